Source: an optimization exercise on an open RTL-to-GDS flow (aim: small area and a short achievable clock period). Production flows keep margins and buffers that such runs may drop. Only simulation tests tie the RTL to the original design; equivalence was not proved. Order is by start time. A run may have started before the one above it ended, and the first run may already hold edits. Some runs may be left out. An edit can pass the tests and still lose a function that they never use. Power figures rest on the tool's default switching activity, not on a simulated workload.

File: design/flow/run.sh
#!/bin/bash
# synth_recipe.tcl (not shown) runs the flow's synth.tcl, then flattens the netlist and writes it again
# the make line also repeats each setting of config.mk as NAME=value (left out here)
make -C /OpenROAD-flow-scripts/flow DESIGN_CONFIG=/design/flow/config.mk WORK_HOME=/design/flow/orfs CLKGATE_MAP_FILE= SYNTH_SCRIPT=/design/flow/synth_recipe.tcl finish
File: design/flow/config.mk
export PLATFORM = sky130hd
export DESIGN_NAME = vector_wavegen
export DESIGN_NICKNAME = vector_wavegen
export VERILOG_FILES = /design/flow/design.v
export SDC_FILE = /design/flow/constraint.sdc
export NUM_CORES = 4
export LEC_CHECK = 0
export CAP_MARGIN = 20
export CORE_MARGIN = 2
export CORE_UTILIZATION = 40
export SLEW_MARGIN = 20
File: design/flow/constraint.sdc
create_clock -name core_clock -period 12.0 [get_ports {clk}]
set_input_delay 2.4000 -clock core_clock [delete_from_list [all_inputs] [get_ports {clk}]]
set_output_delay 2.4000 -clock core_clock [all_outputs]
set_load 0.01 [all_outputs]
File: design/flow/design.v
`default_nettype none
package wavegen_pkg;
    localparam int pos_w        = 8;     
    localparam int list_depth   = 16;    
    localparam int index_w      = 4;     
    localparam int clks_per_bit = 16;    
    localparam logic [7:0] hdr_byte = 8'hAA;
    localparam logic [7:0] trl_byte = 8'h55;
    localparam logic [2:0] op_nop       = 3'd0;
    localparam logic [2:0] op_line      = 3'd1;
    localparam logic [2:0] op_incr      = 3'd2;
    localparam logic [2:0] op_decr      = 3'd3;
    localparam logic [2:0] op_jump      = 3'd4;
    localparam logic [2:0] op_x_rect    = 3'd5;
    localparam logic [2:0] op_y_rect    = 3'd6;
    localparam logic [2:0] op_line_down = 3'd7;
    localparam logic [1:0] mv_up   = 2'd0;
    localparam logic [1:0] mv_down = 2'd1;
    localparam logic [1:0] mv_hold = 2'd2;
    localparam logic [2:0] ph_start = 3'd0;
    localparam logic [2:0] ph_one   = 3'd1;
    localparam logic [2:0] ph_two   = 3'd2;
    localparam logic [2:0] ph_three = 3'd3;
    localparam logic [2:0] ph_done  = 3'd4;
    localparam logic [1:0] fld_op = 2'd0;
    localparam logic [1:0] fld_a  = 2'd1;
    localparam logic [1:0] fld_b  = 2'd2;
    localparam logic [1:0] fld_c  = 2'd3;
    localparam int entry_w = 3 + 3 * pos_w;
    localparam int list_wr_w = 1 + 1 + 2 + index_w + pos_w;
endpackage
`default_nettype wire
`timescale 1ns/1ps
`default_nettype none
import wavegen_pkg::*;
module uart_rx (
    input  logic             clk,
    input  logic             reset,
    input  logic             rxd,
    output logic [pos_w-1:0] rx_byte,
    output logic             rx_valid
);
    localparam logic [1:0] rx_idle  = 2'd0;
    localparam logic [1:0] rx_start = 2'd1;
    localparam logic [1:0] rx_data  = 2'd2;
    localparam logic [1:0] rx_stop  = 2'd3;
    logic [1:0]                      state;
    logic [1:0]                      sync;       
    logic [$clog2(clks_per_bit)-1:0] tick;       
    logic [2:0]                      bit_cnt;
    logic [pos_w-1:0]                shift;
    logic                            rx_bit;
    logic                            half_end;
    logic                            full_end;
    assign rx_bit   = sync[1];
    assign half_end = (tick == clks_per_bit / 2 - 1);
    assign full_end = (tick == clks_per_bit - 1);
    always_ff @(posedge clk) begin
        if (reset) begin
            sync     <= 2'b11;       
            state    <= rx_idle;
            tick     <= '0;
            bit_cnt  <= '0;
            rx_valid <= 1'b0;
        end else begin
            sync     <= {sync[0], rxd};
            rx_valid <= 1'b0;
            case (state)
                rx_idle: begin
                    tick <= '0;
                    if (!rx_bit)
                        state <= rx_start;
                end
                rx_start: begin
                    tick <= tick + 1'b1;
                    if (half_end) begin          
                        tick    <= '0;
                        bit_cnt <= '0;
                        state   <= rx_bit ? rx_idle : rx_data;   
                    end
                end
                rx_data: begin
                    tick <= tick + 1'b1;
                    if (full_end) begin
                        tick    <= '0;
                        bit_cnt <= bit_cnt + 1'b1;
                        if (bit_cnt == 3'd7)
                            state <= rx_stop;
                    end
                end
                default: begin                   
                    tick <= tick + 1'b1;
                    if (full_end) begin
                        rx_valid <= rx_bit;      
                        state    <= rx_idle;
                    end
                end
            endcase
        end
    end
    always_ff @(posedge clk) begin
        if (state == rx_data && full_end)
            shift <= {rx_bit, shift[pos_w-1:1]};
    end
    assign rx_byte = shift;
endmodule
`default_nettype wire
`timescale 1ns/1ps
`default_nettype none
import wavegen_pkg::*;
module program_loader (
    input  logic                 clk,
    input  logic                 reset,
    input  logic [pos_w-1:0]     rx_byte,
    input  logic                 rx_valid,
    output logic [list_wr_w-1:0] list_wr,    
    output logic                 loaded
);
    localparam logic [1:0] ld_idle    = 2'd0;
    localparam logic [1:0] ld_type    = 2'd1;
    localparam logic [1:0] ld_data    = 2'd2;
    localparam logic [1:0] ld_trailer = 2'd3;
    logic [1:0]         state;
    logic [2:0]         sel;         
    logic [index_w-1:0] count;       
    logic               wr_valid;
    logic               wr_axis;
    logic [1:0]         wr_field;
    logic [index_w-1:0] wr_index;
    logic [pos_w-1:0]   wr_data;
    always_ff @(posedge clk) begin
        if (reset) begin
            state    <= ld_idle;
            count    <= '0;
            loaded   <= 1'b0;
            wr_valid <= 1'b0;
        end else begin
            wr_valid <= 1'b0;        
            if (rx_valid) begin
                case (state)
                    ld_idle: begin
                        if (rx_byte == hdr_byte)
                            state <= ld_type;
                    end
                    ld_type: begin
                        sel   <= rx_byte[2:0];
                        count <= '0;
                        state <= ld_data;
                    end
                    ld_data: begin
                        wr_valid <= 1'b1;
                        wr_axis  <= sel[2];
                        wr_field <= sel[1:0];
                        wr_index <= count;
                        wr_data  <= rx_byte;
                        count    <= count + 1'b1;
                        if (count == index_w'(list_depth - 1))
                            state <= ld_trailer;
                    end
                    default: begin           
                        if (rx_byte == trl_byte)
                            loaded <= 1'b1;
                        state <= ld_idle;
                    end
                endcase
            end
        end
    end
    assign list_wr = {wr_valid, wr_axis, wr_field, wr_index, wr_data};
endmodule
`default_nettype wire
`timescale 1ns/1ps
`default_nettype none
import wavegen_pkg::*;
module display_list (
    input  logic                 clk,
    input  logic                 reset,
    input  logic [list_wr_w-1:0] list_wr,    
    input  logic                 x_done,
    input  logic                 y_done,
    input  logic                 run,
    output logic [entry_w-1:0]   x_entry,    
    output logic [entry_w-1:0]   y_entry,
    output logic                 advance,
    output logic [index_w-1:0]   list_index
);
    logic [entry_w-1:0] x_tab [list_depth];
    logic [entry_w-1:0] y_tab [list_depth];
    logic               wr_valid;
    logic               wr_axis;
    logic [1:0]         wr_field;
    logic [index_w-1:0] wr_index;
    logic [pos_w-1:0]   wr_data;
    assign {wr_valid, wr_axis, wr_field, wr_index, wr_data} = list_wr;
    function automatic logic [entry_w-1:0] put_field(input logic [entry_w-1:0] old,
                                                     input logic [1:0]         field,
                                                     input logic [pos_w-1:0]   data);
        logic [entry_w-1:0] e;
        e = old;
        case (field)
            fld_op:  e[entry_w-1 -: 3]     = data[2:0];      
            fld_a:   e[3*pos_w-1 -: pos_w] = data;
            fld_b:   e[2*pos_w-1 -: pos_w] = data;
            default: e[pos_w-1:0]          = data;           
        endcase
        put_field = e;
    endfunction
    always_ff @(posedge clk) begin
        if (reset) begin
            for (int i = 0; i < list_depth; i++) begin
                x_tab[i] <= '0;      
                y_tab[i] <= '0;
            end
        end else if (wr_valid) begin
            if (wr_axis)
                y_tab[wr_index] <= put_field(y_tab[wr_index], wr_field, wr_data);
            else
                x_tab[wr_index] <= put_field(x_tab[wr_index], wr_field, wr_data);
        end
    end
    assign x_entry = x_tab[list_index];
    assign y_entry = y_tab[list_index];
    always_ff @(posedge clk) begin
        if (reset) begin
            list_index <= '0;
            advance    <= 1'b0;
        end else begin
            advance <= run && x_done && y_done && !advance;
            if (run && advance)
                list_index <= list_index + 1'b1;     
        end
    end
endmodule
`default_nettype wire
`timescale 1ns/1ps
`default_nettype none
import wavegen_pkg::*;
module axis_sequencer (
    input  logic               clk,
    input  logic               reset,
    input  logic               run,
    input  logic               advance,
    input  logic [entry_w-1:0] entry,    
    output logic [pos_w-1:0]   pos,
    output logic               done
);
    logic [2:0]       e_op;
    logic [pos_w-1:0] e_a;
    logic [pos_w-1:0] e_b;
    logic [pos_w-1:0] e_c;
    logic [2:0]       phase;
    logic [pos_w-1:0] cnt;           
    logic [pos_w-1:0] cnt_inc;
    logic [pos_w-1:0] cnt_nxt;
    logic [pos_w-1:0] pos_nxt;
    logic [2:0]       phase_nxt;
    logic [2:0]       cur;           
    logic [1:0]       mv;
    logic             load;          
    logic             last;          
    assign {e_op, e_a, e_b, e_c} = entry;
    function automatic logic [pos_w-1:0] phase_len(input logic [2:0]       p,
                                                   input logic [pos_w-1:0] a,
                                                   input logic [pos_w-1:0] b);
        phase_len = (p == ph_start || p == ph_two) ? a : b;
    endfunction
    function automatic logic [2:0] skip_empty(input logic [2:0]       p,
                                              input logic [pos_w-1:0] a,
                                              input logic [pos_w-1:0] b);
        logic [2:0] q;
        q = p;
        for (int i = 0; i < 4; i++) begin
            if (q != ph_done && phase_len(q, a, b) == '0)
                q = q + 3'd1;
        end
        skip_empty = q;
    endfunction
    always_comb begin
        mv        = mv_hold;
        load      = 1'b0;
        last      = 1'b0;
        cur       = phase;
        phase_nxt = phase;
        cnt_inc   = cnt + 1'b1;
        cnt_nxt   = cnt_inc;
        case (e_op)
            op_nop: last = 1'b1;
            op_jump: begin
                load = 1'b1;
                last = 1'b1;
            end
            op_line, op_line_down: begin
                if (phase == ph_start) begin
                    load      = 1'b1;
                    phase_nxt = ph_one;
                    cnt_nxt   = '0;
                    last      = (e_b == '0);
                end else begin
                    mv   = (e_op == op_line) ? mv_up : mv_down;
                    last = (cnt_inc == e_b);
                end
            end
            op_incr, op_decr: begin
                if (e_a != '0)
                    mv = (e_op == op_incr) ? mv_up : mv_down;
                last = (e_a == '0) || (cnt_inc == e_a);     
            end
            default: begin       
                cur = skip_empty(phase, e_a, e_b);
                if (cur == ph_done) begin
                    last = 1'b1;                 
                end else begin
                    if (e_op == op_x_rect)
                        mv = (cur == ph_start) ? mv_up : (cur == ph_two) ? mv_down : mv_hold;
                    else
                        mv = (cur == ph_one) ? mv_up : (cur == ph_three) ? mv_down : mv_hold;
                    phase_nxt = cur;
                    if (cnt_inc == phase_len(cur, e_a, e_b)) begin
                        phase_nxt = cur + 3'd1;
                        cnt_nxt   = '0;
                        last      = (skip_empty(cur + 3'd1, e_a, e_b) == ph_done);
                    end
                end
            end
        endcase
        case (mv)
            mv_up:   pos_nxt = pos + e_c;        
            mv_down: pos_nxt = pos - e_c;
            default: pos_nxt = pos;
        endcase
        if (load)
            pos_nxt = e_a;
    end
    always_ff @(posedge clk) begin
        if (reset) begin
            phase <= ph_start;
            cnt   <= '0;
            pos   <= '0;
            done  <= 1'b0;
        end else if (run) begin
            if (advance) begin
                phase <= ph_start;
                cnt   <= '0;
                done  <= 1'b0;
            end else if (!done) begin
                pos   <= pos_nxt;
                cnt   <= cnt_nxt;
                phase <= last ? ph_done : phase_nxt;
                done  <= last;       
            end
        end
    end
endmodule
`default_nettype wire
`timescale 1ns/1ps
`default_nettype none
import wavegen_pkg::*;
module vector_wavegen (
    input  logic               clk,
    input  logic               reset,
    input  logic               enable,
    input  logic               rxd,
    output logic [pos_w-1:0]   xdac,
    output logic [pos_w-1:0]   ydac,
    output logic [index_w-1:0] list_index,
    output logic               loaded
);
    logic [pos_w-1:0]     rx_byte;
    logic                 rx_valid;
    logic [list_wr_w-1:0] list_wr;
    logic [entry_w-1:0]   x_entry;
    logic [entry_w-1:0]   y_entry;
    logic                 advance;
    logic                 x_done;
    logic                 y_done;
    logic                 run;
    assign run = enable || loaded;
    uart_rx rx0 (
        .clk      (clk),
        .reset    (reset),
        .rxd      (rxd),
        .rx_byte  (rx_byte),
        .rx_valid (rx_valid)
    );
    program_loader loader0 (
        .clk      (clk),
        .reset    (reset),
        .rx_byte  (rx_byte),
        .rx_valid (rx_valid),
        .list_wr  (list_wr),
        .loaded   (loaded)
    );
    display_list list0 (
        .clk        (clk),
        .reset      (reset),
        .list_wr    (list_wr),
        .x_done     (x_done),
        .y_done     (y_done),
        .run        (run),
        .x_entry    (x_entry),
        .y_entry    (y_entry),
        .advance    (advance),
        .list_index (list_index)
    );
    axis_sequencer x_axis (
        .clk     (clk),
        .reset   (reset),
        .run     (run),
        .advance (advance),
        .entry   (x_entry),
        .pos     (xdac),
        .done    (x_done)
    );
    axis_sequencer y_axis (
        .clk     (clk),
        .reset   (reset),
        .run     (run),
        .advance (advance),
        .entry   (y_entry),
        .pos     (ydac),
        .done    (y_done)
    );
endmodule
`default_nettype wire
==> results of run 1 <==
-- final cells by class --
class,count,share of cell area (%)
sequential,959,51.95
multi-input combinational,2302,35.09
clock buffer,144,5.289
tap,1612,3.726
timing repair buffer,130,2.277
clock inverter,50,1.197
inverter,68,0.4716
-- worst max-delay path, delay by kind of cell, from the launching register on --
family                     cells  cell delay (ps)
and+or+nand+nor               12             2560
DFF                            1              530
muxes                          5             1610
AOI/OAI and AO/OA             14             3130
adders and majority gates      8             1890
buffers and inverters          4              810
xor gates and xnor gates       3              620
-- layer usage --
layer,track usage (%),up-vias,share of wire (%)
met2,34.23,729,50
met5,0,-,0
met1,26.99,14460,43
li1,-,13110,-
met4,5.045,0,2.1
met3,3.186,156,5.6
-- worst min-delay path by stage --
stage	start	endpoint	depth (start not counted)
3_3_place_gp	loader0.sel[1]	loader0.wr_field[1]	0
6_report	loader0.sel[1]	loader0.wr_field[1]	0
2_1_floorplan	rx0.sync[0]	rx0.sync[1]	1
3_5_place_dp	loader0.sel[1]	loader0.wr_field[1]	0
5_1_grt	loader0.sel[1]	loader0.wr_field[1]	0
4_1_cts	loader0.sel[1]	loader0.wr_field[1]	0
-- what timing repair did --
item                       in CTS  in global routing
setup endpoints to repair       4                  8
setup buffers                   4                  8
gates resized for setup         3                 67
pin swaps                       0                  5
gates cloned                    0                  2
-- kinds of logic (layout without fill, tap and decap cells) --
group / count (synthesis) / count (layout)
flip-flops: 959 / 959
AND/OR/NAND/NOR: 1500 / 1500
adder cells (fa/ha/maj): 84 / 84
AO/OA/AOI/OAI: 341 / 341
buffers and inverters: 289 / 392
XOR/XNOR: 89 / 89
multiplexers: 288 / 288
-- sequential cells by signal (all words and copies together), names as in the netlist, 2 cells and up, named ones only --
name and count:
y_axis.cnt 8, x_axis.phase 3, rx0.tick 4, x_axis.cnt 8, x_axis.pos 8, y_axis.phase 3
loader0.wr_data 8, rx0.bit_cnt 3, rx0.shift 8, loader0.state 2, loader0.count 4, y_axis.pos 8
list0.y_tab 432, list0.list_index 4, loader0.sel 3, rx0.state 2, loader0.wr_index 4, rx0.sync 2
list0.x_tab 432, loader0.wr_field 2
-- synth_stat cells (7+ instances only) --
library cell | number | share of area, %
nor2_1 | 216 | 1.7
nor3b_1 | 10 | 0.16
and3_1 | 105 | 1.4
and2_1 | 781 | 10
a311oi_1 | 7 | 0.13
a221oi_1 | 12 | 0.22
edfxtp_1 | 890 | 56
inv_1 | 68 | 0.53
a22oi_1 | 57 | 0.89
nand4_1 | 11 | 0.14
a31oi_1 | 8 | 0.10
nor2b_1 | 29 | 0.38
xor2_1 | 41 | 0.75
nand3_1 | 25 | 0.26
nor4_1 | 11 | 0.14
or2_2 | 101 | 1.3
o21ai_0 | 47 | 0.49
clkbuf_1 | 175 | 1.4
a21oi_1 | 70 | 0.73
buf_6 | 7 | 0.16
nand2_1 | 97 | 0.76
buf_2 | 17 | 0.18
a211oi_1 | 11 | 0.17
a21o_1 | 55 | 0.86
mux2i_1 | 51 | 1.1
or3_1 | 12 | 0.16
buf_1 | 20 | 0.16
xnor2_1 | 45 | 0.82
dfxtp_1 | 69 | 2.9
nand2b_1 | 32 | 0.42
nor3_1 | 33 | 0.34
mux4_2 | 231 | 11
ha_1 | 82 | 2.1
-- where the power goes --
part / leakage (nW) / internal, W / total, W / switching [W]
Sequential: 9.11 / 0.00379 / 0.00386 / 0.0000677
Combinational: 8.41 / 0.000202 / 0.000474 / 0.000272
Clock: 1.70 / 0.00195 / 0.00330 / 0.00135
Total: 19.2 / 0.00595 / 0.00764 / 0.00169
-- per-stage QoR --
step                      TNS, ps  instance area, sq um  worst slack (ps)  hold slack, ps  total power [W]
final                           0                 54130             684.9           418.8         0.007639
after global routing       -412.9                 54130            -148.8           428.0         0.007865
after CTS                       0                 53690             9.015           420.3         0.007688
after detailed placement   -358.7                 50110            -164.2           404.5         0.004397
after global placement          0                 50100             2.756           404.5         0.004390
after floorplan                 0                 47960             492.4           389.5         0.004228
==> flow_metrics.env, run 1 <==
export IMPL_outcome="timing/DRC/antenna clean"
export IMPL_ys_types=96
export IMPL_io_pins=25
export IMPL_final_util_pct=45.30
export IMPL_syn_to_final_growth_pct=12.86
export IMPL_wl_per_cell_um=23.55
export IMPL_end_kind="register"
export IMPL_die_height_um=350.3
export IMPL_synth_xor_area_share_pct=1.685
export IMPL_setup_viol=0
export IMPL_synth_comb_area_leader="simple AND/OR/NAND/NOR gates"
export IMPL_cts_inserted_buffers=102
export IMPL_drc=0
export IMPL_start_kind="register"
export IMPL_track_usage_pct=20.14
export IMPL_reg2regPathDepth=46
export IMPL_multi_input_area_sq_um=18990
export IMPL_finClkSkew_ps=26.00
export IMPL_fill_cells=10540
export IMPL_h_tree_depth=3
export IMPL_crit_fanout=23
export IMPL_finalCriticalPeriod_ps=11320
export IMPL_antenna_cells=0
export IMPL_cp_slowest_stage_delay_ps=570
export IMPL_fin_crit_sh_pct=94.29
export IMPL_worstPathRequired_ps=12590
export IMPL_vias_per_cell=5.406
export IMPL_cts_path_max_buffers=3
export IMPL_gp_congestion=0.8605
export IMPL_synth_area_mux_share_pct=12.05
export IMPL_core_sq_um=119500
export IMPL_fmax_ghz=0.08838
export IMPL_p_leak_nw=19.22
export IMPL_worst_path_most_repeated_cell="ha_1"
export IMPL_ff_latch_area_sq_um=28120
export IMPL_yosysSeqAreaShare_pct=58.61
export IMPL_synth_adder_area_share_pct=2.223
export IMPL_hold_viol=0
export IMPL_synth_edf_count=890
export IMPL_synthFlopType="edfxtp_1"
export IMPL_hold_class="register to register"
export IMPL_cp_endpoint="x_axis.done"
export IMPL_cts_root_buf="clkbuf_16"
export IMPL_cts_tree="done"
export IMPL_io_buffer_count=24
export IMPL_syn_inst=3550
export IMPL_die_x_um=350.3
export IMPL_place_hpwl_um=81590
export IMPL_drive_gt1_share_pct=18.61
export IMPL_dpl_cell_count=5056
export IMPL_mostFrequentLayoutCells="edfxtp_1 (890), and2_1 (780), mux4_2 (231), nor2_1 (213), clkbuf_16 (106)"
export IMPL_grt_pass1_vias=28380
export IMPL_num_rows=127
export IMPL_relSlewSlack_pct=21.21
export IMPL_postCtsHoldBufs=0
export IMPL_worst_pin_slew_ps=1182
export IMPL_syn_cell_area_sq_um=47960
export IMPL_cp_slowest_cell="a2111o_1"
export IMPL_fin_cells=5265
export IMPL_crit_arrival_ps=11900
export IMPL_ir_drop_v=0.0001006
export IMPL_yosysWarnings=4
export IMPL_path_clk_slew_ps=60
export IMPL_r2r_slack_ps=680
export IMPL_via_count=28460
export IMPL_yosys_register_bits=959
export IMPL_drt_pass1_iter_count=5
export IMPL_start_util_pct=40.13
export IMPL_synthArstFlopShare_pct=0
export IMPL_grt_ovfl_total=0
export IMPL_dr_first_iter_drc_count=2540
export IMPL_r2r_end="x_axis.done"
export IMPL_clkSinkCount=959
export IMPL_cap_violations=0
export IMPL_clk_latency_ps=690
export IMPL_synthSimpleGateAreaFrac_pct=18.05
export IMPL_syn_avg_cell_area_sq_um=13.51
export IMPL_synthesis_nets=3638
export IMPL_final_common_cell="edfxtp_1"
export IMPL_ant_nets=0
export IMPL_p_per_area_nw_per_um2=141.1
export IMPL_critical_path_class="register to register"
export IMPL_wirelength_um=124000
export IMPL_dieArea_sq_um=122700
export IMPL_grt_max_degree=84
export IMPL_grt_pass1_wl_um=186100
export IMPL_antenna_found_initial=2
export IMPL_synth_compound_area_share_pct=4.952
export IMPL_final_nets=3651
export IMPL_drv_slew=0
==> run 2: changes to the inputs <==
==> design/flow/design.v (replaced) <==
`timescale 1ns/1ps
`default_nettype none
module axis_sequencer (
    input  logic       clk,
    input  logic       reset,
    input  logic       run,
    input  logic       advance,
    input  logic       clr,          
    input  logic [2:0] e_op_raw,
    input  logic [7:0] e_a,
    input  logic [7:0] e_b,
    input  logic [7:0] e_c,
    output logic [7:0] pos,
    output logic       done
);
    logic [1:0] phase;
    logic [7:0] cnt;
    logic [2:0] e_op;
    logic       a0, b0, eqa, eqb;
    logic [7:0] cnt_inc;
    logic [7:0] pos_up, pos_dn;
    logic       last;
    logic       clr_cnt;
    logic [1:0] phase_nxt;
    logic [7:0] pos_nxt;
    logic       mv_up, mv_dn, load;
    logic [1:0] cur;
    logic       cur_done;
    logic       len_eq;
    assign e_op    = clr ? 3'd0 : e_op_raw;
    assign a0      = (e_a == 8'd0);
    assign b0      = (e_b == 8'd0);
    assign cnt_inc = cnt + 8'd1;
    assign eqa     = (cnt_inc == e_a);
    assign eqb     = (cnt_inc == e_b);
    assign pos_up  = pos + e_c;
    assign pos_dn  = pos - e_c;
    always_comb begin
        case (phase)
            2'd0:    cur = a0 ? 2'd1 : 2'd0;
            2'd1:    cur = b0 ? 2'd2 : 2'd1;
            2'd2:    cur = a0 ? 2'd3 : 2'd2;
            default: cur = 2'd3;
        endcase
    end
    assign cur_done = (a0 && b0) || (phase == 2'd3 && b0);
    assign len_eq   = cur[0] ? eqb : eqa;
    always_comb begin
        mv_up     = 1'b0;
        mv_dn     = 1'b0;
        load      = 1'b0;
        last      = 1'b0;
        clr_cnt   = 1'b0;
        phase_nxt = phase;
        case (e_op)
            3'd0: last = 1'b1;
            3'd4: begin
                load = 1'b1;
                last = 1'b1;
            end
            3'd1, 3'd7: begin
                if (phase == 2'd0) begin
                    load      = 1'b1;
                    phase_nxt = 2'd1;
                    clr_cnt   = 1'b1;
                    last      = b0;
                end else begin
                    mv_up = (e_op == 3'd1);
                    mv_dn = (e_op == 3'd7);
                    last  = eqb;
                end
            end
            3'd2, 3'd3: begin
                mv_up = !a0 && (e_op == 3'd2);
                mv_dn = !a0 && (e_op == 3'd3);
                last  = a0 || eqa;
            end
            default: begin       
                if (cur_done) begin
                    last = 1'b1;
                end else begin
                    if (e_op == 3'd5) begin
                        mv_up = (cur == 2'd0);
                        mv_dn = (cur == 2'd2);
                    end else begin
                        mv_up = (cur == 2'd1);
                        mv_dn = (cur == 2'd3);
                    end
                    phase_nxt = cur;
                    if (len_eq) begin
                        phase_nxt = cur + 2'd1;
                        clr_cnt   = 1'b1;
                        last      = (cur == 2'd3) || (cur == 2'd2 && b0);
                    end
                end
            end
        endcase
        if (load)
            pos_nxt = e_a;
        else if (mv_up)
            pos_nxt = pos_up;
        else if (mv_dn)
            pos_nxt = pos_dn;
        else
            pos_nxt = pos;
    end
    always_ff @(posedge clk) begin
        if (reset) begin
            phase <= 2'd0;
            cnt   <= 8'd0;
            pos   <= 8'd0;
            done  <= 1'b0;
        end else if (run) begin
            if (advance) begin
                phase <= 2'd0;
                cnt   <= 8'd0;
                done  <= 1'b0;
            end else if (!done) begin
                pos   <= pos_nxt;
                cnt   <= clr_cnt ? 8'd0 : cnt_inc;
                phase <= phase_nxt;
                done  <= last;
            end
        end
    end
endmodule
`default_nettype wire
`timescale 1ns/1ps
`default_nettype none
module vector_wavegen (
    input  logic       clk,
    input  logic       reset,
    input  logic       enable,
    input  logic       rxd,
    output logic [7:0] xdac,
    output logic [7:0] ydac,
    output logic [3:0] list_index,
    output logic       loaded
);
    logic run;
    assign run = enable || loaded;
    logic rst_q;
    always_ff @(posedge clk)
        rst_q <= reset;
    localparam logic [1:0] rx_idle  = 2'd0;
    localparam logic [1:0] rx_start = 2'd1;
    localparam logic [1:0] rx_data  = 2'd2;
    localparam logic [1:0] rx_stop  = 2'd3;
    logic [1:0] rstate;
    logic [1:0] sync;
    logic [3:0] tick;
    logic [2:0] bit_cnt;
    logic [7:0] shift;
    logic       rx_valid;
    logic       rx_bit;
    logic       half_end, full_end;
    assign rx_bit   = sync[1];
    assign half_end = (tick == 4'd7);
    assign full_end = (tick == 4'd15);
    always_ff @(posedge clk) begin
        if (reset) begin
            sync     <= 2'b11;
            rstate   <= rx_idle;
            tick     <= 4'd0;
            bit_cnt  <= 3'd0;
            rx_valid <= 1'b0;
        end else begin
            sync     <= {sync[0], rxd};
            rx_valid <= 1'b0;
            case (rstate)
                rx_idle: begin
                    tick <= 4'd0;
                    if (!rx_bit)
                        rstate <= rx_start;
                end
                rx_start: begin
                    tick <= tick + 4'd1;
                    if (half_end) begin
                        tick    <= 4'd0;
                        bit_cnt <= 3'd0;
                        rstate  <= rx_bit ? rx_idle : rx_data;
                    end
                end
                rx_data: begin
                    tick <= tick + 4'd1;
                    if (full_end) begin
                        tick    <= 4'd0;
                        bit_cnt <= bit_cnt + 3'd1;
                        if (bit_cnt == 3'd7)
                            rstate <= rx_stop;
                    end
                end
                default: begin
                    tick <= tick + 4'd1;
                    if (full_end) begin
                        rx_valid <= rx_bit;
                        rstate   <= rx_idle;
                    end
                end
            endcase
        end
    end
    always_ff @(posedge clk) begin
        if (rstate == rx_data && full_end)
            shift <= {rx_bit, shift[7:1]};
    end
    localparam logic [1:0] ld_idle    = 2'd0;
    localparam logic [1:0] ld_type    = 2'd1;
    localparam logic [1:0] ld_data    = 2'd2;
    localparam logic [1:0] ld_trailer = 2'd3;
    logic [1:0] lstate;
    logic [2:0] sel;
    logic [3:0] count;       
    logic       wr_valid;
    always_ff @(posedge clk) begin
        if (reset) begin
            lstate   <= ld_idle;
            count    <= 4'd0;
            loaded   <= 1'b0;
            wr_valid <= 1'b0;
        end else begin
            wr_valid <= rx_valid && (lstate == ld_data);
            if (wr_valid)
                count <= count + 4'd1;
            if (rx_valid) begin
                case (lstate)
                    ld_idle: begin
                        if (shift == 8'hAA)
                            lstate <= ld_type;
                    end
                    ld_type: begin
                        sel    <= shift[2:0];
                        lstate <= ld_data;
                    end
                    ld_data: begin
                        if (count == 4'd15)
                            lstate <= ld_trailer;
                    end
                    default: begin
                        if (shift == 8'h55)
                            loaded <= 1'b1;
                        lstate <= ld_idle;
                    end
                endcase
            end
        end
    end
    logic [2:0] x_op [16];
    logic [7:0] x_a  [16];
    logic [7:0] x_b  [16];
    logic [7:0] x_c  [16];
    logic [2:0] y_op [16];
    logic [7:0] y_a  [16];
    logic [7:0] y_b  [16];
    logic [7:0] y_c  [16];
    logic [7:0] wbus;
    assign wbus = rst_q ? 8'd0 : shift;
    always_ff @(posedge clk) begin
        for (int i = 0; i < 16; i++) begin
            if (rst_q || (wr_valid && sel == 3'd0 && count == 4'(i))) x_op[i] <= wbus[2:0];
            if (rst_q || (wr_valid && sel == 3'd1 && count == 4'(i))) x_a[i]  <= wbus;
            if (rst_q || (wr_valid && sel == 3'd2 && count == 4'(i))) x_b[i]  <= wbus;
            if (rst_q || (wr_valid && sel == 3'd3 && count == 4'(i))) x_c[i]  <= wbus;
            if (rst_q || (wr_valid && sel == 3'd4 && count == 4'(i))) y_op[i] <= wbus[2:0];
            if (rst_q || (wr_valid && sel == 3'd5 && count == 4'(i))) y_a[i]  <= wbus;
            if (rst_q || (wr_valid && sel == 3'd6 && count == 4'(i))) y_b[i]  <= wbus;
            if (rst_q || (wr_valid && sel == 3'd7 && count == 4'(i))) y_c[i]  <= wbus;
        end
    end
    logic advance;
    logic x_done, y_done;
    always_ff @(posedge clk) begin
        if (reset) begin
            list_index <= 4'd0;
            advance    <= 1'b0;
        end else begin
            advance <= run && x_done && y_done && !advance;
            if (run && advance)
                list_index <= list_index + 4'd1;
        end
    end
    axis_sequencer x_axis (
        .clk      (clk),
        .reset    (reset),
        .run      (run),
        .advance  (advance),
        .clr      (rst_q),
        .e_op_raw (x_op[list_index]),
        .e_a      (x_a[list_index]),
        .e_b      (x_b[list_index]),
        .e_c      (x_c[list_index]),
        .pos      (xdac),
        .done     (x_done)
    );
    axis_sequencer y_axis (
        .clk      (clk),
        .reset    (reset),
        .run      (run),
        .advance  (advance),
        .clr      (rst_q),
        .e_op_raw (y_op[list_index]),
        .e_a      (y_a[list_index]),
        .e_b      (y_b[list_index]),
        .e_c      (y_c[list_index]),
        .pos      (ydac),
        .done     (y_done)
    );
endmodule
`default_nettype wire
==> run 2 against run 1 <==
Against the previous run: synthesized cell count down 21%; utilization up 0.55 points; clock power down 7.0%; first-iteration DRC count up 64%; sequential power down 2%; sequential share of layout area up 9.1 points; routed wire length up 5.0%; via count down 4.8%; synthesized area down 17%; hold slack worse by 13 ps; still clean; cell area down 17%.
==> flow_metrics.env, run 2 <==
export IMPL_syn_inst=2819
export IMPL_p_per_area_nw_per_um2=160.0
export IMPL_synth_most_common_cell="edfxtp_1"
export IMPL_wl_per_cell_um=30.55
export IMPL_dr_first_iter_drc_count=4161
export IMPL_cts_root_buf="clkbuf_16"
export IMPL_critical_path_class="register to register"
export IMPL_fin_crit_sh_pct=66.64
export IMPL_crit_arrival_ps=8580
export IMPL_antenna_found_initial=7
export IMPL_yosys_top_cells_count="edfxtp_1 (875), o21ai_0 (205), nand2_1 (162), a22oi_1 (146), nor2_1 (126)"
export IMPL_syn_avg_cell_area_sq_um=14.13
export IMPL_outcome="timing/DRC/antenna clean"
export IMPL_relSlewSlack_pct=22.58
export IMPL_via_count=27090
export IMPL_final_nets=2942
export IMPL_hold_viol=0
export IMPL_synth_edf_count=875
export IMPL_cts_tree="done"
export IMPL_finClkSkew_ps=34.63
export IMPL_end_kind="register"
export IMPL_place_hpwl_um=82150
export IMPL_wirelength_um=130200
export IMPL_synthesis_nets=2872
export IMPL_cts_setup_buffers=0
export IMPL_p_leak_nw=15.36
export IMPL_core_sq_um=98560
export IMPL_syn_cell_area_sq_um=39840
export IMPL_grt_ovfl_total=0
export IMPL_worstPathRequired_ps=12580
export IMPL_io_pins=25
export IMPL_crit_fanout=67
export IMPL_ys_types=98
export IMPL_setup_viol=0
export IMPL_yosysWarnings=18
export IMPL_clk_latency_ps=680
export IMPL_hold_class="register to register"
export IMPL_path_clk_slew_ps=60
export IMPL_track_usage_pct=25.11
export IMPL_final_util_pct=45.84
export IMPL_ff_latch_area_sq_um=27560
export IMPL_syn_to_final_growth_pct=13.41
export IMPL_yosysSeqAreaShare_pct=69.16
export IMPL_start_kind="register"
export IMPL_multi_input_area_sq_um=11330
export IMPL_synth_top_area_share_pct=65.95
export IMPL_cap_violations=0
export IMPL_synthArstFlopShare_pct=0
export IMPL_yosysTopAreaCell="edfxtp_1"
export IMPL_clkSinkCount=939
export IMPL_gp_congestion=0.9326
export IMPL_mostFrequentLayoutCells="edfxtp_1 (875), o21ai_0 (174), nand2_1 (162), a22oi_1 (146), buf_4 (127)"
export IMPL_synth_area_top_cells="edfxtp_1 (66%), dfxtp_1 (3.2%), a22oi_1 (2.8%)"
export IMPL_start_util_pct=40.42
export IMPL_io_buffer_count=24
export IMPL_ant_nets=0
export IMPL_num_rows=115
export IMPL_fill_cells=8545
export IMPL_cp_slowest_stage_delay_ps=940
export IMPL_die_height_um=319.6
export IMPL_grt_pass1_wl_um=187000
export IMPL_vias_per_cell=6.357
export IMPL_postCtsHoldBufs=0
export IMPL_grt_pass1_vias=25640
export IMPL_drv_slew=0
export IMPL_dieArea_sq_um=102100
export IMPL_cp_slowest_cell="nor2b_1"
export IMPL_synthFlopType="edfxtp_1"
export IMPL_cts_inserted_buffers=97
export IMPL_grt_max_degree=100
export IMPL_finalCriticalPeriod_ps=7996
export IMPL_cts_path_max_buffers=3
export IMPL_worst_pin_slew_ps=1154
export IMPL_yosys_register_bits=939
export IMPL_rsz0062_at_grt="false"
export IMPL_fmax_ghz=0.1251
export IMPL_drt_pass1_iter_count=8
export IMPL_drc=0
export IMPL_worst_path_most_repeated_cell="a21oi_1"
export IMPL_drive_gt1_share_pct=12.04
export IMPL_post_cts_resized=0
export IMPL_h_tree_depth=3
export IMPL_die_x_um=319.6
export IMPL_setup_tns_ps=0
export IMPL_ir_drop_v=0.0001086
export IMPL_final_common_cell="edfxtp_1"
==> run 2: cell count changes after synthesis, moves of 39 or more <==
cell,before,now
mux4_2,231,2
a222oi_1,0,51
o21ai_0,47,205
nand2_1,97,162
nor2_1,216,126
nand3_1,25,92
or2_2,101,10
clkbuf_1,175,85
and3_1,105,19
a22o_1,2,41
a22oi_1,57,146
a21oi_1,70,109
and2_1,781,15
a21o_1,55,7
==> run 2: per-stage QoR <==
stage          setup WS, ps  hold WS [ps]  cell area (sq um)  std cells  total power [W]
6_report               4004         405.6              45180       4262         0.007230
3_3_place_gp           4122         399.8              41860       4075         0.004216
2_1_floorplan          5839         389.5              39840       2819         0.004055
4_1_cts                4140         409.3              45110       4258         0.007255
5_1_grt                3400         424.2              45180       4260         0.007436
3_5_place_dp           4152         395.2              41880       4075         0.004225
==> run 2: worst paths after layout <==
kind	cells past startpoint	from	slack, ps	endpoint
max	26	list_index[0]	4000	x_axis.pos[7]
min reg2reg	1	sync[0]	410	sync[1]
min	1	sync[0]	410	sync[1]
max reg2reg	26	list_index[0]	4000	x_axis.pos[7]
==> run 2: cell type report <==
type                       instances  share of cell area [%]
sequential                       939                   61.00
multi-input combinational       1650                   25.09
timing repair buffer             156                   2.830
antenna                            2                 0.01108
inverter                          45                  0.3738
clock inverter                    65                   1.445
clock buffer                     118                   5.688
tap                             1287                   3.564
==> run 2: routing by layer <==
metal	part of all wire, %	global-route usage [%]
met2	45	38.35
met5	0.060	0
met3	11	5.528
met1	40	34.91
met4	4.0	9.958
==> run 2: cell families (layout without fill, tap and decap cells) <==
kind of cell | after synthesis | in the layout | share of synthesized area [%]
adders and majority gates | 49 | 49 | 1.576
and+or+nand+nor | 575 | 575 | 7.160
muxes | 85 | 85 | 2.292
xor gates and xnor gates | 86 | 86 | 1.891
AOI/OAI and AO/OA | 855 | 855 | 15.12
DFF | 939 | 939 | 69.16
buffers and inverters | 230 | 384 | 2.792
other | 0 | 2 | 0
==> run 2: worst max-delay path: cells and delay by family (launching register included) <==
kind,cells,cell delay (ps)
simple gates,4,1520
compound gates,13,3040
xor+xnor,1,160
flops,1,400
mux,2,610
buf+inv,3,1070
fa+ha+maj,3,980
==> run 2: where the power goes <==
group	switching (W)	internal [W]	leakage, nW
Combinational	0.000268	0.000130	4.25
Sequential	0.0000531	0.00371	9.53
Clock	0.00130	0.00177	1.57
==> run 3: changes to the inputs <==
--- a/design/flow/config.mk
+++ b/design/flow/config.mk
@@ -9,3 +9,4 @@
 export CORE_MARGIN = 2
 export CORE_UTILIZATION = 40
+export SETUP_SLACK_MARGIN = 5
 export SLEW_MARGIN = 20
==> run 3 against run 2 <==
Against the previous run: still clean on timing, DRC and antenna; power increased by 0.24%; utilization increased by 0.62 points; synthesized cell count unchanged; global-route usage increased by 0.34 points; clock skew increased by 2.4 ps; count of clock-buffer cells in the layout unchanged; cell count increased by 0.66%; cell area increased by 1.4%; largest power group unchanged; highest routed layer unchanged.
==> flow_metrics.env, run 3 <==
export IMPL_mostFrequentLayoutCells="edfxtp_1 (875), o21ai_0 (170), nand2_1 (159), a22oi_1 (146), buf_4 (139)"
export IMPL_final_common_cell="edfxtp_1"
export IMPL_core_sq_um=98560
export IMPL_multi_input_area_sq_um=11500
export IMPL_synthArstFlopShare_pct=0
export IMPL_ys_types=98
export IMPL_dieArea_sq_um=102100
export IMPL_cts_tree="done"
export IMPL_cap_violations=0
export IMPL_syn_to_final_growth_pct=14.94
export IMPL_finalInstanceArea_sq_um=45800
export IMPL_outcome="timing/DRC/antenna clean"
export IMPL_synth_top_area_share_pct=65.95
export IMPL_drive_gt1_share_pct=14.26
export IMPL_path_clk_slew_ps=70
export IMPL_path_buf_inv=2
export IMPL_dr_first_iter_drc_count=4465
export IMPL_cp_slowest_stage_delay_ps=550
export IMPL_io_buffer_count=24
export IMPL_start_kind="register"
export IMPL_drv_slew=0
export IMPL_gp_congestion=0.9326
export IMPL_fill_cells=8488
export IMPL_grt_ovfl_total=0
export IMPL_met2_usage_pct=38.88
export IMPL_wirelength_um=133000
export IMPL_postCtsHoldBufs=0
export IMPL_grt_pass1_wl_um=189300
export IMPL_crit_family="compound AO/OA/AOI/OAI gates"
export IMPL_syn_inst=2819
export IMPL_crit_arrival_ps=7330
export IMPL_dpl_cell_count=4075
export IMPL_hold_viol=0
export IMPL_cts_path_max_buffers=3
export IMPL_worst_pin_slew_ps=1183
export IMPL_r2r_slack_ps=5280
export IMPL_start_util_pct=40.42
export IMPL_synth_edf_count=875
export IMPL_setup_tns_ps=0
export IMPL_fin_cells=4290
export IMPL_hold_class="register to register"
export IMPL_yosysWarnings=18
export IMPL_grt_max_degree=96
export IMPL_die_height_um=319.6
export IMPL_setup_viol=0
export IMPL_grt_pass1_vias=25720
export IMPL_ff_latch_area_sq_um=27570
export IMPL_p_per_area_nw_per_um2=158.3
export IMPL_wl_per_cell_um=31.00
export IMPL_yosysTopAreaCell="edfxtp_1"
export IMPL_synthFlopType="edfxtp_1"
export IMPL_cp_slowest_cell="or4_4"
export IMPL_p_leak_nw=15.62
export IMPL_use_met1_pct=35.28
export IMPL_vias_per_cell=6.395
export IMPL_yosys_top_cells_count="edfxtp_1 (875), o21ai_0 (205), nand2_1 (162), a22oi_1 (146), nor2_1 (126)"
export IMPL_grt_use_met3_pct=5.946
export IMPL_end_kind="register"
export IMPL_worstPathRequired_ps=12610
export IMPL_clk_latency_ps=690
export IMPL_final_nets=2971
export IMPL_die_x_um=319.6
export IMPL_fmax_ghz=0.1487
export IMPL_rsz0062_at_grt="false"
export IMPL_synth_most_common_cell="edfxtp_1"
export IMPL_h_tree_depth=3
export IMPL_cts_root_buf="clkbuf_16"
export IMPL_drc=0
export IMPL_relSlewSlack_pct=20.57
export IMPL_ir_drop_v=0.0001085
export IMPL_drt_pass1_iter_count=7
export IMPL_finalCriticalPeriod_ps=6723
export IMPL_synthesis_nets=2872
export IMPL_syn_cell_area_sq_um=39840
export IMPL_busiest_layer="met2"
export IMPL_via_count=27440
export IMPL_syn_avg_cell_area_sq_um=14.13
export IMPL_cts_inserted_buffers=97
export IMPL_io_pins=25
export IMPL_clkSinkCount=939
export IMPL_hold_slack_ps=405.6
export IMPL_yosys_register_bits=939
export IMPL_yosysSeqAreaShare_pct=69.16
export IMPL_place_hpwl_um=82150
export IMPL_track_usage_pct=25.44
export IMPL_finClkSkew_ps=37.00
export IMPL_critical_path_class="register to register"
export IMPL_fin_crit_sh_pct=56.02
export IMPL_antenna_found_initial=9
export IMPL_placed_area_sq_um=41880
export IMPL_crit_fanout=50
export IMPL_ant_nets=0
export IMPL_synth_area_top_cells="edfxtp_1 (66%), dfxtp_1 (3.2%), a22oi_1 (2.8%)"
export IMPL_num_rows=115
## run 3: cell counts after synthesis
Identical to the previous run, type by type.
## run 3: path summary, 6_finish.rpt
kind / from / cells after the start / end
max: list_index[1] / 27 / y_axis.pos[6]
min: sync[0] / 1 / sync[1]
max reg2reg: list_index[1] / 27 / y_axis.pos[6]
min reg2reg: sync[0] / 1 / sync[1]
## run 3: kinds of logic (layout without fill, tap and decap cells)
group                    count (synthesis)  in the layout  share of synthesized area, %
other                                    0              1                             0
AO/OA/AOI/OAI                          855            855                         15.12
multiplexers                            85             85                         2.292
adder cells (fa/ha/maj)                 49             49                         1.576
buffers and inverters                  230            413                         2.792
XOR/XNOR                                86             86                         1.891
flip-flops                             939            939                         69.16
AND/OR/NAND/NOR                        575            575                         7.160
## run 3: timing repair
action	4_1_cts	5_1_grt
setup buffers	6	20
gates cloned	1	1
pin swaps	3	13
gates resized for setup	27	49
endpoints found under the setup margin	10	8
## run 3: area by class of cell
class                      instances  share of cell area [%]
antenna                            1                0.005464
inverter                          45                  0.3770
timing repair buffer             185                   3.743
tap                             1287                   3.516
clock buffer                     118                   5.612
multi-input combinational       1650                   25.11
sequential                       939                   60.21
clock inverter                    65                   1.426
## run 3: metal layers
metal  up-vias  part of all wire (%)
met2      1844                    45
met5         -                 0.055
met1     13840                    40
met3       273                    12
met4        10                   3.8
li1      11470                     -
## run 3: power by group
| group | switching [W] | internal [W] |
|---|---|---|
| sequential | 0.0000536 | 0.00371 |
| clock | 0.00130 | 0.00177 |
| combinational | 0.000272 | 0.000137 |
## run 3: stage by stage
step           util, %  worst slack, ps  total power, W
2_1_floorplan        -             5839        0.004055
6_report         46.46             5277        0.007248
5_1_grt          46.46             4899        0.007446
3_5_place_dp     42.49             4152        0.004225
4_1_cts          45.99             5003        0.007255
3_3_place_gp     42.47             4122        0.004216
==> run 4: changes to the inputs <==
--- a/design/flow/config.mk
+++ b/design/flow/config.mk
@@ -9,4 +9,5 @@
 export CORE_MARGIN = 2
 export CORE_UTILIZATION = 40
+export CTS_BUF_LIST = sky130_fd_sc_hd__clkbuf_4 sky130_fd_sc_hd__clkbuf_8
 export SETUP_SLACK_MARGIN = 5
 export SLEW_MARGIN = 20
==> run 4 against run 3 <==
Against the previous run: still clean on timing, DRC and antenna; flip-flop and latch count unchanged; synthesized area did not move; cell area decreased by 0.41%; utilization decreased by 0.19 points; combinational power about the same; count of clock-buffer cells in the layout increased by 83; sequential power about the same; clock power fell by about 10%; clock skew rose by 31 ps; die area stayed put; critical path depth down 3.
==> flow_metrics.env, run 4 <==
export IMPL_relSlewSlack_pct=19.94
export IMPL_wl_per_cell_um=30.49
export IMPL_drc=0
export IMPL_placed_area_sq_um=41880
export IMPL_yosysSeqAreaShare_pct=69.16
export IMPL_p_per_area_nw_per_um2=152.0
export IMPL_clk_latency_ps=860
export IMPL_synth_area_top_cells="edfxtp_1 (66%), dfxtp_1 (3.2%), a22oi_1 (2.8%)"
export IMPL_ant_nets=0
export IMPL_fmax_ghz=0.1478
export IMPL_core_sq_um=98560
export IMPL_io_pins=25
export IMPL_die_x_um=319.6
export IMPL_hold_class="register to register"
export IMPL_cts_tree="done"
export IMPL_rsz0062_at_grt="false"
export IMPL_power_total_w=0.006933
export IMPL_cts_inserted_buffers=154
export IMPL_crit_family="compound AO/OA/AOI/OAI gates"
export IMPL_dieArea_sq_um=102100
export IMPL_dpl_cell_count=4075
export IMPL_p_leak_nw=15.65
export IMPL_wirelength_um=134000
export IMPL_via_count=27680
export IMPL_die_height_um=319.6
export IMPL_synthArstFlopShare_pct=0
export IMPL_mostFrequentLayoutCells="edfxtp_1 (875), o21ai_0 (168), nand2_1 (160), clkbuf_8 (157), a22oi_1 (146)"
export IMPL_hold_slack_ps=405.0
export IMPL_dr_first_iter_drc_count=4560
export IMPL_cts_path_max_buffers=3
export IMPL_hold_viol=0
export IMPL_cp_slowest_stage_delay_ps=550
export IMPL_yosysTopAreaCell="edfxtp_1"
export IMPL_synthFlopType="edfxtp_1"
export IMPL_drv_slew=0
export IMPL_setup_tns_ps=0
export IMPL_cp_cell_sequence="buf_12 -> inv_2 -> buf_4 -> a311o_1 -> nand4_1 -> o41ai_1 -> and3_1 -> a21o_1 -> inv_1 -> ha_1 -> mux2_2 -> o211ai_1 -> nand2_1 -> mux2_2 -> fa_1 -> a21oi_1 -> nor2_1 -> nor2_1 -> o21bai_1 -> a21oi_1 -> xnor2_1 -> o22ai_1 -> a2111o_1 -> mux2i_1"
export IMPL_setup_viol=0
export IMPL_crit_arrival_ps=7530
export IMPL_synth_top_area_share_pct=65.95
export IMPL_yosys_register_bits=939
export IMPL_grt_ovfl_total=0
export IMPL_cts_root_buf="clkbuf_8"
export IMPL_end_kind="register"
export IMPL_critical_path_class="register to register"
export IMPL_io_buffer_count=24
export IMPL_syn_to_final_growth_pct=14.47
export IMPL_worst_pin_slew_ps=1193
export IMPL_grt_max_degree=96
export IMPL_drive_gt1_share_pct=17.00
export IMPL_multi_input_area_sq_um=11540
export IMPL_finalCriticalPeriod_ps=6765
export IMPL_synth_edf_count=875
export IMPL_clkSinkCount=939
export IMPL_fin_cells=4393
export IMPL_finalInstanceArea_sq_um=45610
export IMPL_yosys_top_cells_count="edfxtp_1 (875), o21ai_0 (205), nand2_1 (162), a22oi_1 (146), nor2_1 (126)"
export IMPL_synth_most_common_cell="edfxtp_1"
export IMPL_grt_pass1_vias=26300
export IMPL_worstPathRequired_ps=12770
export IMPL_grt_pass1_wl_um=190300
export IMPL_syn_avg_cell_area_sq_um=14.13
export IMPL_final_nets=3032
export IMPL_fill_cells=8566
export IMPL_synthesis_nets=2872
export IMPL_track_usage_pct=25.68
export IMPL_ir_drop_v=0.0001031
export IMPL_syn_cell_area_sq_um=39840
export IMPL_place_hpwl_um=82150
export IMPL_start_kind="register"
export IMPL_vias_per_cell=6.300
export IMPL_cp_slowest_cell="o41ai_1"
export IMPL_final_common_cell="edfxtp_1"
export IMPL_outcome="timing/DRC/antenna clean"
export IMPL_fin_crit_sh_pct=56.37
export IMPL_gp_congestion=0.9326
export IMPL_antenna_found_initial=6
export IMPL_ff_latch_area_sq_um=27570
export IMPL_finClkSkew_ps=67.71
export IMPL_yosysWarnings=18
export IMPL_syn_inst=2819
export IMPL_crit_fanout=56
export IMPL_ys_types=98
export IMPL_drt_pass1_iter_count=8
export IMPL_path_clk_slew_ps=60
export IMPL_num_rows=115
export IMPL_cap_violations=0
export IMPL_path_buf_inv=4
export IMPL_h_tree_depth=4
export IMPL_start_util_pct=40.42
-- run 4: cell counts after synthesis --
No cell type changed its count.
-- run 4: path summary, 6_finish.rpt --
path                   end  slack (ps)           from  cells after the start
max          x_axis.pos[6]        5240  list_index[2]                     24
min                sync[1]         410        sync[0]                      1
max reg2reg  x_axis.pos[6]        5240  list_index[2]                     24
min reg2reg        sync[1]         410        sync[0]                      1
-- run 4: report_power, final --
part	leakage [nW]	switching (W)	internal, W	total, W
Clock	1.57	0.00132	0.00143	0.00276
Sequential	9.53	0.0000539	0.00371	0.00377
Combinational	4.54	0.000272	0.000137	0.000409
Total	15.6	0.00165	0.00529	0.00693
-- run 4: routing by layer --
metal	vias up	global-route usage (%)	share of wire, %	routed length [um]
li1	11600	-	-	-
met4	8	10.88	4.1	5467
met1	13920	35.25	39	52670
met3	321	6.301	12	15780
met2	1831	38.95	45	59980
met5	-	0	0.044	59
-- run 4: timing repair --
action | 4_1_cts | 5_1_grt
pin swaps | 3 | 14
endpoints found under the setup margin | 10 | 8
hold buffers | 0 | 0
resized for setup | 28 | 52
setup buffers | 6 | 24
hold endpoints to repair | 0 | 0
gates cloned | 1 | 2
-- run 4: through the flow --
stage,util [%],setup WS (ps)
4_1_cts,45.74,4997
5_1_grt,46.26,4985
3_5_place_dp,42.49,4152
3_3_place_gp,42.47,4122
6_report,46.27,5235
2_1_floorplan,-,5839
-- run 4: cells by family (layout without fill, tap and decap cells) --
group | after synthesis | in the layout | share of synthesized area, %
flip-flops | 939 | 939 | 69.16
AO/OA/AOI/OAI | 855 | 855 | 15.12
AND/OR/NAND/NOR | 575 | 576 | 7.160
buffers and inverters | 230 | 510 | 2.792
XOR/XNOR | 86 | 86 | 1.891
multiplexers | 85 | 85 | 2.292
adder cells (fa/ha/maj) | 49 | 49 | 1.576
other | 0 | 6 | 0
-- run 4: area by class of cell --
class                   instances  share of cell area (%)
diodes                          6                 0.03292
clock buffers                 201                   5.462
clock inverters                76                   1.086
inverters                      45                  0.3786
multi-input cells            1651                   25.30
flip-flops and latches        939                   60.45
well taps                    1287                   3.531
repair buffers                188                   3.756
==> run 5: changes to the inputs <==
--- a/design/flow/design.v
+++ b/design/flow/design.v
@@ -6,17 +6,16 @@
     input  logic       run,
     input  logic       advance,
-    input  logic       clr,          
-    input  logic [2:0] e_op_raw,
+    input  logic [2:0] e_op,
     input  logic [7:0] e_a,
     input  logic [7:0] e_b,
     input  logic [7:0] e_c,
+    input  logic       a0,           
+    input  logic       b0,           
     output logic [7:0] pos,
     output logic       done
 );
     logic [1:0] phase;
-    logic [7:0] cnt;
-    logic [2:0] e_op;
-    logic       a0, b0, eqa, eqb;
-    logic [7:0] cnt_inc;
+    logic [7:0] k;       
+    logic       eqa, eqb;
     logic [7:0] pos_up, pos_dn;
     logic       last;
@@ -28,10 +27,6 @@
     logic       cur_done;
     logic       len_eq;
-    assign e_op    = clr ? 3'd0 : e_op_raw;
-    assign a0      = (e_a == 8'd0);
-    assign b0      = (e_b == 8'd0);
-    assign cnt_inc = cnt + 8'd1;
-    assign eqa     = (cnt_inc == e_a);
-    assign eqb     = (cnt_inc == e_b);
+    assign eqa     = (k == e_a);
+    assign eqb     = (k == e_b);
     assign pos_up  = pos + e_c;
     assign pos_dn  = pos - e_c;
@@ -108,5 +103,5 @@
         if (reset) begin
             phase <= 2'd0;
-            cnt   <= 8'd0;
+            k     <= 8'd1;
             pos   <= 8'd0;
             done  <= 1'b0;
@@ -114,9 +109,9 @@
             if (advance) begin
                 phase <= 2'd0;
-                cnt   <= 8'd0;
+                k     <= 8'd1;
                 done  <= 1'b0;
             end else if (!done) begin
                 pos   <= pos_nxt;
-                cnt   <= clr_cnt ? 8'd0 : cnt_inc;
+                k     <= clr_cnt ? 8'd1 : k + 8'd1;
                 phase <= phase_nxt;
                 done  <= last;
@@ -270,4 +265,6 @@
     logic advance;
     logic x_done, y_done;
+    logic step;
+    assign step = run && advance;
     always_ff @(posedge clk) begin
         if (reset) begin
@@ -276,33 +273,78 @@
         end else begin
             advance <= run && x_done && y_done && !advance;
-            if (run && advance)
+            if (step)
                 list_index <= list_index + 4'd1;
         end
     end
+    logic [3:0] idx_p1;
+    logic       hit_cur, hit_nxt;
+    assign idx_p1  = list_index + 4'd1;
+    assign hit_cur = wr_valid && (count == list_index);
+    assign hit_nxt = wr_valid && (count == idx_p1);
+    logic [2:0] xe_op, ye_op;
+    logic [7:0] xe_a, xe_b, xe_c, ye_a, ye_b, ye_c;
+    logic       xe_a0, xe_b0, ye_a0, ye_b0;
+    logic [2:0] xn_op, yn_op;
+    logic [7:0] xn_a, xn_b, xn_c, yn_a, yn_b, yn_c;
+    always_comb begin
+        if (step) begin
+            xn_op = (hit_nxt && sel == 3'd0) ? shift[2:0] : x_op[idx_p1];
+            xn_a  = (hit_nxt && sel == 3'd1) ? shift      : x_a[idx_p1];
+            xn_b  = (hit_nxt && sel == 3'd2) ? shift      : x_b[idx_p1];
+            xn_c  = (hit_nxt && sel == 3'd3) ? shift      : x_c[idx_p1];
+            yn_op = (hit_nxt && sel == 3'd4) ? shift[2:0] : y_op[idx_p1];
+            yn_a  = (hit_nxt && sel == 3'd5) ? shift      : y_a[idx_p1];
+            yn_b  = (hit_nxt && sel == 3'd6) ? shift      : y_b[idx_p1];
+            yn_c  = (hit_nxt && sel == 3'd7) ? shift      : y_c[idx_p1];
+        end else begin
+            xn_op = (hit_cur && sel == 3'd0) ? shift[2:0] : xe_op;
+            xn_a  = (hit_cur && sel == 3'd1) ? shift      : xe_a;
+            xn_b  = (hit_cur && sel == 3'd2) ? shift      : xe_b;
+            xn_c  = (hit_cur && sel == 3'd3) ? shift      : xe_c;
+            yn_op = (hit_cur && sel == 3'd4) ? shift[2:0] : ye_op;
+            yn_a  = (hit_cur && sel == 3'd5) ? shift      : ye_a;
+            yn_b  = (hit_cur && sel == 3'd6) ? shift      : ye_b;
+            yn_c  = (hit_cur && sel == 3'd7) ? shift      : ye_c;
+        end
+    end
+    always_ff @(posedge clk) begin
+        if (reset) begin
+            xe_op <= 3'd0; xe_a <= 8'd0; xe_b <= 8'd0; xe_c <= 8'd0;
+            ye_op <= 3'd0; ye_a <= 8'd0; ye_b <= 8'd0; ye_c <= 8'd0;
+            xe_a0 <= 1'b1; xe_b0 <= 1'b1; ye_a0 <= 1'b1; ye_b0 <= 1'b1;
+        end else begin
+            xe_op <= xn_op; xe_a <= xn_a; xe_b <= xn_b; xe_c <= xn_c;
+            ye_op <= yn_op; ye_a <= yn_a; ye_b <= yn_b; ye_c <= yn_c;
+            xe_a0 <= (xn_a == 8'd0); xe_b0 <= (xn_b == 8'd0);
+            ye_a0 <= (yn_a == 8'd0); ye_b0 <= (yn_b == 8'd0);
+        end
+    end
     axis_sequencer x_axis (
-        .clk      (clk),
-        .reset    (reset),
-        .run      (run),
-        .advance  (advance),
-        .clr      (rst_q),
-        .e_op_raw (x_op[list_index]),
-        .e_a      (x_a[list_index]),
-        .e_b      (x_b[list_index]),
-        .e_c      (x_c[list_index]),
-        .pos      (xdac),
-        .done     (x_done)
+        .clk     (clk),
+        .reset   (reset),
+        .run     (run),
+        .advance (advance),
+        .e_op    (xe_op),
+        .e_a     (xe_a),
+        .e_b     (xe_b),
+        .e_c     (xe_c),
+        .a0      (xe_a0),
+        .b0      (xe_b0),
+        .pos     (xdac),
+        .done    (x_done)
     );
     axis_sequencer y_axis (
-        .clk      (clk),
-        .reset    (reset),
-        .run      (run),
-        .advance  (advance),
-        .clr      (rst_q),
-        .e_op_raw (y_op[list_index]),
-        .e_a      (y_a[list_index]),
-        .e_b      (y_b[list_index]),
-        .e_c      (y_c[list_index]),
-        .pos      (ydac),
-        .done     (y_done)
+        .clk     (clk),
+        .reset   (reset),
+        .run     (run),
+        .advance (advance),
+        .e_op    (ye_op),
+        .e_a     (ye_a),
+        .e_b     (ye_b),
+        .e_c     (ye_c),
+        .a0      (ye_a0),
+        .b0      (ye_b0),
+        .pos     (ydac),
+        .done    (y_done)
     );
 endmodule
==> design/flow/flow/run.sh (new file) <==
#!/bin/bash
# The standard layout, but with repair aiming at a larger setup margin
set -euo pipefail
W=$PWD
MARGIN=${MARGIN:-8.5}
make -C "$FLOW_HOME" DESIGN_CONFIG=$W/config.mk WORK_HOME=$W/orfs CLKGATE_MAP_FILE= \
    SYNTH_SCRIPT=$W/synth_recipe.tcl CAP_MARGIN=20 CORE_MARGIN=2 CORE_UTILIZATION=40 \
    SETUP_SLACK_MARGIN=$MARGIN SLEW_MARGIN=20 finish > $W/make_finish.log 2>&1
R=$W/orfs/results/$FLOW_PLATFORM/vector_wavegen/base
: # left out here: write the final layout as DEF
==> design/flow/standard.sh (new file) <==
#!/bin/bash
# synth_recipe.tcl (not shown) runs the flow's synth.tcl, then flattens the netlist and writes it again
# the make line also repeats each setting of config.mk as NAME=value (left out here)
make -C /OpenROAD-flow-scripts/flow DESIGN_CONFIG=/design/flow/config.mk WORK_HOME=/design/flow/orfs CLKGATE_MAP_FILE= SYNTH_SCRIPT=/design/flow/synth_recipe.tcl "${@:-finish}"
--- a/design/flow/config.mk
+++ b/design/flow/config.mk
@@ -9,5 +9,3 @@
 export CORE_MARGIN = 2
 export CORE_UTILIZATION = 40
-export CTS_BUF_LIST = sky130_fd_sc_hd__clkbuf_4 sky130_fd_sc_hd__clkbuf_8
-export SETUP_SLACK_MARGIN = 5
 export SLEW_MARGIN = 20
removed: design/flow/run.sh
==> run 5 against run 4 <==
Against the previous run: still clean on timing, DRC and antenna; non-clock buffer count increased by 22; count of clock-buffer cells in the layout decreased by 75; clock skew decreased by 50 ps; first-iteration DRC count decreased by 1.6%; utilization increased by 1.2 points; register-to-register slack improved by 3100 ps; hold slack improved by 18 ps; cell count increased by 1.7%; sequential share of layout area decreased by 0.97 points; largest cell class unchanged; largest power group unchanged.
==> flow_metrics.env, run 5 <==
export IMPL_drv_slew=0
export IMPL_synth_top_area_share_pct=63.73
export IMPL_multi_input_area_sq_um=12520
export IMPL_die_height_um=325.1
export IMPL_crit_family="flip-flops"
export IMPL_ir_drop_v=0.0001141
export IMPL_gp_congestion=0.9397
export IMPL_syn_to_final_growth_pct=17.41
export IMPL_dieArea_sq_um=105700
export IMPL_combPwrFrac_pct=3.7
export IMPL_grt_max_degree=83
export IMPL_grt_ovfl_total=0
export IMPL_cts_root_buf="clkbuf_16"
export IMPL_synth_area_top_cells="edfxtp_1 (64%), dfxtp_1 (5.9%), a22oi_1 (3.4%)"
export IMPL_final_common_cell="edfxtp_1"
export IMPL_wirelength_um=148700
export IMPL_die_x_um=325.1
export IMPL_cts_tree="done"
export IMPL_seq_power_share_pct=53.9
export IMPL_synth_comb_area_leader="compound AO/OA/AOI/OAI gates"
export IMPL_end_kind="output pin"
export IMPL_core_sq_um=102000
export IMPL_outcome="timing/DRC/antenna clean"
export IMPL_clk_latency_ps=680
export IMPL_finalCriticalPeriod_ps=3684
export IMPL_path_buf_inv=2
export IMPL_relSlewSlack_pct=16.23
export IMPL_p_per_area_nw_per_um2=151.8
export IMPL_synth_xor_area_share_pct=1.593
export IMPL_syn_inst=2889
export IMPL_final_nets=3074
export IMPL_drc=0
export IMPL_finClkSkew_ps=17.66
export IMPL_finalInstanceArea_sq_um=48410
export IMPL_io_buffer_count=24
export IMPL_h_tree_depth=3
export IMPL_swShare_pct=21.78
export IMPL_ant_nets=0
export IMPL_ys_types=90
export IMPL_yosysTopAreaCell="edfxtp_1"
export IMPL_rsz0062_at_grt="true"
export IMPL_wl_per_cell_um=33.29
export IMPL_antenna_found_initial=1
export IMPL_start_util_pct=40.41
export IMPL_synthFlopType="edfxtp_1"
export IMPL_critical_path_class="register to output pin"
export IMPL_crit_arrival_ps=1280
export IMPL_hold_class="register to register"
export IMPL_via_count=29130
export IMPL_setup_viol=0
export IMPL_yosysSeqAreaShare_pct=69.65
export IMPL_syn_avg_cell_area_sq_um=14.27
export IMPL_cts_path_max_buffers=3
export IMPL_antenna_cells=0
export IMPL_p_int_w=0.005749
export IMPL_cap_violations=0
export IMPL_drt_pass1_iter_count=9
export IMPL_synth_edf_count=875
export IMPL_vias_per_cell=6.519
export IMPL_synth_adder_area_share_pct=1.614
export IMPL_fin_crit_sh_pct=30.70
export IMPL_clkSinkCount=997
export IMPL_setup_ws_ps=8316
export IMPL_worstPathRequired_ps=9600
export IMPL_switchingPower_w=0.001601
export IMPL_cp_cell_sequence="buf_12 -> buf_6"
export IMPL_synth_compound_area_share_pct=16.48
export IMPL_cts_inserted_buffers=98
export IMPL_setup_tns_ps=0
export IMPL_cp_slowest_cell="dfxtp_4"
export IMPL_synthSimpleGateAreaFrac_pct=7.644
export IMPL_place_hpwl_um=89940
export IMPL_yosys_register_bits=997
export IMPL_worst_pin_slew_ps=1253
export IMPL_cp_slowest_stage_delay_ps=360
export IMPL_fill_cells=8744
export IMPL_grt_pass1_vias=28010
export IMPL_synthArstFlopShare_pct=0
export IMPL_fmax_ghz=0.2715
export IMPL_io_pins=25
export IMPL_place_ws_ps=7022
export IMPL_clkPwrFrac_pct=42.4
export IMPL_yosys_top_cells_count="edfxtp_1 (875), a22oi_1 (184), nand2_1 (167), nor2_1 (154), o21bai_1 (129)"
export IMPL_num_rows=117
export IMPL_dr_first_iter_drc_count=4488
export IMPL_syn_cell_area_sq_um=41230
export IMPL_mostFrequentLayoutCells="edfxtp_1 (875), a22oi_1 (184), nand2_1 (156), buf_4 (149), nor2_1 (146)"
export IMPL_yosysWarnings=10
export IMPL_placed_area_sq_um=43630
export IMPL_track_usage_pct=27.24
export IMPL_synth_area_mux_share_pct=0.7738
export IMPL_ff_latch_area_sq_um=28800
export IMPL_synth_most_common_cell="edfxtp_1"
export IMPL_path_clk_slew_ps=70
export IMPL_hold_viol=0
export IMPL_synthesis_nets=2945
export IMPL_p_leak_nw=16.98
export IMPL_start_kind="register"
export IMPL_crit_fanout=3
export IMPL_grt_pass1_wl_um=208100
export IMPL_drive_gt1_share_pct=18.23
## run 5: cell types whose count changed after synthesis, sizes merged, moves of 31 or more
| cell | change |
|---|---|
| a21oi | -41 |
| mux2i | -42 |
| o21bai | +118 |
| a22o | +45 |
| a221oi | +42 |
| buf | -31 |
| dfxtp | +58 |
| a22oi | +38 |
| o21ai | -154 |
| nand4 | +59 |
## run 5: repair_timing
action                                  4_1_cts  5_1_grt
gates cloned                                  4        2
setup buffers                                70       17
hold buffers                                  0        0
pin swaps                                    17       25
resized for setup                           245       71
endpoints found under the setup margin      211      148
## run 5: final timing paths
path | start | end | slack [ps] | cells after the start
worst min register to register | sync[0] | sync[1] | 420 | 1
worst max-delay path | list_index[3] | list_index[3] | 8320 | 2
worst max register to register | list_index[1] | xe_b0 | 8340 | 13
worst min-delay path | sync[0] | sync[1] | 420 | 1
## run 5: through the flow
stage	hold slack (ps)	power, W	utilization [%]	instances
6_report	422.7	0.007350	47.45	4468
2_1_floorplan	389.5	0.004167	-	2889
3_5_place_dp	396.3	0.004295	42.76	4193
3_3_place_gp	407.8	0.004280	42.64	4190
4_1_cts	420.8	0.007359	46.99	4449
5_1_grt	440.2	0.007513	47.45	4468
## run 5: cell type report
type,instances,area share (%)
flip-flops and latches,997,59.48
well taps,1368,3.536
clock inverters,56,1.104
clock buffers,126,5.518
repair buffers,210,4.177
multi-input cells,1672,25.87
inverters,39,0.3153
## run 5: kinds of logic after synthesis
kind of cell               count (synthesis)
muxes                                     31
AOI/OAI and AO/OA                        876
xor gates and xnor gates                  75
DFF                                      997
buffers and inverters                    222
adders and majority gates                 52
and+or+nand+nor                          636
## run 5: power by group through the flow
stage          clock network (W)  registers (W)  logic (W)
4_1_cts                  0.00313        0.00396   0.000268
6_report                 0.00311        0.00396   0.000274
2_1_floorplan                  0        0.00401   0.000157
3_3_place_gp                   0        0.00403   0.000249
3_5_place_dp                   0        0.00404   0.000259
5_1_grt                  0.00325        0.00397   0.000290
## run 5: routing by layer
metal  track usage [%]  share of wire (%)  vias up
met5                 0                  0        -
met4             12.65                4.9        0
met3             5.122                 11      381
met2             42.94                 46     1964
met1             36.53                 39    14820
li1                  -                  -    11970
==> run 6: changes to the inputs <==
==> design/flow/design.v (replaced) <==
`timescale 1ns/1ps
`default_nettype none
module uart_rx (
    input  logic       clk,
    input  logic       reset,
    input  logic       rxd,
    output logic [7:0] rx_byte,      
    output logic       rx_valid
);
    localparam logic [1:0] rx_idle  = 2'd0;
    localparam logic [1:0] rx_start = 2'd1;
    localparam logic [1:0] rx_data  = 2'd2;
    localparam logic [1:0] rx_stop  = 2'd3;
    logic [1:0] state;
    logic [1:0] sync;
    logic [3:0] tick;
    logic [2:0] bit_cnt;
    logic       rx_bit;
    logic       half_end, full_end;
    assign rx_bit   = sync[1];
    assign half_end = (tick == 4'd7);
    assign full_end = (tick == 4'd15);
    always_ff @(posedge clk) begin
        if (reset) begin
            sync     <= 2'b11;
            state    <= rx_idle;
            tick     <= 4'd0;
            bit_cnt  <= 3'd0;
            rx_valid <= 1'b0;
        end else begin
            sync     <= {sync[0], rxd};
            rx_valid <= 1'b0;
            case (state)
                rx_idle: begin
                    tick <= 4'd0;
                    if (!rx_bit)
                        state <= rx_start;
                end
                rx_start: begin
                    tick <= tick + 4'd1;
                    if (half_end) begin
                        tick    <= 4'd0;
                        bit_cnt <= 3'd0;
                        state   <= rx_bit ? rx_idle : rx_data;
                    end
                end
                rx_data: begin
                    tick <= tick + 4'd1;
                    if (full_end) begin
                        tick    <= 4'd0;
                        bit_cnt <= bit_cnt + 3'd1;
                        if (bit_cnt == 3'd7)
                            state <= rx_stop;
                    end
                end
                default: begin
                    tick <= tick + 4'd1;
                    if (full_end) begin
                        rx_valid <= rx_bit;
                        state    <= rx_idle;
                    end
                end
            endcase
        end
    end
    always_ff @(posedge clk) begin
        if (state == rx_data && full_end)
            rx_byte <= {rx_bit, rx_byte[7:1]};
    end
endmodule
`default_nettype wire
`timescale 1ns/1ps
`default_nettype none
module program_loader (
    input  logic       clk,
    input  logic       reset,
    input  logic [7:0] rx_byte,
    input  logic       rx_valid,
    output logic       wr_valid,
    output logic [2:0] sel,          
    output logic [3:0] count,
    output logic       loaded
);
    localparam logic [1:0] ld_idle    = 2'd0;
    localparam logic [1:0] ld_type    = 2'd1;
    localparam logic [1:0] ld_data    = 2'd2;
    localparam logic [1:0] ld_trailer = 2'd3;
    logic [1:0] state;
    always_ff @(posedge clk) begin
        if (reset) begin
            state    <= ld_idle;
            count    <= 4'd0;
            loaded   <= 1'b0;
            wr_valid <= 1'b0;
        end else begin
            wr_valid <= rx_valid && (state == ld_data);
            if (wr_valid)
                count <= count + 4'd1;       
            if (rx_valid) begin
                case (state)
                    ld_idle: begin
                        if (rx_byte == 8'hAA)
                            state <= ld_type;
                    end
                    ld_type: begin
                        sel   <= rx_byte[2:0];
                        state <= ld_data;
                    end
                    ld_data: begin
                        if (count == 4'd15)
                            state <= ld_trailer;
                    end
                    default: begin
                        if (rx_byte == 8'h55)
                            loaded <= 1'b1;
                        state <= ld_idle;
                    end
                endcase
            end
        end
    end
endmodule
`default_nettype wire
`timescale 1ns/1ps
`default_nettype none
module display_list (
    input  logic        clk,
    input  logic        clr,         
    input  logic        wr_valid,
    input  logic [2:0]  sel,         
    input  logic [3:0]  wr_index,
    input  logic [7:0]  wr_data,
    input  logic [3:0]  rd_index,
    output logic [26:0] x_rd,        
    output logic [26:0] y_rd
);
    logic [2:0] x_op [16];
    logic [7:0] x_a  [16];
    logic [7:0] x_b  [16];
    logic [7:0] x_c  [16];
    logic [2:0] y_op [16];
    logic [7:0] y_a  [16];
    logic [7:0] y_b  [16];
    logic [7:0] y_c  [16];
    logic [7:0] wbus;
    assign wbus = clr ? 8'd0 : wr_data;
    always_ff @(posedge clk) begin
        for (int i = 0; i < 16; i++) begin
            if (clr || (wr_valid && sel == 3'd0 && wr_index == 4'(i))) x_op[i] <= wbus[2:0];
            if (clr || (wr_valid && sel == 3'd1 && wr_index == 4'(i))) x_a[i]  <= wbus;
            if (clr || (wr_valid && sel == 3'd2 && wr_index == 4'(i))) x_b[i]  <= wbus;
            if (clr || (wr_valid && sel == 3'd3 && wr_index == 4'(i))) x_c[i]  <= wbus;
            if (clr || (wr_valid && sel == 3'd4 && wr_index == 4'(i))) y_op[i] <= wbus[2:0];
            if (clr || (wr_valid && sel == 3'd5 && wr_index == 4'(i))) y_a[i]  <= wbus;
            if (clr || (wr_valid && sel == 3'd6 && wr_index == 4'(i))) y_b[i]  <= wbus;
            if (clr || (wr_valid && sel == 3'd7 && wr_index == 4'(i))) y_c[i]  <= wbus;
        end
    end
    logic [3:0] sel_lo, sel_hi;
    assign sel_lo = 4'd1 << rd_index[1:0];
    assign sel_hi = 4'd1 << rd_index[3:2];
    always_comb begin
        x_rd = 27'd0;
        y_rd = 27'd0;
        for (int i = 0; i < 16; i++) begin
            if (sel_lo[i % 4] && sel_hi[i / 4]) begin
                x_rd = x_rd | {x_op[i], x_a[i], x_b[i], x_c[i]};
                y_rd = y_rd | {y_op[i], y_a[i], y_b[i], y_c[i]};
            end
        end
    end
endmodule
`default_nettype wire
`timescale 1ns/1ps
`default_nettype none
module axis_sequencer (
    input  logic       clk,
    input  logic       reset,
    input  logic       run,
    input  logic       advance,
    input  logic [2:0] e_op,
    input  logic [7:0] e_a,
    input  logic [7:0] e_b,
    input  logic [7:0] e_c,
    input  logic       a0,           
    input  logic       b0,           
    output logic [7:0] pos,
    output logic       done
);
    logic [1:0] phase;
    logic [7:0] k;       
    logic       eqa, eqb;
    logic [7:0] pos_up, pos_dn;
    logic       last;
    logic       clr_cnt;
    logic [1:0] phase_nxt;
    logic [7:0] pos_nxt;
    logic       mv_up, mv_dn, load;
    logic [1:0] cur;
    logic       cur_done;
    logic       len_eq;
    assign eqa     = (k == e_a);
    assign eqb     = (k == e_b);
    assign pos_up  = pos + e_c;
    assign pos_dn  = pos - e_c;
    always_comb begin
        case (phase)
            2'd0:    cur = a0 ? 2'd1 : 2'd0;
            2'd1:    cur = b0 ? 2'd2 : 2'd1;
            2'd2:    cur = a0 ? 2'd3 : 2'd2;
            default: cur = 2'd3;
        endcase
    end
    assign cur_done = (a0 && b0) || (phase == 2'd3 && b0);
    assign len_eq   = cur[0] ? eqb : eqa;
    always_comb begin
        mv_up     = 1'b0;
        mv_dn     = 1'b0;
        load      = 1'b0;
        last      = 1'b0;
        clr_cnt   = 1'b0;
        phase_nxt = phase;
        case (e_op)
            3'd0: last = 1'b1;
            3'd4: begin
                load = 1'b1;
                last = 1'b1;
            end
            3'd1, 3'd7: begin
                if (phase == 2'd0) begin
                    load      = 1'b1;
                    phase_nxt = 2'd1;
                    clr_cnt   = 1'b1;
                    last      = b0;
                end else begin
                    mv_up = (e_op == 3'd1);
                    mv_dn = (e_op == 3'd7);
                    last  = eqb;
                end
            end
            3'd2, 3'd3: begin
                mv_up = !a0 && (e_op == 3'd2);
                mv_dn = !a0 && (e_op == 3'd3);
                last  = a0 || eqa;
            end
            default: begin       
                if (cur_done) begin
                    last = 1'b1;
                end else begin
                    if (e_op == 3'd5) begin
                        mv_up = (cur == 2'd0);
                        mv_dn = (cur == 2'd2);
                    end else begin
                        mv_up = (cur == 2'd1);
                        mv_dn = (cur == 2'd3);
                    end
                    phase_nxt = cur;
                    if (len_eq) begin
                        phase_nxt = cur + 2'd1;
                        clr_cnt   = 1'b1;
                        last      = (cur == 2'd3) || (cur == 2'd2 && b0);
                    end
                end
            end
        endcase
        if (load)
            pos_nxt = e_a;
        else if (mv_up)
            pos_nxt = pos_up;
        else if (mv_dn)
            pos_nxt = pos_dn;
        else
            pos_nxt = pos;
    end
    always_ff @(posedge clk) begin
        if (reset) begin
            phase <= 2'd0;
            k     <= 8'd1;
            pos   <= 8'd0;
            done  <= 1'b0;
        end else if (run) begin
            if (advance) begin
                phase <= 2'd0;
                k     <= 8'd1;
                done  <= 1'b0;
            end else if (!done) begin
                pos   <= pos_nxt;
                k     <= clr_cnt ? 8'd1 : k + 8'd1;
                phase <= phase_nxt;
                done  <= last;
            end
        end
    end
endmodule
`default_nettype wire
`timescale 1ns/1ps
`default_nettype none
module vector_wavegen (
    input  logic       clk,
    input  logic       reset,
    input  logic       enable,
    input  logic       rxd,
    output logic [7:0] xdac,
    output logic [7:0] ydac,
    output logic [3:0] list_index,
    output logic       loaded
);
    logic run;
    assign run = enable || loaded;
    logic rst_q;
    always_ff @(posedge clk)
        rst_q <= reset;
    logic [7:0] rx_byte;
    logic       rx_valid;
    logic       wr_valid;
    logic [2:0] sel;
    logic [3:0] count;
    uart_rx rx0 (
        .clk      (clk),
        .reset    (reset),
        .rxd      (rxd),
        .rx_byte  (rx_byte),
        .rx_valid (rx_valid)
    );
    program_loader loader0 (
        .clk      (clk),
        .reset    (reset),
        .rx_byte  (rx_byte),
        .rx_valid (rx_valid),
        .wr_valid (wr_valid),
        .sel      (sel),
        .count    (count),
        .loaded   (loaded)
    );
    logic [3:0] idx_p1;      
    logic       advance;
    logic       x_done, y_done;
    logic       step;
    assign step = run && advance;
    always_ff @(posedge clk) begin
        if (reset) begin
            list_index <= 4'd0;
            idx_p1     <= 4'd1;
            advance    <= 1'b0;
        end else begin
            advance <= run && x_done && y_done && !advance;
            if (step) begin
                list_index <= idx_p1;            
                idx_p1     <= idx_p1 + 4'd1;
            end
        end
    end
    logic [26:0] x_next, y_next;
    display_list list0 (
        .clk      (clk),
        .clr      (rst_q),
        .wr_valid (wr_valid),
        .sel      (sel),
        .wr_index (count),
        .wr_data  (rx_byte),
        .rd_index (idx_p1),
        .x_rd     (x_next),
        .y_rd     (y_next)
    );
    logic       hit_cur, hit_nxt;
    assign hit_cur = wr_valid && (count == list_index);
    assign hit_nxt = wr_valid && (count == idx_p1);
    logic [26:0] xe, ye, xn, yn;
    logic        xe_a0, xe_b0, ye_a0, ye_b0;
    function automatic logic [26:0] merge(input logic [26:0] e, input logic hit,
                                          input logic [1:0] f, input logic [7:0] d);
        logic [26:0] m;
        m = e;
        if (hit) begin
            case (f)
                2'd0:    m[26:24] = d[2:0];
                2'd1:    m[23:16] = d;
                2'd2:    m[15:8]  = d;
                default: m[7:0]   = d;
            endcase
        end
        merge = m;
    endfunction
    always_comb begin
        if (step) begin
            xn = merge(x_next, hit_nxt && !sel[2], sel[1:0], rx_byte);
            yn = merge(y_next, hit_nxt &&  sel[2], sel[1:0], rx_byte);
        end else begin
            xn = merge(xe, hit_cur && !sel[2], sel[1:0], rx_byte);
            yn = merge(ye, hit_cur &&  sel[2], sel[1:0], rx_byte);
        end
    end
    always_ff @(posedge clk) begin
        if (reset) begin
            xe    <= 27'd0;
            ye    <= 27'd0;
            xe_a0 <= 1'b1;
            xe_b0 <= 1'b1;
            ye_a0 <= 1'b1;
            ye_b0 <= 1'b1;
        end else begin
            xe    <= xn;
            ye    <= yn;
            xe_a0 <= (xn[23:16] == 8'd0);
            xe_b0 <= (xn[15:8]  == 8'd0);
            ye_a0 <= (yn[23:16] == 8'd0);
            ye_b0 <= (yn[15:8]  == 8'd0);
        end
    end
    axis_sequencer x_axis (
        .clk     (clk),
        .reset   (reset),
        .run     (run),
        .advance (advance),
        .e_op    (xe[26:24]),
        .e_a     (xe[23:16]),
        .e_b     (xe[15:8]),
        .e_c     (xe[7:0]),
        .a0      (xe_a0),
        .b0      (xe_b0),
        .pos     (xdac),
        .done    (x_done)
    );
    axis_sequencer y_axis (
        .clk     (clk),
        .reset   (reset),
        .run     (run),
        .advance (advance),
        .e_op    (ye[26:24]),
        .e_a     (ye[23:16]),
        .e_b     (ye[15:8]),
        .e_c     (ye[7:0]),
        .a0      (ye_a0),
        .b0      (ye_b0),
        .pos     (ydac),
        .done    (y_done)
    );
endmodule
`default_nettype wire
==> design/flow/flow/run.sh (replaced) <==
#!/bin/bash
# The standard layout (same synthesis script and steps), with the repair
# margin, abc delay target and clock-tree options from params.sh
set -euo pipefail
W=$PWD
source $W/flow/params.sh
export CTS_ARGS
make -C "$FLOW_HOME" DESIGN_CONFIG=$W/config.mk WORK_HOME=$W/orfs CLKGATE_MAP_FILE= \
    SYNTH_SCRIPT=$W/synth_recipe.tcl CAP_MARGIN=20 CORE_MARGIN=2 CORE_UTILIZATION=$UTIL \
    SLEW_MARGIN=20 $EXTRA_MAKE_ARGS finish > $W/make_finish.log 2>&1
R=$W/orfs/results/$FLOW_PLATFORM/vector_wavegen/base
: # left out here: write the final layout as DEF
==> design/flow/flow/params.sh (new file) <==
UTIL=60
EXTRA_MAKE_ARGS="SETUP_SLACK_MARGIN=8.3 ABC_CLOCK_PERIOD_IN_PS=1000"
CTS_ARGS="-sink_clustering_enable -repair_clock_nets -dont_use_dummy_load -sink_clustering_size 30 -sink_clustering_max_diameter 100"
--- a/design/flow/config.mk
+++ b/design/flow/config.mk
@@ -8,4 +8,4 @@
 export CAP_MARGIN = 20
 export CORE_MARGIN = 2
-export CORE_UTILIZATION = 40
+export CORE_UTILIZATION = 60
 export SLEW_MARGIN = 20
==> run 6 against run 5 <==
Against the previous run: still clean on timing, DRC and antenna; first-iteration DRC count shrank 12%; power shrank 20%; combinational power rose by 3%; synthesized area fell by 0.46%; sequential share of layout area rose by 6.4 points; utilization increased by 18 points; global-route usage grew 8.2 points; cell area shrank 9.6%; routed wire length shrank 16%; die area fell by 33%; hold slack lost 6.4 ps; flip-flop and latch count is 4 higher; largest power group unchanged.
==> flow_metrics.env, run 6 <==
export IMPL_final_nets=2859
export IMPL_finalCriticalPeriod_ps=3663
export IMPL_syn_avg_cell_area_sq_um=14.40
export IMPL_crit_arrival_ps=1260
export IMPL_synthFlopType="edfxtp_1"
export IMPL_finClkSkew_ps=86.84
export IMPL_final_common_cell="edfxtp_1"
export IMPL_drv_slew=0
export IMPL_ir_drop_v=0.0001260
export IMPL_cts_inserted_buffers=42
export IMPL_synth_adder_area_share_pct=1.469
export IMPL_io_pins=25
export IMPL_track_usage_pct=35.46
export IMPL_crit_fanout=3
export IMPL_dr_first_iter_drc_count=3962
export IMPL_yosysSeqAreaShare_pct=70.16
export IMPL_rsz0062_at_grt="true"
export IMPL_h_tree_depth=2
export IMPL_io_buffer_count=24
export IMPL_grt_ovfl_total=0
export IMPL_clkSinkCount=1001
export IMPL_wirelength_um=125100
export IMPL_wl_per_cell_um=34.00
export IMPL_dieArea_sq_um=70510
export IMPL_fill_cells=4882
export IMPL_syn_cell_area_sq_um=41040
export IMPL_crit_family="flip-flops"
export IMPL_hold_start="rx0.sync[0]"
export IMPL_drt_pass1_iter_count=6
export IMPL_gp_congestion=0.9115
export IMPL_critical_path_class="register to output pin"
export IMPL_antenna_found_initial=2
export IMPL_end_kind="output pin"
export IMPL_cap_violations=0
export IMPL_synth_top_area_share_pct=64.02
export IMPL_fin_cells=3679
export IMPL_place_ws_ps=6730
export IMPL_reg2regPathDepth=11
export IMPL_place_hpwl_um=75390
export IMPL_yosys_register_bits=1001
export IMPL_hold_viol=0
export IMPL_start_kind="register"
export IMPL_r2r_slack_ps=8420
export IMPL_cp_slowest_cell="dfxtp_1"
export IMPL_synthesis_nets=2902
export IMPL_p_int_w=0.004624
export IMPL_syn_inst=2851
export IMPL_synthSimpleGateAreaFrac_pct=7.142
export IMPL_worst_pin_slew_ps=1146
export IMPL_cts_tree="done"
export IMPL_via_count=26650
export IMPL_yosysWarnings=13
export IMPL_vias_per_cell=7.243
export IMPL_hold_class="register to register"
export IMPL_r2r_end="ye_a0"
export IMPL_worstPathRequired_ps=9600
export IMPL_syn_to_final_growth_pct=6.667
export IMPL_grt_pass1_wl_um=179500
export IMPL_holdPathStages=1
export IMPL_fin_crit_sh_pct=30.52
export IMPL_fmax_ghz=0.2730
export IMPL_switchingPower_w=0.001264
export IMPL_ys_types=86
export IMPL_postCtsHoldBufs=0
export IMPL_core_sq_um=67400
export IMPL_p_per_area_nw_per_um2=134.5
export IMPL_cts_root_buf="clkbuf_16"
export IMPL_grt_max_degree=97
export IMPL_mostFrequentLayoutCells="edfxtp_1 (875), nor2_1 (167), a22oi_1 (150), nand2_1 (147), dfxtp_1 (102)"
export IMPL_grt_pass1_vias=25360
export IMPL_clkPwrFrac_pct=27.9
export IMPL_antenna_cells=0
export IMPL_yosysTopAreaCell="edfxtp_1"
export IMPL_cp_cell_sequence="dlygate4sd2_1"
export IMPL_outcome="timing/DRC/antenna clean"
export IMPL_setup_ws_ps=8337
export IMPL_synth_comb_area_leader="compound AO/OA/AOI/OAI gates"
export IMPL_setup_tns_ps=0
export IMPL_p_leak_nw=15.14
export IMPL_clk_latency_ps=640
export IMPL_synth_most_common_cell="edfxtp_1"
export IMPL_synth_edf_count=875
export IMPL_combPwrFrac_pct=4.8
export IMPL_start_util_pct=60.90
export IMPL_cp_slowest_stage_delay_ps=390
export IMPL_path_buf_inv=1
export IMPL_yosys_top_cells_count="edfxtp_1 (875), nor2_1 (173), nand2_1 (152), a22oi_1 (151), dfxtp_1 (126)"
export IMPL_synth_area_mux_share_pct=2.134
export IMPL_die_height_um=265.5
export IMPL_num_rows=95
export IMPL_cts_path_max_buffers=3
export IMPL_setup_viol=0
export IMPL_swShare_pct=21.47
export IMPL_synth_compound_area_share_pct=14.89
export IMPL_dpl_cell_count=3615
export IMPL_die_x_um=265.5
export IMPL_relSlewSlack_pct=23.42
export IMPL_synth_area_top_cells="edfxtp_1 (64%), dfxtp_1 (6.1%), a22oi_1 (2.8%)"
export IMPL_power_total_w=0.005888
export IMPL_seq_power_share_pct=67.3
export IMPL_hold_end="rx0.sync[1]"
export IMPL_drive_gt1_share_pct=9.622
export IMPL_ant_nets=0
export IMPL_synth_xor_area_share_pct=1.664
export IMPL_synthArstFlopShare_pct=0
export IMPL_drc=0
export IMPL_path_clk_slew_ps=90
export IMPL_worstReg2RegStart="idx_p1[1]"
==> run 6: power by group through the flow <==
stage,clock network [W],logic (W),registers [W]
2_1_floorplan,0,0.000175,0.00402
3_3_place_gp,0,0.000265,0.00403
3_5_place_dp,0,0.000272,0.00404
4_1_cts,0.00165,0.000278,0.00396
5_1_grt,0.00176,0.000302,0.00397
6_report,0.00165,0.000282,0.00396
==> run 6: through the flow <==
| stage | area, sq um | hold WS, ps | utilization, % |
|---|---|---|---|
| 6_report | 43780 | 416.3 | 64.96 |
| 5_1_grt | 43780 | 429.2 | 64.96 |
| 4_1_cts | 43600 | 419.3 | 64.70 |
| 3_5_place_dp | 42180 | 397.1 | 62.58 |
| 3_3_place_gp | 42140 | 391.9 | 62.52 |
| 2_1_floorplan | 41150 | 389.5 | - |
==> run 6: layout make-up <==
class                   instances  area (sq um)  area share (%)
clock buffers                  42          1051           2.401
inverters                      32         123.9          0.2829
multi-input cells            1620         11630           26.56
flip-flops and latches       1001         28860           65.91
well taps                     873          1092           2.495
repair buffers                111          1032           2.358
==> run 6: worst max-delay path by stage <==
stage	from	end	slack, ps	depth (start not counted)
floorplan	enable	xe_b0	8110	9
global placement	enable	xe[1]	6800	9
detailed placement	enable	y_axis.k[2]	6730	8
CTS	ye_a0	y_axis.pos[7]	8310	18
global route	ye_a0	y_axis.pos[7]	8270	18
finish	y_axis.pos[7]	ydac[7]	8340	1
==> run 6: logic make-up after synthesis <==
kind of cell             Yosys count
buffers and inverters            230
flip-flops                      1001
AO/OA/AOI/OAI                    816
AND/OR/NAND/NOR                  605
multiplexers                      74
XOR/XNOR                          78
adder cells (fa/ha/maj)           47
==> run 6: layer usage <==
metal  wire length, um  vias to the layer above  part of all wire [%]  global-route usage [%]
met5                 0                        -                     0                       0
met4              4396                        0                   3.5                   11.24
met3             14330                      228                    11                   6.277
met2             56940                     1777                    46                   54.39
met1             49420                    13490                    40                   52.20
li1                  -                    11150                     -                       -
==> run 6: timing repair <==
action	4_1_cts	5_1_grt
gates cloned	1	0
endpoints found under the setup margin	107	19
setup buffers	13	7
resized for setup	100	26
pin swaps	9	4
==> run 6: worst register-to-register path, delay by kind of cell, from the launching register on <==
family / cells / cell delay, ps
buffers and inverters: 2 / 560
adder cells (fa/ha/maj): 1 / 460
flip-flops: 1 / 390
AND/OR/NAND/NOR: 4 / 1350
AO/OA/AOI/OAI: 4 / 720
==> run 7: changes to the inputs <==
--- a/design/flow/flow/run.sh
+++ b/design/flow/flow/run.sh
@@ -7,5 +7,5 @@
 export CTS_ARGS
 make -C "$FLOW_HOME" DESIGN_CONFIG=$W/config.mk WORK_HOME=$W/orfs CLKGATE_MAP_FILE= \
-    SYNTH_SCRIPT=$W/synth_recipe.tcl CAP_MARGIN=20 CORE_MARGIN=2 CORE_UTILIZATION=$UTIL \
+    SYNTH_SCRIPT=$W/synth_recipe.tcl CAP_MARGIN=20 CORE_MARGIN=2 CORE_UTILIZATION=40 \
     SLEW_MARGIN=20 $EXTRA_MAKE_ARGS finish > $W/make_finish.log 2>&1
 R=$W/orfs/results/$FLOW_PLATFORM/vector_wavegen/base
==> design/flow/flow/params.sh (replaced) <==
EXTRA_MAKE_ARGS="SETUP_SLACK_MARGIN=8.3 ABC_CLOCK_PERIOD_IN_PS=1000"
CTS_ARGS="-sink_clustering_enable -repair_clock_nets -dont_use_dummy_load"
--- a/design/flow/config.mk
+++ b/design/flow/config.mk
@@ -8,4 +8,4 @@
 export CAP_MARGIN = 20
 export CORE_MARGIN = 2
-export CORE_UTILIZATION = 60
+export CORE_UTILIZATION = 40
 export SLEW_MARGIN = 20
==> run 7 against run 6 <==
Against the previous run: non-clock buffer count is 10 lower; hold slack worse by 2.4 ps; sequential power is essentially flat; via count hardly changed; critical endpoint is now list_index[1].
==> flow_metrics.env, run 7 <==
export IMPL_drive_gt1_share_pct=11.98
export IMPL_track_usage_pct=23.80
export IMPL_finalCriticalPeriod_ps=3664
export IMPL_gp_congestion=0.9237
export IMPL_dieArea_sq_um=105200
export IMPL_met2_usage_pct=37.88
export IMPL_ir_drop_v=0.00009138
export IMPL_setup_tns_ps=0
export IMPL_yosysTopAreaCell="edfxtp_1"
export IMPL_synth_top_area_share_pct=64.02
export IMPL_drc=0
export IMPL_via_count=26620
export IMPL_fin_crit_sh_pct=30.53
export IMPL_syn_inst=2851
export IMPL_grt_max_degree=97
export IMPL_hold_viol=0
export IMPL_path_buf_inv=1
export IMPL_holdPathStages=1
export IMPL_dr_first_iter_drc_count=3722
export IMPL_relSlewSlack_pct=14.73
export IMPL_clkSinkCount=1001
export IMPL_ant_nets=0
export IMPL_core_sq_um=101700
export IMPL_end_kind="output pin"
export IMPL_reg2regPathDepth=9
export IMPL_yosysWarnings=13
export IMPL_setup_viol=0
export IMPL_p_int_w=0.005450
export IMPL_wirelength_um=129100
export IMPL_final_nets=2907
export IMPL_crit_fanout=3
export IMPL_swShare_pct=21.12
export IMPL_cp_slowest_cell="dfxtp_4"
export IMPL_cp_cell_sequence="clkdlybuf4s15_2"
export IMPL_grt_ovfl_total=0
export IMPL_path_clk_slew_ps=60
export IMPL_start_util_pct=40.34
export IMPL_syn_cell_area_sq_um=41040
export IMPL_cts_path_max_buffers=3
export IMPL_worstPathRequired_ps=9600
export IMPL_synthFlopType="edfxtp_1"
export IMPL_use_met1_pct=32.80
export IMPL_syn_to_final_growth_pct=11.80
export IMPL_drt_pass1_iter_count=6
export IMPL_cp_slowest_stage_delay_ps=380
export IMPL_cts_root_buf="clkbuf_16"
export IMPL_p_per_area_nw_per_um2=150.6
export IMPL_antenna_found_initial=1
export IMPL_vias_per_cell=6.305
export IMPL_switchingPower_w=0.001459
export IMPL_path_depth=1
export IMPL_critical_path_class="register to output pin"
export IMPL_drv_slew=0
export IMPL_fmax_ghz=0.2730
export IMPL_combPwrFrac_pct=4.0
export IMPL_place_hpwl_um=77330
export IMPL_synth_most_common_cell="edfxtp_1"
export IMPL_place_ws_ps=6670
export IMPL_h_tree_depth=3
export IMPL_fin_cells=4223
export IMPL_final_common_cell="edfxtp_1"
export IMPL_grt_pass1_vias=25610
export IMPL_synth_edf_count=875
export IMPL_yosys_top_cells_count="edfxtp_1 (875), nor2_1 (173), nand2_1 (152), a22oi_1 (151), dfxtp_1 (126)"
export IMPL_worstReg2RegStart="idx_p1[1]"
export IMPL_grt_pass1_wl_um=183500
export IMPL_crit_family="flip-flops"
export IMPL_die_height_um=324.3
export IMPL_hold_class="register to register"
export IMPL_start_kind="register"
export IMPL_clkPwrFrac_pct=38.5
export IMPL_clk_latency_ps=680
export IMPL_busiest_layer="met2"
export IMPL_num_rows=117
export IMPL_finClkSkew_ps=54.30
export IMPL_dpl_cell_count=4091
export IMPL_ys_types=86
export IMPL_yosysSeqAreaShare_pct=70.16
export IMPL_rsz0062_at_grt="true"
export IMPL_mostFrequentLayoutCells="edfxtp_1 (875), nor2_1 (166), a22oi_1 (150), nand2_1 (148), clkbuf_16 (101)"
export IMPL_seq_power_share_pct=57.5
export IMPL_syn_avg_cell_area_sq_um=14.40
export IMPL_cts_tree="done"
export IMPL_outcome="timing/DRC/antenna clean"
export IMPL_p_leak_nw=15.78
export IMPL_cap_violations=0
export IMPL_yosys_register_bits=1001
export IMPL_synthesis_nets=2902
export IMPL_startpoint="list_index[1]"
export IMPL_worst_pin_slew_ps=1276
export IMPL_grt_use_met3_pct=3.994
export IMPL_synth_area_top_cells="edfxtp_1 (64%), dfxtp_1 (6.1%), a22oi_1 (2.8%)"
export IMPL_hold_start="rx0.sync[0]"
export IMPL_synthArstFlopShare_pct=0
export IMPL_die_x_um=324.3
export IMPL_crit_arrival_ps=1260
export IMPL_setup_ws_ps=8336
export IMPL_wl_per_cell_um=30.57
export IMPL_io_pins=25
export IMPL_io_buffer_count=24
export IMPL_cts_inserted_buffers=100
[run 7: power groups by stage]
stage               clock, W  combinational (W)  sequential [W]
finish               0.00266           0.000277         0.00397
global route         0.00279           0.000298         0.00398
CTS                  0.00268           0.000273         0.00397
detailed placement         0           0.000269         0.00404
global placement           0           0.000262         0.00404
floorplan                  0           0.000175         0.00402
[run 7: final cells by class]
type | instances | area [sq um]
fill | 8778 | 55850
antenna | 1 | 2.502
inverter | 32 | 123.9
clock buffer | 100 | 2502
tap | 1368 | 1712
sequential | 1001 | 28860
multi-input combinational | 1620 | 11680
timing repair buffer | 101 | 1006
[run 7: cells by family after synthesis]
family | after synthesis | share of synthesized area [%]
buffers and inverters | 230 | 2.539
flip-flops | 1001 | 70.16
multiplexers | 74 | 2.134
AND/OR/NAND/NOR | 605 | 7.142
AO/OA/AOI/OAI | 816 | 14.89
XOR/XNOR | 78 | 1.664
adder cells (fa/ha/maj) | 47 | 1.469
[run 7: path summary, 6_finish.rpt]
check        slack, ps            end
max               8340  list_index[1]
min                410    rx0.sync[1]
max reg2reg       8340          ye_a0
min reg2reg        410    rx0.sync[1]
[run 7: per-stage QoR]
step,hold slack (ps),util (%),total power (W),area [sq um]
3_3_place_gp,407.0,41.89,0.004299,42620
2_1_floorplan,389.5,-,0.004196,41150
6_report,413.9,45.10,0.006909,45890
3_5_place_dp,407.4,41.93,0.004312,42660
5_1_grt,432.1,45.10,0.007072,45880
4_1_cts,421.2,44.77,0.006922,45550
[run 7: routing by layer]
metal | wire length, um | vias to the layer above
li1 | - | 11270
met1 | 51430 | 13550
met2 | 60400 | 1542
met3 | 12870 | 254
met4 | 4377 | 2
met5 | 13 | -
[run 7: timing repair]
item,4_1_cts,5_1_grt
hold endpoints to repair,0,0
hold buffers,0,0
gates resized for setup,133,40
gates cloned,0,1
endpoints found under the setup margin,107,38
setup buffers,14,14
pin swaps,4,11
==> run 8: changes to the inputs <==
--- a/design/flow/design.v
+++ b/design/flow/design.v
@@ -366,6 +366,8 @@
     assign hit_cur = wr_valid && (count == list_index);
     assign hit_nxt = wr_valid && (count == idx_p1);
-    logic [26:0] xe, ye, xn, yn;
+    logic [26:0] xe, ye;
     logic        xe_a0, xe_b0, ye_a0, ye_b0;
+    logic [26:0] xs, ys, xh, yh;
+    logic        xs_a0, xs_b0, ys_a0, ys_b0, xh_a0, xh_b0, yh_a0, yh_b0;
     function automatic logic [26:0] merge(input logic [26:0] e, input logic hit,
                                           input logic [1:0] f, input logic [7:0] d);
@@ -382,13 +384,16 @@
         merge = m;
     endfunction
-    always_comb begin
-        if (step) begin
-            xn = merge(x_next, hit_nxt && !sel[2], sel[1:0], rx_byte);
-            yn = merge(y_next, hit_nxt &&  sel[2], sel[1:0], rx_byte);
-        end else begin
-            xn = merge(xe, hit_cur && !sel[2], sel[1:0], rx_byte);
-            yn = merge(ye, hit_cur &&  sel[2], sel[1:0], rx_byte);
-        end
-    end
+    assign xs = merge(x_next, hit_nxt && !sel[2], sel[1:0], rx_byte);
+    assign ys = merge(y_next, hit_nxt &&  sel[2], sel[1:0], rx_byte);
+    assign xh = merge(xe,     hit_cur && !sel[2], sel[1:0], rx_byte);
+    assign yh = merge(ye,     hit_cur &&  sel[2], sel[1:0], rx_byte);
+    assign xs_a0 = (xs[23:16] == 8'd0);
+    assign xs_b0 = (xs[15:8]  == 8'd0);
+    assign ys_a0 = (ys[23:16] == 8'd0);
+    assign ys_b0 = (ys[15:8]  == 8'd0);
+    assign xh_a0 = (xh[23:16] == 8'd0);
+    assign xh_b0 = (xh[15:8]  == 8'd0);
+    assign yh_a0 = (yh[23:16] == 8'd0);
+    assign yh_b0 = (yh[15:8]  == 8'd0);
     always_ff @(posedge clk) begin
         if (reset) begin
@@ -399,11 +404,18 @@
             ye_a0 <= 1'b1;
             ye_b0 <= 1'b1;
+        end else if (step) begin
+            xe    <= xs;
+            ye    <= ys;
+            xe_a0 <= xs_a0;
+            xe_b0 <= xs_b0;
+            ye_a0 <= ys_a0;
+            ye_b0 <= ys_b0;
         end else begin
-            xe    <= xn;
-            ye    <= yn;
-            xe_a0 <= (xn[23:16] == 8'd0);
-            xe_b0 <= (xn[15:8]  == 8'd0);
-            ye_a0 <= (yn[23:16] == 8'd0);
-            ye_b0 <= (yn[15:8]  == 8'd0);
+            xe    <= xh;
+            ye    <= yh;
+            xe_a0 <= xh_a0;
+            xe_b0 <= xh_b0;
+            ye_a0 <= yh_a0;
+            ye_b0 <= yh_b0;
         end
     end
--- a/design/flow/flow/run.sh
+++ b/design/flow/flow/run.sh
@@ -5,7 +5,7 @@
 W=$PWD
 source $W/flow/params.sh
-export CTS_ARGS
+export CTS_ARGS BUFFER_PORTS_ARGS
 make -C "$FLOW_HOME" DESIGN_CONFIG=$W/config.mk WORK_HOME=$W/orfs CLKGATE_MAP_FILE= \
-    SYNTH_SCRIPT=$W/synth_recipe.tcl CAP_MARGIN=20 CORE_MARGIN=2 CORE_UTILIZATION=40 \
+    SYNTH_SCRIPT=$W/synth_recipe.tcl CAP_MARGIN=20 CORE_MARGIN=2 CORE_UTILIZATION=$UTIL \
     SLEW_MARGIN=20 $EXTRA_MAKE_ARGS finish > $W/make_finish.log 2>&1
 R=$W/orfs/results/$FLOW_PLATFORM/vector_wavegen/base
==> design/flow/flow/params.sh (replaced) <==
UTIL=60
EXTRA_MAKE_ARGS="SETUP_SLACK_MARGIN=8.3 ABC_CLOCK_PERIOD_IN_PS=1000"
CTS_ARGS="-sink_clustering_enable -repair_clock_nets -dont_use_dummy_load -sink_clustering_size 24 -sink_clustering_max_diameter 80"
BUFFER_PORTS_ARGS="-buffer_cell sky130_fd_sc_hd__buf_2"
--- a/design/flow/config.mk
+++ b/design/flow/config.mk
@@ -8,4 +8,4 @@
 export CAP_MARGIN = 20
 export CORE_MARGIN = 2
-export CORE_UTILIZATION = 40
+export CORE_UTILIZATION = 60
 export SLEW_MARGIN = 20
==> run 8 against run 7 <==
Against the previous run: still clean; die area is 33% lower; sequential power hardly changed; hold slack better by 4.2 ps; critical path type is now register to register; highest routed layer unchanged.
==> flow_metrics.env, run 8 <==
export IMPL_outcome="timing/DRC/antenna clean"
export IMPL_worstPathRequired_ps=12510
export IMPL_cts_path_max_buffers=3
export IMPL_synthArstFlopShare_pct=0
export IMPL_drv_slew=0
export IMPL_fin_crit_sh_pct=30.78
export IMPL_finClkSkew_ps=64.14
export IMPL_synthesis_nets=2925
export IMPL_fmax_ghz=0.2707
export IMPL_postCtsHoldBufs=0
export IMPL_via_count=26830
export IMPL_clkSinkCount=1001
export IMPL_relSlewSlack_pct=17.12
export IMPL_syn_cell_area_sq_um=41260
export IMPL_hold_slack_ps=418.1
export IMPL_yosysSeqAreaShare_pct=69.80
export IMPL_h_tree_depth=2
export IMPL_p_leak_nw=15.00
export IMPL_synth_area_top_cells="edfxtp_1 (64%), dfxtp_1 (6.1%), a22oi_1 (3.3%)"
export IMPL_synthFlopType="edfxtp_1"
export IMPL_vias_per_cell=7.228
export IMPL_ys_types=79
export IMPL_mostFrequentLayoutCells="edfxtp_1 (875), a22oi_1 (182), nor2_1 (141), nand2_1 (131), dfxtp_1 (112)"
export IMPL_dr_first_iter_drc_count=3920
export IMPL_syn_avg_cell_area_sq_um=14.35
export IMPL_grt_max_degree=102
export IMPL_wl_per_cell_um=34.23
export IMPL_synth_top_area_share_pct=63.69
export IMPL_cp_slowest_cell="or4b_4"
export IMPL_grt_ovfl_total=0
export IMPL_r2r_slack_ps=8310
export IMPL_dieArea_sq_um=70870
export IMPL_hold_class="register to register"
export IMPL_antenna_found_initial=3
export IMPL_antenna_cells=0
export IMPL_synth_edf_count=875
export IMPL_cts_tree="done"
export IMPL_yosysTopAreaCell="edfxtp_1"
export IMPL_syn_to_final_growth_pct=6.781
export IMPL_num_rows=96
export IMPL_place_hpwl_um=76330
export IMPL_cts_root_buf="clkbuf_16"
export IMPL_cts_inserted_buffers=50
export IMPL_final_nets=2883
export IMPL_die_height_um=266.2
export IMPL_wirelength_um=127100
export IMPL_grt_pass1_vias=25340
export IMPL_worst_pin_slew_ps=1241
export IMPL_cp_slowest_stage_delay_ps=480
export IMPL_start_kind="register"
export IMPL_final_common_cell="edfxtp_1"
export IMPL_setup_tns_ps=0
export IMPL_p_per_area_nw_per_um2=136.8
export IMPL_grt_pass1_wl_um=180300
export IMPL_yosys_top_cells_count="edfxtp_1 (875), a22oi_1 (182), nor2_1 (143), o21bai_1 (136), nand2_1 (131)"
export IMPL_ir_drop_v=0.0001604
export IMPL_hold_viol=0
export IMPL_setup_viol=0
export IMPL_ant_nets=0
export IMPL_drc=0
export IMPL_gp_congestion=0.8937
export IMPL_yosys_register_bits=1001
export IMPL_start_util_pct=60.36
export IMPL_io_pins=25
export IMPL_finalCriticalPeriod_ps=3694
export IMPL_critical_path_class="register to register"
export IMPL_die_x_um=266.2
export IMPL_crit_arrival_ps=4210
export IMPL_rsz0062_at_grt="true"
export IMPL_cap_violations=0
export IMPL_drive_gt1_share_pct=10.21
export IMPL_syn_inst=2874
export IMPL_synth_most_common_cell="edfxtp_1"
export IMPL_crit_fanout=6
export IMPL_track_usage_pct=35.41
export IMPL_drt_pass1_iter_count=7
export IMPL_clk_latency_ps=650
export IMPL_end_kind="register"
export IMPL_io_buffer_count=24
export IMPL_path_clk_slew_ps=100
export IMPL_core_sq_um=68350
export IMPL_yosysWarnings=13
export IMPL_final_util_pct=64.46
export IMPL_cp_cell_sequence="or2_2 -> and2_4 -> inv_2 -> ha_1 -> nand3b_1 -> a22o_4 -> mux2i_4 -> mux2_4 -> ha_1 -> a21oi_2 -> o21ai_1 -> a21oi_2 -> o21bai_1 -> a21o_1 -> or4b_4 -> a31oi_2"
-- run 8: repair_timing --
item,4_1_cts,5_1_grt
endpoints found under the setup margin,46,23
pin swaps,2,7
setup buffers,7,14
cloned,0,2
gates resized for setup,34,34
-- run 8: metrics by stage --
stage / setup WS [ps] / power [W] / cells / instance area (sq um)
after floorplan: 8301 / 0.004186 / 2874 / 41320
after global placement: 7468 / 0.004296 / 3634 / 42210
after detailed placement: 7480 / 0.004309 / 3636 / 42280
after CTS: 8214 / 0.006021 / 3693 / 43700
after global routing: 8179 / 0.006162 / 3712 / 44050
final: 8306 / 0.006028 / 3712 / 44050
-- run 8: cell type report --
cell class,instances,area (sq um)
Tap cell,882,1104
Inverter,45,170.2
Timing Repair Buffer,109,879.6
Clock buffer,50,1251
Fill cell,4994,24290
Multi-Input combinational cell,1625,11820
Sequential cell,1001,28830
-- run 8: worst paths after layout --
| path | start | to | depth (start not counted) |
|---|---|---|---|
| setup / recovery | xe_a0 | x_axis.pos[7] | 16 |
| hold / removal | rx0.sync[0] | rx0.sync[1] | 1 |
| setup reg to reg | xe_a0 | x_axis.pos[7] | 16 |
| hold reg to reg | rx0.sync[0] | rx0.sync[1] | 1 |
-- run 8: logic make-up after synthesis --
| logic type | Yosys count | synth area share, % |
|---|---|---|
| flip-flops | 1001 | 69.80 |
| AO/OA/AOI/OAI | 864 | 15.62 |
| AND/OR/NAND/NOR | 538 | 6.481 |
| buffers and inverters | 248 | 2.505 |
| multiplexers | 98 | 2.478 |
| XOR/XNOR | 78 | 1.656 |
| adder cells (fa/ha/maj) | 47 | 1.462 |
-- run 8: per-layer routing --
metal / vias to the layer above / global-route usage [%] / wire length, um / share of wire [%]
li1: 11270 / - / - / -
met1: 13640 / 51.23 / 49700 / 39
met2: 1668 / 55.81 / 59500 / 47
met3: 255 / 5.712 / 13630 / 11
met4: 2 / 10.69 / 4226 / 3.3
met5: - / 0 / 17 / 0.013
-- run 8: worst max-delay path, delay by kind of cell, from the launching register on --
kind,cells,cell delay [ps]
flops,1,370
compound gates,7,1140
simple gates,4,1000
buf+inv,1,50
fa+ha+maj,2,420
mux,2,590
-- run 8: where the power goes --
group	switching (W)	internal, W
sequential	0.0000496	0.00391
combinational	0.000204	0.0000740
clock	0.00104	0.000744
total	0.00130	0.00473
==> run 9: changes to the inputs <==
--- a/design/flow/design.v
+++ b/design/flow/design.v
@@ -366,8 +366,6 @@
     assign hit_cur = wr_valid && (count == list_index);
     assign hit_nxt = wr_valid && (count == idx_p1);
-    logic [26:0] xe, ye;
+    logic [26:0] xe, ye, xn, yn;
     logic        xe_a0, xe_b0, ye_a0, ye_b0;
-    logic [26:0] xs, ys, xh, yh;
-    logic        xs_a0, xs_b0, ys_a0, ys_b0, xh_a0, xh_b0, yh_a0, yh_b0;
     function automatic logic [26:0] merge(input logic [26:0] e, input logic hit,
                                           input logic [1:0] f, input logic [7:0] d);
@@ -384,16 +382,13 @@
         merge = m;
     endfunction
-    assign xs = merge(x_next, hit_nxt && !sel[2], sel[1:0], rx_byte);
-    assign ys = merge(y_next, hit_nxt &&  sel[2], sel[1:0], rx_byte);
-    assign xh = merge(xe,     hit_cur && !sel[2], sel[1:0], rx_byte);
-    assign yh = merge(ye,     hit_cur &&  sel[2], sel[1:0], rx_byte);
-    assign xs_a0 = (xs[23:16] == 8'd0);
-    assign xs_b0 = (xs[15:8]  == 8'd0);
-    assign ys_a0 = (ys[23:16] == 8'd0);
-    assign ys_b0 = (ys[15:8]  == 8'd0);
-    assign xh_a0 = (xh[23:16] == 8'd0);
-    assign xh_b0 = (xh[15:8]  == 8'd0);
-    assign yh_a0 = (yh[23:16] == 8'd0);
-    assign yh_b0 = (yh[15:8]  == 8'd0);
+    always_comb begin
+        if (step) begin
+            xn = merge(x_next, hit_nxt && !sel[2], sel[1:0], rx_byte);
+            yn = merge(y_next, hit_nxt &&  sel[2], sel[1:0], rx_byte);
+        end else begin
+            xn = merge(xe, hit_cur && !sel[2], sel[1:0], rx_byte);
+            yn = merge(ye, hit_cur &&  sel[2], sel[1:0], rx_byte);
+        end
+    end
     always_ff @(posedge clk) begin
         if (reset) begin
@@ -404,18 +399,11 @@
             ye_a0 <= 1'b1;
             ye_b0 <= 1'b1;
-        end else if (step) begin
-            xe    <= xs;
-            ye    <= ys;
-            xe_a0 <= xs_a0;
-            xe_b0 <= xs_b0;
-            ye_a0 <= ys_a0;
-            ye_b0 <= ys_b0;
         end else begin
-            xe    <= xh;
-            ye    <= yh;
-            xe_a0 <= xh_a0;
-            xe_b0 <= xh_b0;
-            ye_a0 <= yh_a0;
-            ye_b0 <= yh_b0;
+            xe    <= xn;
+            ye    <= yn;
+            xe_a0 <= (xn[23:16] == 8'd0);
+            xe_b0 <= (xn[15:8]  == 8'd0);
+            ye_a0 <= (yn[23:16] == 8'd0);
+            ye_b0 <= (yn[15:8]  == 8'd0);
         end
     end
==> design/flow/flow/params.sh (replaced) <==
UTIL=60
EXTRA_MAKE_ARGS="SETUP_SLACK_MARGIN=8.3 ABC_CLOCK_PERIOD_IN_PS=1000"
CTS_ARGS="-sink_clustering_enable -repair_clock_nets -dont_use_dummy_load -sink_clustering_size 24 -sink_clustering_max_diameter 80"
BUFFER_PORTS_ARGS=""
==> run 9 against run 8 <==
Against the previous run: critical endpoint is now ydac[7]; hold slack worse by 7.3 ps; synthesized cell count down 0.80%; non-clock buffer count increased by 5; cell area about the same; combinational power is 1% higher; sequential share of layout area about the same; die area fell by 0.51%; count of clock-buffer cells in the layout grew 1; flip-flop and latch count did not move; first-iteration DRC count rose by 1.1%; via count fell by 0.83%.
==> flow_metrics.env, run 9 <==
export IMPL_via_count=26610
export IMPL_place_hpwl_um=75390
export IMPL_grt_max_degree=97
export IMPL_dpl_cell_count=3615
export IMPL_gp_congestion=0.9115
export IMPL_hold_viol=0
export IMPL_cp_slowest_stage_delay_ps=390
export IMPL_crit_fanout=3
export IMPL_synth_most_common_cell="edfxtp_1"
export IMPL_postCtsHoldBufs=0
export IMPL_final_nets=2871
export IMPL_mostFrequentLayoutCells="edfxtp_1 (875), nor2_1 (167), a22oi_1 (150), nand2_1 (148), dfxtp_1 (101)"
export IMPL_multi_input_area_sq_um=11630
export IMPL_syn_inst=2851
export IMPL_p_per_area_nw_per_um2=137.3
export IMPL_yosysWarnings=13
export IMPL_die_x_um=265.5
export IMPL_path_buf_inv=1
export IMPL_wl_per_cell_um=33.96
export IMPL_finalCriticalPeriod_ps=3677
export IMPL_drv_slew=0
export IMPL_synthArstFlopShare_pct=0
export IMPL_antenna_found_initial=3
export IMPL_relSlewSlack_pct=22.35
export IMPL_io_buffer_count=24
export IMPL_finClkSkew_ps=88.54
export IMPL_start_util_pct=60.90
export IMPL_wirelength_um=125300
export IMPL_ir_drop_v=0.0001190
export IMPL_start_kind="register"
export IMPL_ff_latch_area_sq_um=28850
export IMPL_yosys_top_cells_count="edfxtp_1 (875), nor2_1 (173), nand2_1 (152), a22oi_1 (151), dfxtp_1 (126)"
export IMPL_p_leak_nw=15.28
export IMPL_cts_tree="done"
export IMPL_fill_cells=4866
export IMPL_path_clk_slew_ps=70
export IMPL_yosysSeqAreaShare_pct=70.16
export IMPL_drt_pass1_iter_count=8
export IMPL_synth_edf_count=875
export IMPL_syn_avg_cell_area_sq_um=14.40
export IMPL_dieArea_sq_um=70510
export IMPL_io_pins=25
export IMPL_grt_pass1_vias=25410
export IMPL_synthesis_nets=2902
export IMPL_dr_first_iter_drc_count=3963
export IMPL_syn_cell_area_sq_um=41040
export IMPL_critical_path_class="register to output pin"
export IMPL_vias_per_cell=7.209
export IMPL_fin_crit_sh_pct=30.65
export IMPL_clkSinkCount=1001
export IMPL_ys_types=86
export IMPL_cp_cell_sequence="dlygate4sd2_1"
export IMPL_yosys_register_bits=1001
export IMPL_hold_class="register to register"
export IMPL_die_height_um=265.5
export IMPL_worst_pin_slew_ps=1162
export IMPL_place_ws_ps=6730
export IMPL_setup_tns_ps=0
export IMPL_synthFlopType="edfxtp_1"
export IMPL_setup_viol=0
export IMPL_rsz0062_at_grt="true"
export IMPL_yosysTopAreaCell="edfxtp_1"
export IMPL_clk_latency_ps=670
export IMPL_crit_arrival_ps=1280
export IMPL_grt_ovfl_total=0
export IMPL_drc=0
export IMPL_antenna_cells=0
export IMPL_cts_root_buf="clkbuf_16"
export IMPL_drive_gt1_share_pct=10.04
export IMPL_ant_nets=0
export IMPL_track_usage_pct=35.41
export IMPL_cts_path_max_buffers=3
export IMPL_synth_area_top_cells="edfxtp_1 (64%), dfxtp_1 (6.1%), a22oi_1 (2.8%)"
export IMPL_cp_slowest_cell="dfxtp_1"
export IMPL_grt_pass1_wl_um=179300
export IMPL_setup_ws_ps=8323
export IMPL_core_sq_um=67400
export IMPL_syn_to_final_growth_pct=7.335
export IMPL_worstPathRequired_ps=9600
export IMPL_end_kind="output pin"
export IMPL_crit_family="flip-flops"
export IMPL_fmax_ghz=0.2719
export IMPL_synth_top_area_share_pct=64.02
export IMPL_outcome="timing/DRC/antenna clean"
export IMPL_final_common_cell="edfxtp_1"
export IMPL_cap_violations=0
export IMPL_cts_inserted_buffers=51
export IMPL_h_tree_depth=2
export IMPL_num_rows=95
export IMPL_fin_cells=3691
run 9: timing repair:
item / 4_1_cts / 5_1_grt
pin swaps: 6 / 7
gates resized for setup: 90 / 28
cloned: 1 / 1
setup endpoints to repair: 107 / 22
setup buffers: 11 / 11
run 9: path summary, 6_finish.rpt:
kind                      start     endpoint  slack [ps]  cells after the start
setup / recovery  y_axis.pos[7]      ydac[7]        8320                      1
hold / removal      rx0.sync[0]  rx0.sync[1]         410                      1
setup reg to reg      idx_p1[2]        ye_a0        8360                     11
hold reg to reg     rx0.sync[0]  rx0.sync[1]         410                      1
run 9: layout make-up:
cell class              count  share of cell area, %
flip-flops and latches   1001                  65.48
multi-input cells        1620                  26.41
inverters                  32                 0.2726
well taps                 873                  2.479
repair buffers            114                  2.457
clock buffers              51                  2.897
run 9: where the power goes:
group / leakage, nW / internal [W] / switching, W
clock network: 0.628 / 0.000757 / 0.00105
registers: 10.0 / 0.00391 / 0.0000503
logic: 4.61 / 0.0000798 / 0.000202
run 9: logic make-up after synthesis:
family / share of synthesized area, %
XOR/XNOR: 1.664
AND/OR/NAND/NOR: 7.142
buffers and inverters: 2.539
adder cells (fa/ha/maj): 1.469
multiplexers: 2.134
AO/OA/AOI/OAI: 14.89
flip-flops: 70.16
run 9: routing by layer:
metal  share of wire, %  track usage (%)  vias to the layer above  routed length (um)
li1                   -                -                    11190                   -
met1                 39            51.42                    13420               48640
met2                 45            54.08                     1741               56510
met3                 12            6.989                      256               15280
met4                3.9            12.17                        0                4920
met5                  0                0                        -                   0
run 9: per-stage QoR:
step                util [%]  power (W)  hold slack [ps]  instance area, sq um
finish                 65.37   0.006048            410.9                 44050
global route           65.37   0.006186            420.7                 44050
CTS                    64.99   0.006046            413.1                 43800
detailed placement     62.58   0.004313            397.1                 42180
global placement       62.52   0.004300            391.9                 42140
floorplan                  -   0.004196            389.5                 41150
==> run 10: changes to the inputs <==
--- a/design/flow/design.v
+++ b/design/flow/design.v
@@ -366,6 +366,8 @@
     assign hit_cur = wr_valid && (count == list_index);
     assign hit_nxt = wr_valid && (count == idx_p1);
-    logic [26:0] xe, ye, xn, yn;
+    logic [26:0] xe, ye;
     logic        xe_a0, xe_b0, ye_a0, ye_b0;
+    logic [26:0] xs, ys, xh, yh;
+    logic        xs_a0, xs_b0, ys_a0, ys_b0, xh_a0, xh_b0, yh_a0, yh_b0;
     function automatic logic [26:0] merge(input logic [26:0] e, input logic hit,
                                           input logic [1:0] f, input logic [7:0] d);
@@ -382,13 +384,16 @@
         merge = m;
     endfunction
-    always_comb begin
-        if (step) begin
-            xn = merge(x_next, hit_nxt && !sel[2], sel[1:0], rx_byte);
-            yn = merge(y_next, hit_nxt &&  sel[2], sel[1:0], rx_byte);
-        end else begin
-            xn = merge(xe, hit_cur && !sel[2], sel[1:0], rx_byte);
-            yn = merge(ye, hit_cur &&  sel[2], sel[1:0], rx_byte);
-        end
-    end
+    assign xs = merge(x_next, hit_nxt && !sel[2], sel[1:0], rx_byte);
+    assign ys = merge(y_next, hit_nxt &&  sel[2], sel[1:0], rx_byte);
+    assign xh = merge(xe,     hit_cur && !sel[2], sel[1:0], rx_byte);
+    assign yh = merge(ye,     hit_cur &&  sel[2], sel[1:0], rx_byte);
+    assign xs_a0 = (xs[23:16] == 8'd0);
+    assign xs_b0 = (xs[15:8]  == 8'd0);
+    assign ys_a0 = (ys[23:16] == 8'd0);
+    assign ys_b0 = (ys[15:8]  == 8'd0);
+    assign xh_a0 = (xh[23:16] == 8'd0);
+    assign xh_b0 = (xh[15:8]  == 8'd0);
+    assign yh_a0 = (yh[23:16] == 8'd0);
+    assign yh_b0 = (yh[15:8]  == 8'd0);
     always_ff @(posedge clk) begin
         if (reset) begin
@@ -399,11 +404,18 @@
             ye_a0 <= 1'b1;
             ye_b0 <= 1'b1;
+        end else if (step) begin
+            xe    <= xs;
+            ye    <= ys;
+            xe_a0 <= xs_a0;
+            xe_b0 <= xs_b0;
+            ye_a0 <= ys_a0;
+            ye_b0 <= ys_b0;
         end else begin
-            xe    <= xn;
-            ye    <= yn;
-            xe_a0 <= (xn[23:16] == 8'd0);
-            xe_b0 <= (xn[15:8]  == 8'd0);
-            ye_a0 <= (yn[23:16] == 8'd0);
-            ye_b0 <= (yn[15:8]  == 8'd0);
+            xe    <= xh;
+            ye    <= yh;
+            xe_a0 <= xh_a0;
+            xe_b0 <= xh_b0;
+            ye_a0 <= yh_a0;
+            ye_b0 <= yh_b0;
         end
     end
==> design/flow/flow/params.sh (replaced) <==
UTIL=60
EXTRA_MAKE_ARGS="SETUP_SLACK_MARGIN=8.3 ABC_CLOCK_PERIOD_IN_PS=1000"
CTS_ARGS="-sink_clustering_enable -repair_clock_nets -dont_use_dummy_load -sink_clustering_size 30 -sink_clustering_max_diameter 100"
BUFFER_PORTS_ARGS=""
==> run 10 against run 9 <==
Against the previous run: still clean; routed wire length increased by 3.5%; sequential share of layout area decreased by 0.24 points; clock skew increased by 5.7 ps; largest power group unchanged.
==> flow_metrics.env, run 10 <==
export IMPL_io_buffer_count=24
export IMPL_relSlewSlack_pct=21.95
export IMPL_ff_latch_area_sq_um=28840
export IMPL_cts_root_buf="clkbuf_16"
export IMPL_antenna_found_initial=1
export IMPL_drt_pass1_iter_count=6
export IMPL_clkPwrFrac_pct=27.9
export IMPL_yosys_top_cells_count="edfxtp_1 (875), a22oi_1 (182), nor2_1 (143), o21bai_1 (136), nand2_1 (131)"
export IMPL_cp_slowest_stage_delay_ps=370
export IMPL_hold_end="rx0.sync[1]"
export IMPL_syn_to_final_growth_pct=7.151
export IMPL_via_count=27100
export IMPL_yosysSeqAreaShare_pct=69.80
export IMPL_place_hpwl_um=77680
export IMPL_finalCriticalPeriod_ps=3667
export IMPL_p_leak_nw=15.01
export IMPL_hold_slack_ps=414.0
export IMPL_crit_arrival_ps=1270
export IMPL_cts_inserted_buffers=41
export IMPL_wl_per_cell_um=34.94
export IMPL_multi_input_area_sq_um=12000
export IMPL_io_pins=25
export IMPL_num_rows=96
export IMPL_start_kind="register"
export IMPL_drc=0
export IMPL_setup_tns_ps=0
export IMPL_reg2regPathDepth=16
export IMPL_yosysTopAreaCell="edfxtp_1"
export IMPL_hold_class="register to register"
export IMPL_ys_types=79
export IMPL_synth_compound_area_share_pct=15.62
export IMPL_rsz0062_at_grt="true"
export IMPL_track_usage_pct=36.42
export IMPL_holdPathStages=1
export IMPL_synthesis_nets=2925
export IMPL_final_common_cell="edfxtp_1"
export IMPL_die_height_um=266.2
export IMPL_fin_crit_sh_pct=30.56
export IMPL_synthArstFlopShare_pct=0
export IMPL_hold_viol=0
export IMPL_p_int_w=0.004607
export IMPL_synth_comb_area_leader="compound AO/OA/AOI/OAI gates"
export IMPL_core_sq_um=68350
export IMPL_cts_path_max_buffers=3
export IMPL_final_nets=2885
export IMPL_path_buf_inv=1
export IMPL_cp_slowest_cell="dfxtp_1"
export IMPL_synth_adder_area_share_pct=1.462
export IMPL_final_util_pct=64.68
export IMPL_ant_nets=0
export IMPL_synthFlopType="edfxtp_1"
export IMPL_grt_max_degree=97
export IMPL_synth_area_top_cells="edfxtp_1 (64%), dfxtp_1 (6.1%), a22oi_1 (3.3%)"
export IMPL_cts_tree="done"
export IMPL_crit_fanout=3
export IMPL_synth_xor_area_share_pct=1.656
export IMPL_syn_cell_area_sq_um=41260
export IMPL_critical_path_class="register to output pin"
export IMPL_finClkSkew_ps=94.20
export IMPL_p_per_area_nw_per_um2=133.1
export IMPL_dr_first_iter_drc_count=4150
export IMPL_postCtsHoldBufs=0
export IMPL_grt_pass1_wl_um=183900
export IMPL_end_kind="output pin"
export IMPL_cp_cell_sequence="dlygate4sd2_1"
export IMPL_cap_violations=0
export IMPL_h_tree_depth=2
export IMPL_die_x_um=266.2
export IMPL_antenna_cells=0
export IMPL_combPwrFrac_pct=4.8
export IMPL_synth_edf_count=875
export IMPL_seq_power_share_pct=67.3
export IMPL_outcome="timing/DRC/antenna clean"
export IMPL_grt_ovfl_total=0
export IMPL_switchingPower_w=0.001278
export IMPL_synthSimpleGateAreaFrac_pct=6.481
export IMPL_r2r_end="x_axis.pos[7]"
export IMPL_drv_slew=0
export IMPL_r2r_slack_ps=8340
export IMPL_yosysWarnings=13
export IMPL_mostFrequentLayoutCells="edfxtp_1 (875), a22oi_1 (182), nor2_1 (138), nand2_1 (131), o21bai_1 (110)"
export IMPL_worst_pin_slew_ps=1168
export IMPL_vias_per_cell=7.297
export IMPL_dpl_cell_count=3639
export IMPL_fin_cells=3714
export IMPL_path_clk_slew_ps=80
export IMPL_start_util_pct=60.36
export IMPL_synth_most_common_cell="edfxtp_1"
export IMPL_gp_congestion=0.9016
export IMPL_syn_avg_cell_area_sq_um=14.35
export IMPL_synth_area_mux_share_pct=2.478
export IMPL_wirelength_um=129800
export IMPL_fill_cells=4977
export IMPL_synth_top_area_share_pct=63.69
export IMPL_fmax_ghz=0.2727
export IMPL_clkSinkCount=1001
export IMPL_grt_pass1_vias=25440
export IMPL_ir_drop_v=0.0001471
export IMPL_worstPathRequired_ps=9600
export IMPL_dieArea_sq_um=70870
export IMPL_syn_inst=2874
export IMPL_worstReg2RegStart="xe_a0"
export IMPL_setup_viol=0
export IMPL_swShare_pct=21.72
export IMPL_crit_family="flip-flops"
export IMPL_drive_gt1_share_pct=10.52
export IMPL_hold_start="rx0.sync[0]"
export IMPL_clk_latency_ps=650
export IMPL_yosys_register_bits=1001
-- run 10: layout make-up --
type	count	share of cell area (%)
flip-flops and latches	1001	65.25
multi-input cells	1628	27.15
well taps	882	2.496
repair buffers	117	2.395
clock buffers	41	2.321
inverters	45	0.3963
-- run 10: layer usage --
| metal | up-vias | part of all wire, % | GRT usage [%] |
|---|---|---|---|
| li1 | 11270 | - | - |
| met1 | 13690 | 39 | 52.43 |
| met2 | 1834 | 45 | 55.90 |
| met3 | 302 | 12 | 7.218 |
| met4 | 2 | 4.0 | 12.69 |
| met5 | - | 0.013 | 0 |
-- run 10: timing repair --
action | 4_1_cts | 5_1_grt
gates cloned | 3 | 1
pin swaps | 9 | 15
setup buffers | 16 | 11
setup endpoints to repair | 100 | 32
resized for setup | 81 | 61
-- run 10: kinds of logic after synthesis --
| kind of cell | count (synthesis) |
|---|---|
| fa+ha+maj | 47 |
| mux | 98 |
| compound gates | 864 |
| flops | 1001 |
| buf+inv | 248 |
| xor+xnor | 78 |
| simple gates | 538 |
-- run 10: worst max-delay path by stage --
stage / from / cells past startpoint / to
after floorplan: enable / 6 / x_axis.pos[7]
after global placement: enable / 9 / xe_a0
after detailed placement: enable / 9 / xe_a0
after CTS: enable / 9 / xe_a0
after global routing: xe_a0 / 17 / x_axis.pos[7]
final: x_axis.pos[6] / 1 / xdac[6]
-- run 10: metrics by stage --
stage | worst slack (ps) | total power, W | instance area, sq um
6_report | 8333 | 0.005884 | 44210
5_1_grt | 8235 | 0.006013 | 44210
4_1_cts | 8197 | 0.005874 | 43790
3_5_place_dp | 6737 | 0.004311 | 42420
3_3_place_gp | 6727 | 0.004298 | 42370
2_1_floorplan | 8301 | 0.004186 | 41320
-- run 10: power by group through the flow --
stage	registers [W]	clock network (W)	logic, W
final	0.00396	0.00164	0.000282
after global routing	0.00397	0.00174	0.000300
after CTS	0.00396	0.00164	0.000273
after detailed placement	0.00404	0	0.000269
after global placement	0.00404	0	0.000262
after floorplan	0.00402	0	0.000166
-- run 10: worst register-to-register path, stage by stage, from the launching register on --
cell	delay [ps]
dfxtp_4	370
or2_4	230
and2_4	190
inv_4	70
ha_4	110
nand3b_1	80
a22o_4	260
mux2i_4	240
mux2_4	370
ha_4	230
a21oi_4	140
o21ai_2	80
a21oi_2	180
o21bai_1	90
a21o_1	200
or4b_4	530
a31oi_4	150
==> run 11: changes to the inputs <==
==> design/flow/flow/params.sh (replaced) <==
UTIL=60
EXTRA_MAKE_ARGS="SETUP_SLACK_MARGIN=8.4 ABC_CLOCK_PERIOD_IN_PS=1000 ADDER_MAP_FILE="
CTS_ARGS="-sink_clustering_enable -repair_clock_nets -dont_use_dummy_load -sink_clustering_size 24 -sink_clustering_max_diameter 80"
BUFFER_PORTS_ARGS=""
==> run 11 against run 10 <==
Against the previous run: register-to-register slack better by 170 ps; sequential share of layout area is 1.3 points higher; die area is 1.3% lower; global-route usage is 4.2 points lower; hold slack better by 18 ps; via count is 4.0% lower; cell area is 1.7% lower; power is 1.3% higher; combinational power is 16% lower; utilization hardly changed; non-clock buffer count is 16 lower; largest cell class unchanged; flip-flop and latch count stayed put.
==> flow_metrics.env, run 11 <==
export IMPL_syn_inst=2880
export IMPL_fin_crit_sh_pct=29.71
export IMPL_grt_pass1_vias=24840
export IMPL_start_kind="register"
export IMPL_final_nets=2827
export IMPL_syn_avg_cell_area_sq_um=14.13
export IMPL_yosysWarnings=13
export IMPL_place_hpwl_um=68340
export IMPL_grt_ovfl_total=0
export IMPL_synth_area_top_cells="edfxtp_1 (65%), dfxtp_1 (6.2%), a22oi_1 (3.6%)"
export IMPL_ant_nets=0
export IMPL_hold_viol=0
export IMPL_fmax_ghz=0.2805
export IMPL_cp_slowest_cell="dfxtp_2"
export IMPL_clkSinkCount=1001
export IMPL_outcome="timing/DRC/antenna clean"
export IMPL_crit_family="flip-flops"
export IMPL_relSlewSlack_pct=24.54
export IMPL_p_per_area_nw_per_um2=137.2
export IMPL_path_buf_inv=1
export IMPL_clk_latency_ps=640
export IMPL_via_count=26020
export IMPL_worst_pin_slew_ps=1123
export IMPL_yosys_top_cells_count="edfxtp_1 (875), nor2_1 (247), a22oi_1 (196), clkbuf_1 (184), a221oi_1 (139)"
export IMPL_critical_path_class="register to output pin"
export IMPL_grt_pass1_wl_um=165000
export IMPL_finalCriticalPeriod_ps=3565
export IMPL_setup_viol=0
export IMPL_drt_pass1_iter_count=6
export IMPL_synth_edf_count=875
export IMPL_ys_types=80
export IMPL_yosysSeqAreaShare_pct=70.75
export IMPL_vias_per_cell=7.044
export IMPL_num_rows=95
export IMPL_track_usage_pct=32.18
export IMPL_setup_tns_ps=0
export IMPL_finalInstanceArea_sq_um=43440
export IMPL_io_pins=25
export IMPL_crit_fanout=2
export IMPL_wirelength_um=112500
export IMPL_postCtsHoldBufs=0
export IMPL_drc=0
export IMPL_drive_gt1_share_pct=9.855
export IMPL_die_height_um=264.5
export IMPL_synthArstFlopShare_pct=0
export IMPL_core_sq_um=67160
export IMPL_finClkSkew_ps=63.19
export IMPL_cap_violations=0
export IMPL_cts_tree="done"
export IMPL_crit_arrival_ps=1170
export IMPL_path_clk_slew_ps=90
export IMPL_yosys_register_bits=1001
export IMPL_ff_latch_area_sq_um=28890
export IMPL_syn_to_final_growth_pct=6.713
export IMPL_cp_cell_sequence="clkdlybuf4s15_2"
export IMPL_antenna_found_initial=0
export IMPL_cp_slowest_stage_delay_ps=340
export IMPL_drv_slew=0
export IMPL_synth_top_area_share_pct=64.55
export IMPL_antenna_cells=0
export IMPL_worstPathRequired_ps=9600
export IMPL_dieArea_sq_um=69940
export IMPL_start_util_pct=60.61
export IMPL_grt_max_degree=113
export IMPL_fin_cells=3694
export IMPL_yosysTopAreaCell="edfxtp_1"
export IMPL_multi_input_area_sq_um=11370
export IMPL_synthFlopType="edfxtp_1"
export IMPL_io_buffer_count=24
export IMPL_p_leak_nw=14.87
export IMPL_hold_class="register to register"
export IMPL_h_tree_depth=2
export IMPL_end_kind="output pin"
export IMPL_fill_cells=4915
export IMPL_mostFrequentLayoutCells="edfxtp_1 (875), nor2_1 (225), a22oi_1 (196), a221oi_1 (139), a22o_1 (124)"
export IMPL_dr_first_iter_drc_count=3327
export IMPL_cts_root_buf="clkbuf_16"
export IMPL_gp_congestion=0.8674
export IMPL_die_x_um=264.5
export IMPL_final_common_cell="edfxtp_1"
export IMPL_wl_per_cell_um=30.46
export IMPL_rsz0062_at_grt="true"
export IMPL_ir_drop_v=0.0001655
export IMPL_synthesis_nets=2884
export IMPL_cts_path_max_buffers=3
export IMPL_dpl_cell_count=3609
export IMPL_cts_inserted_buffers=50
export IMPL_syn_cell_area_sq_um=40700
export IMPL_placed_area_sq_um=41810
export IMPL_synth_most_common_cell="edfxtp_1"
run 11: cell types whose count changed in the layout (fill, tap and decap cells not counted), sizes merged, moves of 24 or more:
cell,before,now
a21o,13,103
a222oi,25,1
a221oi,81,139
ha,45,0
o21bai,136,35
nor2,145,255
mux2i,74,50
nand2,131,92
a22o,79,124
inv,43,15
nand2b,14,39
run 11: worst paths after layout:
path | to | from | slack [ps] | depth (start not counted)
max | xdac[6] | x_axis.pos[6] | 8430 | 1
min | rx0.sync[1] | rx0.sync[0] | 430 | 1
max reg2reg | ye_b0 | idx_p1[1] | 8510 | 10
min reg2reg | rx0.sync[1] | rx0.sync[0] | 430 | 1
run 11: cell families after synthesis:
kind of cell	Yosys count	share of synthesized area, %
DFF	1001	70.75
AOI/OAI and AO/OA	879	16.36
and+or+nand+nor	633	7.571
buffers and inverters	231	2.195
xor gates and xnor gates	81	1.761
muxes	52	1.285
adders and majority gates	3	0.07992
run 11: metal layers:
layer | global-route usage [%] | up-vias | share of wire (%)
met5 | 0 | - | 0
met3 | 6.512 | 215 | 11
met1 | 47.16 | 13150 | 41
met2 | 49.26 | 1373 | 45
met4 | 9.705 | 0 | 3.3
li1 | - | 11290 | -
run 11: what timing repair did:
action                     4_1_cts  5_1_grt
setup buffers                   25        5
resized for setup              137       23
pin swaps                        6        1
cloned                           5        0
setup endpoints to repair      115       64
run 11: power breakdown:
group / internal (W) / total [W] / switching [W]
logic: 0.0000621 / 0.000236 / 0.000174
registers: 0.00391 / 0.00396 / 0.0000503
clock network: 0.000743 / 0.00177 / 0.00103
run 11: metrics by stage:
step           utilization (%)  setup WS, ps  total power, W  hold slack (ps)
6_report                 64.68          8435        0.005961            432.4
5_1_grt                  64.68          8392        0.006106            471.1
4_1_cts                  64.54          8400        0.005968            431.3
3_5_place_dp             62.25          7022        0.004270            395.7
3_3_place_gp             62.23          7126        0.004256            395.5
2_1_floorplan                -          8242        0.004174            389.5
run 11: layout make-up:
cell class / instances / area share (%)
Sequential cell: 1001 / 66.51
Multi-Input combinational cell: 1653 / 26.18
Clock buffer: 50 / 2.881
Tap cell: 873 / 2.515
Timing Repair Buffer: 101 / 1.777
Inverter: 16 / 0.1383
==> run 12: changes to the inputs <==
==> design/flow/flow/params.sh (replaced) <==
UTIL=60
EXTRA_MAKE_ARGS="SETUP_SLACK_MARGIN=8.4 ABC_CLOCK_PERIOD_IN_PS=1000 ADDER_MAP_FILE="
CTS_ARGS="-sink_clustering_enable -repair_clock_nets -dont_use_dummy_load -sink_clustering_size 24 -sink_clustering_max_diameter 80"
BUFFER_PORTS_ARGS="-buffer_cell sky130_fd_sc_hd__buf_4"
==> run 12 against run 11 <==
Against the previous run: clock power about the same; hold slack better by 45 ps; die area unchanged; cell area down 0.14%; sequential power about the same; critical path type unchanged; fmax down 0.33%; non-clock buffer count down 14; count of clock-buffer cells in the layout up 1; largest cell class unchanged; clock skew up 0.63 ps; still clean on timing, DRC and antenna.
==> flow_metrics.env, run 12 <==
export IMPL_setup_viol=0
export IMPL_fmax_ghz=0.2796
export IMPL_p_per_area_nw_per_um2=137.6
export IMPL_final_nets=2816
export IMPL_syn_inst=2880
export IMPL_dr_first_iter_drc_count=3222
export IMPL_place_hpwl_um=68470
export IMPL_yosysWarnings=13
export IMPL_setup_tns_ps=0
export IMPL_end_kind="output pin"
export IMPL_cp_slowest_cell="dfxtp_4"
export IMPL_synth_adder_area_share_pct=0.07992
export IMPL_synth_area_mux_share_pct=1.285
export IMPL_placed_area_sq_um=41760
export IMPL_syn_cell_area_sq_um=40700
export IMPL_cap_violations=0
export IMPL_drv_slew=0
export IMPL_clk_latency_ps=640
export IMPL_cts_inserted_buffers=51
export IMPL_finalCriticalPeriod_ps=3577
export IMPL_clkSinkCount=1001
export IMPL_num_rows=95
export IMPL_track_usage_pct=32.25
export IMPL_synth_comb_area_leader="compound AO/OA/AOI/OAI gates"
export IMPL_synth_most_common_cell="edfxtp_1"
export IMPL_p_leak_nw=14.82
export IMPL_cp_cell_sequence="buf_4"
export IMPL_cts_tree="done"
export IMPL_worstPathRequired_ps=9600
export IMPL_worst_pin_slew_ps=1141
export IMPL_wirelength_um=113200
export IMPL_path_buf_inv=1
export IMPL_synth_edf_count=875
export IMPL_power_total_w=0.005970
export IMPL_holdPathStages=1
export IMPL_synth_xor_area_share_pct=1.761
export IMPL_hold_end="rx0.tick[0]"
export IMPL_cts_root_buf="clkbuf_16"
export IMPL_synthSimpleGateAreaFrac_pct=7.571
export IMPL_yosys_top_cells_count="edfxtp_1 (875), nor2_1 (247), a22oi_1 (196), clkbuf_1 (184), a221oi_1 (139)"
export IMPL_io_buffer_count=24
export IMPL_hold_start="rx0.tick[0]"
export IMPL_die_x_um=264.5
export IMPL_relSlewSlack_pct=23.77
export IMPL_synthArstFlopShare_pct=0
export IMPL_yosysSeqAreaShare_pct=70.75
export IMPL_synth_top_area_share_pct=64.55
export IMPL_core_sq_um=67160
export IMPL_finalInstanceArea_sq_um=43370
export IMPL_rsz0062_at_grt="true"
export IMPL_synth_area_top_cells="edfxtp_1 (65%), dfxtp_1 (6.2%), a22oi_1 (3.6%)"
export IMPL_postCtsHoldBufs=0
export IMPL_drt_pass1_iter_count=8
export IMPL_grt_ovfl_total=0
export IMPL_ir_drop_v=0.0001479
export IMPL_synth_compound_area_share_pct=16.36
export IMPL_via_count=25930
export IMPL_drc=0
export IMPL_antenna_found_initial=2
export IMPL_synthesis_nets=2884
export IMPL_vias_per_cell=7.037
export IMPL_yosys_register_bits=1001
export IMPL_start_kind="register"
export IMPL_hold_viol=0
export IMPL_wl_per_cell_um=30.74
export IMPL_finClkSkew_ps=63.82
export IMPL_cp_slowest_stage_delay_ps=440
export IMPL_final_common_cell="edfxtp_1"
export IMPL_grt_pass1_wl_um=165700
export IMPL_fin_crit_sh_pct=29.81
export IMPL_grt_pass1_vias=24640
export IMPL_outcome="timing/DRC/antenna clean"
export IMPL_ys_types=80
export IMPL_r2r_end="ye[8]"
export IMPL_crit_arrival_ps=1180
export IMPL_die_height_um=264.5
export IMPL_synthFlopType="edfxtp_1"
export IMPL_h_tree_depth=2
export IMPL_start_util_pct=60.61
export IMPL_dieArea_sq_um=69940
export IMPL_syn_to_final_growth_pct=6.560
export IMPL_yosysTopAreaCell="edfxtp_1"
export IMPL_path_clk_slew_ps=90
export IMPL_drive_gt1_share_pct=9.253
export IMPL_crit_fanout=12
export IMPL_grt_max_degree=98
export IMPL_cts_path_max_buffers=3
export IMPL_syn_avg_cell_area_sq_um=14.13
export IMPL_r2r_slack_ps=8560
export IMPL_mostFrequentLayoutCells="edfxtp_1 (875), nor2_1 (229), a22oi_1 (196), a221oi_1 (139), a22o_1 (124)"
export IMPL_crit_family="flip-flops"
export IMPL_gp_congestion=0.8839
export IMPL_reg2regPathDepth=9
export IMPL_hold_class="register to register"
export IMPL_io_pins=25
export IMPL_worstReg2RegStart="idx_p1[2]"
export IMPL_critical_path_class="register to output pin"
export IMPL_ant_nets=0
==> run 12: cell types whose count changed in the layout (fill, tap and decap cells not counted), sizes merged <==
cell,before,now
clkdlybuf4s50,1,0
buf,94,87
diode,0,1
nor2,255,257
clkdlybuf4s15,5,0
==> run 12: per-layer routing <==
| metal | up-vias | part of all wire [%] | global-route usage, % |
|---|---|---|---|
| met2 | 1313 | 45 | 49.00 |
| met5 | - | 0.020 | 0 |
| met3 | 210 | 9.9 | 6.818 |
| met4 | 4 | 3.2 | 10.20 |
| met1 | 13140 | 42 | 47.17 |
| li1 | 11260 | - | - |
==> run 12: kinds of logic (layout without fill, tap and decap cells) <==
group | Yosys count | after routing
AOI/OAI and AO/OA | 879 | 879
other | 0 | 1
buffers and inverters | 231 | 154
adders and majority gates | 3 | 3
DFF | 1001 | 1001
and+or+nand+nor | 633 | 640
muxes | 52 | 52
xor gates and xnor gates | 81 | 81
==> run 12: cell type report <==
| type | count | area [sq um] |
|---|---|---|
| Timing Repair Buffer | 87 | 686.9 |
| Fill cell | 4845 | 23780 |
| Tap cell | 873 | 1092 |
| Inverter | 16 | 60.06 |
| Multi-Input combinational cell | 1655 | 11410 |
| Clock buffer | 51 | 1276 |
| Antenna cell | 1 | 2.502 |
| Sequential cell | 1001 | 28850 |
==> run 12: worst max-delay path by stage <==
stage	from	depth (start not counted)	slack [ps]	to
floorplan	rx0.rx_byte[3]	2	8240	list0.x_a[0][3]
global placement	enable	6	7700	y_axis.k[0]
detailed placement	enable	8	7620	x_axis.pos[6]
finish	x_axis.pos[4]	1	8420	xdac[4]
global route	enable	9	8390	x_axis.pos[0]
CTS	enable	8	8400	x_axis.pos[6]
==> run 12: power breakdown <==
group,total (W),internal [W],switching (W)
sequential,0.00396,0.00391,0.0000505
clock,0.00178,0.000757,0.00102
combinational,0.000235,0.0000616,0.000174
==> run 12: metrics by stage <==
step                setup WS [ps]  hold slack, ps  cells  util (%)
global placement             7700           444.0   3611     62.19
CTS                          8401           476.3   3672     64.27
global route                 8390           500.7   3683     64.58
finish                       8423           476.9   3684     64.59
detailed placement           7619           454.4   3611     62.19
floorplan                    8242           389.5   2880         -
==> run 12: what timing repair did <==
action,4_1_cts,5_1_grt
setup endpoints to repair,65,50
gates resized for setup,28,31
pin swaps,8,2
setup buffers,4,8
cloned,6,1
==> run 13: changes to the inputs <==
==> design/flow/flow/params.sh (replaced) <==
UTIL=60
EXTRA_MAKE_ARGS="SETUP_SLACK_MARGIN=8.6 ABC_CLOCK_PERIOD_IN_PS=1000 ADDER_MAP_FILE="
CTS_ARGS="-sink_clustering_enable -repair_clock_nets -dont_use_dummy_load -sink_clustering_size 24 -sink_clustering_max_diameter 80"
BUFFER_PORTS_ARGS=""
==> run 13 against run 12 <==
Against the previous run: sequential power hardly changed; clock power about the same; still clean; first-iteration DRC count rose by 4.7%; cell area increased by 0.87%; cell count rose by 0.65%; critical path depth unchanged; register-to-register slack improved by 40 ps; synthesized area is the same; flip-flop and latch count did not move.
==> flow_metrics.env, run 13 <==
export IMPL_syn_to_final_growth_pct=7.482
export IMPL_hold_start="rx0.sync[0]"
export IMPL_start_util_pct=60.61
export IMPL_p_per_area_nw_per_um2=136.1
export IMPL_antenna_cells=0
export IMPL_ant_nets=0
export IMPL_fill_cells=4856
export IMPL_cap_violations=0
export IMPL_drive_gt1_share_pct=10.90
export IMPL_dr_first_iter_drc_count=3374
export IMPL_hold_slack_ps=415.5
export IMPL_yosysTopAreaCell="edfxtp_1"
export IMPL_drv_slew=0
export IMPL_drt_pass1_iter_count=8
export IMPL_syn_cell_area_sq_um=40700
export IMPL_synthFlopType="edfxtp_1"
export IMPL_worst_pin_slew_ps=1197
export IMPL_ys_types=80
export IMPL_r2r_slack_ps=8600
export IMPL_core_sq_um=67160
export IMPL_yosysWarnings=13
export IMPL_cts_tree="done"
export IMPL_die_height_um=264.5
export IMPL_cts_root_buf="clkbuf_16"
export IMPL_track_usage_pct=32.52
export IMPL_synthesis_nets=2884
export IMPL_holdPathStages=1
export IMPL_p_leak_nw=15.00
export IMPL_grt_pass1_vias=24700
export IMPL_grt_max_degree=92
export IMPL_path_buf_inv=1
export IMPL_postCtsHoldBufs=0
export IMPL_startpoint="loader0.loaded"
export IMPL_r2r_end="ye_a0"
export IMPL_wl_per_cell_um=30.85
export IMPL_crit_family="flip-flops"
export IMPL_via_count=26130
export IMPL_yosysSeqAreaShare_pct=70.75
export IMPL_hold_viol=0
export IMPL_cts_path_max_buffers=3
export IMPL_clk_latency_ps=650
export IMPL_hold_end="rx0.sync[1]"
export IMPL_mostFrequentLayoutCells="edfxtp_1 (875), nor2_1 (225), a22oi_1 (195), a221oi_1 (139), a22o_1 (124)"
export IMPL_critical_path_class="register to output pin"
export IMPL_vias_per_cell=7.047
export IMPL_synth_edf_count=875
export IMPL_fmax_ghz=0.2839
export IMPL_wirelength_um=114400
export IMPL_setup_tns_ps=0
export IMPL_syn_inst=2880
export IMPL_finClkSkew_ps=59.73
export IMPL_final_common_cell="edfxtp_1"
export IMPL_path_clk_slew_ps=110
export IMPL_worstPathRequired_ps=9600
export IMPL_h_tree_depth=2
export IMPL_synth_top_area_share_pct=64.55
export IMPL_syn_avg_cell_area_sq_um=14.13
export IMPL_io_pins=25
export IMPL_cp_slowest_stage_delay_ps=380
export IMPL_gp_congestion=0.8968
export IMPL_synth_most_common_cell="edfxtp_1"
export IMPL_end_kind="output pin"
export IMPL_place_hpwl_um=69190
export IMPL_drc=0
export IMPL_reg2regPathDepth=10
export IMPL_dieArea_sq_um=69940
export IMPL_grt_ovfl_total=0
export IMPL_cp_cell_sequence="buf_6"
export IMPL_grt_pass1_wl_um=167100
export IMPL_start_kind="register"
export IMPL_setup_viol=0
export IMPL_fin_crit_sh_pct=29.35
export IMPL_outcome="timing/DRC/antenna clean"
export IMPL_rsz0062_at_grt="true"
export IMPL_relSlewSlack_pct=20.12
export IMPL_cts_inserted_buffers=49
export IMPL_cp_slowest_cell="dfxtp_4"
export IMPL_yosys_register_bits=1001
export IMPL_synth_area_top_cells="edfxtp_1 (65%), dfxtp_1 (6.2%), a22oi_1 (3.6%)"
export IMPL_clkSinkCount=1001
export IMPL_num_rows=95
export IMPL_power_total_w=0.005952
export IMPL_finalCriticalPeriod_ps=3522
export IMPL_final_nets=2841
export IMPL_io_buffer_count=24
export IMPL_hold_class="register to register"
export IMPL_die_x_um=264.5
export IMPL_antenna_found_initial=2
export IMPL_crit_arrival_ps=1120
export IMPL_ir_drop_v=0.0001586
export IMPL_synthArstFlopShare_pct=0
export IMPL_yosys_top_cells_count="edfxtp_1 (875), nor2_1 (247), a22oi_1 (196), clkbuf_1 (184), a221oi_1 (139)"
export IMPL_worstReg2RegStart="idx_p1[3]"
export IMPL_crit_fanout=2
-- run 13: cell counts after synthesis --
Identical to the previous run, type by type.
-- run 13: repair_timing --
action                                  CTS  global route
gates resized for setup                 184            32
endpoints found under the setup margin  126            61
hold endpoints to repair                  0             0
pin swaps                                 6             5
gates cloned                              5             0
setup buffers                            31            11
-- run 13: layer usage --
metal / share of wire [%] / GRT usage [%] / up-vias
met3: 9.7 / 5.862 / 201
met5: 0.019 / 0 / -
met1: 42 / 48.16 / 13300
met4: 3.1 / 9.721 / 4
met2: 46 / 49.80 / 1305
li1: - / - / 11320
-- run 13: stage by stage --
| step | setup slack, ps | instances | utilization, % | area, sq um |
|---|---|---|---|---|
| after detailed placement | 7190 | 3611 | 62.34 | 41870 |
| after global routing | 8460 | 3708 | 65.14 | 43750 |
| after global placement | 7308 | 3611 | 62.33 | 41860 |
| after CTS | 8467 | 3696 | 64.88 | 43570 |
| final | 8478 | 3708 | 65.14 | 43750 |
| after floorplan | 8242 | 2880 | - | 40830 |
-- run 13: layout make-up --
type / count / area, sq um / area share [%]
multi-input combinational: 1652 / 11430 / 26.12
inverter: 16 / 60.06 / 0.1373
tap: 873 / 1092 / 2.497
sequential: 1001 / 28930 / 66.12
clock buffer: 49 / 1226 / 2.803
timing repair buffer: 117 / 1017 / 2.325
-- run 13: worst reg2reg max path, cell delays in order, from the launching register on --
cell,delay [ps]
dfxtp_4,490
nand2b_4,280
nor2_4,80
buf_4,300
a22o_1,340
a221oi_1,250
and3_1,300
a41oi_1,340
nor4_1,440
nand2_1,110
o41ai_1,340
-- run 13: cells by family (layout without fill, tap and decap cells) --
family / count (synthesis) / in the layout / share of synthesized area, %
AO/OA/AOI/OAI: 879 / 879 / 16.36
flip-flops: 1001 / 1001 / 70.75
adder cells (fa/ha/maj): 3 / 3 / 0.07992
XOR/XNOR: 81 / 81 / 1.761
buffers and inverters: 231 / 182 / 2.195
multiplexers: 52 / 52 / 1.285
AND/OR/NAND/NOR: 633 / 637 / 7.571
-- run 13: power breakdown --
part           internal, W  total, W  switching [W]
logic            0.0000637  0.000237       0.000173
registers          0.00390   0.00395      0.0000478
clock network     0.000729   0.00176        0.00103
-- run 13: how the worst max path moves through the flow --
| stage | endpoint | slack [ps] | cells past startpoint |
|---|---|---|---|
| detailed placement | x_axis.pos[6] | 7190 | 8 |
| floorplan | list0.x_a[0][3] | 8240 | 2 |
| global route | loaded | 8460 | 1 |
| global placement | x_axis.pos[6] | 7310 | 8 |
| CTS | loaded | 8470 | 1 |
| finish | loaded | 8480 | 1 |
==> run 14: changes to the inputs <==
--- a/design/flow/design.v
+++ b/design/flow/design.v
@@ -183,6 +183,4 @@
     input  logic [7:0] e_b,
     input  logic [7:0] e_c,
-    input  logic       a0,           
-    input  logic       b0,           
     output logic [7:0] pos,
     output logic       done
@@ -190,5 +188,5 @@
     logic [1:0] phase;
     logic [7:0] k;       
-    logic       eqa, eqb;
+    logic       a0, b0, eqa, eqb;
     logic [7:0] pos_up, pos_dn;
     logic       last;
@@ -200,4 +198,6 @@
     logic       cur_done;
     logic       len_eq;
+    assign a0      = (e_a == 8'd0);
+    assign b0      = (e_b == 8'd0);
     assign eqa     = (k == e_a);
     assign eqb     = (k == e_b);
@@ -366,8 +366,5 @@
     assign hit_cur = wr_valid && (count == list_index);
     assign hit_nxt = wr_valid && (count == idx_p1);
-    logic [26:0] xe, ye;
-    logic        xe_a0, xe_b0, ye_a0, ye_b0;
-    logic [26:0] xs, ys, xh, yh;
-    logic        xs_a0, xs_b0, ys_a0, ys_b0, xh_a0, xh_b0, yh_a0, yh_b0;
+    logic [26:0] xe, ye, xn, yn;
     function automatic logic [26:0] merge(input logic [26:0] e, input logic hit,
                                           input logic [1:0] f, input logic [7:0] d);
@@ -384,38 +381,20 @@
         merge = m;
     endfunction
-    assign xs = merge(x_next, hit_nxt && !sel[2], sel[1:0], rx_byte);
-    assign ys = merge(y_next, hit_nxt &&  sel[2], sel[1:0], rx_byte);
-    assign xh = merge(xe,     hit_cur && !sel[2], sel[1:0], rx_byte);
-    assign yh = merge(ye,     hit_cur &&  sel[2], sel[1:0], rx_byte);
-    assign xs_a0 = (xs[23:16] == 8'd0);
-    assign xs_b0 = (xs[15:8]  == 8'd0);
-    assign ys_a0 = (ys[23:16] == 8'd0);
-    assign ys_b0 = (ys[15:8]  == 8'd0);
-    assign xh_a0 = (xh[23:16] == 8'd0);
-    assign xh_b0 = (xh[15:8]  == 8'd0);
-    assign yh_a0 = (yh[23:16] == 8'd0);
-    assign yh_b0 = (yh[15:8]  == 8'd0);
+    always_comb begin
+        if (step) begin
+            xn = merge(x_next, hit_nxt && !sel[2], sel[1:0], rx_byte);
+            yn = merge(y_next, hit_nxt &&  sel[2], sel[1:0], rx_byte);
+        end else begin
+            xn = merge(xe, hit_cur && !sel[2], sel[1:0], rx_byte);
+            yn = merge(ye, hit_cur &&  sel[2], sel[1:0], rx_byte);
+        end
+    end
     always_ff @(posedge clk) begin
         if (reset) begin
             xe    <= 27'd0;
             ye    <= 27'd0;
-            xe_a0 <= 1'b1;
-            xe_b0 <= 1'b1;
-            ye_a0 <= 1'b1;
-            ye_b0 <= 1'b1;
-        end else if (step) begin
-            xe    <= xs;
-            ye    <= ys;
-            xe_a0 <= xs_a0;
-            xe_b0 <= xs_b0;
-            ye_a0 <= ys_a0;
-            ye_b0 <= ys_b0;
         end else begin
-            xe    <= xh;
-            ye    <= yh;
-            xe_a0 <= xh_a0;
-            xe_b0 <= xh_b0;
-            ye_a0 <= yh_a0;
-            ye_b0 <= yh_b0;
+            xe    <= xn;
+            ye    <= yn;
         end
     end
@@ -429,6 +408,4 @@
         .e_b     (xe[15:8]),
         .e_c     (xe[7:0]),
-        .a0      (xe_a0),
-        .b0      (xe_b0),
         .pos     (xdac),
         .done    (x_done)
@@ -443,6 +420,4 @@
         .e_b     (ye[15:8]),
         .e_c     (ye[7:0]),
-        .a0      (ye_a0),
-        .b0      (ye_b0),
         .pos     (ydac),
         .done    (y_done)
==> run 14 against run 13 <==
Against the previous run: still clean on timing, DRC and antenna; via count fell by 2.3%; critical path depth unchanged; fmax up 0.76%; count of clock-buffer cells in the layout rose by 1; setup slack better by 27 ps; cell area is 0.57% higher; global-route usage fell by 2.2 points; cell count rose by 1.2%; synthesized cell count rose by 0.42%; combinational power shrank 8.4%; utilization rose by 0.49 points; clock power is essentially flat; largest cell class unchanged; largest power group unchanged; highest routed layer is now met4.
==> flow_metrics.env, run 14 <==
export IMPL_outcome="timing/DRC/antenna clean"
export IMPL_path_clk_slew_ps=100
export IMPL_clkPwrFrac_pct=29.9
export IMPL_p_per_area_nw_per_um2=134.5
export IMPL_via_count=25520
export IMPL_wirelength_um=106500
export IMPL_worstPathRequired_ps=9600
export IMPL_startpoint="list_index[3]"
export IMPL_fill_cells=4867
export IMPL_end_kind="output pin"
export IMPL_drive_gt1_share_pct=11.84
export IMPL_crit_fanout=2
export IMPL_core_sq_um=67040
export IMPL_postCtsHoldBufs=0
export IMPL_die_height_um=263.8
export IMPL_syn_to_final_growth_pct=8.628
export IMPL_io_buffer_count=24
export IMPL_switchingPower_w=0.001233
export IMPL_grt_pass1_vias=24270
export IMPL_ir_drop_v=0.0001483
export IMPL_rsz0062_at_grt="true"
export IMPL_h_tree_depth=2
export IMPL_crit_family="flip-flops"
export IMPL_grt_pass1_wl_um=157300
export IMPL_synth_area_top_cells="edfxtp_1 (65%), dfxtp_1 (6.0%), a22oi_1 (5.9%)"
export IMPL_yosysTopAreaCell="edfxtp_1"
export IMPL_clk_latency_ps=660
export IMPL_grt_ovfl_total=0
export IMPL_setup_viol=0
export IMPL_swShare_pct=20.84
export IMPL_drt_pass1_iter_count=6
export IMPL_ant_nets=0
export IMPL_synthArstFlopShare_pct=0
export IMPL_cp_cell_sequence="buf_6"
export IMPL_setup_tns_ps=0
export IMPL_path_buf_inv=1
export IMPL_drc=0
export IMPL_synth_edf_count=875
export IMPL_cts_root_buf="clkbuf_16"
export IMPL_p_leak_nw=15.41
export IMPL_start_util_pct=60.42
export IMPL_worstReg2RegStart="ye[19]"
export IMPL_place_hpwl_um=63330
export IMPL_ys_types=87
export IMPL_combPwrFrac_pct=3.7
export IMPL_hold_viol=0
export IMPL_final_nets=2886
export IMPL_cts_tree="done"
export IMPL_relSlewSlack_pct=25.28
export IMPL_yosys_register_bits=997
export IMPL_p_int_w=0.004685
export IMPL_power_total_w=0.005919
export IMPL_die_x_um=263.8
export IMPL_hold_class="register to register"
export IMPL_cp_endpoint="list_index[3]"
export IMPL_final_common_cell="edfxtp_1"
export IMPL_path_depth=1
export IMPL_worst_pin_slew_ps=1117
export IMPL_finClkSkew_ps=73.64
export IMPL_num_rows=95
export IMPL_fin_crit_sh_pct=29.13
export IMPL_yosysWarnings=13
export IMPL_dr_first_iter_drc_count=2861
export IMPL_yosys_top_cells_count="edfxtp_1 (875), a22oi_1 (317), nor2_1 (232), clkbuf_1 (185), dfxtp_1 (122)"
export IMPL_syn_avg_cell_area_sq_um=14.01
export IMPL_cts_path_max_buffers=3
export IMPL_synth_top_area_share_pct=64.87
export IMPL_critical_path_class="register to output pin"
export IMPL_syn_cell_area_sq_um=40500
export IMPL_grt_max_degree=97
export IMPL_gp_congestion=0.8416
export IMPL_finalCriticalPeriod_ps=3496
export IMPL_dieArea_sq_um=69600
export IMPL_wl_per_cell_um=28.39
export IMPL_seq_power_share_pct=66.5
export IMPL_yosysSeqAreaShare_pct=70.90
export IMPL_synthesis_nets=2896
export IMPL_cap_violations=0
export IMPL_cp_slowest_stage_delay_ps=370
export IMPL_start_kind="register"
export IMPL_fmax_ghz=0.2861
export IMPL_syn_inst=2892
export IMPL_r2r_slack_ps=8700
export IMPL_io_pins=25
export IMPL_reg2regPathDepth=11
export IMPL_clkSinkCount=997
export IMPL_vias_per_cell=6.801
export IMPL_synthFlopType="edfxtp_1"
export IMPL_mostFrequentLayoutCells="edfxtp_1 (875), a22oi_1 (317), nor2_1 (216), nand2_1 (107), buf_4 (99)"
export IMPL_r2r_end="y_axis.pos[7]"
export IMPL_cts_inserted_buffers=50
export IMPL_track_usage_pct=30.33
export IMPL_crit_arrival_ps=1100
export IMPL_cp_slowest_cell="dfxtp_4"
export IMPL_synth_most_common_cell="edfxtp_1"
export IMPL_antenna_cells=0
export IMPL_drv_slew=0
export IMPL_antenna_found_initial=1
## run 14: changes by cell type in the layout (fill, tap and decap cells not counted), moves of 13 or more
cell / previous run / this run
nand3_1: 33 / 88
a22oi_1: 195 / 317
xnor2_1: 46 / 29
a211oi_1: 44 / 31
a22o_1: 124 / 64
xor2_1: 34 / 50
buf_4: 86 / 99
a221oi_1: 139 / 62
o21ai_0: 40 / 60
mux2i_1: 49 / 29
nand2_1: 89 / 107
a41oi_1: 21 / 3
## run 14: final cells by class
| type | count | area (sq um) | share of cell area [%] |
|---|---|---|---|
| sequential | 997 | 28810 | 65.48 |
| multi-input combinational | 1674 | 11500 | 26.15 |
| timing repair buffer | 136 | 1255 | 2.852 |
| clock buffer | 50 | 1251 | 2.844 |
| tap | 873 | 1092 | 2.483 |
| inverter | 23 | 86.33 | 0.1962 |
## run 14: cell families (layout without fill, tap and decap cells)
family                   count (synthesis)  after routing  share of synthesized area (%)
XOR/XNOR                                82             82                          1.810
AND/OR/NAND/NOR                        680            680                          8.396
adder cells (fa/ha/maj)                  2              2                        0.05560
AO/OA/AOI/OAI                          872            874                          15.82
multiplexers                            36             36                         0.9051
flip-flops                             997            997                          70.90
buffers and inverters                  223            209                          2.116
## run 14: timing repair
| action | 4_1_cts | 5_1_grt |
|---|---|---|
| gates cloned | 1 | 3 |
| endpoints found under the setup margin | 114 | 68 |
| resized for setup | 171 | 41 |
| pin swaps | 7 | 14 |
| setup buffers | 39 | 18 |
## run 14: metrics by stage
step	cell area (sq um)	std cells	utilization [%]	hold slack [ps]	setup slack, ps
finish	44000	3753	65.63	436.5	8504
global route	44000	3753	65.63	445.6	8483
CTS	43600	3731	65.04	438.1	8478
detailed placement	41800	3641	62.35	400.0	6960
global placement	41790	3641	62.33	403.0	7006
floorplan	40730	2892	-	389.5	8185
## run 14: worst min-delay path by stage
stage                      from  slack, ps  cells after the start           to
floorplan           rx0.sync[0]        390                      1  rx0.sync[1]
global placement    rx0.sync[0]        400                      1  rx0.sync[1]
detailed placement  rx0.sync[0]        400                      1  rx0.sync[1]
CTS                 rx0.sync[0]        440                      1  rx0.sync[1]
global route        rx0.sync[0]        450                      1  rx0.sync[1]
finish              rx0.sync[0]        440                      1  rx0.sync[1]
## run 14: power by group through the flow
stage | Combinational, W | Sequential, W | Clock [W]
after floorplan | 0.000133 | 0.00400 | 0
after global placement | 0.000201 | 0.00401 | 0
after detailed placement | 0.000207 | 0.00402 | 0
after CTS | 0.000214 | 0.00394 | 0.00179
after global routing | 0.000234 | 0.00395 | 0.00189
final | 0.000217 | 0.00393 | 0.00177
## run 14: metal layers
metal	share of wire, %	GRT usage, %
met3	8.3	4.735
met1	42	43.81
met2	47	48.35
met5	0	0
met4	2.7	8.830
==> run 15: changes to the inputs <==
==> design/flow/flow/params.sh (replaced) <==
UTIL=70
EXTRA_MAKE_ARGS="SETUP_SLACK_MARGIN=8.6 ABC_CLOCK_PERIOD_IN_PS=1000 ADDER_MAP_FILE="
CTS_ARGS="-sink_clustering_enable -repair_clock_nets -dont_use_dummy_load -sink_clustering_size 24 -sink_clustering_max_diameter 80"
BUFFER_PORTS_ARGS=""
--- a/design/flow/config.mk
+++ b/design/flow/config.mk
@@ -8,4 +8,4 @@
 export CAP_MARGIN = 20
 export CORE_MARGIN = 2
-export CORE_UTILIZATION = 60
+export CORE_UTILIZATION = 70
 export SLEW_MARGIN = 20
==> run 15 against run 14 <==
Against the previous run: power is 0.29% lower; via count is 2.4% higher; still clean; largest power group unchanged; fmax is 0.24% higher; critical path depth stayed put; combinational power hardly changed.
==> flow_metrics.env, run 15 <==
export IMPL_synthesis_nets=2896
export IMPL_wl_per_cell_um=28.43
export IMPL_crit_fanout=2
export IMPL_p_per_area_nw_per_um2=134.4
export IMPL_grt_use_met3_pct=6.760
export IMPL_syn_cell_area_sq_um=40500
export IMPL_grt_max_degree=97
export IMPL_wirelength_um=103700
export IMPL_finalCriticalPeriod_ps=3487
export IMPL_fin_crit_sh_pct=29.06
export IMPL_synthFlopType="edfxtp_1"
export IMPL_yosysSeqAreaShare_pct=70.90
export IMPL_fmax_ghz=0.2868
export IMPL_dr_first_iter_drc_count=3386
export IMPL_mostFrequentLayoutCells="edfxtp_1 (875), a22oi_1 (317), nor2_1 (218), nand2_1 (107), buf_4 (100)"
export IMPL_num_rows=88
export IMPL_cts_root_buf="clkbuf_16"
export IMPL_clkSinkCount=997
export IMPL_use_met1_pct=49.27
export IMPL_grt_ovfl_total=0
export IMPL_synthSimpleGateAreaFrac_pct=8.396
export IMPL_drv_slew=0
export IMPL_yosysTopAreaCell="edfxtp_1"
export IMPL_busiest_layer="met2"
export IMPL_worst_pin_slew_ps=1136
export IMPL_postCtsHoldBufs=0
export IMPL_path_clk_slew_ps=100
export IMPL_drt_pass1_iter_count=6
export IMPL_yosys_register_bits=997
export IMPL_drive_gt1_share_pct=12.35
export IMPL_syn_to_final_growth_pct=8.387
export IMPL_path_buf_inv=1
export IMPL_drc=0
export IMPL_ir_drop_v=0.0001271
export IMPL_hold_class="register to register"
export IMPL_start_util_pct=70.47
export IMPL_synth_top_area_share_pct=64.87
export IMPL_gp_congestion=0.8394
export IMPL_fin_cells=3648
export IMPL_core_sq_um=57480
export IMPL_synth_most_common_cell="edfxtp_1"
export IMPL_ys_types=87
export IMPL_cap_violations=0
export IMPL_h_tree_depth=2
export IMPL_finClkSkew_ps=92.36
export IMPL_ant_nets=0
export IMPL_relSlewSlack_pct=24.14
export IMPL_io_buffer_count=24
export IMPL_outcome="timing/DRC/antenna clean"
export IMPL_track_usage_pct=34.65
export IMPL_synth_xor_area_share_pct=1.810
export IMPL_synthArstFlopShare_pct=0
export IMPL_clk_latency_ps=670
export IMPL_synth_compound_area_share_pct=15.82
export IMPL_vias_per_cell=7.167
export IMPL_hold_viol=0
export IMPL_die_height_um=244.5
export IMPL_syn_inst=2892
export IMPL_synth_comb_area_leader="compound AO/OA/AOI/OAI gates"
export IMPL_synth_edf_count=875
export IMPL_yosys_top_cells_count="edfxtp_1 (875), a22oi_1 (317), nor2_1 (232), clkbuf_1 (185), dfxtp_1 (122)"
export IMPL_cts_inserted_buffers=50
export IMPL_crit_arrival_ps=1090
export IMPL_cts_tree="done"
export IMPL_critical_path_class="register to output pin"
export IMPL_setup_viol=0
export IMPL_cp_slowest_stage_delay_ps=370
export IMPL_worstPathRequired_ps=9600
export IMPL_synth_adder_area_share_pct=0.05560
export IMPL_antenna_found_initial=4
export IMPL_synth_area_top_cells="edfxtp_1 (65%), dfxtp_1 (6.0%), a22oi_1 (5.9%)"
export IMPL_place_hpwl_um=61160
export IMPL_met2_usage_pct=54.71
export IMPL_yosysWarnings=13
export IMPL_grt_pass1_vias=24860
export IMPL_synth_area_mux_share_pct=0.9051
export IMPL_dpl_cell_count=3523
export IMPL_final_nets=2888
export IMPL_cp_cell_sequence="buf_6"
export IMPL_end_kind="output pin"
export IMPL_final_common_cell="edfxtp_1"
export IMPL_setup_tns_ps=0
export IMPL_cts_path_max_buffers=3
export IMPL_cp_slowest_cell="dfxtp_4"
export IMPL_grt_pass1_wl_um=153700
export IMPL_rsz0062_at_grt="true"
export IMPL_start_kind="register"
export IMPL_placed_area_sq_um=41600
export IMPL_p_leak_nw=15.43
export IMPL_finalInstanceArea_sq_um=43900
export IMPL_syn_avg_cell_area_sq_um=14.01
export IMPL_via_count=26150
export IMPL_r2r_slack_ps=8680
export IMPL_crit_family="flip-flops"
export IMPL_dieArea_sq_um=59800
export IMPL_hold_slack_ps=438.5
export IMPL_io_pins=25
export IMPL_die_x_um=244.5
==> run 15: changes by cell type in the layout (fill, tap and decap cells not counted), moves of 3 or more <==
cell and change:
dfxtp_2 +5, buf_6 +5, o21ai_0 -3, a2111oi_0 -3, o21ai_2 +3, dfxtp_4 -4, a2111oi_2 +3
==> run 15: per-layer routing <==
layer  part of all wire [%]  vias up
li1                       -    11340
met1                     37    12900
met2                     47     1637
met3                     12      266
met4                    3.7        4
met5                  0.018        -
==> run 15: path summary, 6_finish.rpt <==
path | from | end | cells past startpoint
worst max-delay path | loader0.loaded | loaded | 1
worst max register to register | xe[19] | x_axis.pos[6] | 11
worst min-delay path | rx0.sync[0] | rx0.sync[1] | 1
worst min register to register | rx0.sync[0] | rx0.sync[1] | 1
==> run 15: cells by family after synthesis <==
kind of cell,after synthesis
flip-flops,997
AO/OA/AOI/OAI,872
AND/OR/NAND/NOR,680
buffers and inverters,223
XOR/XNOR,82
multiplexers,36
adder cells (fa/ha/maj),2
==> run 15: timing repair <==
action / CTS / global route
gates cloned: 1 / 1
pin swaps: 5 / 23
setup endpoints to repair: 114 / 75
setup buffers: 40 / 31
gates resized for setup: 170 / 58
==> run 15: report_power, final <==
group | switching (W) | internal [W]
sequential | 0.0000453 | 0.00389
clock | 0.00100 | 0.000742
combinational | 0.000163 | 0.0000540
total | 0.00121 | 0.00469
==> run 15: cell type report <==
| class | instances | area [sq um] |
|---|---|---|
| antenna | 1 | 2.502 |
| clock buffer | 50 | 1251 |
| fill | 3482 | 13570 |
| inverter | 23 | 86.33 |
| multi-input combinational | 1674 | 11560 |
| sequential | 997 | 28800 |
| tap | 765 | 957.2 |
| timing repair buffer | 138 | 1241 |
==> run 15: through the flow <==
stage / setup WS [ps] / power (W) / utilization (%)
4_1_cts: 8493 / 0.005893 / 75.49
2_1_floorplan: 8185 / 0.004131 / -
5_1_grt: 8483 / 0.006042 / 76.38
3_5_place_dp: 6990 / 0.004222 / 72.38
6_report: 8513 / 0.005901 / 76.38
3_3_place_gp: 7028 / 0.004206 / 72.36
==> run 16: changes to the inputs <==
==> design/flow/flow/params.sh (replaced) <==
UTIL=70
EXTRA_MAKE_ARGS="SETUP_SLACK_MARGIN=8.6 ABC_CLOCK_PERIOD_IN_PS=1000 ABC_AREA=1 ADDER_MAP_FILE="
CTS_ARGS="-sink_clustering_enable -repair_clock_nets -dont_use_dummy_load -sink_clustering_size 24 -sink_clustering_max_diameter 80"
BUFFER_PORTS_ARGS=""
==> run 16 against run 15 <==
Against the previous run: first-iteration DRC count grew 32%; routed wire length grew 11%; via count grew 10%; hold slack lost 16 ps; sequential share of layout area shrank 0.58 points; critical endpoint is now list_index[2]; combinational power grew about 20%; critical path depth is the same.
==> flow_metrics.env, run 16 <==
export IMPL_relSlewSlack_pct=24.74
export IMPL_die_height_um=244.9
export IMPL_final_nets=3495
export IMPL_cap_violations=0
export IMPL_grt_ovfl_total=0
export IMPL_setup_tns_ps=0
export IMPL_synth_top_area_share_pct=64.66
export IMPL_crit_family="flip-flops"
export IMPL_cts_inserted_buffers=49
export IMPL_die_x_um=244.9
export IMPL_synthArstFlopShare_pct=0
export IMPL_ir_drop_v=0.0001716
export IMPL_yosysWarnings=13
export IMPL_wirelength_um=115100
export IMPL_core_sq_um=57590
export IMPL_syn_inst=3407
export IMPL_cp_slowest_stage_delay_ps=370
export IMPL_synth_compound_area_share_pct=11.07
export IMPL_synth_area_mux_share_pct=0
export IMPL_yosysTopAreaCell="edfxtp_1"
export IMPL_io_buffer_count=24
export IMPL_multi_input_area_sq_um=10860
export IMPL_r2r_slack_ps=8600
export IMPL_cts_tree="done"
export IMPL_worst_pin_slew_ps=1121
export IMPL_synthFlopType="edfxtp_1"
export IMPL_dieArea_sq_um=60000
export IMPL_drive_gt1_share_pct=11.35
export IMPL_start_kind="register"
export IMPL_cp_slowest_cell="dfxtp_4"
export IMPL_syn_avg_cell_area_sq_um=11.93
export IMPL_antenna_found_initial=9
export IMPL_synth_xor_area_share_pct=0.6897
export IMPL_grt_pass1_wl_um=167600
export IMPL_postCtsHoldBufs=0
export IMPL_p_leak_nw=16.08
export IMPL_crit_arrival_ps=1120
export IMPL_hold_class="register to register"
export IMPL_crit_fanout=2
export IMPL_synth_most_common_cell="edfxtp_1"
export IMPL_drt_pass1_iter_count=8
export IMPL_cts_path_max_buffers=3
export IMPL_grt_pass1_vias=27150
export IMPL_outcome="timing/DRC/antenna clean"
export IMPL_worstPathRequired_ps=9600
export IMPL_yosys_top_cells_count="edfxtp_1 (875), nand2_1 (846), o21ai_0 (286), inv_1 (224), nor2_1 (135)"
export IMPL_fmax_ghz=0.2837
export IMPL_cp_cell_sequence="buf_6"
export IMPL_track_usage_pct=38.08
export IMPL_end_kind="output pin"
export IMPL_cts_root_buf="clkbuf_16"
export IMPL_place_ws_ps=6961
export IMPL_critical_path_class="register to output pin"
export IMPL_finalCriticalPeriod_ps=3524
export IMPL_hold_viol=0
export IMPL_syn_to_final_growth_pct=8.865
export IMPL_ant_nets=0
export IMPL_synth_adder_area_share_pct=0
export IMPL_finClkSkew_ps=46.41
export IMPL_p_per_area_nw_per_um2=134.0
export IMPL_clkSinkCount=997
export IMPL_place_hpwl_um=70870
export IMPL_final_common_cell="edfxtp_1"
export IMPL_io_pins=25
export IMPL_start_util_pct=70.57
export IMPL_drc=0
export IMPL_ys_types=53
export IMPL_mostFrequentLayoutCells="edfxtp_1 (875), nand2_1 (840), o21ai_0 (244), inv_1 (217), buf_4 (134)"
export IMPL_path_buf_inv=1
export IMPL_dr_first_iter_drc_count=4455
export IMPL_synth_edf_count=875
export IMPL_fin_crit_sh_pct=29.37
export IMPL_yosysSeqAreaShare_pct=70.67
export IMPL_synth_comb_area_leader="simple AND/OR/NAND/NOR gates"
export IMPL_gp_congestion=0.9768
export IMPL_path_clk_slew_ps=80
export IMPL_yosys_register_bits=997
export IMPL_fill_cells=3574
export IMPL_grt_max_degree=111
export IMPL_syn_cell_area_sq_um=40640
export IMPL_setup_viol=0
export IMPL_vias_per_cell=6.766
export IMPL_rsz0062_at_grt="true"
export IMPL_h_tree_depth=2
export IMPL_synth_area_top_cells="edfxtp_1 (65%), nand2_1 (7.8%), dfxtp_1 (6.0%)"
export IMPL_final_util_pct=76.82
export IMPL_synthesis_nets=3411
export IMPL_setup_ws_ps=8476
export IMPL_clk_latency_ps=640
export IMPL_via_count=28810
export IMPL_num_rows=88
export IMPL_ff_latch_area_sq_um=28770
export IMPL_wl_per_cell_um=27.02
export IMPL_synthSimpleGateAreaFrac_pct=13.94
export IMPL_drv_slew=0
[run 16: changes by cell type after synthesis, moves of 33 or more]
cell	delta
nor3_1	-33
nand4_1	+55
inv_1	+201
o21bai_1	-41
clkbuf_1	-94
a31oi_1	+41
a21o_1	-92
o21ai_0	+224
nand2_1	+736
a22oi_1	-317
buf_2	+44
nor2_1	-97
[run 16: where the power goes]
group | internal [W] | leakage [nW] | switching [W]
Clock | 0.000728 | 0.604 | 0.00100
Sequential | 0.00389 | 10.0 | 0.0000418
Combinational | 0.0000668 | 5.46 | 0.000195
Total | 0.00469 | 16.1 | 0.00124
[run 16: layout make-up]
type	count	share of cell area, %
flip-flops and latches	997	65.02
repair buffers	172	3.422
repair inverters	1	0.01131
clock buffers	49	2.772
well taps	765	2.164
multi-input cells	2038	24.54
inverters	232	2.042
diodes	4	0.02263
[run 16: per-stage QoR]
| step | instances | hold WS [ps] | power, W | area, sq um |
|---|---|---|---|---|
| final | 4258 | 422.0 | 0.005928 | 44240 |
| after floorplan | 3407 | 389.5 | 0.004145 | 40680 |
| after CTS | 4240 | 424.3 | 0.005907 | 44000 |
| after global routing | 4256 | 447.4 | 0.006055 | 44230 |
| after detailed placement | 4160 | 404.4 | 0.004262 | 42220 |
| after global placement | 4160 | 406.5 | 0.004248 | 42220 |
[run 16: cells by family (layout without fill, tap and decap cells)]
logic type | after synthesis | in the layout
other | 0 | 4
AOI/OAI and AO/OA | 690 | 690
DFF | 997 | 997
buffers and inverters | 377 | 454
xor gates and xnor gates | 32 | 32
and+or+nand+nor | 1311 | 1316
[run 16: final timing paths]
check                      from       endpoint  cells past startpoint
setup / recovery  list_index[2]  list_index[2]                      1
hold reg to reg     rx0.sync[0]    rx0.sync[1]                      1
hold / removal      rx0.sync[0]    rx0.sync[1]                      1
setup reg to reg      idx_p1[2]          xe[9]                     10
[run 16: timing repair]
action	in CTS	in global routing
setup endpoints to repair	130	84
pin swaps	4	11
resized for setup	176	32
cloned	4	5
setup buffers	27	6
[run 16: worst reg2reg max path, delay by kind of cell, from the launching register on]
family | cells | cell delay [ps]
buffers and inverters | 1 | 370
and+or+nand+nor | 4 | 960
DFF | 1 | 390
AOI/OAI and AO/OA | 5 | 1570
[run 16: metal layers]
layer / track usage [%] / wire, um / vias to the layer above
met4: 18.04 / 5974 / 12
li1: - / - / 12480
met3: 7.905 / 14950 / 393
met2: 59.16 / 53020 / 2081
met1: 52.37 / 41030 / 13840
met5: 0 / 70 / -
==> run 17: changes to the inputs <==
==> design/flow/flow/params.sh (replaced) <==
UTIL=70
EXTRA_MAKE_ARGS="SETUP_SLACK_MARGIN=8.5 ABC_CLOCK_PERIOD_IN_PS=1000 ADDER_MAP_FILE="
CTS_ARGS="-sink_clustering_enable -repair_clock_nets -dont_use_dummy_load -sink_clustering_size 27 -sink_clustering_max_diameter 90"
BUFFER_PORTS_ARGS=""
==> run 17 against run 16 <==
Against the previous run: sequential share of layout area is 1.2 points higher; largest power group unchanged; non-clock buffer count decreased by 44; still clean; global-route usage decreased by 3.8 points; setup slack improved by 44 ps; clock skew grew 17 ps; cell count decreased by 15%; fmax grew 1.3%; critical path depth is the same; flip-flop and latch count is the same; synthesized cell count fell by 15%; critical path type unchanged.
==> flow_metrics.env, run 17 <==
export IMPL_place_hpwl_um=61010
export IMPL_ys_types=87
export IMPL_cts_inserted_buffers=46
export IMPL_ir_drop_v=0.0001797
export IMPL_hold_class="register to register"
export IMPL_drc=0
export IMPL_cts_path_max_buffers=3
export IMPL_syn_inst=2892
export IMPL_fmax_ghz=0.2873
export IMPL_grt_pass1_vias=24240
export IMPL_synthesis_nets=2896
export IMPL_crit_fanout=2
export IMPL_setup_tns_ps=0
export IMPL_drt_pass1_iter_count=6
export IMPL_die_x_um=244.5
export IMPL_syn_avg_cell_area_sq_um=14.01
export IMPL_placed_area_sq_um=41580
export IMPL_syn_to_final_growth_pct=7.401
export IMPL_h_tree_depth=2
export IMPL_critical_path_class="register to output pin"
export IMPL_start_kind="register"
export IMPL_path_clk_slew_ps=100
export IMPL_synth_top_area_share_pct=64.87
export IMPL_via_count=26060
export IMPL_core_sq_um=57480
export IMPL_synth_area_top_cells="edfxtp_1 (65%), dfxtp_1 (6.0%), a22oi_1 (5.9%)"
export IMPL_synthArstFlopShare_pct=0
export IMPL_cp_slowest_cell="dfxtp_4"
export IMPL_drv_slew=0
export IMPL_final_common_cell="edfxtp_1"
export IMPL_track_usage_pct=34.32
export IMPL_grt_ovfl_total=0
export IMPL_synthFlopType="edfxtp_1"
export IMPL_rsz0062_at_grt="true"
export IMPL_synth_most_common_cell="edfxtp_1"
export IMPL_relSlewSlack_pct=25.83
export IMPL_hold_viol=0
export IMPL_grt_max_degree=119
export IMPL_dieArea_sq_um=59800
export IMPL_clk_latency_ps=630
export IMPL_outcome="timing/DRC/antenna clean"
export IMPL_crit_arrival_ps=1080
export IMPL_clkSinkCount=997
export IMPL_start_util_pct=70.47
export IMPL_setup_viol=0
export IMPL_num_rows=88
export IMPL_cp_cell_sequence="buf_6"
export IMPL_worst_pin_slew_ps=1112
export IMPL_io_buffer_count=24
export IMPL_yosys_register_bits=997
export IMPL_fin_crit_sh_pct=29.00
export IMPL_mostFrequentLayoutCells="edfxtp_1 (875), a22oi_1 (317), nor2_1 (217), nand2_1 (109), buf_4 (95)"
export IMPL_grt_pass1_wl_um=152800
export IMPL_syn_cell_area_sq_um=40500
export IMPL_dr_first_iter_drc_count=3546
export IMPL_cts_tree="done"
export IMPL_cap_violations=0
export IMPL_p_per_area_nw_per_um2=133.8
export IMPL_finalInstanceArea_sq_um=43500
export IMPL_worstPathRequired_ps=9600
export IMPL_crit_family="flip-flops"
export IMPL_ant_nets=0
export IMPL_end_kind="output pin"
export IMPL_antenna_cells=0
export IMPL_cts_root_buf="clkbuf_16"
export IMPL_cp_slowest_stage_delay_ps=360
export IMPL_postCtsHoldBufs=0
export IMPL_yosys_top_cells_count="edfxtp_1 (875), a22oi_1 (317), nor2_1 (232), clkbuf_1 (185), dfxtp_1 (122)"
export IMPL_yosysWarnings=13
export IMPL_wirelength_um=102800
export IMPL_yosysTopAreaCell="edfxtp_1"
export IMPL_die_height_um=244.5
export IMPL_drive_gt1_share_pct=11.23
export IMPL_finClkSkew_ps=63.73
export IMPL_p_leak_nw=15.28
export IMPL_final_nets=2873
export IMPL_vias_per_cell=7.175
export IMPL_yosysSeqAreaShare_pct=70.90
export IMPL_synth_edf_count=875
export IMPL_gp_congestion=0.8480
export IMPL_path_buf_inv=1
export IMPL_finalCriticalPeriod_ps=3480
export IMPL_antenna_found_initial=4
export IMPL_io_pins=25
export IMPL_wl_per_cell_um=28.30
[run 17: cell count changes after synthesis, moves of 94 or more]
cell,delta
o21ai_0,-224
nor2_1,+97
nand2_1,-736
a22oi_1,+317
inv_1,-201
clkbuf_1,+94
[run 17: cell type report]
class / count / area, sq um
clock buffer: 46 / 1151
fill: 3543 / 13970
inverter: 23 / 90.09
multi-input combinational: 1673 / 11480
sequential: 997 / 28800
tap: 765 / 957.2
timing repair buffer: 128 / 1021
[run 17: final timing paths]
check	from	to	slack, ps	depth (start not counted)
worst max register to register	xe[19]	x_axis.pos[6]	8610	11
worst max-delay path	x_axis.pos[1]	xdac[1]	8520	1
worst min-delay path	rx0.sync[0]	rx0.sync[1]	450	1
worst min register to register	rx0.sync[0]	rx0.sync[1]	450	1
[run 17: layer usage]
layer  share of wire, %  vias to the layer above  routed length (um)  track usage (%)
met4                3.3                        2                3399            10.17
met2                 47                     1650               48280            54.50
met3                 12                      251               12000            6.760
met5              0.012                        -                  12                0
met1                 38                    12860               39070            49.05
li1                   -                    11290                   -                -
[run 17: power by group]
group,switching [W],internal [W]
Sequential,0.0000453,0.00389
Combinational,0.000162,0.0000514
Clock,0.000982,0.000687
[run 17: stage by stage]
stage                     power [W]  utilization, %  setup WS, ps  hold WS, ps  instances
after floorplan            0.004132               -          8266        389.5       2892
after global placement     0.004208           72.33          7212        403.1       3526
after detailed placement   0.004222           72.35          7065        410.2       3526
after CTS                  0.005816           75.17          8390        462.3       3614
after global routing       0.005955           75.69          8434        470.8       3632
final                      0.005821           75.69          8520        445.4       3632
[run 17: cells by family (layout without fill, tap and decap cells)]
logic type                 Yosys count  after routing  share of synthesized area (%)
DFF                                997            997                          70.90
AOI/OAI and AO/OA                  872            873                          15.82
and+or+nand+nor                    680            680                          8.396
buffers and inverters              223            197                          2.116
xor gates and xnor gates            82             82                          1.810
muxes                               36             36                         0.9051
adders and majority gates            2              2                        0.05560
[run 17: timing repair]
action                     4_1_cts  5_1_grt
gates resized for setup        147       32
pin swaps                        6       11
setup endpoints to repair      113       64
gates cloned                     0        1
setup buffers                   42       16
==> run 18: changes to the inputs <==
==> design/flow/flow/run.sh (replaced) <==
#!/bin/bash
# The standard layout (same synthesis script and steps), with the repair
# margin, abc delay target and clock-tree options from params.sh
set -euo pipefail
W=$PWD
source $W/flow/params.sh
export CTS_ARGS BUFFER_PORTS_ARGS
make -C "$FLOW_HOME" DESIGN_CONFIG=$W/config.mk WORK_HOME=$W/orfs CLKGATE_MAP_FILE= \
    SYNTH_SCRIPT=$W/synth_recipe.tcl CAP_MARGIN=$CAPM CORE_MARGIN=2 CORE_UTILIZATION=$UTIL \
    SLEW_MARGIN=$SLEWM $EXTRA_MAKE_ARGS finish > $W/make_finish.log 2>&1
R=$W/orfs/results/$FLOW_PLATFORM/vector_wavegen/base
: # left out here: write the final layout as DEF
==> design/flow/flow/params.sh (replaced) <==
UTIL=70
EXTRA_MAKE_ARGS="SETUP_SLACK_MARGIN=8.6 ABC_CLOCK_PERIOD_IN_PS=1000 ADDER_MAP_FILE="
CTS_ARGS="-sink_clustering_enable -repair_clock_nets -dont_use_dummy_load -sink_clustering_size 24 -sink_clustering_max_diameter 80"
BUFFER_PORTS_ARGS=""
CAPM=10
SLEWM=10
==> run 18 against run 17 <==
Against the previous run: register-to-register slack better by 80 ps; sequential share of layout area decreased by 0.35 points; hold slack lost 22 ps; power grew 1.0%; routed wire length rose by 0.91%; clock power up 4%; fmax barely moved; count of clock-buffer cells in the layout increased by 3; first-iteration DRC count fell by 5.8%; synthesized area is the same; utilization up 0.42 points; non-clock buffer count is 4 lower; largest cell class unchanged.
==> flow_metrics.env, run 18 <==
export IMPL_wirelength_um=103700
export IMPL_h_tree_depth=2
export IMPL_cts_inserted_buffers=49
export IMPL_final_nets=2873
export IMPL_synthSimpleGateAreaFrac_pct=8.396
export IMPL_mostFrequentLayoutCells="edfxtp_1 (875), a22oi_1 (317), nor2_1 (218), nand2_1 (107), a21o_1 (92)"
export IMPL_track_usage_pct=34.57
export IMPL_synthesis_nets=2896
export IMPL_drive_gt1_share_pct=11.48
export IMPL_worst_pin_slew_ps=1287
export IMPL_syn_cell_area_sq_um=40500
export IMPL_combPwrFrac_pct=3.6
export IMPL_dpl_cell_count=3523
export IMPL_crit_fanout=2
export IMPL_drc=0
export IMPL_synth_xor_area_share_pct=1.810
export IMPL_place_ws_ps=6980
export IMPL_finalCriticalPeriod_ps=3482
export IMPL_end_kind="output pin"
export IMPL_io_pins=25
export IMPL_dr_first_iter_drc_count=3340
export IMPL_setup_tns_ps=0
export IMPL_vias_per_cell=7.169
export IMPL_path_depth=1
export IMPL_synthArstFlopShare_pct=0
export IMPL_switchingPower_w=0.001208
export IMPL_clkPwrFrac_pct=29.4
export IMPL_reg2regPathDepth=11
export IMPL_cp_slowest_cell="dfxtp_4"
export IMPL_grt_max_degree=97
export IMPL_gp_congestion=0.8394
export IMPL_p_int_w=0.004672
export IMPL_dieArea_sq_um=59800
export IMPL_path_buf_inv=1
export IMPL_yosys_register_bits=997
export IMPL_yosysSeqAreaShare_pct=70.90
export IMPL_via_count=26040
export IMPL_path_clk_slew_ps=90
export IMPL_swShare_pct=20.54
export IMPL_setup_ws_ps=8518
export IMPL_yosys_top_cells_count="edfxtp_1 (875), a22oi_1 (317), nor2_1 (232), clkbuf_1 (185), dfxtp_1 (122)"
export IMPL_yosysWarnings=13
export IMPL_grt_pass1_vias=24910
export IMPL_antenna_found_initial=2
export IMPL_p_per_area_nw_per_um2=134.4
export IMPL_postCtsHoldBufs=0
export IMPL_cts_tree="done"
export IMPL_synth_area_mux_share_pct=0.9051
export IMPL_syn_to_final_growth_pct=7.995
export IMPL_cp_cell_sequence="buf_6"
export IMPL_rsz0062_at_grt="true"
export IMPL_die_height_um=244.5
export IMPL_start_kind="register"
export IMPL_clkSinkCount=997
export IMPL_startpoint="loader0.loaded"
export IMPL_antenna_cells=0
export IMPL_ir_drop_v=0.0001437
export IMPL_start_util_pct=70.47
export IMPL_cp_endpoint="loaded"
export IMPL_cts_root_buf="clkbuf_16"
export IMPL_crit_arrival_ps=1080
export IMPL_cap_violations=0
export IMPL_p_leak_nw=15.33
export IMPL_synth_most_common_cell="edfxtp_1"
export IMPL_fill_cells=3429
export IMPL_ant_nets=0
export IMPL_final_common_cell="edfxtp_1"
export IMPL_cp_slowest_stage_delay_ps=360
export IMPL_hold_class="register to register"
export IMPL_wl_per_cell_um=28.55
export IMPL_critical_path_class="register to output pin"
export IMPL_fin_crit_sh_pct=29.02
export IMPL_clk_latency_ps=640
export IMPL_synth_comb_area_leader="compound AO/OA/AOI/OAI gates"
export IMPL_die_x_um=244.5
export IMPL_worstReg2RegStart="xe[14]"
export IMPL_synth_compound_area_share_pct=15.82
export IMPL_place_hpwl_um=61170
export IMPL_crit_family="flip-flops"
export IMPL_num_rows=88
export IMPL_hold_viol=0
export IMPL_drv_slew=0
export IMPL_relSlewSlack_pct=13.52
export IMPL_r2r_end="x_axis.pos[6]"
export IMPL_synth_top_area_share_pct=64.87
export IMPL_core_sq_um=57480
export IMPL_worstPathRequired_ps=9600
export IMPL_grt_pass1_wl_um=153200
export IMPL_drt_pass1_iter_count=6
export IMPL_seq_power_share_pct=67.0
export IMPL_fmax_ghz=0.2872
export IMPL_r2r_slack_ps=8690
export IMPL_ys_types=87
export IMPL_setup_viol=0
export IMPL_syn_avg_cell_area_sq_um=14.01
export IMPL_synth_area_top_cells="edfxtp_1 (65%), dfxtp_1 (6.0%), a22oi_1 (5.9%)"
export IMPL_synth_adder_area_share_pct=0.05560
export IMPL_synth_edf_count=875
export IMPL_yosysTopAreaCell="edfxtp_1"
export IMPL_outcome="timing/DRC/antenna clean"
export IMPL_grt_ovfl_total=0
export IMPL_io_buffer_count=24
export IMPL_finClkSkew_ps=75.27
export IMPL_synthFlopType="edfxtp_1"
export IMPL_fin_cells=3632
export IMPL_syn_inst=2892
export IMPL_cts_path_max_buffers=3
==> run 18: kinds of logic (layout without fill, tap and decap cells) <==
family | count (synthesis) | after routing
AND/OR/NAND/NOR | 680 | 682
multiplexers | 36 | 36
AO/OA/AOI/OAI | 872 | 872
buffers and inverters | 223 | 196
flip-flops | 997 | 997
adder cells (fa/ha/maj) | 2 | 2
XOR/XNOR | 82 | 82
==> run 18: how the worst min path moves through the flow <==
| stage | from | to | slack, ps | cells past startpoint |
|---|---|---|---|---|
| after CTS | rx0.sync[0] | rx0.sync[1] | 430 | 1 |
| final | rx0.sync[0] | rx0.sync[1] | 420 | 1 |
| after global routing | rx0.sync[0] | rx0.sync[1] | 440 | 1 |
| after detailed placement | rx0.sync[0] | rx0.sync[1] | 420 | 1 |
| after global placement | rx0.sync[0] | rx0.sync[1] | 400 | 1 |
| after floorplan | rx0.sync[0] | rx0.sync[1] | 390 | 1 |
==> run 18: routing by layer <==
metal  global-route usage (%)  up-vias  wire, um
met3                    7.474      271     12080
met5                        0        -        24
li1                         -    11310         -
met2                    54.62     1562     48900
met1                    48.27    12890     38930
met4                    12.28        4      3773
==> run 18: what timing repair did <==
| action | in CTS | in global routing |
|---|---|---|
| setup endpoints to repair | 114 | 72 |
| cloned | 2 | 2 |
| pin swaps | 7 | 19 |
| setup buffers | 41 | 15 |
| gates resized for setup | 169 | 54 |
==> run 18: power groups by stage <==
stage               combinational (W)  sequential [W]  clock, W
global placement             0.000194         0.00401         0
global route                 0.000231         0.00395   0.00184
detailed placement           0.000201         0.00402         0
finish                       0.000214         0.00394   0.00173
CTS                          0.000209         0.00394   0.00173
floorplan                    0.000133         0.00400         0
==> run 18: stage by stage <==
step / total power [W] / util [%] / hold slack (ps) / cell area [sq um]
6_report: 0.005880 / 76.11 / 423.7 / 43740
5_1_grt: 0.006018 / 76.11 / 438.8 / 43740
4_1_cts: 0.005874 / 75.50 / 433.0 / 43390
3_5_place_dp: 0.004221 / 72.36 / 416.3 / 41590
3_3_place_gp: 0.004206 / 72.36 / 401.4 / 41590
2_1_floorplan: 0.004131 / - / 389.5 / 40730
==> run 18: cell type report <==
type / instances / area [sq um] / share of cell area, %
inverters: 23 / 86.33 / 0.1974
flip-flops and latches: 997 / 28800 / 65.84
multi-input cells: 1674 / 11520 / 26.34
clock buffers: 49 / 1226 / 2.803
repair buffers: 124 / 1150 / 2.629
well taps: 765 / 957.2 / 2.188
==> run 19: changes to the inputs <==
==> design/flow/flow/params.sh (replaced) <==
UTIL=70
EXTRA_MAKE_ARGS="SETUP_SLACK_MARGIN=8.6 ABC_CLOCK_PERIOD_IN_PS=1000 ADDER_MAP_FILE="
CTS_ARGS="-sink_clustering_enable -repair_clock_nets -dont_use_dummy_load -sink_clustering_size 27 -sink_clustering_max_diameter 90"
BUFFER_PORTS_ARGS=""
CAPM=10
SLEWM=10
==> run 19 against run 18 <==
Against the previous run: still clean on timing, DRC and antenna; setup slack better by 11 ps; sequential share of layout area is 0.20 points higher; clock power is 4% lower; cell count is 0.30% lower; synthesized area stayed put; register-to-register slack worse by 20 ps; critical path type unchanged; largest power group unchanged; highest routed layer unchanged.
==> flow_metrics.env, run 19 <==
export IMPL_setup_ws_ps=8529
export IMPL_setup_viol=0
export IMPL_synthesis_nets=2896
export IMPL_synthArstFlopShare_pct=0
export IMPL_vias_per_cell=7.146
export IMPL_worstReg2RegStart="xe[14]"
export IMPL_synth_adder_area_share_pct=0.05560
export IMPL_worstPathRequired_ps=9600
export IMPL_num_rows=88
export IMPL_synth_most_common_cell="edfxtp_1"
export IMPL_mostFrequentLayoutCells="edfxtp_1 (875), a22oi_1 (317), nor2_1 (217), nand2_1 (107), a21o_1 (92)"
export IMPL_hold_slack_ps=424.3
export IMPL_crit_arrival_ps=1070
export IMPL_placed_area_sq_um=41590
export IMPL_finalCriticalPeriod_ps=3471
export IMPL_final_common_cell="edfxtp_1"
export IMPL_grt_ovfl_total=0
export IMPL_ys_types=87
export IMPL_use_met1_pct=48.16
export IMPL_h_tree_depth=2
export IMPL_syn_cell_area_sq_um=40500
export IMPL_synth_compound_area_share_pct=15.82
export IMPL_cts_root_buf="clkbuf_16"
export IMPL_outcome="timing/DRC/antenna clean"
export IMPL_worst_pin_slew_ps=1268
export IMPL_synth_xor_area_share_pct=1.810
export IMPL_die_x_um=244.5
export IMPL_end_kind="output pin"
export IMPL_cts_inserted_buffers=45
export IMPL_drt_pass1_iter_count=6
export IMPL_clk_latency_ps=650
export IMPL_synth_edf_count=875
export IMPL_synth_comb_area_leader="compound AO/OA/AOI/OAI gates"
export IMPL_synthFlopType="edfxtp_1"
export IMPL_grt_pass1_vias=24800
export IMPL_yosysTopAreaCell="edfxtp_1"
export IMPL_yosysSeqAreaShare_pct=70.90
export IMPL_synthSimpleGateAreaFrac_pct=8.396
export IMPL_wirelength_um=102800
export IMPL_cp_slowest_stage_delay_ps=360
export IMPL_synth_top_area_share_pct=64.87
export IMPL_io_pins=25
export IMPL_path_buf_inv=1
export IMPL_busiest_layer="met2"
export IMPL_yosys_top_cells_count="edfxtp_1 (875), a22oi_1 (317), nor2_1 (232), clkbuf_1 (185), dfxtp_1 (122)"
export IMPL_cp_cell_sequence="buf_6"
export IMPL_yosysWarnings=13
export IMPL_antenna_cells=0
export IMPL_track_usage_pct=34.38
export IMPL_place_ws_ps=6980
export IMPL_rsz0062_at_grt="true"
export IMPL_drc=0
export IMPL_relSlewSlack_pct=15.27
export IMPL_path_clk_slew_ps=90
export IMPL_hold_viol=0
export IMPL_via_count=25880
export IMPL_cts_path_max_buffers=3
export IMPL_fill_cells=3458
export IMPL_grt_pass1_wl_um=152600
export IMPL_postCtsHoldBufs=0
export IMPL_start_util_pct=70.47
export IMPL_place_hpwl_um=61170
export IMPL_core_sq_um=57480
export IMPL_io_buffer_count=24
export IMPL_p_leak_nw=15.26
export IMPL_drive_gt1_share_pct=11.34
export IMPL_grt_max_degree=97
export IMPL_synth_area_mux_share_pct=0.9051
export IMPL_crit_family="flip-flops"
export IMPL_finClkSkew_ps=98.45
export IMPL_cts_tree="done"
export IMPL_p_per_area_nw_per_um2=133.3
export IMPL_hold_start="rx0.sync[0]"
export IMPL_die_height_um=244.5
export IMPL_final_nets=2862
export IMPL_crit_fanout=2
export IMPL_drv_slew=0
export IMPL_critical_path_class="register to output pin"
export IMPL_grt_use_met3_pct=7.287
export IMPL_dieArea_sq_um=59800
export IMPL_start_kind="register"
export IMPL_antenna_found_initial=3
export IMPL_startpoint="loader0.loaded"
export IMPL_met2_usage_pct=54.68
export IMPL_wl_per_cell_um=28.39
export IMPL_syn_inst=2892
export IMPL_fmax_ghz=0.2881
export IMPL_clkSinkCount=997
export IMPL_gp_congestion=0.8394
export IMPL_ant_nets=0
export IMPL_syn_to_final_growth_pct=7.664
export IMPL_yosys_register_bits=997
export IMPL_fin_crit_sh_pct=28.93
export IMPL_cap_violations=0
export IMPL_setup_tns_ps=0
export IMPL_ir_drop_v=0.0001354
export IMPL_hold_class="register to register"
export IMPL_synth_area_top_cells="edfxtp_1 (65%), dfxtp_1 (6.0%), a22oi_1 (5.9%)"
export IMPL_syn_avg_cell_area_sq_um=14.01
export IMPL_finalInstanceArea_sq_um=43610
export IMPL_cp_slowest_cell="dfxtp_4"
export IMPL_dr_first_iter_drc_count=3415
run 19: worst paths after layout:
| path | endpoint | slack [ps] | cells after the start |
|---|---|---|---|
| max | loaded | 8530 | 1 |
| min | rx0.sync[1] | 420 | 1 |
| max reg2reg | x_axis.pos[6] | 8670 | 11 |
| min reg2reg | rx0.sync[1] | 420 | 1 |
run 19: timing repair:
item | in CTS | in global routing
setup buffers | 38 | 12
endpoints found under the setup margin | 114 | 72
gates resized for setup | 167 | 58
pin swaps | 5 | 18
cloned | 1 | 2
run 19: report_power, final:
group / internal, W / switching [W]
sequential: 0.00389 / 0.0000457
combinational: 0.0000519 / 0.000162
clock: 0.000673 / 0.000986
total: 0.00462 / 0.00119
run 19: kinds of logic (layout without fill, tap and decap cells):
kind of cell / count (synthesis) / in the layout
buf+inv: 223 / 185
fa+ha+maj: 2 / 2
simple gates: 680 / 682
mux: 36 / 36
flops: 997 / 997
compound gates: 872 / 872
xor+xnor: 82 / 82
run 19: final cells by class:
| class | instances | area, sq um | share of cell area [%] |
|---|---|---|---|
| sequential | 997 | 28800 | 66.05 |
| multi-input combinational | 1674 | 11550 | 26.48 |
| clock buffer | 45 | 1126 | 2.582 |
| timing repair buffer | 117 | 1091 | 2.502 |
| tap | 765 | 957.2 | 2.195 |
| inverter | 23 | 86.33 | 0.1980 |
run 19: metal layers:
metal	routed length [um]	part of all wire, %
met4	3625	3.5
met3	12080	12
met1	38510	37
met5	41	0.040
met2	48530	47
run 19: per-stage QoR:
| step | instances | utilization (%) | total power, W |
|---|---|---|---|
| 2_1_floorplan | 2892 | - | 0.004131 |
| 3_3_place_gp | 3523 | 72.36 | 0.004206 |
| 3_5_place_dp | 3523 | 72.36 | 0.004221 |
| 4_1_cts | 3607 | 75.24 | 0.005801 |
| 5_1_grt | 3621 | 75.87 | 0.005947 |
| 6_report | 3621 | 75.87 | 0.005811 |
==> run 20: changes to the inputs <==
==> design/flow/flow/params.sh (replaced) <==
UTIL=70
EXTRA_MAKE_ARGS="SETUP_SLACK_MARGIN=8.6 ABC_CLOCK_PERIOD_IN_PS=1000 ADDER_MAP_FILE="
CTS_ARGS="-sink_clustering_enable -repair_clock_nets -dont_use_dummy_load -sink_clustering_size 27 -sink_clustering_max_diameter 90"
BUFFER_PORTS_ARGS=""
CAPM=5
SLEWM=5
==> run 20 against run 19 <==
Against the previous run: critical path type unchanged; count of clock-buffer cells in the layout unchanged; critical path depth stayed put; combinational power hardly changed; clock skew down 4.3 ps; cell area hardly changed; synthesized cell count did not move; hold slack hardly changed.
==> flow_metrics.env, run 20 <==
export IMPL_synth_comb_area_leader="compound AO/OA/AOI/OAI gates"
export IMPL_start_kind="register"
export IMPL_reg2regPathDepth=11
export IMPL_cts_root_buf="clkbuf_16"
export IMPL_track_usage_pct=34.38
export IMPL_yosysTopAreaCell="edfxtp_1"
export IMPL_synth_edf_count=875
export IMPL_setup_ws_ps=8528
export IMPL_dr_first_iter_drc_count=3473
export IMPL_clkSinkCount=997
export IMPL_syn_cell_area_sq_um=40500
export IMPL_relSlewSlack_pct=11.59
export IMPL_fin_crit_sh_pct=28.94
export IMPL_hold_end="rx0.sync[1]"
export IMPL_holdPathStages=1
export IMPL_cp_slowest_cell="dfxtp_4"
export IMPL_yosysSeqAreaShare_pct=70.90
export IMPL_fmax_ghz=0.2880
export IMPL_synthSimpleGateAreaFrac_pct=8.396
export IMPL_io_buffer_count=24
export IMPL_syn_avg_cell_area_sq_um=14.01
export IMPL_core_sq_um=57480
export IMPL_rsz0062_at_grt="true"
export IMPL_end_kind="output pin"
export IMPL_r2r_slack_ps=8680
export IMPL_crit_fanout=2
export IMPL_cp_slowest_stage_delay_ps=360
export IMPL_outcome="timing/DRC/antenna clean"
export IMPL_grt_ovfl_total=0
export IMPL_crit_arrival_ps=1070
export IMPL_gp_congestion=0.8394
export IMPL_p_leak_nw=15.26
export IMPL_synthFlopType="edfxtp_1"
export IMPL_cts_tree="done"
export IMPL_hold_class="register to register"
export IMPL_yosys_register_bits=997
export IMPL_io_pins=25
export IMPL_drive_gt1_share_pct=11.31
export IMPL_finalCriticalPeriod_ps=3472
export IMPL_finClkSkew_ps=94.12
export IMPL_synth_xor_area_share_pct=1.810
export IMPL_hold_start="rx0.sync[0]"
export IMPL_via_count=25940
export IMPL_dieArea_sq_um=59800
export IMPL_ant_nets=0
export IMPL_synth_adder_area_share_pct=0.05560
export IMPL_hold_slack_ps=424.3
export IMPL_path_buf_inv=1
export IMPL_crit_family="flip-flops"
export IMPL_path_clk_slew_ps=90
export IMPL_worst_pin_slew_ps=1316
export IMPL_synth_area_mux_share_pct=0.9051
export IMPL_yosys_top_cells_count="edfxtp_1 (875), a22oi_1 (317), nor2_1 (232), clkbuf_1 (185), dfxtp_1 (122)"
export IMPL_vias_per_cell=7.164
export IMPL_worstReg2RegStart="xe[14]"
export IMPL_synthArstFlopShare_pct=0
export IMPL_setup_viol=0
export IMPL_place_hpwl_um=61170
export IMPL_cts_inserted_buffers=45
export IMPL_die_x_um=244.5
export IMPL_die_height_um=244.5
export IMPL_r2r_end="x_axis.pos[6]"
export IMPL_hold_viol=0
export IMPL_worstPathRequired_ps=9600
export IMPL_yosysWarnings=13
export IMPL_finalInstanceArea_sq_um=43600
export IMPL_synth_compound_area_share_pct=15.82
export IMPL_syn_inst=2892
export IMPL_num_rows=88
export IMPL_h_tree_depth=2
export IMPL_drv_slew=0
export IMPL_drt_pass1_iter_count=6
export IMPL_setup_tns_ps=0
export IMPL_ys_types=87
export IMPL_mostFrequentLayoutCells="edfxtp_1 (875), a22oi_1 (317), nor2_1 (217), nand2_1 (107), a21o_1 (92)"
export IMPL_cap_violations=0
export IMPL_wl_per_cell_um=28.39
export IMPL_synth_area_top_cells="edfxtp_1 (65%), dfxtp_1 (6.0%), a22oi_1 (5.9%)"
export IMPL_grt_pass1_wl_um=152600
export IMPL_cp_cell_sequence="buf_6"
export IMPL_p_per_area_nw_per_um2=133.3
export IMPL_placed_area_sq_um=41590
export IMPL_drc=0
export IMPL_critical_path_class="register to output pin"
export IMPL_ir_drop_v=0.0001346
export IMPL_grt_max_degree=97
export IMPL_synth_top_area_share_pct=64.87
export IMPL_clk_latency_ps=650
export IMPL_place_ws_ps=6980
export IMPL_syn_to_final_growth_pct=7.652
export IMPL_final_nets=2862
export IMPL_grt_pass1_vias=24800
export IMPL_antenna_cells=0
export IMPL_antenna_found_initial=3
export IMPL_synth_most_common_cell="edfxtp_1"
export IMPL_wirelength_um=102800
export IMPL_start_util_pct=70.47
export IMPL_final_common_cell="edfxtp_1"
export IMPL_cts_path_max_buffers=3
export IMPL_synthesis_nets=2896
## run 20: layout make-up
class	instances	area, sq um
inverters	23	86.33
multi-input cells	1674	11540
flip-flops and latches	997	28800
fillers	3458	13870
clock buffers	45	1126
well taps	765	957.2
repair buffers	117	1091
## run 20: kinds of logic (layout without fill, tap and decap cells)
| group | count (synthesis) | count (layout) |
|---|---|---|
| XOR/XNOR | 82 | 82 |
| flip-flops | 997 | 997 |
| buffers and inverters | 223 | 185 |
| AND/OR/NAND/NOR | 680 | 682 |
| multiplexers | 36 | 36 |
| AO/OA/AOI/OAI | 872 | 872 |
| adder cells (fa/ha/maj) | 2 | 2 |
## run 20: report_power, final
part | total [W] | internal, W | switching, W
Combinational | 0.000214 | 0.0000519 | 0.000162
Sequential | 0.00394 | 0.00389 | 0.0000457
Clock | 0.00166 | 0.000673 | 0.000987
## run 20: timing repair
action                     in CTS  in global routing
gates cloned                    1                  2
setup endpoints to repair     114                 72
hold buffers                    0                  0
resized for setup             167                 58
pin swaps                       5                 18
setup buffers                  38                 12
## run 20: layer usage
layer / share of wire, % / up-vias / track usage, %
met1: 38 / 12870 / 48.16
met2: 47 / 1495 / 54.68
li1: - / 11300 / -
met4: 3.6 / 6 / 11.30
met3: 11 / 264 / 7.287
met5: 0.040 / - / 0
## run 20: how the worst max path moves through the flow
stage,startpoint,to,depth (start not counted)
floorplan,enable,xe[0],6
CTS,loader0.loaded,loaded,1
global route,loader0.loaded,loaded,1
global placement,enable,xe[6],7
detailed placement,enable,xe[6],7
finish,loader0.loaded,loaded,1
## run 20: per-stage QoR
stage                     power, W  cells  utilization (%)
after floorplan           0.004131   2892                -
after detailed placement  0.004221   3523            72.36
after global placement    0.004206   3523            72.36
after global routing      0.005947   3621            75.86
after CTS                 0.005801   3607            75.24
final                     0.005813   3621            75.86
==> run 21: changes to the inputs <==
==> design/flow/flow/params.sh (replaced) <==
UTIL=80
EXTRA_MAKE_ARGS="SETUP_SLACK_MARGIN=8.6 ABC_CLOCK_PERIOD_IN_PS=1000 ADDER_MAP_FILE="
CTS_ARGS="-sink_clustering_enable -repair_clock_nets -dont_use_dummy_load -sink_clustering_size 27 -sink_clustering_max_diameter 90"
BUFFER_PORTS_ARGS=""
CAPM=10
SLEWM=10
--- a/design/flow/config.mk
+++ b/design/flow/config.mk
@@ -8,4 +8,4 @@
 export CAP_MARGIN = 20
 export CORE_MARGIN = 2
-export CORE_UTILIZATION = 70
+export CORE_UTILIZATION = 80
 export SLEW_MARGIN = 20
==> run 21 against run 20 <==
Against the previous run: flip-flop and latch count stayed put; largest cell class unchanged; count of clock-buffer cells in the layout is 2 lower; routed wire length is 5.5% higher; utilization is 11 points higher; hold slack better by 3.6 ps; global-route usage is 6.7 points higher; via count is 6.1% higher; largest power group unchanged; non-clock buffer count is 12 higher; sequential share of layout area hardly changed; power is 0.41% lower.
==> flow_metrics.env, run 21 <==
export IMPL_setup_viol=0
export IMPL_grt_pass1_vias=26290
export IMPL_fin_cells=3538
export IMPL_drive_gt1_share_pct=11.76
export IMPL_clkPwrFrac_pct=28.0
export IMPL_drv_slew=0
export IMPL_finalCriticalPeriod_ps=3483
export IMPL_critical_path_class="register to output pin"
export IMPL_crit_arrival_ps=1080
export IMPL_p_per_area_nw_per_um2=132.8
export IMPL_syn_to_final_growth_pct=7.609
export IMPL_relSlewSlack_pct=16.56
export IMPL_synth_comb_area_leader="compound AO/OA/AOI/OAI gates"
export IMPL_track_usage_pct=41.06
export IMPL_grt_pass1_wl_um=160100
export IMPL_mostFrequentLayoutCells="edfxtp_1 (875), a22oi_1 (317), nor2_1 (216), nand2_1 (108), buf_4 (93)"
export IMPL_antenna_cells=0
export IMPL_start_kind="register"
export IMPL_crit_family="flip-flops"
export IMPL_synth_top_area_share_pct=64.87
export IMPL_num_rows=82
export IMPL_synth_xor_area_share_pct=1.810
export IMPL_vias_per_cell=7.779
export IMPL_drt_pass1_iter_count=8
export IMPL_start_util_pct=80.90
export IMPL_place_hpwl_um=62040
export IMPL_yosys_top_cells_count="edfxtp_1 (875), a22oi_1 (317), nor2_1 (232), clkbuf_1 (185), dfxtp_1 (122)"
export IMPL_wl_per_cell_um=30.65
export IMPL_syn_cell_area_sq_um=40500
export IMPL_dr_first_iter_drc_count=4523
export IMPL_use_met1_pct=54.58
export IMPL_path_clk_slew_ps=100
export IMPL_crit_fanout=2
export IMPL_cp_cell_sequence="buf_6"
export IMPL_synth_area_mux_share_pct=0.9051
export IMPL_switchingPower_w=0.001194
export IMPL_yosys_register_bits=997
export IMPL_wirelength_um=108500
export IMPL_cp_endpoint="xdac[2]"
export IMPL_io_pins=25
export IMPL_dieArea_sq_um=52450
export IMPL_rsz0062_at_grt="true"
export IMPL_setup_tns_ps=0
export IMPL_fmax_ghz=0.2871
export IMPL_gp_congestion=0.8578
export IMPL_final_common_cell="edfxtp_1"
export IMPL_p_int_w=0.004594
export IMPL_synth_edf_count=875
export IMPL_antenna_found_initial=3
export IMPL_die_x_um=229.0
export IMPL_setup_ws_ps=8517
export IMPL_cts_root_buf="clkbuf_16"
export IMPL_yosysWarnings=13
export IMPL_p_leak_nw=15.28
export IMPL_placed_area_sq_um=41460
export IMPL_cp_slowest_stage_delay_ps=370
export IMPL_r2r_slack_ps=8590
export IMPL_synthArstFlopShare_pct=0
export IMPL_cts_tree="done"
export IMPL_synthesis_nets=2896
export IMPL_synth_compound_area_share_pct=15.82
export IMPL_clk_latency_ps=630
export IMPL_via_count=27520
export IMPL_syn_inst=2892
export IMPL_worst_pin_slew_ps=1249
export IMPL_clkSinkCount=997
export IMPL_reg2regPathDepth=11
export IMPL_ys_types=87
export IMPL_drc=0
export IMPL_grt_ovfl_total=0
export IMPL_worstReg2RegStart="xe[23]"
export IMPL_finClkSkew_ps=71.33
export IMPL_fin_crit_sh_pct=29.03
export IMPL_synth_adder_area_share_pct=0.05560
export IMPL_cap_violations=0
export IMPL_ir_drop_v=0.0001555
export IMPL_met2_usage_pct=64.90
export IMPL_syn_avg_cell_area_sq_um=14.01
export IMPL_final_nets=2872
export IMPL_core_sq_um=50070
export IMPL_grt_use_met3_pct=11.08
export IMPL_seq_power_share_pct=68.2
export IMPL_startpoint="x_axis.pos[2]"
export IMPL_cts_inserted_buffers=43
export IMPL_place_ws_ps=6992
export IMPL_grt_max_degree=129
export IMPL_end_kind="output pin"
export IMPL_yosysSeqAreaShare_pct=70.90
export IMPL_cts_path_max_buffers=3
export IMPL_worstPathRequired_ps=9600
export IMPL_die_height_um=229.0
export IMPL_synthSimpleGateAreaFrac_pct=8.396
export IMPL_synthFlopType="edfxtp_1"
export IMPL_io_buffer_count=24
export IMPL_r2r_end="x_axis.pos[7]"
export IMPL_hold_class="register to register"
export IMPL_busiest_layer="met2"
export IMPL_yosysTopAreaCell="edfxtp_1"
export IMPL_hold_slack_ps=428.0
export IMPL_outcome="timing/DRC/antenna clean"
export IMPL_swShare_pct=20.63
export IMPL_ant_nets=0
export IMPL_finalInstanceArea_sq_um=43590
export IMPL_h_tree_depth=2
export IMPL_combPwrFrac_pct=3.8
export IMPL_path_depth=1
export IMPL_cp_slowest_cell="dfxtp_2"
export IMPL_synth_area_top_cells="edfxtp_1 (65%), dfxtp_1 (6.0%), a22oi_1 (5.9%)"
export IMPL_path_buf_inv=1
export IMPL_synth_most_common_cell="edfxtp_1"
export IMPL_hold_viol=0
export IMPL_dpl_cell_count=3428
-- run 21: cell counts after synthesis --
No cell type changed its count.
-- run 21: logic make-up (layout without fill, tap and decap cells) --
logic type,after synthesis,count (layout)
DFF,997,997
AOI/OAI and AO/OA,872,873
and+or+nand+nor,680,681
buffers and inverters,223,195
xor gates and xnor gates,82,82
muxes,36,36
adders and majority gates,2,2
-- run 21: stage by stage --
stage / utilization [%] / power (W)
final: 87.05 / 0.005789
after global routing: 87.05 / 0.005888
after detailed placement: 82.80 / 0.004224
after floorplan: - / 0.004131
after CTS: 86.27 / 0.005754
after global placement: 82.80 / 0.004201
-- run 21: cell type report --
class	count	area, sq um
Tap cell	672	840.8
Fill cell	2197	6482
Clock buffer	43	1076
Timing Repair Buffer	129	1194
Inverter	23	86.33
Sequential cell	997	28800
Multi-Input combinational cell	1674	11590
-- run 21: per-layer routing --
layer  part of all wire (%)  up-vias
met5                  0.016        -
met4                    5.4        4
met3                     15      510
met2                     47     2544
met1                     33    13150
li1                       -    11320
-- run 21: what timing repair did --
action / in CTS / in global routing
resized for setup: 168 / 55
setup buffers: 45 / 19
gates cloned: 2 / 1
hold buffers: 0 / 0
pin swaps: 7 / 18
endpoints found under the setup margin: 114 / 66
-- run 21: how the worst min path moves through the flow --
stage,start,endpoint,slack (ps),depth (start not counted)
4_1_cts,rx0.sync[0],rx0.sync[1],430,1
5_1_grt,rx0.sync[0],rx0.sync[1],470,1
3_3_place_gp,rx0.sync[0],rx0.sync[1],400,1
6_report,rx0.sync[0],rx0.sync[1],430,1
3_5_place_dp,rx0.sync[0],rx0.sync[1],400,1
2_1_floorplan,rx0.sync[0],rx0.sync[1],390,1
-- run 21: power groups by stage --
| stage | logic [W] | clock network [W] | registers, W |
|---|---|---|---|
| CTS | 0.000209 | 0.00160 | 0.00395 |
| floorplan | 0.000133 | 0 | 0.00400 |
| detailed placement | 0.000198 | 0 | 0.00403 |
| global placement | 0.000189 | 0 | 0.00401 |
| finish | 0.000222 | 0.00162 | 0.00395 |
| global route | 0.000233 | 0.00170 | 0.00396 |
==> run 22: changes to the inputs <==
==> design/flow/flow/run.sh (replaced) <==
#!/bin/bash
# The standard layout (same synthesis script and steps), with the repair
# margin, abc delay target and clock-tree options from params.sh; the final abc
# mapping runs abc_nobuf.script (abc_speed.script without its buffering and
# sizing, which the placer's repair redoes with wire loads)
set -euo pipefail
W=$PWD
source $W/flow/params.sh
export CTS_ARGS BUFFER_PORTS_ARGS
export MY_ABC_SCRIPT=$W/flow/abc_nobuf.script
{
  head -n 1 $W/synth_recipe.tcl
  cat <<'T'
proc abc {args} {
  set i [lsearch -exact $args -script]
  if {$i >= 0} { lset args [expr {$i + 1}] $::env(MY_ABC_SCRIPT) }
  yosys abc {*}$args
}
T
  tail -n +2 $W/synth_recipe.tcl
} > $W/synth_flow.tcl
make -C "$FLOW_HOME" DESIGN_CONFIG=$W/config.mk WORK_HOME=$W/orfs CLKGATE_MAP_FILE= \
    SYNTH_SCRIPT=$W/synth_flow.tcl CAP_MARGIN=$CAPM CORE_MARGIN=2 CORE_UTILIZATION=$UTIL \
    SLEW_MARGIN=$SLEWM $EXTRA_MAKE_ARGS finish > $W/make_finish.log 2>&1
R=$W/orfs/results/$FLOW_PLATFORM/vector_wavegen/base
: # left out here: write the final layout as DEF
==> design/flow/flow/abc_nobuf.script (new file) <==
&get -n
&st
&dch
&nf
&st
&syn2
&if -g -K 6
&synch2
&nf
&st
&syn2
&if -g -K 6
&synch2
&nf
&st
&syn2
&if -g -K 6
&synch2
&nf
&st
&syn2
&if -g -K 6
&synch2
&nf
&st
&syn2
&if -g -K 6
&synch2
&nf
&put
topo
stime -c
==> design/flow/flow/params.sh (replaced) <==
UTIL=70
EXTRA_MAKE_ARGS="SETUP_SLACK_MARGIN=8.6 ABC_CLOCK_PERIOD_IN_PS=1000 ADDER_MAP_FILE="
CTS_ARGS="-sink_clustering_enable -repair_clock_nets -dont_use_dummy_load -sink_clustering_size 27 -sink_clustering_max_diameter 90"
BUFFER_PORTS_ARGS=""
CAPM=10
SLEWM=10
--- a/design/flow/config.mk
+++ b/design/flow/config.mk
@@ -8,4 +8,4 @@
 export CAP_MARGIN = 20
 export CORE_MARGIN = 2
-export CORE_UTILIZATION = 80
+export CORE_UTILIZATION = 70
 export SLEW_MARGIN = 20
==> run 22 against run 21 <==
Against the previous run: still clean; count of clock-buffer cells in the layout is 1 higher; first-iteration DRC count decreased by 20%; clock skew is 20 ps higher; routed wire length is 3.5% lower; setup slack got worse by 38 ps; power about the same; largest power group unchanged.
==> flow_metrics.env, run 22 <==
export IMPL_outcome="timing/DRC/antenna clean"
export IMPL_synthFlopType="edfxtp_1"
export IMPL_cp_slowest_stage_delay_ps=400
export IMPL_start_util_pct=70.40
export IMPL_cp_cell_sequence="buf_6"
export IMPL_path_depth=1
export IMPL_switchingPower_w=0.001186
export IMPL_start_kind="register"
export IMPL_crit_family="flip-flops"
export IMPL_die_height_um=241.7
export IMPL_synth_area_top_cells="edfxtp_1 (66%), dfxtp_1 (6.2%), a22oi_1 (6.0%)"
export IMPL_reg2regPathDepth=13
export IMPL_finClkSkew_ps=91.37
export IMPL_cts_tree="done"
export IMPL_synthesis_nets=2696
export IMPL_synth_xor_area_share_pct=1.816
export IMPL_hold_slack_ps=421.1
export IMPL_place_hpwl_um=61490
export IMPL_drv_slew=0
export IMPL_vias_per_cell=7.246
export IMPL_r2r_end="x_axis.pos[5]"
export IMPL_grt_pass1_vias=24690
export IMPL_swShare_pct=20.49
export IMPL_fin_crit_sh_pct=29.34
export IMPL_rsz0062_at_grt="true"
export IMPL_grt_ovfl_total=0
export IMPL_ys_types=61
export IMPL_dpl_cell_count=3515
export IMPL_path_clk_slew_ps=100
export IMPL_setup_tns_ps=0
export IMPL_wl_per_cell_um=28.89
export IMPL_die_x_um=241.7
export IMPL_postCtsHoldBufs=0
export IMPL_cts_root_buf="clkbuf_16"
export IMPL_crit_fanout=4
export IMPL_core_sq_um=56170
export IMPL_drc=0
export IMPL_yosysWarnings=13
export IMPL_dr_first_iter_drc_count=3610
export IMPL_drt_pass1_iter_count=8
export IMPL_num_rows=87
export IMPL_cap_violations=0
export IMPL_hold_end="rx0.sync[1]"
export IMPL_yosys_register_bits=997
export IMPL_hold_viol=0
export IMPL_path_buf_inv=1
export IMPL_drive_gt1_share_pct=12.27
export IMPL_synth_area_mux_share_pct=0.9272
export IMPL_antenna_cells=0
export IMPL_synth_adder_area_share_pct=0.05063
export IMPL_p_leak_nw=15.28
export IMPL_relSlewSlack_pct=11.05
export IMPL_syn_inst=2692
export IMPL_grt_max_degree=109
export IMPL_antenna_found_initial=2
export IMPL_clk_latency_ps=660
export IMPL_finalCriticalPeriod_ps=3521
export IMPL_p_int_w=0.004603
export IMPL_worstPathRequired_ps=9600
export IMPL_cts_inserted_buffers=44
export IMPL_wirelength_um=104700
export IMPL_synth_comb_area_leader="compound AO/OA/AOI/OAI gates"
export IMPL_critical_path_class="register to output pin"
export IMPL_io_buffer_count=24
export IMPL_via_count=26260
export IMPL_cp_slowest_cell="dfxtp_4"
export IMPL_io_pins=25
export IMPL_crit_arrival_ps=1120
export IMPL_seq_power_share_pct=68.0
export IMPL_synthSimpleGateAreaFrac_pct=8.325
export IMPL_syn_to_final_growth_pct=11.09
export IMPL_setup_viol=0
export IMPL_synthArstFlopShare_pct=0
export IMPL_grt_pass1_wl_um=154800
export IMPL_fin_cells=3624
export IMPL_r2r_slack_ps=8610
export IMPL_end_kind="output pin"
export IMPL_hold_class="register to register"
export IMPL_combPwrFrac_pct=3.8
export IMPL_dieArea_sq_um=58400
export IMPL_fmax_ghz=0.2840
export IMPL_holdPathStages=1
export IMPL_mostFrequentLayoutCells="edfxtp_1 (875), a22oi_1 (317), nor2_1 (216), nand2_1 (106), buf_4 (95)"
export IMPL_synth_most_common_cell="edfxtp_1"
export IMPL_worst_pin_slew_ps=1329
export IMPL_syn_avg_cell_area_sq_um=14.69
export IMPL_p_per_area_nw_per_um2=131.8
export IMPL_ant_nets=0
export IMPL_final_common_cell="edfxtp_1"
export IMPL_synth_top_area_share_pct=66.45
export IMPL_yosysSeqAreaShare_pct=72.63
export IMPL_track_usage_pct=35.53
export IMPL_worstReg2RegStart="xe[19]"
export IMPL_synth_edf_count=875
export IMPL_yosys_top_cells_count="edfxtp_1 (875), a22oi_1 (317), nor2_1 (232), dfxtp_1 (122), nand2_1 (111)"
export IMPL_hold_start="rx0.sync[0]"
export IMPL_cts_path_max_buffers=3
export IMPL_ir_drop_v=0.0001388
export IMPL_h_tree_depth=2
export IMPL_gp_congestion=0.8825
export IMPL_final_nets=2874
export IMPL_syn_cell_area_sq_um=39540
export IMPL_synth_compound_area_share_pct=16.03
export IMPL_clkPwrFrac_pct=28.2
export IMPL_yosysTopAreaCell="edfxtp_1"
export IMPL_clkSinkCount=997
## run 22: cell count changes in the layout (fill, tap and decap cells not counted), sizes merged
cell,change
inv,-23
nor2,+2
buf,+1
nand2,-1
clkinv,+23
## run 22: logic make-up after synthesis
kind of cell,after synthesis
flip-flops,997
AO/OA/AOI/OAI,872
AND/OR/NAND/NOR,680
XOR/XNOR,82
multiplexers,36
buffers and inverters,23
adder cells (fa/ha/maj),2
## run 22: power by group through the flow
stage	clock network, W	logic (W)	registers (W)
floorplan	0	0.000117	0.00401
global placement	0	0.000199	0.00401
detailed placement	0	0.000205	0.00402
CTS	0.00163	0.000215	0.00394
global route	0.00174	0.000236	0.00395
finish	0.00163	0.000220	0.00394
## run 22: how the worst max path moves through the flow
| stage | endpoint | slack (ps) | from |
|---|---|---|---|
| final | xdac[2] | 8480 | x_axis.pos[2] |
| after global routing | xdac[2] | 8450 | x_axis.pos[2] |
| after CTS | xdac[2] | 8460 | x_axis.pos[2] |
| after detailed placement | xe[6] | 7240 | enable |
| after global placement | xe[1] | 7310 | enable |
| after floorplan | list0.x_a[0][2] | 7330 | rst_q |
## run 22: final cells by class
| cell class | instances | area, sq um |
|---|---|---|
| sequential | 997 | 28820 |
| tap | 756 | 945.9 |
| inverter | 23 | 87.58 |
| timing repair buffer | 129 | 1160 |
| multi-input combinational | 1675 | 11810 |
| fill | 3243 | 12240 |
| clock buffer | 44 | 1101 |
## run 22: layer usage
layer	wire, um	global-route usage, %	share of wire (%)
met1	40530	51.77	39
met2	48780	55.54	47
met3	11610	5.805	11
met4	3741	12.45	3.6
met5	28	0	0.027
## run 22: what timing repair did
item                                    in CTS  in global routing
gates resized for setup                    194                 70
hold endpoints to repair                     0                  0
endpoints found under the setup margin     126                 81
pin swaps                                   12                 30
gates cloned                                 2                  1
setup buffers                               41                 21
## run 22: worst reg2reg max path, stage by stage, from the launching register on
cell	delay, ps
dfxtp_2	390
or4_4	570
o21ai_4	200
a21o_1	240
buf_4	150
nor3_1	40
a2111o_1	330
o2111ai_1	210
nand4_1	210
buf_4	210
xor2_2	150
nand2_1	70
mux2_1	280
o221a_1	230
## run 22: per-stage QoR
stage	power (W)	util, %	cell area [sq um]	setup slack [ps]
after floorplan	0.004126	-	40050	7334
after global placement	0.004211	74.31	41740	7308
after detailed placement	0.004225	74.31	41740	7236
after CTS	0.005781	77.47	43520	8462
after global routing	0.005922	78.20	43920	8453
final	0.005790	78.20	43920	8479

==> separate check: timing with driven ports <==
In the flow no input, the clock included, has a driving cell. The finished layouts below were timed again as built, in two steps. Step 1 assumes that a clkbuf_16 drives the clock port and a buf_2 every other input. Step 2 times the ports against the registers' clock, not the clock port: input delays grow and output delays shrink by t, the midpoint of the rising clock arrivals with the driver on. Slacks: no drivers / after step 1 / after step 2; pairs: no drivers / after step 1.
run	t (ns)	setup WS [ns]	latest minus earliest clock arrival (ns)
run 1	0.753	0.685 / 0.685 / 0.685	0.028 / 0.028
run 2	0.744	4.004 / 4.004 / 4.004	0.039 / 0.039
run 3	0.744	5.277 / 5.277 / 5.277	0.041 / 0.042
run 4	0.895	5.235 / 5.235 / 5.235	0.070 / 0.071
run 5	0.746	8.316 / 8.245 / 7.609	0.020 / 0.021
run 6	0.667	8.337 / 8.269 / 7.719	0.087 / 0.087
run 7	0.722	8.336 / 8.272 / 7.661	0.064 / 0.064
run 8	0.691	8.306 / 8.306 / 7.717	0.075 / 0.075
run 9	0.687	8.323 / 8.254 / 7.690	0.096 / 0.096
run 10	0.668	8.333 / 8.267 / 7.779	0.095 / 0.094
run 11	0.673	8.435 / 8.369 / 7.988	0.069 / 0.069
run 12	0.679	8.423 / 8.357 / 7.911	0.066 / 0.066
run 13	0.685	8.478 / 8.408 / 8.048	0.062 / 0.062
run 14	0.689	8.504 / 8.436 / 8.014	0.080 / 0.081
run 15	0.681	8.513 / 8.451 / 7.993	0.104 / 0.104
run 16	0.684	8.476 / 8.413 / 8.043	0.047 / 0.047
run 17	0.661	8.520 / 8.459 / 7.923	0.064 / 0.065
run 18	0.673	8.518 / 8.452 / 7.981	0.080 / 0.080
run 19	0.662	8.529 / 8.468 / 8.008	0.100 / 0.101
run 20	0.659	8.528 / 8.467 / 8.009	0.096 / 0.096
run 21	0.655	8.517 / 8.454 / 7.918	0.080 / 0.080
run 22	0.677	8.479 / 8.417 / 8.030	0.095 / 0.096
After both steps every run listed still meets setup and hold. The setup slack of run 5, which loses most, moves by -0.071 ns with the drivers and by -0.707 ns with both steps.
